This design comes from an exercise in tuning for small area on the open sky130 flow, not from production work.
Only simulation tests tie the RTL to the original design; equivalence was not proved.
Runs are listed by start time; runs that overlapped did not see each other's results, and the first one shown may already differ from the original design.
Some runs may be left out. An edit can pass the tests and still lose a function that they never use.
Power and IR drop assume default switching activity.

==> design/flow/design.v <==
module idct_quant_ram #(
   parameter int WQ = 8,
   parameter logic [64*6-1:0] ZIGZAG = '0
)
(
   input  logic          clk,
   input  logic          rst,
   input  logic          q_we,
   input  logic [5:0]    q_addr,
   input  logic [WQ-1:0] q_data,
   input  logic [5:0]    rd_pos,
   output logic [WQ-1:0] rd_data
);
   logic [WQ-1:0] mem [64];
   logic [WQ-1:0] wdata;
   logic [63:0]   ld;
   assign wdata = rst ? WQ'(1) : q_data;
   always_comb
      for (int i = 0; i < 64; i++)
         ld[i] = rst || (q_we && q_addr == ZIGZAG[i*6 +: 6]);
   always_ff @(posedge clk)
      for (int i = 0; i < 64; i++)
         mem[i] <= ({WQ{ld[i]}} & wdata) | ({WQ{!ld[i]}} & mem[i]);
   assign rd_data = mem[rd_pos];
endmodule
module idct_dequant_loader #(
   parameter int WIN   = 12,    
   parameter int WCOEF = 12,    
   parameter int WQ    = 8      
)
(
   input  logic                    clk,
   input  logic                    rst,
   input  logic                    s_valid,
   output logic                    s_ready,
   input  logic signed [WCOEF-1:0] s_coef,
   input  logic                    s_last,
   input  logic                    q_we,
   input  logic [5:0]              q_addr,
   input  logic [WQ-1:0]           q_data,
   output logic [64*WIN-1:0]       out_block,
   output logic                    out_valid,
   output logic [15:0]             blk_count
);
   localparam int NCOEF = 64;
   localparam logic [NCOEF*6-1:0] ZIGZAG = {
      6'd63, 6'd62, 6'd55, 6'd47, 6'd54, 6'd61, 6'd60, 6'd53,
      6'd46, 6'd39, 6'd31, 6'd38, 6'd45, 6'd52, 6'd59, 6'd58,
      6'd51, 6'd44, 6'd37, 6'd30, 6'd23, 6'd15, 6'd22, 6'd29,
      6'd36, 6'd43, 6'd50, 6'd57, 6'd56, 6'd49, 6'd42, 6'd35,
      6'd28, 6'd21, 6'd14, 6'd7, 6'd6, 6'd13, 6'd20, 6'd27,
      6'd34, 6'd41, 6'd48, 6'd40, 6'd33, 6'd26, 6'd19, 6'd12,
      6'd5, 6'd4, 6'd11, 6'd18, 6'd25, 6'd32, 6'd24, 6'd17,
      6'd10, 6'd3, 6'd2, 6'd9, 6'd16, 6'd8, 6'd1, 6'd0
   };
   logic [5:0]             k;
   logic                   restart;
   logic                   pend;
   logic [5:0]             pos;
   logic                   accept;
   logic                   blk_end;
   logic [WQ-1:0]          q_val;
   logic [WIN-1:0]         p_lo;
   logic                   ovf;
   logic [WIN-1:0]         sat;
   logic [NCOEF*WIN-1:0]   buffer;    
   assign s_ready = !rst && !q_we;
   assign accept  = s_valid && s_ready;
   assign pos     = restart ? 6'd0 : k;
   assign blk_end = s_last || (pos == 6'd63);
   idct_quant_ram #(.WQ(WQ), .ZIGZAG(ZIGZAG)) u_qram (
      .clk     (clk),
      .rst     (rst),
      .q_we    (q_we),
      .q_addr  (q_addr),
      .q_data  (q_data),
      .rd_pos  (pos),
      .rd_data (q_val)
   );
   logic                   sgn;
   logic [WQ-1:0]          big;       
   logic                   ovf_big;
   assign p_lo = WIN'(s_coef) * WIN'(q_val);
   assign sgn  = s_coef[WCOEF-1];
   always_comb begin
      for (int j = 0; j < WQ; j++) begin
         big[j] = 1'b0;
         for (int i = 0; i < WCOEF-1; i++)
            if (i + 2 >= WIN + 1 - j)
               big[j] = big[j] | (s_coef[i] ^ sgn);
      end
   end
   assign ovf_big = |(big & q_val);
   assign ovf     = ovf_big || ((p_lo[WIN-1] ^ sgn) && (q_val != '0));
   assign sat     = ovf ? {sgn, {(WIN-1){!sgn}}} : p_lo;
   always_ff @(posedge clk) begin
      if (rst) begin
         restart <= 1'b1;
         pend    <= 1'b0;
      end else begin
         pend <= accept && blk_end;
         if (accept) begin
            restart <= blk_end;
            k       <= blk_end ? pos : pos + 6'd1;
         end
      end
   end
   logic [NCOEF-1:0] wr;
   always_comb
      for (int j = 0; j < NCOEF; j++)
         wr[j] = accept && pos == 6'(j);
   always_ff @(posedge clk)
      for (int j = 0; j < NCOEF; j++)
         buffer[j*WIN +: WIN] <= ({WIN{wr[j]}} & sat) |
                                 ({WIN{!wr[j]}} & buffer[j*WIN +: WIN]);
   logic [NCOEF-1:0] pub;
   logic             hold;
   always_comb
      for (int j = 0; j < NCOEF; j++)
         pub[j] = pend && !rst && 6'(j) <= k;
   assign hold = !pend && !rst;
   always_ff @(posedge clk)
      for (int j = 0; j < NCOEF; j++)
         out_block[ZIGZAG[j*6 +: 6]*WIN +: WIN] <=
            ({WIN{pub[j]}} & buffer[j*WIN +: WIN]) |
            ({WIN{hold}} & out_block[ZIGZAG[j*6 +: 6]*WIN +: WIN]);
   always_ff @(posedge clk) begin
      if (rst) begin
         out_valid <= 1'b0;
         blk_count <= '0;
      end else begin
         out_valid <= pend;
         if (pend)
            blk_count <= blk_count + 16'd1;
      end
   end
endmodule
==> design/flow/run.sh <==
#!/bin/bash
# synth_recipe.tcl (not shown) runs the flow's synth.tcl, then flattens the netlist and writes it again
# the make line also repeats each setting of config.mk as NAME=value (left out here)
make -C /OpenROAD-flow-scripts/flow DESIGN_CONFIG=/design/flow/config.mk WORK_HOME=/design/flow/orfs CLKGATE_MAP_FILE= SYNTH_SCRIPT=/design/flow/synth_recipe.tcl finish
==> design/flow/config.mk <==
export PLATFORM = sky130hd
export DESIGN_NAME = idct_dequant_loader
export DESIGN_NICKNAME = idct_dequant_loader
export VERILOG_FILES = /design/flow/design.v
export SDC_FILE = /design/flow/constraint.sdc
export NUM_CORES = 4
export LEC_CHECK = 0
export CAP_MARGIN = 20
export CORE_MARGIN = 2
export CORE_UTILIZATION = 40
export SLEW_MARGIN = 20
==> design/flow/constraint.sdc <==
create_clock -name core_clock -period 10.0 [get_ports {clk}]
set_input_delay 2.0000 -clock core_clock [delete_from_list [all_inputs] [get_ports {clk}]]
set_output_delay 2.0000 -clock core_clock [all_outputs]
set_load 0.01 [all_outputs]
==> flow_metrics.tcl, run 1 <==
set metrics [dict create \
    clk_root_buffer_cell "clkbuf_16" \
    path_class "flop to flop" \
    critPathSlowestCell "or4_1" \
    coreArea_um2 178000 \
    synthSimpleGateAreaFrac_pct 6.06 \
    fin_hold_ws_ns 0.405 \
    min_path_type "flop to flop" \
    synth_fp_nets 4641 \
    combinationalPowerShare_pct 16.5 \
    timing.final.ws_setup_ns 0.457 \
    p_seq_share_pct 48.5 \
    synthesis.instances 4550 \
    post_synth.cell_area_avg_um2 15.7 \
    fmax_mhz 105 \
    ys.flop_type "edfxtp_1" \
    cts-buffers-inserted 201 \
    route.detailed.wl_per_inst_um 32.3 \
    timing.critical_path.slowest_cell_delay_ns 0.76 \
    timing.final.hold_violations 0 \
    max_cap_violations 0 \
    final.setup_skew_ns 0.0671 \
    setup_repair_after_global_routing_missed_its_margin "false" \
    initialDrtViolationCount 6192 \
    placed_area_um2 83600 \
    cts.repair_timing.setup_buffer_count 0 \
    ir_drop_uv 457 \
    power.clock.fraction_pct 35.1 \
    power.internal_mw 15.8 \
    worst_setup_path_start_kind "flop" \
    syn-cell-area_um2 71600 \
    buffer_ports.inserted 816 \
    p_per_area_nw_per_um2 244 \
    critPathMaxFanout 64 \
    antenna_found_initial 6 \
    post_cts_resized 0 \
    final_antenna_net_count 0 \
    insertion_delay_ns 0.87 \
    ys_ff_latch 2073 \
    syn_to_final_growth_pct 26.4 \
    gp_routability_congestion 0.934 \
    floorplan.rows 155 \
    synth-compound-area-share_pct 13.1 \
    dp_hpwl_um 177000 \
    timing.final.setup_violations 0 \
    setup_tns_ns 0 \
    dp_worst_setup_slack_ns 0.634 \
    yosys.area_share.xor_xnor_pct 0.524 \
    worst-endpoint-arrival_ns 9.96 \
    floorplan.io_pins 817 \
    slew-limit-headroom_pct 13.1 \
    grt_first_pass_wirelength_um 353000 \
    htree_depth 4 \
    finish.instance_area_um2 90500 \
    clk_transition_reported_paths_ns 0.06 \
    remaining_drc_errors 0 \
    share_of_synthesized_flip_flops_with_an_asynchronous_set_or_reset_pct 0 \
    die_x_um 427 \
    end_kind "flop" \
    finalCriticalPeriod_ns 9.54 \
    synth_comb_area_leader "compound AO/OA/AOI/OAI gates" \
    sequential_cell_area_um2 54400 \
    final_cell_count_without_fillers 7980 \
    count_of_flip_flops_with_a_built_in_enable_after_synthesis 1286 \
    initial_utilization_pct 40.2 \
    worst_slew_pin_slew_ns 1.30 \
    run_status "complete, no violations" \
    net_switching_component_of_the_power_mw 6.25 \
    die_h_um 427 \
    finalWirelength_um 258000 \
    tritoncts_num_sinks 2073 \
    cp_data_required_time_ns 10.42 \
    seq_area_frac_synth_pct 76.0 \
    synth_cell_type_count 87 \
    nNetsFinal 5535 \
    tritoncts "built" \
    grt_overflow_total 0 \
    global_route.usage.total_pct 27.5 \
    cts_hold_buffers 0 \
    synth_mux_area_share_pct 0.727 \
    maxSlewViolCount 0 \
    drive_above_1_share_pct 11.2 \
    power.switching_fraction_pct 28.3 \
    layout.filler_cells 14800 \
    grt_pass1_vias 43600 \
    yosys_warnings 3 \
    clk_path_buf_depth 3 \
    detail_route.vias_per_cell 5.85 \
    routed-via-count 46600 \
    layout_worst_path_cycle_share_pct 95.4 \
    drt_first_pass_iters 5 \
    grt_max_degree 173 \
    multi_input_comb_area_um2 16300 \
    synth_fa_ha_area_share_pct 1.43 \
    dieArea_um2 182000 \
    leakagePower_nw 31.6 \
    placed_cells 7596 \
]
## layout make-up
class,instances,share of cell area [%]
Inverter,88,0.365
Antenna cell,3,0.00830
Timing Repair Buffer,996,10.8
Tap cell,2355,3.26
Sequential cell,2073,60.1
Multi-Input combinational cell,2084,18.0
Clock inverter,90,1.32
Clock buffer,291,6.21
## cells in the mapped netlist, drive strengths merged, types with 6 or more instances
library cell / count / area, um^2
xnor2: 18 / 158
clkbuf: 238 / 893
edfxtp: 1286 / 38600
a32o: 10 / 100
nor2b: 17 / 106
nand2b: 10 / 62.6
or2: 11 / 68.8
a32oi: 21 / 184
o2111ai: 7 / 61.3
mux2: 16 / 180
nor3b: 7 / 52.6
inv: 85 / 319
nand4b: 6 / 52.6
xor2: 17 / 149
and2: 31 / 194
a21oi: 55 / 275
a221oi: 6 / 52.6
o21ai: 23 / 115
fa: 36 / 721
a211oi: 7 / 52.6
nor3: 61 / 317
nor4bb: 6 / 60.1
nor4: 27 / 203
nand4: 64 / 400
a2bb2oi: 12 / 155
and3: 34 / 213
ha: 24 / 300
nand2: 111 / 417
a22o: 773 / 6770
a2111oi: 7 / 61.3
dfxtp: 787 / 15800
o211ai: 20 / 150
nand3: 222 / 1110
or4: 10 / 78.8
and4: 12 / 105
a21o: 58 / 435
mux2i: 34 / 340
a31oi: 6 / 37.5
nand3b: 12 / 90.1
o21bai: 27 / 203
a211o: 6 / 52.6
o31ai: 6 / 50.1
buf: 67 / 352
a22oi: 29 / 218
nor2: 157 / 589
## stage by stage
| stage | utilization (%) | power [mW] |
|---|---|---|
| 3_3_place_gp | 47.0 | 14.5 |
| 2_1_floorplan | - | 12.5 |
| 6_report | 50.8 | 22.1 |
| 4_1_cts | 50.8 | 22.2 |
| 5_1_grt | 50.8 | 22.7 |
| 3_5_place_dp | 47.0 | 14.6 |
## power by group through the flow
| stage | sequential (mW) | clock (mW) | combinational, mW |
|---|---|---|---|
| floorplan | 11.0 | 0 | 1.49 |
| global placement | 10.9 | 0 | 3.67 |
| detailed placement | 10.9 | 0 | 3.72 |
| CTS | 10.7 | 7.81 | 3.73 |
| global route | 10.7 | 8.14 | 3.83 |
| finish | 10.7 | 7.75 | 3.63 |
## cell families (layout without fill, tap and decap cells)
kind of cell | after synthesis | after routing
xor+xnor | 38 | 38
compound gates | 1116 | 1116
simple gates | 820 | 820
flops | 2073 | 2073
fa+ha+maj | 60 | 60
other cells | 0 | 3
buf+inv | 393 | 1465
mux | 50 | 50
## path summary, 6_finish.rpt
kind,startpoint,slack (ns),depth (start not counted),to
setup / recovery,restart,0.46,28,flop
hold / removal,flop,0.41,1,out_block[396]
setup reg to reg,restart,0.46,28,flop
hold reg to reg,flop,0.41,1,out_block[396]
## per-layer routing
metal / track usage (%) / vias to the layer above / part of all wire, %
met5: 0 / - / 0.023
met2: 44.9 / 2675 / 48
met1: 35.1 / 23900 / 38
li1: - / 19600 / -
met3: 5.29 / 479 / 8.5
met4: 13.2 / 10 / 5.4
## layout by cell type (no fill, tap or decap), types with 29 or more instances in the layout
| master | n |
|---|---|
| a22o_1 | 773 |
| a21o_1 | 58 |
| clkbuf_1 | 67 |
| and2_1 | 29 |
| and3_1 | 34 |
| a21oi_1 | 39 |
| buf_4 | 164 |
| mux2i_1 | 34 |
| edfxtp_1 | 1286 |
| fa_1 | 36 |
| a22oi_1 | 29 |
| inv_1 | 85 |
| clkbuf_16 | 203 |
| nand4_1 | 64 |
| dfxtp_1 | 786 |
| nor2_1 | 130 |
| clkdlybuf4s50_1 | 815 |
| nand3_1 | 222 |
| nand2_1 | 110 |
## critical path: cells and delay by family (launching register included)
| family | cells | cell delay, ns |
|---|---|---|
| buffers and inverters | 6 | 0.91 |
| flip-flops | 1 | 0.57 |
| AO/OA/AOI/OAI | 6 | 0.99 |
| AND/OR/NAND/NOR | 9 | 3.16 |
| adder cells (fa/ha/maj) | 5 | 2.25 |
| XOR/XNOR | 2 | 1.00 |
==> inputs of run 2 (changes only) <==
--- a/design/flow/design.v
+++ b/design/flow/design.v
@@ -20,6 +20,21 @@
          ld[i] = rst || (q_we && q_addr == ZIGZAG[i*6 +: 6]);
+   for (genvar i = 0; i < 64; i++) begin : g_ent
+      idct_hold_word #(.W(WQ)) u_ent (
+         .clk (clk), .ld (ld[i]), .keep (!ld[i]), .d (wdata), .q (mem[i])
+      );
+   end
+   assign rd_data = mem[rd_pos];
+endmodule
+module idct_hold_word #(
+   parameter int W = 8
+)
+(
+   input  logic         clk,
+   input  logic         ld,
+   input  logic         keep,
+   input  logic [W-1:0] d,
+   output logic [W-1:0] q
+);
    always_ff @(posedge clk)
-      for (int i = 0; i < 64; i++)
-         mem[i] <= ({WQ{ld[i]}} & wdata) | ({WQ{!ld[i]}} & mem[i]);
-   assign rd_data = mem[rd_pos];
+      q <= ({W{ld}} & d) | ({W{keep}} & q);
 endmodule
@@ -111,6 +126,8 @@
          wr[j] = accept && pos == 6'(j);
-   always_ff @(posedge clk)
-      for (int j = 0; j < NCOEF; j++)
-         buffer[j*WIN +: WIN] <= ({WIN{wr[j]}} & sat) |
-                                 ({WIN{!wr[j]}} & buffer[j*WIN +: WIN]);
+   for (genvar j = 0; j < NCOEF; j++) begin : g_buf
+      idct_hold_word #(.W(WIN)) u_slot (
+         .clk (clk), .ld (wr[j]), .keep (!wr[j]), .d (sat),
+         .q (buffer[j*WIN +: WIN])
+      );
+   end
    logic [NCOEF-1:0] pub;
@@ -121,7 +138,8 @@
    assign hold = !pend && !rst;
-   always_ff @(posedge clk)
-      for (int j = 0; j < NCOEF; j++)
-         out_block[ZIGZAG[j*6 +: 6]*WIN +: WIN] <=
-            ({WIN{pub[j]}} & buffer[j*WIN +: WIN]) |
-            ({WIN{hold}} & out_block[ZIGZAG[j*6 +: 6]*WIN +: WIN]);
+   for (genvar j = 0; j < NCOEF; j++) begin : g_out
+      idct_hold_word #(.W(WIN)) u_pos (
+         .clk (clk), .ld (pub[j]), .keep (hold), .d (buffer[j*WIN +: WIN]),
+         .q (out_block[ZIGZAG[j*6 +: 6]*WIN +: WIN])
+      );
+   end
    always_ff @(posedge clk) begin
--- a/design/flow/config.mk
+++ b/design/flow/config.mk
@@ -11 +11,3 @@
 export SLEW_MARGIN = 20
+export SYNTH_HIERARCHICAL = 1
+export SYNTH_MINIMUM_KEEP_SIZE = 0
==> flow_metrics.tcl, run 2 <==
set metrics [dict create \
    run_status "complete, no violations" \
    fmax_mhz 105 \
    post_synth.cell_area_avg_um2 12.3 \
    final_antenna_net_count 0 \
    r2r-end "g_buf[24].u_slot.q[4]" \
    clk_transition_reported_paths_ns 0.06 \
    finalWirelength_um 304000 \
    power.internal_mw 14.1 \
    finalCriticalPeriod_ns 9.53 \
    rr_worst_depth 25 \
    coreArea_um2 181000 \
    insertion_delay_ns 0.87 \
    p_seq_share_pct 43.3 \
    layout_worst_path_cycle_share_pct 95.3 \
    final_cell_count_without_fillers 9152 \
    synth_area_leader_cell "dfxtp_1" \
    min_from "g_buf[52].u_slot.q[2]" \
    post_cts_resized 0 \
    placed_area_um2 81300 \
    end_kind "flop" \
    leakagePower_nw 35.3 \
    biggestRegsByFlops "g_buf.u_slot.q (768), g_out.u_pos.q (768), u_qram.g_ent.u_ent.q (512)" \
    detail_route.vias_per_cell 6.20 \
    worst-endpoint-arrival_ns 10.28 \
    synth_area_leaders "dfxtp_1 (57%), a22o_1 (22%), buf_6 (5.1%)" \
    initial_utilization_pct 40.2 \
    syn_to_final_growth_pct 21.3 \
    dieArea_um2 185000 \
    dp_hpwl_um 213000 \
    timing.critical_path.slowest_cell_delay_ns 0.81 \
    maxSlewViolCount 0 \
    setup_tns_ns 0 \
    ir_drop_uv 371 \
    yosys.cell_count.top_type "dfxtp_1" \
    yosys.area.top_type_share_pct 56.9 \
    antenna_found_initial 17 \
    count_of_flip_flops_with_a_built_in_enable_after_synthesis 6 \
    power.switching_fraction_pct 31.2 \
    grt_pass1_vias 51900 \
    buffer_ports.inserted 816 \
    routed-via-count 56700 \
    synthesis.instances 5929 \
    hold_depth 1 \
    grt_max_degree 191 \
    global_route.usage.total_pct 31.3 \
    yosys_warnings 11 \
    drt_first_pass_iters 7 \
    critical_path.reg2reg.startpoint "k[0]" \
    mostFrequentLayoutCell "dfxtp_1" \
    htree_depth 4 \
    worst_slew_pin_slew_ns 1.28 \
    most-common-layout-cells "dfxtp_1 (2,067), a22o_1 (1,814), clkdlybuf4s50_1 (815)" \
    rrSetupSlack_ns 0.47 \
    final.setup_skew_ns 0.0720 \
    nNetsFinal 6695 \
    cts.repair_timing.setup_buffer_count 0 \
    ys.flop_type "dfxtp_1" \
    drive_above_1_share_pct 12.4 \
    path_class "flop to flop" \
    power.clock.fraction_pct 38.5 \
    max_cap_violations 0 \
    cts-buffers-inserted 205 \
    cp_common_cell "fa_1" \
    grt_overflow_total 0 \
    floorplan.io_pins 817 \
    share_of_synthesized_flip_flops_with_an_asynchronous_set_or_reset_pct 0 \
    remaining_drc_errors 0 \
    worst_setup_path_start_kind "flop" \
    setup_repair_after_global_routing_missed_its_margin "false" \
    tritoncts "built" \
    gp_routability_congestion 0.967 \
    slew-limit-headroom_pct 14.2 \
    timing.final.hold_violations 0 \
    cts_hold_buffers 0 \
    die_x_um 430 \
    syn-cell-area_um2 72700 \
    cp_data_required_time_ns 10.75 \
    critPathSlowestCell "nor2_1" \
    clk_path_buf_depth 3 \
    fin_hold_ws_ns 0.417 \
    finish.instance_area_um2 88200 \
    min_path_type "flop to flop" \
    combinationalPowerShare_pct 18.1 \
    initialDrtViolationCount 6507 \
    synth_cell_type_count 78 \
    placed_cells 8766 \
    p_per_area_nw_per_um2 232 \
    hold-path-endpoint "g_out[52].u_pos.q[2]" \
    synth_fp_nets 6021 \
    timing.final.setup_violations 0 \
    floorplan.rows 156 \
    synth_top_cells_by_count "dfxtp_1 (2,067), a22o_1 (1,814), buf_6 (328), a22o_2 (256), inv_1 (187)" \
    ys_ff_latch 2073 \
    tritoncts_num_sinks 2073 \
    clk_root_buffer_cell "clkbuf_16" \
    route.detailed.wl_per_inst_um 33.2 \
    die_h_um 430 \
    grt_first_pass_wirelength_um 419000 \
    seq_area_frac_synth_pct 57.2 \
    net_switching_component_of_the_power_mw 6.38 \
    critPathMaxFanout 64 \
]
[run 2: cell count changes after synthesis, moves of 54 or more]
cell | previous run | this run
dfxtp_1 | 787 | 2067
edfxtp_1 | 1286 | 6
a22o_1 | 773 | 1814
buf_6 | 4 | 328
a22o_2 | 0 | 256
nand3_1 | 222 | 66
clkbuf_1 | 238 | 83
inv_1 | 85 | 187
buf_2 | 32 | 88
nor2_1 | 157 | 103
[run 2: worst max path at each step]
stage / from / to / cells after the start
3_3_place_gp: k[0] / g_buf[63].u_slot.q[6] / 28
2_1_floorplan: k[2] / g_buf[0].u_slot.q[1] / 26
3_5_place_dp: k[0] / g_buf[40].u_slot.q[6] / 28
4_1_cts: k[0] / g_buf[40].u_slot.q[6] / 28
5_1_grt: k[0] / g_buf[56].u_slot.q[4] / 29
6_report: k[0] / g_buf[24].u_slot.q[4] / 25
[run 2: layer usage]
layer | wire length (um) | vias up | track usage, %
met5 | 52 | - | 0
met4 | 20600 | 8 | 18.6
met3 | 23500 | 664 | 5.86
li1 | - | 24200 | -
met2 | 138000 | 3006 | 49.5
met1 | 121000 | 28800 | 39.8
[run 2: area by class of cell]
cell class,instances,area [um^2]
multi-input cells,3158,26400
inverters,189,709
diodes,10,25.0
clock inverters,76,950
well taps,2370,2970
fillers,16000,92500
flip-flops and latches,2073,41600
clock buffers,300,5990
repair buffers,976,9650
[run 2: worst max-delay path, delay by kind of cell, from the launching register on]
kind,cells,cell delay (ns)
compound gates,5,1.27
flops,1,0.55
xor+xnor,4,1.56
buf+inv,5,1.67
simple gates,7,2.23
fa+ha+maj,4,1.98
[run 2: cell families (layout without fill, tap and decap cells)]
group / count (synthesis) / in the layout / synth area share (%)
xor+xnor: 35 / 35 / 0.480
other cells: 0 / 10 / 0
simple gates: 595 / 595 / 4.29
buf+inv: 698 / 1541 / 7.18
fa+ha+maj: 61 / 61 / 1.42
flops: 2073 / 2073 / 57.2
compound gates: 2446 / 2446 / 29.2
mux: 21 / 21 / 0.303
[run 2: power groups by stage]
stage	clock network (mW)	logic (mW)	registers, mW
3_5_place_dp	0	3.69	9.02
4_1_cts	7.94	3.69	8.84
3_3_place_gp	0	3.69	9.02
6_report	7.88	3.71	8.85
5_1_grt	8.29	3.82	8.87
2_1_floorplan	0	1.71	8.92
[run 2: through the flow]
stage	total power, mW	setup slack, ns	utilization, %
6_report	20.4	0.469	48.8
5_1_grt	21.0	0.148	48.8
4_1_cts	20.5	0.611	48.8
3_5_place_dp	12.7	0.659	45.0
3_3_place_gp	12.7	0.650	44.9
2_1_floorplan	10.6	0.667	-
==> inputs of run 3 (changes only) <==
--- a/design/flow/design.v
+++ b/design/flow/design.v
@@ -20,21 +20,6 @@
          ld[i] = rst || (q_we && q_addr == ZIGZAG[i*6 +: 6]);
-   for (genvar i = 0; i < 64; i++) begin : g_ent
-      idct_hold_word #(.W(WQ)) u_ent (
-         .clk (clk), .ld (ld[i]), .keep (!ld[i]), .d (wdata), .q (mem[i])
-      );
-   end
+   always_ff @(posedge clk)
+      for (int i = 0; i < 64; i++)
+         mem[i] <= ({WQ{ld[i]}} & wdata) | ({WQ{!ld[i]}} & mem[i]);
    assign rd_data = mem[rd_pos];
-endmodule
-module idct_hold_word #(
-   parameter int W = 8
-)
-(
-   input  logic         clk,
-   input  logic         ld,
-   input  logic         keep,
-   input  logic [W-1:0] d,
-   output logic [W-1:0] q
-);
-   always_ff @(posedge clk)
-      q <= ({W{ld}} & d) | ({W{keep}} & q);
 endmodule
@@ -126,8 +111,6 @@
          wr[j] = accept && pos == 6'(j);
-   for (genvar j = 0; j < NCOEF; j++) begin : g_buf
-      idct_hold_word #(.W(WIN)) u_slot (
-         .clk (clk), .ld (wr[j]), .keep (!wr[j]), .d (sat),
-         .q (buffer[j*WIN +: WIN])
-      );
-   end
+   always_ff @(posedge clk)
+      for (int j = 0; j < NCOEF; j++)
+         buffer[j*WIN +: WIN] <= ({WIN{wr[j]}} & sat) |
+                                 ({WIN{!wr[j]}} & buffer[j*WIN +: WIN]);
    logic [NCOEF-1:0] pub;
@@ -138,8 +121,7 @@
    assign hold = !pend && !rst;
-   for (genvar j = 0; j < NCOEF; j++) begin : g_out
-      idct_hold_word #(.W(WIN)) u_pos (
-         .clk (clk), .ld (pub[j]), .keep (hold), .d (buffer[j*WIN +: WIN]),
-         .q (out_block[ZIGZAG[j*6 +: 6]*WIN +: WIN])
-      );
-   end
+   always_ff @(posedge clk)
+      for (int j = 0; j < NCOEF; j++)
+         out_block[ZIGZAG[j*6 +: 6]*WIN +: WIN] <=
+            ({WIN{pub[j]}} & buffer[j*WIN +: WIN]) |
+            ({WIN{hold}} & out_block[ZIGZAG[j*6 +: 6]*WIN +: WIN]);
    always_ff @(posedge clk) begin
==> design/flow/flow/run.sh (new file) <==
#!/bin/bash
# The standard layout (standard.sh: standard synthesis, floorplan,
# placement, CTS, routing), with two knobs the flow settings do not reach:
# port buffers use the smallest buffer cell, and CTS inserts no dummy loads.
set -euo pipefail
export BUFFER_PORTS_ARGS="-buffer_cell sky130_fd_sc_hd__buf_1"
export CTS_ARGS="-sink_clustering_enable -repair_clock_nets -buf_list ${CTS_BUF_LIST:-sky130_fd_sc_hd__clkbuf_4} -dont_use_dummy_load"
bash standard.sh finish > standard_flow.log 2>&1
==> design/flow/standard.sh (new file) <==
#!/bin/bash
# synth_recipe.tcl (not shown) runs the flow's synth.tcl, then flattens the netlist and writes it again
# the make line also repeats each setting of config.mk as NAME=value (left out here)
make -C /OpenROAD-flow-scripts/flow DESIGN_CONFIG=/design/flow/config.mk WORK_HOME=/design/flow/orfs CLKGATE_MAP_FILE= SYNTH_SCRIPT=/design/flow/synth_recipe.tcl "${@:-finish}"
--- a/design/flow/config.mk
+++ b/design/flow/config.mk
@@ -9,5 +9,4 @@
 export CORE_MARGIN = 2
-export CORE_UTILIZATION = 40
+export CORE_UTILIZATION = 60
+export CTS_BUF_LIST = sky130_fd_sc_hd__clkbuf_4
 export SLEW_MARGIN = 20
-export SYNTH_HIERARCHICAL = 1
-export SYNTH_MINIMUM_KEEP_SIZE = 0
removed: design/flow/run.sh
==> flow_metrics.tcl, run 3 <==
set metrics [dict create \
    run_status "complete, no violations" \
    timing.final.ws_setup_ns 0.429 \
    initialDrtViolationCount 6958 \
    antenna_found_initial 8 \
    cts.repair_timing.setup_buffer_count 0 \
    critPathMaxFanout 64 \
    htree_depth 6 \
    finalCriticalPeriod_ns 9.57 \
    nNetsFinal 5882 \
    seq_area_frac_synth_pct 76.0 \
    setup_repair_after_global_routing_missed_its_margin "false" \
    sequential_cell_area_um2 54400 \
    floorplan.io_pins 817 \
    net_switching_component_of_the_power_mw 5.96 \
    worst_setup_path_start_kind "flop" \
    insertion_delay_ns 1.30 \
    yosys.cell_count.top_type "edfxtp_1" \
    path_class "flop to flop" \
    p_seq_share_pct 54.4 \
    timing.critical_path.slowest_cell_delay_ns 0.88 \
    critPathSlowestCell "nor4_1" \
    cp_data_required_time_ns 10.87 \
    count_of_flip_flops_with_a_built_in_enable_after_synthesis 1286 \
    cts-buffers-inserted 534 \
    synthesis.instances 4550 \
    slew-limit-headroom_pct 12.4 \
    drt_first_pass_iters 8 \
    share_of_synthesized_flip_flops_with_an_asynchronous_set_or_reset_pct 0 \
    setup_tns_ns 0 \
    final.setup_skew_ns 0.121 \
    grt_first_pass_wirelength_um 339000 \
    maxSlewViolCount 0 \
    dp_hpwl_um 167000 \
    synth_fp_nets 4641 \
    worst_slew_pin_slew_ns 1.30 \
    fmax_mhz 104 \
    dieArea_um2 122000 \
    route.detailed.wl_per_inst_um 33.7 \
    dp_worst_setup_slack_ns 0.557 \
    p_per_area_nw_per_um2 241 \
    power.switching_fraction_pct 30.3 \
    synth_area_leaders "edfxtp_1 (54%), dfxtp_1 (22%), a22o_1 (9.5%)" \
    yosys_warnings 3 \
    gp_routability_congestion 1.00 \
    routed-via-count 48900 \
    combinationalPowerShare_pct 18.5 \
    multi_input_comb_area_um2 16200 \
    initial_utilization_pct 60.5 \
    final_antenna_net_count 0 \
    synth_mux_area_share_pct 0.727 \
    ys.flop_type "edfxtp_1" \
    timing.final.hold_violations 0 \
    clk_root_buffer_cell "clkbuf_4" \
    ir_drop_uv 432 \
    grt_overflow_total 0 \
    synth_area_leader_cell "edfxtp_1" \
    drive_above_1_share_pct 15.1 \
    tritoncts "built" \
    synth-compound-area-share_pct 13.1 \
    grt_max_degree 210 \
    buffer_ports.inserted 816 \
    remaining_drc_errors 0 \
    post_synth.cell_area_avg_um2 15.7 \
    tritoncts_num_sinks 2073 \
    syn_to_final_growth_pct 14.1 \
    worst-endpoint-arrival_ns 10.45 \
    die_h_um 349 \
    layout.filler_cells 8315 \
    syn-cell-area_um2 71600 \
    grt_pass1_vias 45700 \
    layout_worst_path_cycle_share_pct 95.7 \
    leakagePower_nw 29.0 \
    global_route.usage.total_pct 39.7 \
    max_cap_violations 0 \
    ys_ff_latch 2073 \
    yosys.area.top_type_share_pct 54.0 \
    power.clock.fraction_pct 27.1 \
    synth_fa_ha_area_share_pct 1.43 \
    synth_comb_area_leader "compound AO/OA/AOI/OAI gates" \
    most-common-layout-cells "edfxtp_1 (1,286), buf_1 (815), dfxtp_1 (786)" \
    coreArea_um2 118000 \
    clk_transition_reported_paths_ns 0.07 \
    timing.final.setup_violations 0 \
    synthSimpleGateAreaFrac_pct 6.06 \
    end_kind "flop" \
    clk_path_buf_depth 4 \
    yosys.area_share.xor_xnor_pct 0.524 \
    finalWirelength_um 247000 \
    die_x_um 349 \
    min_path_type "flop to flop" \
    synth_cell_type_count 87 \
    detail_route.vias_per_cell 6.67 \
    synth_top_cells_by_count "edfxtp_1 (1,286), dfxtp_1 (787), a22o_1 (773), clkbuf_1 (238), nand3_1 (222)" \
    mostFrequentLayoutCell "edfxtp_1" \
    power.internal_mw 13.7 \
    floorplan.rows 126 \
]
-- run 3: cell count changes after synthesis, moves of 34 or more --
cell / change
buf_6: -324
nor2_1: +54
a22oi_1: -50
a32oi_1: -53
inv_1: -102
dfxtp_1: -1280
nand2_1: -34
edfxtp_1: +1280
clkbuf_1: +155
nand3_1: +156
a22o_1: -1041
buf_2: -56
a22o_2: -256
-- run 3: critical path, delay by kind of cell (launching register included) --
| family | cells | cell delay, ns |
|---|---|---|
| flops | 1 | 0.35 |
| compound gates | 6 | 1.17 |
| xor+xnor | 2 | 0.66 |
| buf+inv | 10 | 2.10 |
| simple gates | 7 | 2.00 |
| fa+ha+maj | 6 | 2.71 |
-- run 3: area by class of cell --
class	count	share of cell area, %
inverter	88	0.405
antenna	10	0.0306
tap	1536	2.35
sequential	2073	66.6
timing repair buffer	1010	5.85
clock buffer	534	4.91
multi-input combinational	2084	19.9
-- run 3: logic make-up after synthesis --
group | Yosys count
fa+ha+maj | 60
xor+xnor | 38
mux | 50
compound gates | 1116
simple gates | 820
buf+inv | 393
flops | 2073
-- run 3: worst paths after layout --
check,startpoint,end,slack (ns),cells after the start
max,k[1],flop,0.43,31
min,flop,out_block[261],0.38,1
max reg2reg,k[1],flop,0.43,31
min reg2reg,flop,out_block[261],0.38,1
-- run 3: metal layers --
layer	global-route usage, %	routed length, um	vias up
met4	24.9	16800	2
met2	60.1	113000	3651
met1	51.4	90600	24300
li1	-	-	20300
met5	0	13	-
met3	10.5	27400	696
-- run 3: timing repair --
item / in CTS / in global routing
gates resized for setup: 0 / 2
endpoints found under the setup margin: 0 / 31
hold buffers: 0 / 0
-- run 3: metrics by stage --
| stage | utilization [%] | std cells | hold WS (ns) | total power [mW] | instance area (um^2) |
|---|---|---|---|---|---|
| 3_5_place_dp | 65.6 | 6790 | 0.440 | 14.6 | 77600 |
| 6_report | 69.1 | 7335 | 0.382 | 19.7 | 81700 |
| 4_1_cts | 69.0 | 7324 | 0.382 | 19.8 | 81600 |
| 3_3_place_gp | 65.6 | 6788 | 0.436 | 14.5 | 77500 |
| 2_1_floorplan | - | 4550 | 0.436 | 12.5 | 71600 |
| 5_1_grt | 69.1 | 7332 | 0.404 | 20.3 | 81600 |
-- run 3: power groups by stage --
stage	combinational, mW	sequential [mW]	clock (mW)
floorplan	1.49	11.0	0
global placement	3.64	10.9	0
detailed placement	3.66	10.9	0
CTS	3.67	10.7	5.39
global route	3.81	10.7	5.81
finish	3.65	10.7	5.34
==> inputs of run 4 (changes only) <==
==> design/flow/design.v (replaced) <==
module idct_hold_word #(
   parameter int W = 8
)
(
   input  logic         clk,
   input  logic         ld,
   input  logic         keep,
   input  logic [W-1:0] d,
   output logic [W-1:0] q
);
   for (genvar b = 0; b < W; b++) begin : g_bit
      idct_hold_bit u_bit (.clk (clk), .ld (ld), .keep (keep), .d (d[b]), .q (q[b]));
   end
endmodule
module idct_hold_bit (
   input  logic clk,
   input  logic ld,
   input  logic keep,
   input  logic d,
   output logic q
);
   always_ff @(posedge clk)
      q <= (ld & d) | (keep & q);
endmodule
module idct_quant_ram #(
   parameter int WQ = 8
)
(
   input  logic             clk,
   input  logic [63:0]      ld,       
   input  logic [WQ-1:0]    wdata,
   output logic [64*WQ-1:0] mem       
);
   for (genvar i = 0; i < 64; i++) begin : g_ent
      idct_hold_word #(.W(WQ)) u_ent (
         .clk (clk), .ld (ld[i]), .keep (!ld[i]), .d (wdata),
         .q (mem[i*WQ +: WQ])
      );
   end
endmodule
module idct_sel8 (
   input  logic [7:0] s,
   input  logic [7:0] d,
   output logic       y
);
   assign y = |(s & d);
endmodule
module idct_dequant_loader #(
   parameter int WIN   = 12,    
   parameter int WCOEF = 12,    
   parameter int WQ    = 8      
)
(
   input  logic                    clk,
   input  logic                    rst,
   input  logic                    s_valid,
   output logic                    s_ready,
   input  logic signed [WCOEF-1:0] s_coef,
   input  logic                    s_last,
   input  logic                    q_we,
   input  logic [5:0]              q_addr,
   input  logic [WQ-1:0]           q_data,
   output logic [64*WIN-1:0]       out_block,
   output logic                    out_valid,
   output logic [15:0]             blk_count
);
   localparam int NCOEF = 64;
   localparam logic [NCOEF*6-1:0] ZIGZAG = {
      6'd63, 6'd62, 6'd55, 6'd47, 6'd54, 6'd61, 6'd60, 6'd53,
      6'd46, 6'd39, 6'd31, 6'd38, 6'd45, 6'd52, 6'd59, 6'd58,
      6'd51, 6'd44, 6'd37, 6'd30, 6'd23, 6'd15, 6'd22, 6'd29,
      6'd36, 6'd43, 6'd50, 6'd57, 6'd56, 6'd49, 6'd42, 6'd35,
      6'd28, 6'd21, 6'd14, 6'd7, 6'd6, 6'd13, 6'd20, 6'd27,
      6'd34, 6'd41, 6'd48, 6'd40, 6'd33, 6'd26, 6'd19, 6'd12,
      6'd5, 6'd4, 6'd11, 6'd18, 6'd25, 6'd32, 6'd24, 6'd17,
      6'd10, 6'd3, 6'd2, 6'd9, 6'd16, 6'd8, 6'd1, 6'd0
   };
   logic [5:0]             k;         
   logic                   pend;      
   logic                   accept;
   logic                   blk_end;
   logic [NCOEF-1:0]       at;        
   logic [WQ-1:0]          q_val;
   logic [WIN-1:0]         p_lo;
   logic                   ovf;
   logic [WIN-1:0]         sat;
   logic [NCOEF*WIN-1:0]   buffer;    
   assign s_ready = !rst && !q_we;
   assign accept  = s_valid && s_ready;
   assign blk_end = s_last || (k == 6'd63);
   always_comb
      for (int j = 0; j < NCOEF; j++)
         at[j] = k == 6'(j);
   logic [NCOEF-1:0]       q_ld;
   logic [WQ-1:0]          q_wdata;
   logic [NCOEF*WQ-1:0]    q_mem;
   always_comb
      for (int j = 0; j < NCOEF; j++)
         q_ld[j] = rst || (q_we && q_addr == ZIGZAG[j*6 +: 6]);
   assign q_wdata = rst ? WQ'(1) : q_data;
   idct_quant_ram #(.WQ(WQ)) u_qram (
      .clk   (clk),
      .ld    (q_ld),
      .wdata (q_wdata),
      .mem   (q_mem)
   );
   logic [7:0]        lo1h, hi1h;
   logic [8*WQ-1:0]   rowv;       
   always_comb
      for (int i = 0; i < 8; i++) begin
         lo1h[i] = k[2:0] == 3'(i);
         hi1h[i] = k[5:3] == 3'(i);
      end
   for (genvar b = 0; b < WQ; b++) begin : g_rd
      for (genvar r = 0; r < 8; r++) begin : g_row
         logic [7:0] col;
         for (genvar c = 0; c < 8; c++) begin : g_col
            assign col[c] = q_mem[(r*8+c)*WQ + b];
         end
         idct_sel8 u_row (.s (lo1h), .d (col), .y (rowv[b*8 + r]));
      end
      idct_sel8 u_fin (.s (hi1h), .d (rowv[b*8 +: 8]), .y (q_val[b]));
   end
   logic                   sgn;
   logic [WQ-1:0]          big;       
   logic                   ovf_big;
   idct_mul_lo u_mul (.a (s_coef), .b (q_val), .p (p_lo));
   assign sgn  = s_coef[WCOEF-1];
   always_comb begin
      for (int j = 0; j < WQ; j++) begin
         big[j] = 1'b0;
         for (int i = 0; i < WCOEF-1; i++)
            if (i + 2 >= WIN + 1 - j)
               big[j] = big[j] | (s_coef[i] ^ sgn);
      end
   end
   assign ovf_big = |(big & q_val);
   assign ovf     = ovf_big || ((p_lo[WIN-1] ^ sgn) && (q_val != '0));
   assign sat     = ovf ? {sgn, {(WIN-1){!sgn}}} : p_lo;
   always_ff @(posedge clk) begin
      if (rst) begin
         k    <= '0;
         pend <= 1'b0;
      end else begin
         pend <= accept && blk_end;
         if (accept)
            k <= blk_end ? 6'd0 : k + 6'd1;
      end
   end
   logic [NCOEF-1:0] wr;
   logic [NCOEF-1:0] bkeep;
   always_comb
      for (int j = 0; j < NCOEF; j++) begin
         wr[j]    = accept && at[j];
         bkeep[j] = !wr[j] && !pend && !rst;
      end
   for (genvar j = 0; j < NCOEF; j++) begin : g_buf
      idct_hold_word #(.W(WIN)) u_slot (
         .clk (clk), .ld (wr[j]), .keep (bkeep[j]), .d (sat),
         .q (buffer[j*WIN +: WIN])
      );
   end
   logic pub, hold;
   assign pub  = pend && !rst;
   assign hold = !pend && !rst;
   for (genvar j = 0; j < NCOEF; j++) begin : g_out
      idct_hold_word #(.W(WIN)) u_pos (
         .clk (clk), .ld (pub), .keep (hold), .d (buffer[j*WIN +: WIN]),
         .q (out_block[ZIGZAG[j*6 +: 6]*WIN +: WIN])
      );
   end
   always_ff @(posedge clk) begin
      if (rst) begin
         out_valid <= 1'b0;
         blk_count <= '0;
      end else begin
         out_valid <= pend;
         if (pend)
            blk_count <= blk_count + 16'd1;
      end
   end
endmodule
module idct_mul_lo (
   input  logic [11:0] a,
   input  logic [7:0] b,
   output logic [11:0] p
);
   logic n1;
   assign n1 = a[0] & b[0];
   logic n2;
   assign n2 = a[1] & b[0];
   logic n3;
   assign n3 = a[2] & b[0];
   logic n4;
   assign n4 = a[3] & b[0];
   logic n5;
   assign n5 = a[4] & b[0];
   logic n6;
   assign n6 = a[5] & b[0];
   logic n7;
   assign n7 = a[6] & b[0];
   logic n8;
   assign n8 = a[7] & b[0];
   logic n9;
   assign n9 = a[8] & b[0];
   logic n10;
   assign n10 = a[9] & b[0];
   logic n11;
   assign n11 = a[10] & b[0];
   logic n12;
   assign n12 = a[11] & b[0];
   logic n13;
   assign n13 = a[0] & b[1];
   logic n14;
   assign n14 = a[1] & b[1];
   logic n15;
   assign n15 = a[2] & b[1];
   logic n16;
   assign n16 = a[3] & b[1];
   logic n17;
   assign n17 = a[4] & b[1];
   logic n18;
   assign n18 = a[5] & b[1];
   logic n19;
   assign n19 = a[6] & b[1];
   logic n20;
   assign n20 = a[7] & b[1];
   logic n21;
   assign n21 = a[8] & b[1];
   logic n22;
   assign n22 = a[9] & b[1];
   logic n23;
   assign n23 = a[10] & b[1];
   logic n24;
   assign n24 = a[0] & b[2];
   logic n25;
   assign n25 = a[1] & b[2];
   logic n26;
   assign n26 = a[2] & b[2];
   logic n27;
   assign n27 = a[3] & b[2];
   logic n28;
   assign n28 = a[4] & b[2];
   logic n29;
   assign n29 = a[5] & b[2];
   logic n30;
   assign n30 = a[6] & b[2];
   logic n31;
   assign n31 = a[7] & b[2];
   logic n32;
   assign n32 = a[8] & b[2];
   logic n33;
   assign n33 = a[9] & b[2];
   logic n34;
   assign n34 = a[0] & b[3];
   logic n35;
   assign n35 = a[1] & b[3];
   logic n36;
   assign n36 = a[2] & b[3];
   logic n37;
   assign n37 = a[3] & b[3];
   logic n38;
   assign n38 = a[4] & b[3];
   logic n39;
   assign n39 = a[5] & b[3];
   logic n40;
   assign n40 = a[6] & b[3];
   logic n41;
   assign n41 = a[7] & b[3];
   logic n42;
   assign n42 = a[8] & b[3];
   logic n43;
   assign n43 = a[0] & b[4];
   logic n44;
   assign n44 = a[1] & b[4];
   logic n45;
   assign n45 = a[2] & b[4];
   logic n46;
   assign n46 = a[3] & b[4];
   logic n47;
   assign n47 = a[4] & b[4];
   logic n48;
   assign n48 = a[5] & b[4];
   logic n49;
   assign n49 = a[6] & b[4];
   logic n50;
   assign n50 = a[7] & b[4];
   logic n51;
   assign n51 = a[0] & b[5];
   logic n52;
   assign n52 = a[1] & b[5];
   logic n53;
   assign n53 = a[2] & b[5];
   logic n54;
   assign n54 = a[3] & b[5];
   logic n55;
   assign n55 = a[4] & b[5];
   logic n56;
   assign n56 = a[5] & b[5];
   logic n57;
   assign n57 = a[6] & b[5];
   logic n58;
   assign n58 = a[0] & b[6];
   logic n59;
   assign n59 = a[1] & b[6];
   logic n60;
   assign n60 = a[2] & b[6];
   logic n61;
   assign n61 = a[3] & b[6];
   logic n62;
   assign n62 = a[4] & b[6];
   logic n63;
   assign n63 = a[5] & b[6];
   logic n64;
   assign n64 = a[0] & b[7];
   logic n65;
   assign n65 = a[1] & b[7];
   logic n66;
   assign n66 = a[2] & b[7];
   logic n67;
   assign n67 = a[3] & b[7];
   logic n68;
   assign n68 = a[4] & b[7];
   logic n69;
   logic n70;
   idct_ha u_ha1 (.a(n7), .b(n18), .s(n69), .co(n70));
   logic n71;
   logic n72;
   idct_fa u_fa2 (.a(n8), .b(n19), .ci(n29), .s(n71), .co(n72));
   logic n73;
   logic n74;
   idct_ha u_ha3 (.a(n38), .b(n46), .s(n73), .co(n74));
   logic n75;
   logic n76;
   idct_fa u_fa4 (.a(n9), .b(n20), .ci(n30), .s(n75), .co(n76));
   logic n77;
   logic n78;
   idct_fa u_fa5 (.a(n39), .b(n47), .ci(n54), .s(n77), .co(n78));
   logic n79;
   logic n80;
   idct_fa u_fa6 (.a(n10), .b(n21), .ci(n31), .s(n79), .co(n80));
   logic n81;
   logic n82;
   idct_fa u_fa7 (.a(n40), .b(n48), .ci(n55), .s(n81), .co(n82));
   logic n83;
   logic n84;
   idct_fa u_fa8 (.a(n11), .b(n22), .ci(n32), .s(n83), .co(n84));
   logic n85;
   logic n86;
   idct_fa u_fa9 (.a(n41), .b(n49), .ci(n56), .s(n85), .co(n86));
   logic n87;
   assign n87 = n12 ^ n23 ^ n33;
   logic n88;
   assign n88 = n42 ^ n50 ^ n57;
   logic n89;
   logic n90;
   idct_ha u_ha10 (.a(n5), .b(n16), .s(n89), .co(n90));
   logic n91;
   logic n92;
   idct_fa u_fa11 (.a(n6), .b(n17), .ci(n27), .s(n91), .co(n92));
   logic n93;
   logic n94;
   idct_ha u_ha12 (.a(n36), .b(n44), .s(n93), .co(n94));
   logic n95;
   logic n96;
   idct_fa u_fa13 (.a(n69), .b(n28), .ci(n37), .s(n95), .co(n96));
   logic n97;
   logic n98;
   idct_fa u_fa14 (.a(n45), .b(n52), .ci(n58), .s(n97), .co(n98));
   logic n99;
   logic n100;
   idct_fa u_fa15 (.a(n71), .b(n73), .ci(n53), .s(n99), .co(n100));
   logic n101;
   logic n102;
   idct_fa u_fa16 (.a(n59), .b(n64), .ci(n70), .s(n101), .co(n102));
   logic n103;
   logic n104;
   idct_fa u_fa17 (.a(n75), .b(n77), .ci(n60), .s(n103), .co(n104));
   logic n105;
   logic n106;
   idct_fa u_fa18 (.a(n65), .b(n72), .ci(n74), .s(n105), .co(n106));
   logic n107;
   logic n108;
   idct_fa u_fa19 (.a(n79), .b(n81), .ci(n61), .s(n107), .co(n108));
   logic n109;
   logic n110;
   idct_fa u_fa20 (.a(n66), .b(n76), .ci(n78), .s(n109), .co(n110));
   logic n111;
   logic n112;
   idct_fa u_fa21 (.a(n83), .b(n85), .ci(n62), .s(n111), .co(n112));
   logic n113;
   logic n114;
   idct_fa u_fa22 (.a(n67), .b(n80), .ci(n82), .s(n113), .co(n114));
   logic n115;
   assign n115 = n87 ^ n88 ^ n63;
   logic n116;
   assign n116 = n68 ^ n84 ^ n86;
   logic n117;
   logic n118;
   idct_ha u_ha23 (.a(n4), .b(n15), .s(n117), .co(n118));
   logic n119;
   logic n120;
   idct_fa u_fa24 (.a(n89), .b(n26), .ci(n35), .s(n119), .co(n120));
   logic n121;
   logic n122;
   idct_fa u_fa25 (.a(n91), .b(n93), .ci(n51), .s(n121), .co(n122));
   logic n123;
   logic n124;
   idct_fa u_fa26 (.a(n95), .b(n97), .ci(n92), .s(n123), .co(n124));
   logic n125;
   logic n126;
   idct_fa u_fa27 (.a(n99), .b(n101), .ci(n96), .s(n125), .co(n126));
   logic n127;
   logic n128;
   idct_fa u_fa28 (.a(n103), .b(n105), .ci(n100), .s(n127), .co(n128));
   logic n129;
   logic n130;
   idct_fa u_fa29 (.a(n107), .b(n109), .ci(n104), .s(n129), .co(n130));
   logic n131;
   logic n132;
   idct_fa u_fa30 (.a(n111), .b(n113), .ci(n108), .s(n131), .co(n132));
   logic n133;
   assign n133 = n115 ^ n116 ^ n112;
   logic n134;
   logic n135;
   idct_ha u_ha31 (.a(n3), .b(n14), .s(n134), .co(n135));
   logic n136;
   logic n137;
   idct_fa u_fa32 (.a(n117), .b(n25), .ci(n34), .s(n136), .co(n137));
   logic n138;
   logic n139;
   idct_fa u_fa33 (.a(n119), .b(n43), .ci(n118), .s(n138), .co(n139));
   logic n140;
   logic n141;
   idct_fa u_fa34 (.a(n121), .b(n90), .ci(n120), .s(n140), .co(n141));
   logic n142;
   logic n143;
   idct_fa u_fa35 (.a(n123), .b(n94), .ci(n122), .s(n142), .co(n143));
   logic n144;
   logic n145;
   idct_fa u_fa36 (.a(n125), .b(n98), .ci(n124), .s(n144), .co(n145));
   logic n146;
   logic n147;
   idct_fa u_fa37 (.a(n127), .b(n102), .ci(n126), .s(n146), .co(n147));
   logic n148;
   logic n149;
   idct_fa u_fa38 (.a(n129), .b(n106), .ci(n128), .s(n148), .co(n149));
   logic n150;
   logic n151;
   idct_fa u_fa39 (.a(n131), .b(n110), .ci(n130), .s(n150), .co(n151));
   logic n152;
   assign n152 = n133 ^ n114 ^ n132;
   logic n153;
   logic n154;
   idct_ha u_ha40 (.a(n2), .b(n13), .s(n153), .co(n154));
   logic n155;
   logic n156;
   idct_fa u_fa41 (.a(n134), .b(n24), .ci(n154), .s(n155), .co(n156));
   logic n157;
   logic n158;
   idct_fa u_fa42 (.a(n136), .b(n135), .ci(n156), .s(n157), .co(n158));
   logic n159;
   logic n160;
   idct_fa u_fa43 (.a(n138), .b(n137), .ci(n158), .s(n159), .co(n160));
   logic n161;
   logic n162;
   idct_fa u_fa44 (.a(n140), .b(n139), .ci(n160), .s(n161), .co(n162));
   logic n163;
   logic n164;
   idct_fa u_fa45 (.a(n142), .b(n141), .ci(n162), .s(n163), .co(n164));
   logic n165;
   logic n166;
   idct_fa u_fa46 (.a(n144), .b(n143), .ci(n164), .s(n165), .co(n166));
   logic n167;
   logic n168;
   idct_fa u_fa47 (.a(n146), .b(n145), .ci(n166), .s(n167), .co(n168));
   logic n169;
   logic n170;
   idct_fa u_fa48 (.a(n148), .b(n147), .ci(n168), .s(n169), .co(n170));
   logic n171;
   logic n172;
   idct_fa u_fa49 (.a(n150), .b(n149), .ci(n170), .s(n171), .co(n172));
   logic n173;
   assign n173 = n152 ^ n151 ^ n172;
   assign p = {n173, n171, n169, n167, n165, n163, n161, n159, n157, n155, n153, n1};
endmodule
module idct_fa (input logic a, b, ci, output logic s, co);
   assign s  = a ^ b ^ ci;
   assign co = (a & b) | (a & ci) | (b & ci);
endmodule
module idct_ha (input logic a, b, output logic s, co);
   assign s  = a ^ b;
   assign co = a & b;
endmodule
==> design/flow/flow/run.sh (replaced) <==
#!/bin/bash
# The standard layout (standard.sh: standard synthesis, floorplan,
# placement, CTS, routing) with two knobs the flow settings do not reach:
# port buffers use the smallest buffer cell, and CTS inserts no dummy loads
# (clock tree: clkbuf_16, clusters of up to 20 sinks within 100 um).
set -euo pipefail
export BUFFER_PORTS_ARGS="-buffer_cell sky130_fd_sc_hd__buf_1"
export CTS_ARGS="-sink_clustering_enable -repair_clock_nets -buf_list sky130_fd_sc_hd__clkbuf_16 -sink_clustering_size 20 -sink_clustering_max_diameter 100 -dont_use_dummy_load"
bash standard.sh finish > standard_flow.log 2>&1
--- a/design/flow/config.mk
+++ b/design/flow/config.mk
@@ -9,4 +9,8 @@
 export CORE_MARGIN = 2
-export CORE_UTILIZATION = 60
-export CTS_BUF_LIST = sky130_fd_sc_hd__clkbuf_4
+export CORE_UTILIZATION = 65
+export CTS_BUF_LIST = sky130_fd_sc_hd__clkbuf_16
+export CTS_CLUSTER_DIAMETER = 100
+export CTS_CLUSTER_SIZE = 20
 export SLEW_MARGIN = 20
+export SYNTH_HIERARCHICAL = 1
+export SYNTH_MINIMUM_KEEP_SIZE = 0
==> flow_metrics.tcl, run 4 <==
set metrics [dict create \
    grt_overflow_total 0 \
    top_layer_used "met5" \
    synth_area_leaders "dfxtp_1 (63%), a22o_1 (27%), a22oi_1 (3.3%)" \
    max_cap_violations 0 \
    drt-met1-wl_um 86800 \
    drive_above_1_share_pct 5.49 \
    worst_setup_path_start_kind "flop" \
    cp_common_cell "fa_1" \
    worst_slew_pin_slew_ns 1.19 \
    biggestRegsByFlops "g_buf.u_slot.g_bit.u_bit.q (768), g_out.u_pos.g_bit.u_bit.q (768), u_qram.g_ent.u_ent.g_bit.u_bit.q (512)" \
    dieArea_um2 104000 \
    cts-buffers-inserted 113 \
    slew-limit-headroom_pct 19.8 \
    finish.utilization_pct 74.4 \
    initialDrtViolationCount 6401 \
    die_x_um 323 \
    timing.final.hold_violations 0 \
    min_from "g_buf[5].u_slot.g_bit[7].u_bit.q" \
    yosys.cell_count.top_type "dfxtp_1" \
    tritoncts_num_sinks 2072 \
    cp_data_required_time_ns 10.62 \
    dr_wl_met2_um 96300 \
    seq_area_frac_synth_pct 62.6 \
    final_cell_count_without_fillers 7568 \
    final.setup_skew_ns 0.0544 \
    synth_top_cells_by_count "dfxtp_1 (2,072), a22o_1 (2,048), a22oi_1 (288), nor2_1 (159), nand2_1 (91)" \
    finalWirelength_um 219000 \
    initial_utilization_pct 65.3 \
    insertion_delay_ns 0.76 \
    dp_worst_setup_slack_ns 0.387 \
    layout_worst_path_cycle_share_pct 97.1 \
    path_class "flop to flop" \
    grt_first_pass_wirelength_um 318000 \
    routed-via-count 52500 \
    timing.final.setup_violations 0 \
    fmax_mhz 103 \
    end_kind "flop" \
    leakagePower_nw 29.3 \
    clk_transition_reported_paths_ns 0.09 \
    dp_hpwl_um 145000 \
    route.detailed.wl_per_inst_um 28.9 \
    count_of_flip_flops_with_a_built_in_enable_after_synthesis 0 \
    clk_root_buffer_cell "clkbuf_16" \
    gp_routability_congestion 0.911 \
    yosys_warnings 8 \
    multi_input_comb_area_um2 24400 \
    ir_drop_uv 181 \
    ys_ff_latch 2072 \
    final_antenna_net_count 0 \
    cts.repair_timing.setup_buffer_count 0 \
    worst-endpoint-arrival_ns 10.33 \
    timing.critical_path.slowest_cell_delay_ns 0.53 \
    layout.filler_cells 7137 \
    critPathLaunch "k[0]" \
    synth_cell_type_count 54 \
    die_h_um 323 \
    p_per_area_nw_per_um2 196 \
    global_route.usage.total_pct 39.9 \
    drt_first_pass_iters 6 \
    grt_max_degree 215 \
    synth_fp_nets 5253 \
    coreArea_um2 101000 \
    maxSlewViolCount 0 \
    placed_cells 7452 \
    syn_to_final_growth_pct 13.9 \
    timing.final.ws_setup_ns 0.294 \
    htree_depth 3 \
    sequential_cell_area_um2 41500 \
    finalCriticalPeriod_ns 9.71 \
    critical_path.reg2reg.startpoint "k[0]" \
    yosys.area.top_type_share_pct 62.6 \
    tritoncts "built" \
    clk_path_buf_depth 3 \
    fin_hold_ws_ns 0.465 \
    detail_route.vias_per_cell 6.94 \
    buffer_ports.inserted 816 \
    post_synth.cell_area_avg_um2 12.8 \
    most-common-layout-cells "dfxtp_1 (2,072), a22o_1 (2,048), buf_1 (815)" \
    floorplan.io_pins 817 \
    nNetsFinal 6286 \
    floorplan.rows 117 \
    min_path_type "flop to flop" \
    remaining_drc_errors 0 \
    mostFrequentLayoutCell "dfxtp_1" \
    syn-cell-area_um2 66200 \
    antenna_found_initial 10 \
    critPathSlowestCell "fa_1" \
    setup_repair_after_global_routing_missed_its_margin "false" \
    setup_tns_ns 0 \
    critPathMaxFanout 29 \
    run_status "complete, no violations" \
    ys.flop_type "dfxtp_1" \
    share_of_synthesized_flip_flops_with_an_asynchronous_set_or_reset_pct 0 \
    synth_area_leader_cell "dfxtp_1" \
    grt_pass1_vias 47900 \
    met3_wirelength_um 21900 \
    synthesis.instances 5166 \
]
run 4: cell count changes in the layout (fill, tap and decap cells not counted), sizes merged, moves of 31 or more:
| cell | delta |
|---|---|
| nor3 | -48 |
| and2 | +33 |
| a22o | +1275 |
| dfxtp | +1285 |
| nand3 | -209 |
| a21o | -57 |
| a21oi | -48 |
| edfxtp | -1286 |
| a22oi | +259 |
| and3 | -31 |
| buf | -34 |
| clkbuf | -421 |
| mux2i | -33 |
run 4: metrics by stage:
| stage | instance area [um^2] | total power [mW] |
|---|---|---|
| 6_report | 75400 | 14.8 |
| 5_1_grt | 75400 | 15.1 |
| 4_1_cts | 75400 | 14.7 |
| 3_5_place_dp | 72600 | 10.4 |
| 3_3_place_gp | 72600 | 10.3 |
| 2_1_floorplan | 66300 | 9.56 |
run 4: report_power, final:
group	switching (mW)	internal, mW	total, mW
Sequential	0.107	8.43	8.53
Clock	2.56	2.00	4.55
Combinational	1.16	0.517	1.68
run 4: what timing repair did:
action	in CTS	in global routing
resized for setup	0	1
hold buffers	0	0
endpoints found under the setup margin	0	317
run 4: final cells by class:
type | instances | share of cell area [%]
clock buffer | 113 | 3.75
inverter | 71 | 0.358
multi-input combinational | 2965 | 32.4
sequential | 2072 | 55.0
tap | 1368 | 2.27
timing repair buffer | 976 | 6.24
antenna | 3 | 0.00995
run 4: path summary, 6_finish.rpt:
| kind | end | slack [ns] | depth (start not counted) |
|---|---|---|---|
| max | g_buf[22].u_slot.g_bit[8].u_bit.q | 0.29 | 31 |
| max reg2reg | g_buf[22].u_slot.g_bit[8].u_bit.q | 0.29 | 31 |
| min | g_out[5].u_pos.g_bit[7].u_bit.q | 0.46 | 1 |
| min reg2reg | g_out[5].u_pos.g_bit[7].u_bit.q | 0.46 | 1 |
run 4: worst max-delay path, delay by kind of cell (launching register included):
family                     cells  cell delay, ns
DFF                            1            0.42
adders and majority gates     11            4.37
xor gates and xnor gates       5            0.95
AOI/OAI and AO/OA              7            1.63
and+or+nand+nor                4            1.23
buffers and inverters          4            0.94
run 4: cell families (layout without fill, tap and decap cells):
logic type      after synthesis  count (layout)  synth area share, %
compound gates             2409            2409                 31.1
xor+xnor                     28              28                0.402
fa+ha+maj                    56              56                 1.53
buf+inv                     129            1160                0.837
flops                      2072            2072                 62.6
mux                           2               2               0.0321
other cells                   0               3                    0
simple gates                470             470                 3.50
run 4: per-module statistics from Yosys, one instance, submodules excluded, a selection:
module | cells inside | copies in the design | flops+latches
idct_ha | 1 | 7 | 0
idct_mul_lo | 95 | 1 | 0
idct_fa | 1 | 42 | 0
idct_hold_bit | 2 | 2048 | 1
idct_sel8 | 5 | 72 | 0
idct_dequant_loader | 502 | 1 | 24
run 4: per-layer routing:
metal | track usage (%) | vias up
li1 | - | 22700
met1 | 54.1 | 26200
met2 | 59.8 | 2988
met3 | 8.73 | 589
met4 | 21.5 | 14
met5 | 0 | -
==> inputs of run 5 (changes only) <==
==> design/flow/run.sh (new file) <==
#!/bin/bash
# synth_recipe.tcl (not shown) runs the flow's synth.tcl, then flattens the netlist and writes it again
# the make line also repeats each setting of config.mk as NAME=value (left out here)
make -C /OpenROAD-flow-scripts/flow DESIGN_CONFIG=/design/flow/config.mk WORK_HOME=/design/flow/orfs CLKGATE_MAP_FILE= SYNTH_SCRIPT=/design/flow/synth_recipe.tcl finish
removed: design/flow/flow/run.sh
removed: design/flow/standard.sh
==> flow_metrics.tcl, run 5 <==
set metrics [dict create \
    most-common-layout-cells "dfxtp_1 (2,072), a22o_1 (2,048), clkdlybuf4s50_1 (815)" \
    grt_first_pass_wirelength_um 327000 \
    synth_area_leader_cell "dfxtp_1" \
    hold_depth 1 \
    remaining_drc_errors 0 \
    final_cell_count_without_fillers 7590 \
    leakagePower_nw 31.3 \
    finalWirelength_um 224000 \
    buffer_ports.inserted 816 \
    rrSetupSlack_ns 0.35 \
    fmax_mhz 104 \
    timing.final.setup_violations 0 \
    initialDrtViolationCount 6902 \
    nNetsFinal 6300 \
    dp_hpwl_um 150000 \
    drt_first_pass_iters 7 \
    critPathMaxFanout 34 \
    insertion_delay_ns 0.74 \
    synthesis.instances 5166 \
    cp_data_required_time_ns 10.63 \
    placed_cells 7464 \
    worst_slew_pin_slew_ns 1.23 \
    clk_path_buf_depth 3 \
    global_route.usage.total_pct 41.1 \
    final_antenna_net_count 0 \
    path_class "flop to flop" \
    syn_to_final_growth_pct 21.9 \
    route.detailed.wl_per_inst_um 29.6 \
    syn-cell-area_um2 66200 \
    timing.final.hold_violations 0 \
    htree_depth 3 \
    synth_cell_type_count 54 \
    biggestRegsByFlops "g_buf.u_slot.g_bit.u_bit.q (768), g_out.u_pos.g_bit.u_bit.q (768), u_qram.g_ent.u_ent.g_bit.u_bit.q (512)" \
    cp_top_family "adder cells" \
    initial_utilization_pct 65.3 \
    cp_common_cell "fa_1" \
    drive_above_1_share_pct 5.74 \
    coreArea_um2 101000 \
    worst-endpoint-arrival_ns 10.27 \
    p_per_area_nw_per_um2 184 \
    rr_worst_depth 30 \
    grt_overflow_total 0 \
    sequential_cell_area_um2 41500 \
    detail_route.vias_per_cell 6.98 \
    synth_area_leaders "dfxtp_1 (63%), a22o_1 (27%), a22oi_1 (3.3%)" \
    yosys.cell_count.top_type "dfxtp_1" \
    yosys_warnings 8 \
    setup_repair_after_global_routing_missed_its_margin "false" \
    cts-buffers-inserted 113 \
    die_h_um 323 \
    ys_ff_latch 2072 \
    synth_top_cells_by_count "dfxtp_1 (2,072), a22o_1 (2,048), a22oi_1 (288), nor2_1 (159), nand2_1 (91)" \
    seq_area_frac_synth_pct 62.6 \
    worstPathBufferInverterCount 4 \
    layout_worst_path_cycle_share_pct 96.5 \
    clk_transition_reported_paths_ns 0.08 \
    critPathSlowestCell "fa_1" \
    ys.flop_type "dfxtp_1" \
    count_of_flip_flops_with_a_built_in_enable_after_synthesis 0 \
    clk_root_buffer_cell "clkbuf_16" \
    yosys.area.top_type_share_pct 62.6 \
    timing.critical_path.depth 30 \
    share_of_synthesized_flip_flops_with_an_asynchronous_set_or_reset_pct 0 \
    dieArea_um2 104000 \
    synth_fp_nets 5253 \
    floorplan.io_pins 817 \
    final.setup_skew_ns 0.0281 \
    ir_drop_uv 147 \
    fin_hold_ws_ns 0.466 \
    routed-via-count 52900 \
    end_kind "flop" \
    tritoncts_num_sinks 2072 \
    grt_max_degree 216 \
    worst_setup_path_start_kind "flop" \
    total_power_mw 14.9 \
    finalCriticalPeriod_ns 9.65 \
    multi_input_comb_area_um2 24400 \
    timing.critical_path.slowest_cell_delay_ns 0.52 \
    slew-limit-headroom_pct 17.8 \
    post_synth.cell_area_avg_um2 12.8 \
    floorplan.rows 117 \
    mostFrequentLayoutCell "dfxtp_1" \
    layout.filler_cells 6316 \
    max_cap_violations 0 \
    setup_tns_ns 0 \
    cts_hold_buffers 0 \
    tritoncts "built" \
    gp_routability_congestion 0.920 \
    grt_pass1_vias 49200 \
    die_x_um 323 \
    run_status "complete, no violations" \
    min_path_type "flop to flop" \
    maxSlewViolCount 0 \
    antenna_found_initial 9 \
]
## run 5: timing repair
item,4_1_cts,5_1_grt
endpoints found under the setup margin,0,25
setup buffers,0,0
resized for setup,0,2
## run 5: cells by family after synthesis
logic type | Yosys count | synth area share [%]
adder cells (fa/ha/maj) | 56 | 1.53
multiplexers | 2 | 0.0321
AO/OA/AOI/OAI | 2409 | 31.1
XOR/XNOR | 28 | 0.402
buffers and inverters | 129 | 0.837
AND/OR/NAND/NOR | 470 | 3.50
flip-flops | 2072 | 62.6
## run 5: path summary, 6_finish.rpt
kind | endpoint | start
max | g_buf[53].u_slot.g_bit[8].u_bit.q | k[0]
min | g_out[12].u_pos.g_bit[5].u_bit.q | g_buf[12].u_slot.g_bit[5].u_bit.q
max reg2reg | g_buf[53].u_slot.g_bit[8].u_bit.q | k[0]
min reg2reg | g_out[12].u_pos.g_bit[5].u_bit.q | g_buf[12].u_slot.g_bit[5].u_bit.q
## run 5: cell type report
cell class	instances	share of cell area, %
Clock buffer	114	3.53
Multi-Input combinational cell	2965	30.3
Tap cell	1368	2.12
Antenna cell	6	0.0186
Sequential cell	2072	51.4
Timing Repair Buffer	990	12.3
Inverter	71	0.335
Clock inverter	4	0.0527
## run 5: modules after synthesis (local to each module, per instance), a selection
module               flops+latches  copies in the design  cells  area, um^2
idct_dequant_loader             24                     1    502        2880
idct_fa                          0                    42      1        20.0
idct_hold_bit                    1                  2048      2        28.8
idct_sel8                        0                    72      5        36.3
idct_ha                          0                     7      1        12.5
idct_mul_lo                      0                     1     95         648
## run 5: layer usage
metal / vias up / track usage, % / wire [um]
li1: 22700 / - / -
met1: 26300 / 54.8 / 87000
met2: 3225 / 61.7 / 98500
met3: 628 / 9.15 / 23600
met4: 12 / 23.9 / 15300
met5: - / 0 / 81
## run 5: power breakdown
group | switching [mW] | internal, mW
clock network | 2.58 | 2.02
registers | 0.106 | 8.43
logic | 1.18 | 0.555
## run 5: stage by stage
| step | area, um^2 | util [%] | setup WS [ns] |
|---|---|---|---|
| floorplan | 66300 | - | -0.942 |
| global placement | 77800 | 76.7 | 0.539 |
| detailed placement | 77800 | 76.7 | 0.508 |
| CTS | 80700 | 79.5 | 0.472 |
| global route | 80700 | 79.6 | 0.0190 |
| finish | 80800 | 79.6 | 0.354 |
## run 5: worst reg2reg max path, delay by kind of cell (launching register included)
kind	cells	cell delay, ns
DFF	1	0.43
AOI/OAI and AO/OA	7	1.75
and+or+nand+nor	4	1.42
xor gates and xnor gates	5	0.94
adders and majority gates	10	4.00
buffers and inverters	4	1.01
==> inputs of run 6 (changes only) <==
==> design/flow/flow/run.sh (new file) <==
#!/bin/bash
# The standard layout (standard.sh: standard synthesis, floorplan,
# placement, CTS, routing) with two knobs the flow settings do not reach:
# port buffers use the smallest buffer cell, and CTS inserts no dummy loads
# (clock tree: clkbuf_16, clusters of up to 24 sinks within 100 um).
set -euo pipefail
export BUFFER_PORTS_ARGS="-buffer_cell sky130_fd_sc_hd__buf_1"
export CTS_ARGS="-sink_clustering_enable -repair_clock_nets -buf_list sky130_fd_sc_hd__clkbuf_16 -sink_clustering_size 24 -sink_clustering_max_diameter 100 -dont_use_dummy_load"
bash standard.sh finish > standard_flow.log 2>&1
==> design/flow/standard.sh (new file) <==
#!/bin/bash
# synth_recipe.tcl (not shown) runs the flow's synth.tcl, then flattens the netlist and writes it again
# the make line also repeats each setting of config.mk as NAME=value (left out here)
make -C /OpenROAD-flow-scripts/flow DESIGN_CONFIG=/design/flow/config.mk WORK_HOME=/design/flow/orfs CLKGATE_MAP_FILE= SYNTH_SCRIPT=/design/flow/synth_recipe.tcl "${@:-finish}"
--- a/design/flow/config.mk
+++ b/design/flow/config.mk
@@ -7,3 +7,3 @@
 export LEC_CHECK = 0
-export CAP_MARGIN = 20
+export CAP_MARGIN = 10
 export CORE_MARGIN = 2
@@ -12,4 +12,4 @@
 export CTS_CLUSTER_DIAMETER = 100
-export CTS_CLUSTER_SIZE = 20
-export SLEW_MARGIN = 20
+export CTS_CLUSTER_SIZE = 24
+export SLEW_MARGIN = 10
 export SYNTH_HIERARCHICAL = 1
removed: design/flow/run.sh
==> flow_metrics.tcl, run 6 <==
set metrics [dict create \
    buffer_ports.inserted 816 \
    share_of_synthesized_flip_flops_with_an_asynchronous_set_or_reset_pct 0 \
    drive_above_1_share_pct 5.11 \
    p_per_area_nw_per_um2 192 \
    die_x_um 323 \
    routed-via-count 52300 \
    gp_routability_congestion 0.911 \
    yosys.cell_count.top_type "dfxtp_1" \
    combinationalPowerShare_pct 11.6 \
    floorplan.io_pins 817 \
    die_h_um 323 \
    timing.critical_path.slowest_cell_delay_ns 0.53 \
    synth_cell_type_count 54 \
    layout.filler_cells 7176 \
    maxSlewViolCount 0 \
    r2r-end "g_buf[53].u_slot.g_bit[8].u_bit.q" \
    finalCriticalPeriod_ns 9.64 \
    seq_area_frac_synth_pct 62.6 \
    route.detailed.wl_per_inst_um 28.9 \
    dieArea_um2 104000 \
    grt_max_degree 215 \
    total_power_mw 14.4 \
    tritoncts_num_sinks 2072 \
    cp_common_cell "fa_1" \
    cp_top_family "adder cells" \
    power.clock.fraction_pct 29.2 \
    rr_worst_depth 32 \
    grt_first_pass_wirelength_um 318000 \
    syn_to_final_growth_pct 13.2 \
    finish.utilization_pct 73.9 \
    power.switching_fraction_pct 26.1 \
    htree_depth 3 \
    most-common-layout-cells "dfxtp_1 (2,072), a22o_1 (2,048), buf_1 (815)" \
    worst_slew_pin_slew_ns 1.36 \
    nNetsFinal 6269 \
    run_status "complete, no violations" \
    slew-limit-headroom_pct 9.09 \
    tritoncts "built" \
    dp_hpwl_um 145000 \
    ir_drop_uv 170 \
    mostFrequentLayoutCell "dfxtp_1" \
    synth_top_cells_by_count "dfxtp_1 (2,072), a22o_1 (2,048), a22oi_1 (288), nor2_1 (159), nand2_1 (91)" \
    drt_first_pass_iters 6 \
    syn-cell-area_um2 66200 \
    ys.flop_type "dfxtp_1" \
    synthesis.instances 5166 \
    path_class "flop to flop" \
    yosys.area.top_type_share_pct 62.6 \
    post_synth.cell_area_avg_um2 12.8 \
    cp_data_required_time_ns 10.60 \
    setup_repair_after_global_routing_missed_its_margin "false" \
    floorplan.rows 117 \
    clk_path_buf_depth 3 \
    critical_path.reg2reg.startpoint "k[0]" \
    power.internal_mw 10.7 \
    initialDrtViolationCount 6332 \
    leakagePower_nw 29.1 \
    initial_utilization_pct 65.3 \
    synth_area_leaders "dfxtp_1 (63%), a22o_1 (27%), a22oi_1 (3.3%)" \
    max_cap_violations 0 \
    coreArea_um2 101000 \
    yosys_warnings 8 \
    cts-buffers-inserted 96 \
    antenna_found_initial 7 \
    end_kind "flop" \
    critPathMaxFanout 29 \
    crit_path_end "g_buf[53].u_slot.g_bit[8].u_bit.q" \
    fmax_mhz 104 \
    synth_area_leader_cell "dfxtp_1" \
    final_antenna_net_count 0 \
    clk_transition_reported_paths_ns 0.09 \
    global_route.usage.total_pct 39.9 \
    timing.final.hold_violations 0 \
    synth_fp_nets 5253 \
    biggestRegsByFlops "g_buf.u_slot.g_bit.u_bit.q (768), g_out.u_pos.g_bit.u_bit.q (768), u_qram.g_ent.u_ent.g_bit.u_bit.q (512)" \
    finalWirelength_um 218000 \
    worst_setup_path_start_kind "flop" \
    final.setup_skew_ns 0.0389 \
    remaining_drc_errors 0 \
    timing.final.setup_violations 0 \
    insertion_delay_ns 0.72 \
    net_switching_component_of_the_power_mw 3.76 \
    critPathSlowestCell "fa_1" \
    timing.critical_path.depth 32 \
    min_path_type "flop to flop" \
    worst-endpoint-arrival_ns 10.24 \
    layout_worst_path_cycle_share_pct 96.4 \
    grt_overflow_total 0 \
    detail_route.vias_per_cell 6.92 \
    clk_root_buffer_cell "clkbuf_16" \
    ys_ff_latch 2072 \
    p_seq_share_pct 59.2 \
    worstPathBufferInverterCount 5 \
    rrSetupSlack_ns 0.36 \
    grt_pass1_vias 47800 \
    critPathLaunch "k[0]" \
    count_of_flip_flops_with_a_built_in_enable_after_synthesis 0 \
    cts_hold_buffers 0 \
]
-- run 6: cell types whose count changed in the layout (fill, tap and decap cells not counted), sizes merged --
cell / change
buf: +800
clkbuf: -17
clkdlybuf4s50: -815
clkinv: -1
diode: -1
inv: -3
-- run 6: final cells by class --
class | count | area, um^2 | area share [%]
Timing Repair Buffer | 976 | 4700 | 6.27
Multi-Input combinational cell | 2965 | 24400 | 32.6
Antenna cell | 5 | 12.5 | 0.0167
Sequential cell | 2072 | 41500 | 55.3
Inverter | 71 | 270 | 0.360
Tap cell | 1368 | 1710 | 2.28
Clock buffer | 96 | 2400 | 3.20
-- run 6: how the worst min path moves through the flow --
| stage | start | end | cells after the start |
|---|---|---|---|
| 2_1_floorplan | u_qram.g_ent[0].u_ent.g_bit[0].u_bit.q | u_qram.g_ent[0].u_ent.g_bit[0].u_bit.q | 1 |
| 3_3_place_gp | g_out[3].u_pos.g_bit[3].u_bit.q | g_out[3].u_pos.g_bit[3].u_bit.q | 1 |
| 3_5_place_dp | g_out[45].u_pos.g_bit[0].u_bit.q | g_out[45].u_pos.g_bit[0].u_bit.q | 1 |
| 4_1_cts | g_buf[59].u_slot.g_bit[5].u_bit.q | g_out[59].u_pos.g_bit[5].u_bit.q | 1 |
| 5_1_grt | g_out[3].u_pos.g_bit[9].u_bit.q | g_out[3].u_pos.g_bit[9].u_bit.q | 1 |
| 6_report | u_qram.g_ent[18].u_ent.g_bit[5].u_bit.q | u_qram.g_ent[18].u_ent.g_bit[5].u_bit.q | 1 |
-- run 6: power groups by stage --
stage          registers [mW]  clock network, mW  logic [mW]
2_1_floorplan            8.69                  0       0.873
3_3_place_gp             8.72                  0        1.62
3_5_place_dp             8.72                  0        1.64
4_1_cts                  8.53               4.21        1.64
5_1_grt                  8.55               4.50        1.75
6_report                 8.54               4.21        1.68
-- run 6: cells by family after synthesis --
family          count (synthesis)  synth area share, %
compound gates               2409                 31.1
flops                        2072                 62.6
simple gates                  470                 3.50
buf+inv                       129                0.837
fa+ha+maj                      56                 1.53
xor+xnor                       28                0.402
mux                             2               0.0321
-- run 6: per-stage QoR --
| step | setup TNS (ns) | hold WS, ns | cell area, um^2 | worst slack, ns | instances |
|---|---|---|---|---|---|
| 2_1_floorplan | -1361.79 | 0.440 | 66300 | -0.942 | 5166 |
| 3_3_place_gp | 0 | 0.451 | 72600 | 0.317 | 7451 |
| 3_5_place_dp | 0 | 0.450 | 72600 | 0.332 | 7451 |
| 4_1_cts | 0 | 0.471 | 75000 | 0.294 | 7547 |
| 5_1_grt | 0 | 0.482 | 75000 | 0.0155 | 7549 |
| 6_report | 0 | 0.470 | 75000 | 0.362 | 7553 |
-- run 6: metal layers --
metal | GRT usage [%] | routed length [um] | vias up | share of wire [%]
met4 | 20.8 | 13400 | 12 | 6.1
met5 | 0 | 79 | - | 0.036
li1 | - | - | 22700 | -
met1 | 53.7 | 86300 | 26100 | 40
met2 | 60.0 | 96300 | 2989 | 44
met3 | 9.21 | 22200 | 512 | 10
-- run 6: worst reg2reg max path, delay by kind of cell, from the launching register on --
| kind | cells | cell delay, ns |
|---|---|---|
| xor gates and xnor gates | 5 | 0.94 |
| and+or+nand+nor | 4 | 0.90 |
| buffers and inverters | 5 | 1.13 |
| DFF | 1 | 0.43 |
| adders and majority gates | 11 | 4.43 |
| AOI/OAI and AO/OA | 7 | 1.71 |
-- run 6: repair_timing --
action,4_1_cts,5_1_grt
gates resized for setup,0,1
setup endpoints to repair,0,764
setup buffers,0,1
-- run 6: modules after synthesis (local to each module, per instance), excerpt --
module               flip-flops and latches  area, um^2  copies in the design
idct_sel8                                 0        36.3                    72
idct_mul_lo                               0         648                     1
idct_dequant_loader                      24        2880                     1
idct_ha                                   0        12.5                     7
idct_hold_bit                             1        28.8                  2048
idct_fa                                   0        20.0                    42
==> inputs of run 7 (changes only) <==
==> design/flow/flow/run.sh (replaced) <==
#!/bin/bash
# The standard layout (standard.sh: standard synthesis, floorplan,
# placement, CTS, routing) with two knobs the flow settings do not reach:
# port buffers use the smallest buffer cell, and CTS inserts no dummy loads
# (clock tree: clkbuf_16, clusters of up to 20 sinks within 100 um).
set -euo pipefail
export BUFFER_PORTS_ARGS="-buffer_cell sky130_fd_sc_hd__buf_1"
export CTS_ARGS="-sink_clustering_enable -repair_clock_nets -buf_list sky130_fd_sc_hd__clkbuf_16 -sink_clustering_size 20 -sink_clustering_max_diameter 100 -dont_use_dummy_load"
bash standard.sh finish > standard_flow.log 2>&1
--- a/design/flow/config.mk
+++ b/design/flow/config.mk
@@ -7,9 +7,10 @@
 export LEC_CHECK = 0
-export CAP_MARGIN = 10
+export CAP_MARGIN = 20
 export CORE_MARGIN = 2
-export CORE_UTILIZATION = 65
+export CORE_UTILIZATION = 70
 export CTS_BUF_LIST = sky130_fd_sc_hd__clkbuf_16
 export CTS_CLUSTER_DIAMETER = 100
-export CTS_CLUSTER_SIZE = 24
-export SLEW_MARGIN = 10
+export CTS_CLUSTER_SIZE = 20
+export PLACE_DENSITY = 0.72
+export SLEW_MARGIN = 20
 export SYNTH_HIERARCHICAL = 1
==> flow_metrics.tcl, run 7 <==
set metrics [dict create \
    run_status "complete, no violations" \
    global_route.usage.total_pct 43.0 \
    power.switching_fraction_pct 25.9 \
    tritoncts_num_sinks 2072 \
    critPathSlowestCell "fa_1" \
    hold_depth 1 \
    detail_route.vias_per_cell 7.17 \
    max_cap_violations 0 \
    tritoncts "built" \
    yosys_warnings 8 \
    grt_first_pass_wirelength_um 323000 \
    grt_pass1_vias 48700 \
    finish.instance_area_um2 75100 \
    finalWirelength_um 219000 \
    cts-buffers-inserted 113 \
    path_class "flop to flop" \
    slew-limit-headroom_pct 18.0 \
    p_seq_share_pct 57.9 \
    nNetsFinal 6250 \
    worst_slew_pin_slew_ns 1.23 \
    count_of_flip_flops_with_a_built_in_enable_after_synthesis 0 \
    htree_depth 3 \
    net_switching_component_of_the_power_mw 3.81 \
    combinationalPowerShare_pct 11.4 \
    floorplan.io_pins 817 \
    drt_first_pass_iters 6 \
    worst-endpoint-arrival_ns 10.31 \
    remaining_drc_errors 0 \
    placed_area_um2 72200 \
    most-common-layout-cells "dfxtp_1 (2,072), a22o_1 (2,048), buf_1 (815)" \
    initial_utilization_pct 70.8 \
    insertion_delay_ns 0.73 \
    ir_drop_uv 186 \
    dieArea_um2 97100 \
    routed-via-count 53200 \
    finalCriticalPeriod_ns 9.71 \
    initialDrtViolationCount 7205 \
    ys.flop_type "dfxtp_1" \
    leakagePower_nw 29.1 \
    coreArea_um2 93600 \
    end_kind "flop" \
    power.clock.fraction_pct 30.8 \
    ys_ff_latch 2072 \
    grt_overflow_total 0 \
    p_per_area_nw_per_um2 196 \
    worst_setup_path_start_kind "flop" \
    clk_transition_reported_paths_ns 0.09 \
    timing.critical_path.slowest_cell_delay_ns 0.53 \
    cp_data_required_time_ns 10.60 \
    cp_common_cell "fa_1" \
    grt_max_degree 193 \
    power.internal_mw 10.9 \
    seq_area_frac_synth_pct 62.6 \
    antenna_found_initial 11 \
    fmax_mhz 103 \
    cts.repair_timing.setup_buffer_count 0 \
    route.detailed.wl_per_inst_um 29.5 \
    final.setup_skew_ns 0.0486 \
    clk_path_buf_depth 3 \
    total_power_mw 14.7 \
    syn_to_final_growth_pct 13.3 \
    gp_routability_congestion 0.916 \
    layout_worst_path_cycle_share_pct 97.1 \
    syn-cell-area_um2 66200 \
    critPathMaxFanout 21 \
    clk_root_buffer_cell "clkbuf_16" \
    synth_cell_type_count 54 \
    share_of_synthesized_flip_flops_with_an_asynchronous_set_or_reset_pct 0 \
    floorplan.rows 112 \
    synth_top_cells_by_count "dfxtp_1 (2,072), a22o_1 (2,048), a22oi_1 (288), nor2_1 (159), nand2_1 (91)" \
    timing.final.hold_violations 0 \
    post_synth.cell_area_avg_um2 12.8 \
    dp_hpwl_um 144000 \
    placed_cells 7299 \
    final_antenna_net_count 0 \
    buffer_ports.inserted 816 \
    die_h_um 312 \
    maxSlewViolCount 0 \
    synth_area_leader_cell "dfxtp_1" \
    biggestRegsByFlops "g_buf.u_slot.g_bit.u_bit.q (768), g_out.u_pos.g_bit.u_bit.q (768), u_qram.g_ent.u_ent.g_bit.u_bit.q (512)" \
    synthesis.instances 5166 \
    die_x_um 312 \
    yosys.cell_count.top_type "dfxtp_1" \
    timing.final.setup_violations 0 \
    final_cell_count_without_fillers 7422 \
    min_path_type "flop to flop" \
    rr_worst_depth 30 \
    finish.utilization_pct 80.2 \
    setup_repair_after_global_routing_missed_its_margin "false" \
    synth_fp_nets 5253 \
    yosys.area.top_type_share_pct 62.6 \
    synth_area_leaders "dfxtp_1 (63%), a22o_1 (27%), a22oi_1 (3.3%)" \
    drive_above_1_share_pct 4.93 \
    mostFrequentLayoutCell "dfxtp_1" \
]
==> run 7: cell counts after synthesis <==
Identical to the previous run, type by type.
==> run 7: metal layers <==
metal / GRT usage, % / wire (um) / vias up
li1: - / - / 22600
met1: 58.0 / 83900 / 26400
met2: 63.9 / 95300 / 3545
met3: 10.2 / 24800 / 646
met4: 24.5 / 15000 / 12
met5: 0 / 86 / -
==> run 7: Yosys stat by module, one instance, submodules excluded, excerpt <==
module               cell area, um^2  flip-flops and latches  copies in the design
idct_dequant_loader             2880                      24                     1
idct_sel8                       36.3                       0                    72
idct_fa                         20.0                       0                    42
idct_hold_bit                   28.8                       1                  2048
idct_mul_lo                      648                       0                     1
idct_ha                         12.5                       0                     7
==> run 7: worst paths after layout <==
path	slack (ns)	endpoint	from
setup / recovery	0.29	g_buf[41].u_slot.g_bit[7].u_bit.q	k[1]
hold / removal	0.47	g_out[9].u_pos.g_bit[1].u_bit.q	g_buf[9].u_slot.g_bit[1].u_bit.q
setup reg to reg	0.29	g_buf[41].u_slot.g_bit[7].u_bit.q	k[1]
hold reg to reg	0.47	g_out[9].u_pos.g_bit[1].u_bit.q	g_buf[9].u_slot.g_bit[1].u_bit.q
==> run 7: timing repair <==
action / CTS / global route
setup endpoints to repair: 0 / 552
hold buffers: 0 / 0
resized for setup: 0 / 1
==> run 7: power groups by stage <==
stage	Clock, mW	Sequential (mW)	Combinational, mW
after global placement	0	8.71	1.59
after detailed placement	0	8.72	1.62
after floorplan	0	8.69	0.873
after global routing	4.82	8.55	1.72
after CTS	4.52	8.53	1.62
final	4.54	8.53	1.67
==> run 7: per-stage QoR <==
stage	setup TNS [ns]	hold slack [ns]	setup WS [ns]
global placement	0	0.450	0.480
finish	0	0.472	0.288
floorplan	-1361.79	0.440	-0.942
detailed placement	0	0.451	0.374
CTS	0	0.472	0.304
global route	0	0.482	0.0392
==> run 7: layout make-up <==
type,instances,area [um^2]
Sequential cell,2072,41500
Timing Repair Buffer,940,4450
Clock buffer,113,2830
Fill cell,5852,18600
Tap cell,1254,1570
Antenna cell,7,17.5
Multi-Input combinational cell,2965,24400
Inverter,71,270
==> run 7: cells by family (layout without fill, tap and decap cells) <==
family / after synthesis / after routing / share of synthesized area, %
other: 0 / 7 / 0
multiplexers: 2 / 2 / 0.0321
adder cells (fa/ha/maj): 56 / 56 / 1.53
AND/OR/NAND/NOR: 470 / 470 / 3.50
buffers and inverters: 129 / 1124 / 0.837
flip-flops: 2072 / 2072 / 62.6
AO/OA/AOI/OAI: 2409 / 2409 / 31.1
XOR/XNOR: 28 / 28 / 0.402
==> run 7: worst max-delay path, delay by kind of cell, from the launching register on <==
| kind | cells | cell delay, ns |
|---|---|---|
| flops | 1 | 0.40 |
| buf+inv | 4 | 0.82 |
| compound gates | 7 | 1.78 |
| simple gates | 4 | 1.42 |
| xor+xnor | 5 | 0.94 |
| fa+ha+maj | 10 | 4.18 |
==> inputs of run 8 (changes only) <==
==> design/flow/flow/run.sh (replaced) <==
#!/bin/bash
# The standard layout (standard.sh: standard synthesis, floorplan,
# placement, CTS, routing) with two knobs the flow settings do not reach:
# port buffers use the smallest buffer cell, and CTS inserts no dummy loads
# (clock tree: clkbuf_16, clusters of up to 24 sinks within 100 um).
set -euo pipefail
export BUFFER_PORTS_ARGS="-buffer_cell sky130_fd_sc_hd__buf_1"
export CTS_ARGS="-sink_clustering_enable -repair_clock_nets -buf_list sky130_fd_sc_hd__clkbuf_16 -sink_clustering_size 24 -sink_clustering_max_diameter 100 -dont_use_dummy_load"
bash standard.sh finish > standard_flow.log 2>&1
--- a/design/flow/config.mk
+++ b/design/flow/config.mk
@@ -7,3 +7,3 @@
 export LEC_CHECK = 0
-export CAP_MARGIN = 20
+export CAP_MARGIN = 10
 export CORE_MARGIN = 2
@@ -12,5 +12,5 @@
 export CTS_CLUSTER_DIAMETER = 100
-export CTS_CLUSTER_SIZE = 20
+export CTS_CLUSTER_SIZE = 24
 export PLACE_DENSITY = 0.72
-export SLEW_MARGIN = 20
+export SLEW_MARGIN = 10
 export SYNTH_HIERARCHICAL = 1
==> flow_metrics.tcl, run 8 <==
set metrics [dict create \
    min_from "u_qram.g_ent[57].u_ent.g_bit[0].u_bit.q" \
    path_class "flop to flop" \
    die_h_um 312 \
    insertion_delay_ns 0.72 \
    buffer_ports.inserted 816 \
    timing.final.setup_violations 0 \
    timing.final.hold_violations 0 \
    ir_drop_uv 188 \
    grt_first_pass_wirelength_um 321000 \
    synth_area_leaders "dfxtp_1 (63%), a22o_1 (27%), a22oi_1 (3.3%)" \
    cp_common_cell "fa_1" \
    yosys_warnings 8 \
    synth_top_cells_by_count "dfxtp_1 (2,072), a22o_1 (2,048), a22oi_1 (288), nor2_1 (159), nand2_1 (91)" \
    hold-path-endpoint "u_qram.g_ent[57].u_ent.g_bit[0].u_bit.q" \
    finish.utilization_pct 79.7 \
    setup_repair_after_global_routing_missed_its_margin "false" \
    remaining_drc_errors 0 \
    maxSlewViolCount 0 \
    dieArea_um2 97100 \
    seq_area_frac_synth_pct 62.6 \
    gp_routability_congestion 0.916 \
    r2r-end "g_buf[41].u_slot.g_bit[7].u_bit.q" \
    critPathMaxFanout 21 \
    run_status "complete, no violations" \
    power.internal_mw 10.6 \
    die_x_um 312 \
    cts-buffers-inserted 96 \
    initialDrtViolationCount 7483 \
    worst_slew_pin_slew_ns 1.29 \
    finalCriticalPeriod_ns 9.64 \
    synth_fp_nets 5253 \
    drive_above_1_share_pct 4.48 \
    rr_worst_depth 29 \
    worst-endpoint-arrival_ns 10.22 \
    yosys.area.top_type_share_pct 62.6 \
    p_seq_share_pct 59.2 \
    share_of_synthesized_flip_flops_with_an_asynchronous_set_or_reset_pct 0 \
    layout.filler_cells 5988 \
    grt_overflow_total 0 \
    clk_path_buf_depth 3 \
    ys.flop_type "dfxtp_1" \
    syn-cell-area_um2 66200 \
    initial_utilization_pct 70.8 \
    yosys.cell_count.top_type "dfxtp_1" \
    synth_area_leader_cell "dfxtp_1" \
    post_synth.cell_area_avg_um2 12.8 \
    floorplan.io_pins 817 \
    max_cap_violations 0 \
    hold_depth 1 \
    finish.instance_area_um2 74600 \
    antenna_found_initial 14 \
    routed-via-count 52900 \
    min_path_type "flop to flop" \
    floorplan.rows 112 \
    cts_hold_buffers 0 \
    biggestRegsByFlops "g_buf.u_slot.g_bit.u_bit.q (768), g_out.u_pos.g_bit.u_bit.q (768), u_qram.g_ent.u_ent.g_bit.u_bit.q (512)" \
    coreArea_um2 93600 \
    rrSetupSlack_ns 0.36 \
    combinationalPowerShare_pct 11.7 \
    clk_transition_reported_paths_ns 0.10 \
    synthesis.instances 5166 \
    detail_route.vias_per_cell 7.14 \
    leakagePower_nw 28.9 \
    end_kind "flop" \
    slew-limit-headroom_pct 13.6 \
    power.switching_fraction_pct 26.1 \
    grt_max_degree 193 \
    final.setup_skew_ns 0.0525 \
    count_of_flip_flops_with_a_built_in_enable_after_synthesis 0 \
    clk_root_buffer_cell "clkbuf_16" \
    syn_to_final_growth_pct 12.6 \
    ys_ff_latch 2072 \
    finalWirelength_um 218000 \
    dp_hpwl_um 144000 \
    nNetsFinal 6231 \
    global_route.usage.total_pct 42.8 \
    htree_depth 3 \
    power.clock.fraction_pct 29.0 \
    tritoncts_num_sinks 2072 \
    timing.critical_path.slowest_cell_delay_ns 0.53 \
    most-common-layout-cells "dfxtp_1 (2,072), a22o_1 (2,048), buf_1 (815)" \
    critical_path.reg2reg.startpoint "k[0]" \
    p_per_area_nw_per_um2 193 \
    mostFrequentLayoutCell "dfxtp_1" \
    synth_cell_type_count 54 \
    net_switching_component_of_the_power_mw 3.76 \
    placed_area_um2 72100 \
    cp_data_required_time_ns 10.58 \
    worst_setup_path_start_kind "flop" \
    route.detailed.wl_per_inst_um 29.5 \
    layout_worst_path_cycle_share_pct 96.4 \
    critPathSlowestCell "fa_1" \
    fmax_mhz 104 \
    tritoncts "built" \
    grt_pass1_vias 48400 \
    final_antenna_net_count 0 \
    drt_first_pass_iters 7 \
]
[run 8: cell counts after synthesis]
Identical to the previous run, type by type.
[run 8: stage by stage]
stage | total power, mW | cells | hold WS (ns) | TNS [ns] | setup WS (ns)
after floorplan | 9.56 | 5166 | 0.440 | -1361.79 | -0.942
after global placement | 10.3 | 7299 | 0.450 | 0 | 0.480
after detailed placement | 10.3 | 7299 | 0.451 | 0 | 0.402
after CTS | 14.3 | 7395 | 0.466 | 0 | 0.342
after global routing | 14.7 | 7400 | 0.487 | 0 | 0.0383
final | 14.4 | 7404 | 0.473 | 0 | 0.361
[run 8: power groups by stage]
stage	combinational, mW	sequential (mW)	clock [mW]
after global placement	1.59	8.71	0
final	1.69	8.54	4.19
after global routing	1.73	8.55	4.46
after floorplan	0.873	8.69	0
after CTS	1.63	8.53	4.17
after detailed placement	1.62	8.72	0
[run 8: what timing repair did]
| item | in CTS | in global routing |
|---|---|---|
| endpoints found under the hold margin | 0 | 0 |
| setup buffers | 0 | 0 |
| resized for setup | 0 | 2 |
| endpoints found under the setup margin | 0 | 642 |
[run 8: per-module statistics from Yosys, one instance, submodules excluded, excerpt]
module,flops+latches,copies in the design
idct_ha,0,7
idct_hold_bit,1,2048
idct_fa,0,42
idct_mul_lo,0,1
idct_sel8,0,72
idct_dequant_loader,24,1
[run 8: kinds of logic after synthesis]
family,after synthesis,synth area share [%]
compound gates,2409,31.1
xor+xnor,28,0.402
fa+ha+maj,56,1.53
buf+inv,129,0.837
flops,2072,62.6
mux,2,0.0321
simple gates,470,3.50
[run 8: how the worst max path moves through the flow]
stage | from | endpoint | slack (ns) | depth (start not counted)
CTS | k[0] | g_buf[39].u_slot.g_bit[7].u_bit.q | 0.34 | 32
floorplan | k[0] | g_buf[0].u_slot.g_bit[10].u_bit.q | -0.94 | 31
global route | k[0] | g_buf[29].u_slot.g_bit[7].u_bit.q | 0.04 | 32
detailed placement | k[0] | g_buf[20].u_slot.g_bit[7].u_bit.q | 0.40 | 32
finish | k[0] | g_buf[41].u_slot.g_bit[7].u_bit.q | 0.36 | 29
global placement | k[0] | g_buf[46].u_slot.g_bit[7].u_bit.q | 0.48 | 32
[run 8: critical path: cells and delay by family (launching register included)]
| kind | cells | cell delay, ns |
|---|---|---|
| adder cells (fa/ha/maj) | 11 | 4.68 |
| AO/OA/AOI/OAI | 7 | 1.77 |
| flip-flops | 1 | 0.36 |
| XOR/XNOR | 5 | 0.94 |
| buffers and inverters | 3 | 0.76 |
| AND/OR/NAND/NOR | 3 | 0.97 |
[run 8: layer usage]
layer / track usage, % / wire length [um]
met3: 10.5 / 25000
met5: 0 / 108
met1: 57.7 / 83400
met2: 62.9 / 94300
met4: 25.1 / 15300
[run 8: cell type report]
cell class | count | area [um^2] | area share, %
Timing Repair Buffer | 938 | 4430 | 5.94
Antenna cell | 8 | 20.0 | 0.0268
Sequential cell | 2072 | 41500 | 55.6
Inverter | 71 | 270 | 0.362
Clock buffer | 96 | 2400 | 3.22
Tap cell | 1254 | 1570 | 2.10
Multi-Input combinational cell | 2965 | 24400 | 32.7
==> inputs of run 9 (changes only) <==
==> design/flow/flow/run.sh (replaced) <==
#!/bin/bash
# The standard layout (standard.sh: standard synthesis, floorplan,
# placement, CTS, routing) with two knobs the flow settings do not reach:
# port buffers use the smallest buffer cell, and CTS inserts no dummy loads
# (clock tree: clkbuf_8, clusters of up to 14 sinks within 80 um).
set -euo pipefail
export BUFFER_PORTS_ARGS="-buffer_cell sky130_fd_sc_hd__buf_1"
export CTS_ARGS="-sink_clustering_enable -repair_clock_nets -buf_list sky130_fd_sc_hd__clkbuf_8 -sink_clustering_size 14 -sink_clustering_max_diameter 80 -dont_use_dummy_load"
bash standard.sh finish > standard_flow.log 2>&1
--- a/design/flow/config.mk
+++ b/design/flow/config.mk
@@ -10,5 +10,5 @@
 export CORE_UTILIZATION = 70
-export CTS_BUF_LIST = sky130_fd_sc_hd__clkbuf_16
-export CTS_CLUSTER_DIAMETER = 100
-export CTS_CLUSTER_SIZE = 24
+export CTS_BUF_LIST = sky130_fd_sc_hd__clkbuf_8
+export CTS_CLUSTER_DIAMETER = 80
+export CTS_CLUSTER_SIZE = 14
 export PLACE_DENSITY = 0.72
==> flow_metrics.tcl, run 9 <==
set metrics [dict create \
    slew-limit-headroom_pct 14.9 \
    final.setup_skew_ns 0.0689 \
    finalCriticalPeriod_ns 9.68 \
    floorplan.rows 112 \
    layout.filler_cells 6003 \
    dieArea_um2 97100 \
    synth_top_cells_by_count "dfxtp_1 (2,072), a22o_1 (2,048), a22oi_1 (288), nor2_1 (159), nand2_1 (91)" \
    timing.final.hold_violations 0 \
    worst_slew_pin_slew_ns 1.27 \
    dp_hpwl_um 144000 \
    synth_area_leaders "dfxtp_1 (63%), a22o_1 (27%), a22oi_1 (3.3%)" \
    grt_first_pass_wirelength_um 322000 \
    run_status "complete, no violations" \
    drive_above_1_share_pct 5.54 \
    drt_first_pass_iters 6 \
    die_h_um 312 \
    timing.final.setup_violations 0 \
    end_kind "flop" \
    gp_routability_congestion 0.916 \
    setup_repair_after_global_routing_missed_its_margin "false" \
    ys.flop_type "dfxtp_1" \
    fmax_mhz 103 \
    critPathMaxFanout 21 \
    sequential_cell_area_um2 41500 \
    grt_max_degree 193 \
    synth_fp_nets 5253 \
    global_route.usage.total_pct 43.1 \
    count_of_flip_flops_with_a_built_in_enable_after_synthesis 0 \
    multi_input_comb_area_um2 24400 \
    timing.critical_path.slowest_cell_delay_ns 0.53 \
    ir_drop_uv 189 \
    worst-endpoint-arrival_ns 10.43 \
    detail_route.vias_per_cell 7.11 \
    post_synth.cell_area_avg_um2 12.8 \
    initialDrtViolationCount 7365 \
    buffer_ports.inserted 816 \
    mostFrequentLayoutCell "dfxtp_1" \
    die_x_um 312 \
    cp_common_cell "fa_1" \
    max_cap_violations 0 \
    syn-cell-area_um2 66200 \
    min_path_type "flop to flop" \
    tritoncts_num_sinks 2072 \
    fin_hold_ws_ns 0.446 \
    leakagePower_nw 28.9 \
    path_class "flop to flop" \
    initial_utilization_pct 70.8 \
    clk_path_buf_depth 3 \
    total_power_mw 14.2 \
    route.detailed.wl_per_inst_um 29.2 \
    ys_ff_latch 2072 \
    grt_pass1_vias 48800 \
    yosys.cell_count.top_type "dfxtp_1" \
    p_per_area_nw_per_um2 191 \
    biggestRegsByFlops "g_buf.u_slot.g_bit.u_bit.q (768), g_out.u_pos.g_bit.u_bit.q (768), u_qram.g_ent.u_ent.g_bit.u_bit.q (512)" \
    most-common-layout-cells "dfxtp_1 (2,072), a22o_1 (2,048), buf_1 (815)" \
    synthesis.instances 5166 \
    tritoncts "built" \
    seq_area_frac_synth_pct 62.6 \
    routed-via-count 53100 \
    antenna_found_initial 14 \
    insertion_delay_ns 0.91 \
    clk_transition_reported_paths_ns 0.10 \
    maxSlewViolCount 0 \
    remaining_drc_errors 0 \
    yosys_warnings 8 \
    worst_setup_path_start_kind "flop" \
    htree_depth 4 \
    synth_area_leader_cell "dfxtp_1" \
    yosys.area.top_type_share_pct 62.6 \
    clk_root_buffer_cell "clkbuf_8" \
    cp_data_required_time_ns 10.74 \
    nNetsFinal 6300 \
    cts.repair_timing.setup_buffer_count 0 \
    synth_cell_type_count 54 \
    coreArea_um2 93600 \
    critPathSlowestCell "fa_1" \
    grt_overflow_total 0 \
    finalWirelength_um 219000 \
    floorplan.io_pins 817 \
    cts-buffers-inserted 165 \
    layout_worst_path_cycle_share_pct 96.8 \
    finish.utilization_pct 79.5 \
    rr_worst_depth 30 \
    final_antenna_net_count 0 \
    syn_to_final_growth_pct 12.4 \
    share_of_synthesized_flip_flops_with_an_asynchronous_set_or_reset_pct 0 \
    hold_depth 1 \
]
[run 9: cells by family after synthesis]
group           count (synthesis)  synth area share, %
fa+ha+maj                      56                 1.53
simple gates                  470                 3.50
xor+xnor                       28                0.402
compound gates               2409                 31.1
flops                        2072                 62.6
mux                             2               0.0321
buf+inv                       129                0.837
[run 9: final timing paths]
check,startpoint,endpoint,slack (ns)
hold / removal,g_buf[22].u_slot.g_bit[7].u_bit.q,g_out[22].u_pos.g_bit[7].u_bit.q,0.45
hold reg to reg,g_buf[22].u_slot.g_bit[7].u_bit.q,g_out[22].u_pos.g_bit[7].u_bit.q,0.45
setup / recovery,k[0],g_buf[27].u_slot.g_bit[7].u_bit.q,0.32
setup reg to reg,k[0],g_buf[27].u_slot.g_bit[7].u_bit.q,0.32
[run 9: final cells by class]
| cell class | instances | share of cell area [%] |
|---|---|---|
| diodes | 8 | 0.0269 |
| clock buffers | 165 | 3.05 |
| inverters | 71 | 0.363 |
| multi-input cells | 2965 | 32.8 |
| flip-flops and latches | 2072 | 55.7 |
| well taps | 1254 | 2.11 |
| repair buffers | 938 | 5.95 |
[run 9: timing repair]
item	4_1_cts	5_1_grt
hold buffers	0	0
gates resized for setup	0	2
endpoints found under the setup margin	0	643
[run 9: critical path: cells and delay by family, from the launching register on]
family	cells	cell delay, ns
DFF	1	0.42
buffers and inverters	4	0.83
and+or+nand+nor	4	1.40
adders and majority gates	10	4.17
AOI/OAI and AO/OA	7	1.71
xor gates and xnor gates	5	0.94
[run 9: layer usage]
metal	vias up	global-route usage [%]	wire length, um
met5	-	0	104
met4	16	26.0	15000
met3	627	10.8	25200
met2	3459	62.9	94400
met1	26300	57.9	83800
li1	22700	-	-
[run 9: power breakdown]
group | internal, mW | leakage (nW) | switching (mW) | total (mW)
combinational | 0.505 | 10.9 | 1.18 | 1.68
clock | 1.48 | 1.19 | 2.53 | 4.00
sequential | 8.43 | 16.8 | 0.108 | 8.53
[run 9: metrics by stage]
step,instances,setup WS (ns),area (um^2),setup TNS (ns)
after floorplan,5166,-0.942,66300,-1361.79
after global placement,7299,0.480,72100,0
after detailed placement,7299,0.402,72100,0
after CTS,7464,0.335,74400,0
after global routing,7470,0.0358,74400,0
final,7473,0.316,74500,0
[run 9: Yosys stat by module, one instance, submodules excluded, a selection]
| module | copies in the design | flops+latches | cells |
|---|---|---|---|
| idct_sel8 | 72 | 0 | 5 |
| idct_hold_bit | 2048 | 1 | 2 |
| idct_ha | 7 | 0 | 1 |
| idct_fa | 42 | 0 | 1 |
| idct_mul_lo | 1 | 0 | 95 |
| idct_dequant_loader | 1 | 24 | 502 |
==> inputs of run 10 (changes only) <==
--- a/design/flow/design.v
+++ b/design/flow/design.v
@@ -77,3 +77,4 @@
    };
-   logic [5:0]             k;         
+   logic [7:0]             lo1h;      
+   logic [7:0]             hi1h;      
    logic                   pend;      
@@ -89,6 +90,6 @@
    assign accept  = s_valid && s_ready;
-   assign blk_end = s_last || (k == 6'd63);
+   assign blk_end = s_last || (lo1h[7] && hi1h[7]);
    always_comb
       for (int j = 0; j < NCOEF; j++)
-         at[j] = k == 6'(j);
+         at[j] = lo1h[j%8] && hi1h[j/8];
    logic [NCOEF-1:0]       q_ld;
@@ -106,9 +107,3 @@
    );
-   logic [7:0]        lo1h, hi1h;
    logic [8*WQ-1:0]   rowv;       
-   always_comb
-      for (int i = 0; i < 8; i++) begin
-         lo1h[i] = k[2:0] == 3'(i);
-         hi1h[i] = k[5:3] == 3'(i);
-      end
    for (genvar b = 0; b < WQ; b++) begin : g_rd
@@ -136,8 +131,16 @@
    end
+   logic [WIN-1:0]         sat0, sat1;
+   logic                   ovf0, ovf1;
    assign ovf_big = |(big & q_val);
-   assign ovf     = ovf_big || ((p_lo[WIN-1] ^ sgn) && (q_val != '0));
-   assign sat     = ovf ? {sgn, {(WIN-1){!sgn}}} : p_lo;
+   assign ovf0    = ovf_big || (sgn && (q_val != '0));
+   assign ovf1    = ovf_big || (!sgn && (q_val != '0));
+   assign sat0    = ovf0 ? {sgn, {(WIN-1){!sgn}}} : {1'b0, p_lo[WIN-2:0]};
+   assign sat1    = ovf1 ? {sgn, {(WIN-1){!sgn}}} : {1'b1, p_lo[WIN-2:0]};
+   for (genvar i = 0; i < WIN; i++) begin : g_sat
+      idct_mux2 u_sel (.s (p_lo[WIN-1]), .a (sat0[i]), .b (sat1[i]), .y (sat[i]));
+   end
    always_ff @(posedge clk) begin
       if (rst) begin
-         k    <= '0;
+         lo1h <= 8'd1;
+         hi1h <= 8'd1;
          pend <= 1'b0;
@@ -145,4 +148,12 @@
          pend <= accept && blk_end;
-         if (accept)
-            k <= blk_end ? 6'd0 : k + 6'd1;
+         if (accept) begin
+            if (blk_end) begin
+               lo1h <= 8'd1;
+               hi1h <= 8'd1;
+            end else begin
+               lo1h <= {lo1h[6:0], lo1h[7]};
+               if (lo1h[7])
+                  hi1h <= {hi1h[6:0], hi1h[7]};
+            end
+         end
       end
@@ -486,2 +497,10 @@
 endmodule
+module idct_mux2 (
+   input  logic s,
+   input  logic a,
+   input  logic b,
+   output logic y
+);
+   assign y = s ? b : a;
+endmodule
 module idct_fa (input logic a, b, ci, output logic s, co);
==> flow_metrics.tcl, run 10 <==
set metrics [dict create \
    synth_top_cells_by_count "dfxtp_1 (2,082), a22o_1 (2,048), a22oi_1 (302), nor2_1 (104), nand4_1 (80)" \
    setup_repair_after_global_routing_missed_its_margin "false" \
    floorplan.rows 113 \
    drt_first_pass_iters 6 \
    final_antenna_net_count 0 \
    ys_ff_latch 2082 \
    remaining_drc_errors 0 \
    slew-limit-headroom_pct 14.4 \
    detail_route.vias_per_cell 7.10 \
    timing.final.setup_violations 0 \
    p_per_area_nw_per_um2 207 \
    maxSlewViolCount 0 \
    global_route.usage.total_pct 41.5 \
    fmax_mhz 112 \
    layout.filler_cells 6206 \
    worst_slew_pin_slew_ns 1.28 \
    cp_data_required_time_ns 10.81 \
    initialDrtViolationCount 6945 \
    critPathMaxFanout 41 \
    finalCriticalPeriod_ns 8.96 \
    cts-buffers-inserted 167 \
    ys.flop_type "dfxtp_1" \
    synth_area_leader_cell "dfxtp_1" \
    ir_drop_uv 329 \
    path_class "flop to flop" \
    grt_pass1_vias 48600 \
    syn-cell-area_um2 66800 \
    grt_max_degree 233 \
    cts_hold_buffers 0 \
    die_h_um 313 \
    tritoncts_num_sinks 2082 \
    worst-endpoint-arrival_ns 9.78 \
    mostFrequentLayoutCell "dfxtp_1" \
    seq_area_frac_synth_pct 62.4 \
    timing.final.hold_violations 0 \
    final.setup_skew_ns 0.103 \
    synth_fp_nets 5223 \
    syn_to_final_growth_pct 11.4 \
    drive_above_1_share_pct 5.10 \
    cts.repair_timing.setup_buffer_count 0 \
    dieArea_um2 97900 \
    max_cap_violations 0 \
    post_cts_resized 0 \
    total_power_mw 15.4 \
    synth_area_leaders "dfxtp_1 (62%), a22o_1 (27%), a22oi_1 (3.4%)" \
    post_synth.cell_area_avg_um2 13.0 \
    nNetsFinal 6243 \
    gp_routability_congestion 0.895 \
    clk_root_buffer_cell "clkbuf_8" \
    buffer_ports.inserted 816 \
    worst_setup_path_start_kind "flop" \
    htree_depth 4 \
    coreArea_um2 94700 \
    routed-via-count 52800 \
    yosys.cell_count.top_type "dfxtp_1" \
    antenna_found_initial 4 \
    initial_utilization_pct 70.5 \
    dp_hpwl_um 141000 \
    synth_cell_type_count 49 \
    layout_worst_path_cycle_share_pct 89.6 \
    leakagePower_nw 29.4 \
    met2_track_demand_over_resource_in_global_routing_pct 63.4 \
    end_kind "flop" \
    run_status "complete, no violations" \
    biggestRegsByFlops "g_buf.u_slot.g_bit.u_bit.q (768), g_out.u_pos.g_bit.u_bit.q (768), u_qram.g_ent.u_ent.g_bit.u_bit.q (512)" \
    insertion_delay_ns 0.89 \
    most-common-layout-cells "dfxtp_1 (2,074), a22o_1 (2,048), buf_1 (815)" \
    synthesis.instances 5142 \
    finalWirelength_um 213000 \
    clk_path_buf_depth 3 \
    grt_overflow_total 0 \
    count_of_flip_flops_with_a_built_in_enable_after_synthesis 0 \
    placed_area_um2 72100 \
    finish.instance_area_um2 74400 \
    yosys.area.top_type_share_pct 62.4 \
    route.detailed.wl_per_inst_um 28.7 \
    clk_transition_reported_paths_ns 0.09 \
    grt_first_pass_wirelength_um 314000 \
    min_path_type "flop to flop" \
    use_met3_pct 7.93 \
    grt.busiest_layer "met2" \
    floorplan.io_pins 817 \
    tritoncts "built" \
    die_x_um 313 \
    fin_hold_ws_ns 0.417 \
    use_met1_pct 55.2 \
    finish.utilization_pct 78.5 \
    share_of_synthesized_flip_flops_with_an_asynchronous_set_or_reset_pct 0 \
    yosys_warnings 8 \
]
[run 10: cell type report]
| class | instances | area, um^2 | area share [%] |
|---|---|---|---|
| Timing Repair Buffer | 907 | 3960 | 5.33 |
| Inverter | 67 | 255 | 0.343 |
| Antenna cell | 3 | 7.51 | 0.0101 |
| Sequential cell | 2082 | 41700 | 56.0 |
| Multi-Input combinational cell | 2937 | 24600 | 33.1 |
| Clock buffer | 167 | 2300 | 3.09 |
| Tap cell | 1265 | 1580 | 2.13 |
[run 10: final timing paths]
kind | start | to | slack [ns] | depth (start not counted)
min | g_buf[53].u_slot.g_bit[4].u_bit.q | g_out[53].u_pos.g_bit[4].u_bit.q | 0.42 | 1
max reg2reg | lo1h[0] | g_buf[28].u_slot.g_bit[4].u_bit.q | 1.04 | 23
min reg2reg | g_buf[53].u_slot.g_bit[4].u_bit.q | g_out[53].u_pos.g_bit[4].u_bit.q | 0.42 | 1
max | lo1h[0] | g_buf[28].u_slot.g_bit[4].u_bit.q | 1.04 | 23
[run 10: where the power goes]
part	internal (mW)	leakage, nW	switching (mW)
clock network	1.49	1.20	2.53
registers	8.47	16.9	0.118
logic	0.695	11.3	2.13
total	10.7	29.4	4.77
[run 10: critical path, cell delays in order (launching register included)]
cell and delay, ns:
dfxtp_2 0.65, buf_4 0.33, a22oi_1 0.20, nand4_1 0.19, a22oi_1 0.49, nand4_1 0.60
and2_1 0.38, ha_1 0.30, fa_1 0.51, fa_1 0.52, fa_1 0.44, fa_1 0.39
fa_1 0.38, fa_1 0.39, fa_1 0.38, fa_1 0.39, xor2_1 0.17, xnor2_1 0.21
xnor2_1 0.15, xnor3_1 0.23, buf_4 0.22, mux2_4 0.66, buf_4 0.43, a22o_1 0.20
[run 10: cell families after synthesis]
| family | synth area share, % |
|---|---|
| XOR/XNOR | 0.412 |
| multiplexers | 0.482 |
| AO/OA/AOI/OAI | 31.2 |
| adder cells (fa/ha/maj) | 1.41 |
| flip-flops | 62.4 |
| buffers and inverters | 0.826 |
| AND/OR/NAND/NOR | 3.22 |
[run 10: per-layer routing]
layer	vias to the layer above	wire length (um)
li1	22700	-
met1	26100	82500
met2	3287	95500
met3	636	20500
met4	4	14800
met5	-	26
[run 10: per-module statistics from Yosys, one instance, submodules excluded, excerpt]
module | cell area, um^2 | flops+latches
idct_mul_lo | 648 | 0
idct_hold_bit | 28.8 | 1
idct_ha | 12.5 | 0
idct_dequant_loader | 3220 | 34
idct_fa | 20.0 | 0
idct_sel8 | 36.3 | 0
idct_mux2 | 15.0 | 0
[run 10: stage by stage]
stage,instances,worst slack (ns),TNS [ns]
3_3_place_gp,7258,1.18,0
4_1_cts,7425,1.15,0
3_5_place_dp,7258,1.11,0
2_1_floorplan,5142,-1.02,-781.49
6_report,7428,1.04,0
5_1_grt,7427,0.856,0
==> inputs of run 11 (changes only) <==
--- a/design/flow/design.v
+++ b/design/flow/design.v
@@ -161,11 +161,10 @@
    logic [NCOEF-1:0] wr;
-   logic [NCOEF-1:0] bkeep;
+   logic             bkeep;
    always_comb
-      for (int j = 0; j < NCOEF; j++) begin
-         wr[j]    = accept && at[j];
-         bkeep[j] = !wr[j] && !pend && !rst;
-      end
+      for (int j = 0; j < NCOEF; j++)
+         wr[j] = accept && at[j];
+   assign bkeep = !pend && !rst;
    for (genvar j = 0; j < NCOEF; j++) begin : g_buf
       idct_hold_word #(.W(WIN)) u_slot (
-         .clk (clk), .ld (wr[j]), .keep (bkeep[j]), .d (sat),
+         .clk (clk), .ld (wr[j]), .keep (bkeep), .d (sat),
          .q (buffer[j*WIN +: WIN])
==> design/flow/flow/run.sh (replaced) <==
#!/bin/bash
# The standard layout (standard.sh: standard synthesis, floorplan,
# placement, CTS, routing) with two knobs the flow settings do not reach:
# port buffers use the smallest buffer cell, and CTS inserts no dummy loads
# (clock tree: clkbuf_8, clusters of up to 16 sinks within 80 um).
set -euo pipefail
export BUFFER_PORTS_ARGS="-buffer_cell sky130_fd_sc_hd__buf_1"
export CTS_ARGS="-sink_clustering_enable -repair_clock_nets -buf_list sky130_fd_sc_hd__clkbuf_8 -sink_clustering_size 16 -sink_clustering_max_diameter 80 -dont_use_dummy_load"
bash standard.sh finish > standard_flow.log 2>&1
--- a/design/flow/config.mk
+++ b/design/flow/config.mk
@@ -12,3 +12,3 @@
 export CTS_CLUSTER_DIAMETER = 80
-export CTS_CLUSTER_SIZE = 14
+export CTS_CLUSTER_SIZE = 16
 export PLACE_DENSITY = 0.72
==> flow_metrics.tcl, run 11 <==
set metrics [dict create \
    initialDrtViolationCount 7744 \
    leakagePower_nw 29.0 \
    post_synth.cell_area_avg_um2 13.1 \
    die_h_um 312 \
    coreArea_um2 94600 \
    cts-buffers-inserted 148 \
    synth_fa_ha_area_share_pct 1.41 \
    p_per_area_nw_per_um2 202 \
    run_status "complete, no violations" \
    htree_depth 4 \
    post_cts_resized 0 \
    mostFrequentLayoutCell "dfxtp_1" \
    synth_area_leader_cell "dfxtp_1" \
    critPathMaxFanout 64 \
    dp_hpwl_um 135000 \
    grt_overflow_total 0 \
    grt_pass1_vias 46100 \
    insertion_delay_ns 0.91 \
    fmax_mhz 109 \
    route.detailed.wl_per_inst_um 28.0 \
    end_kind "flop" \
    setup_repair_after_global_routing_missed_its_margin "false" \
    yosys_warnings 8 \
    cp_data_required_time_ns 10.77 \
    path_class "flop to flop" \
    ys_ff_latch 2082 \
    count_of_flip_flops_with_a_built_in_enable_after_synthesis 0 \
    slew-limit-headroom_pct 11.0 \
    ys.flop_type "dfxtp_1" \
    initial_utilization_pct 70.3 \
    antenna_found_initial 10 \
    floorplan.io_pins 817 \
    synth_cell_type_count 50 \
    clk_root_buffer_cell "clkbuf_8" \
    timing.final.setup_violations 0 \
    share_of_synthesized_flip_flops_with_an_asynchronous_set_or_reset_pct 0 \
    yosys.cell_count.top_type "dfxtp_1" \
    buffer_ports.inserted 816 \
    syn_to_final_growth_pct 10.8 \
    most-common-layout-cells "dfxtp_1 (2,074), a22o_1 (2,048), buf_1 (815)" \
    tritoncts_num_sinks 2082 \
    finalCriticalPeriod_ns 9.16 \
    maxSlewViolCount 0 \
    worst_slew_pin_slew_ns 1.34 \
    cp_common_cell "fa_1" \
    final_antenna_net_count 0 \
    global_route.usage.total_pct 40.1 \
    critPathSlowestCell "mux2_4" \
    layout_worst_path_cycle_share_pct 91.6 \
    synth_area_leaders "dfxtp_1 (63%), a22o_1 (27%), a22oi_1 (3.4%)" \
    dieArea_um2 97500 \
    grt_first_pass_wirelength_um 302000 \
    total_power_mw 14.9 \
    remaining_drc_errors 0 \
    yosys.area.top_type_share_pct 62.7 \
    final.setup_skew_ns 0.0830 \
    worst_setup_path_start_kind "flop" \
    cts_hold_buffers 0 \
    synthesis.instances 5072 \
    ir_drop_uv 314 \
    nNetsFinal 6137 \
    biggestRegsByFlops "g_buf.u_slot.g_bit.u_bit.q (768), g_out.u_pos.g_bit.u_bit.q (768), u_qram.g_ent.u_ent.g_bit.u_bit.q (512)" \
    synth_fp_nets 5153 \
    synth_mux_area_share_pct 0.484 \
    grt_max_degree 266 \
    tritoncts "built" \
    synth-compound-area-share_pct 31.3 \
    die_x_um 312 \
    synth_comb_area_leader "compound AO/OA/AOI/OAI gates" \
    routed-via-count 51900 \
    clk_path_buf_depth 3 \
    gp_routability_congestion 0.923 \
    clk_transition_reported_paths_ns 0.10 \
    drt_first_pass_iters 7 \
    synthSimpleGateAreaFrac_pct 2.89 \
    timing.final.hold_violations 0 \
    drive_above_1_share_pct 4.44 \
    finish.utilization_pct 77.9 \
    yosys.area_share.xor_xnor_pct 0.414 \
    seq_area_frac_synth_pct 62.7 \
    worst-endpoint-arrival_ns 9.93 \
    max_cap_violations 0 \
    min_path_type "flop to flop" \
    synth_top_cells_by_count "dfxtp_1 (2,082), a22o_1 (2,048), a22oi_1 (302), nand4_1 (83), and3_1 (69)" \
    setup_tns_ns 0 \
    timing.critical_path.slowest_cell_delay_ns 0.87 \
    syn-cell-area_um2 66500 \
    detail_route.vias_per_cell 7.09 \
    fin_hold_ws_ns 0.446 \
    floorplan.rows 113 \
    worstPathCellList "buf_4, a22oi_1, nand4_1, a22oi_1, nand4_1, and2_1, fa_1, fa_1, fa_1, fa_1, fa_1, fa_1, fa_1, fa_1, xor2_1, xnor2_1, xnor2_1, xnor3_1, buf_4, mux2_4, a22o_1" \
    cts.repair_timing.setup_buffer_count 0 \
    finalWirelength_um 205000 \
]
[run 11: cell count changes after synthesis, moves of 2 or more]
cell	before	now
and2_1	53	55
nand4_1	80	83
clkbuf_1	36	29
and4_1	2	0
nand3_1	8	6
nor2_1	104	40
nor3_1	8	10
or2_2	8	6
[run 11: worst paths after layout]
path                                           start  depth (start not counted)                                 to  slack [ns]
setup / recovery                             lo1h[3]                         21  g_buf[59].u_slot.g_bit[2].u_bit.q        0.84
hold / removal    g_buf[49].u_slot.g_bit[10].u_bit.q                          1  g_out[49].u_pos.g_bit[10].u_bit.q        0.45
setup reg to reg                             lo1h[3]                         21  g_buf[59].u_slot.g_bit[2].u_bit.q        0.84
hold reg to reg   g_buf[49].u_slot.g_bit[10].u_bit.q                          1  g_out[49].u_pos.g_bit[10].u_bit.q        0.45
[run 11: layout make-up]
type                    instances  area (um^2)
flip-flops and latches       2082        41700
multi-input cells            2875        24400
fillers                      6274        20900
repair buffers                883         3760
clock buffers                 148         2040
well taps                    1265         1580
inverters                      66          248
diodes                         10         25.0
[run 11: metal layers]
layer  track usage (%)  vias to the layer above  wire (um)
met5                 0                        -         45
met4              22.7                        6      13600
met3              6.64                      582      19000
met2              60.2                     3021      91000
met1              55.3                    25900      81600
li1                  -                    22400          -
[run 11: cells by family (layout without fill, tap and decap cells)]
| family | Yosys count | in the layout |
|---|---|---|
| other cells | 0 | 10 |
| flops | 2082 | 2082 |
| compound gates | 2437 | 2437 |
| buf+inv | 115 | 1097 |
| fa+ha+maj | 50 | 50 |
| mux | 26 | 26 |
| xor+xnor | 29 | 29 |
| simple gates | 333 | 333 |
[run 11: modules after synthesis, one instance, submodules excluded, a selection]
module	flip-flops and latches	area, um^2
idct_dequant_loader	34	2960
idct_mul_lo	0	648
idct_sel8	0	36.3
idct_hold_bit	1	28.8
idct_fa	0	20.0
idct_mux2	0	15.0
idct_ha	0	12.5
[run 11: per-stage QoR]
step / std cells / setup slack [ns] / cell area (um^2)
floorplan: 5072 / -9.62 / 66600
global placement: 7171 / 1.11 / 71700
detailed placement: 7171 / 1.09 / 71700
CTS: 7319 / 1.10 / 73700
global route: 7326 / 0.790 / 73700
finish: 7329 / 0.840 / 73700
[run 11: worst max-delay path: cells and delay by family, from the launching register on]
kind                       cells  cell delay [ns]
adders and majority gates      8             3.58
xor gates and xnor gates       4             0.76
AOI/OAI and AO/OA              3             1.00
buffers and inverters          2             0.62
and+or+nand+nor                3             1.26
muxes                          1             0.87
DFF                            1             0.72
[run 11: power breakdown]
group	total (mW)	switching (mW)	internal [mW]
clock network	3.80	2.47	1.33
logic	2.48	1.92	0.559
registers	8.59	0.114	8.47
total	14.9	4.50	10.4
==> inputs of run 12 (changes only) <==
--- a/design/flow/config.mk
+++ b/design/flow/config.mk
@@ -9,3 +9,3 @@
 export CORE_MARGIN = 2
-export CORE_UTILIZATION = 70
+export CORE_UTILIZATION = 76
 export CTS_BUF_LIST = sky130_fd_sc_hd__clkbuf_8
@@ -13,3 +13,3 @@
 export CTS_CLUSTER_SIZE = 16
-export PLACE_DENSITY = 0.72
+export PLACE_DENSITY = 0.8
 export SLEW_MARGIN = 10
==> flow_metrics.tcl, run 12 <==
set metrics [dict create \
    power.switching_fraction_pct 30.6 \
    timing.final.ws_setup_ns 0.723 \
    remaining_drc_errors 0 \
    combinationalPowerShare_pct 17.1 \
    syn_to_final_growth_pct 10.8 \
    floorplan.rows 108 \
    routed-via-count 52500 \
    final.setup_skew_ns 0.0545 \
    grt_max_degree 267 \
    gp_routability_congestion 0.976 \
    most-common-layout-cells "dfxtp_1 (2,074), a22o_1 (2,048), buf_1 (815)" \
    run_status "complete, no violations" \
    biggestRegsByFlops "g_buf.u_slot.g_bit.u_bit.q (768), g_out.u_pos.g_bit.u_bit.q (768), u_qram.g_ent.u_ent.g_bit.u_bit.q (512)" \
    insertion_delay_ns 0.87 \
    post_synth.cell_area_avg_um2 13.1 \
    max_cap_violations 0 \
    seq_area_frac_synth_pct 62.7 \
    cts_hold_buffers 0 \
    clk_path_buf_depth 3 \
    leakagePower_nw 29.0 \
    setup_tns_ns 0 \
    htree_depth 4 \
    min_path_type "flop to flop" \
    final_antenna_net_count 0 \
    nNetsFinal 6143 \
    dieArea_um2 89900 \
    fmax_mhz 108 \
    die_h_um 300 \
    grt_pass1_vias 48300 \
    finish.utilization_pct 84.9 \
    path_class "flop to flop" \
    drive_above_1_share_pct 4.54 \
    worst_setup_path_start_kind "flop" \
    synth_top_cells_by_count "dfxtp_1 (2,082), a22o_1 (2,048), a22oi_1 (302), nand4_1 (83), and3_1 (69)" \
    antenna_found_initial 7 \
    initial_utilization_pct 76.7 \
    post_cts_resized 0 \
    yosys_warnings 8 \
    finalWirelength_um 206000 \
    grt_overflow_total 0 \
    global_route.usage.total_pct 43.8 \
    cts-buffers-inserted 148 \
    worst_slew_pin_slew_ns 1.25 \
    ir_drop_uv 406 \
    end_kind "flop" \
    count_of_flip_flops_with_a_built_in_enable_after_synthesis 0 \
    synthesis.instances 5072 \
    sequential_cell_area_um2 41700 \
    detail_route.vias_per_cell 7.27 \
    clk_transition_reported_paths_ns 0.09 \
    worst-endpoint-arrival_ns 10.07 \
    critPathMaxFanout 64 \
    timing.final.setup_violations 0 \
    clk_root_buffer_cell "clkbuf_8" \
    cp_data_required_time_ns 10.79 \
    multi_input_comb_area_um2 24400 \
    dp_worst_setup_slack_ns 1.04 \
    layout.filler_cells 4759 \
    grt_first_pass_wirelength_um 306000 \
    net_switching_component_of_the_power_mw 4.56 \
    setup_repair_after_global_routing_missed_its_margin "false" \
    slew-limit-headroom_pct 16.5 \
    synth_area_leaders "dfxtp_1 (63%), a22o_1 (27%), a22oi_1 (3.4%)" \
    timing.final.hold_violations 0 \
    synth_cell_type_count 50 \
    ys_ff_latch 2082 \
    yosys.cell_count.top_type "dfxtp_1" \
    yosys.area.top_type_share_pct 62.7 \
    mostFrequentLayoutCell "dfxtp_1" \
    p_per_area_nw_per_um2 203 \
    floorplan.io_pins 817 \
    synth_fp_nets 5153 \
    tritoncts "built" \
    synth_area_leader_cell "dfxtp_1" \
    drt_first_pass_iters 6 \
    power.clock.fraction_pct 25.4 \
    die_x_um 300 \
    layout_worst_path_cycle_share_pct 92.8 \
    dp_hpwl_um 135000 \
    cts.repair_timing.setup_buffer_count 0 \
    maxSlewViolCount 0 \
    syn-cell-area_um2 66500 \
    ys.flop_type "dfxtp_1" \
    coreArea_um2 86800 \
    power.internal_mw 10.4 \
    finalCriticalPeriod_ns 9.28 \
    tritoncts_num_sinks 2082 \
    initialDrtViolationCount 7476 \
    share_of_synthesized_flip_flops_with_an_asynchronous_set_or_reset_pct 0 \
    buffer_ports.inserted 816 \
    p_seq_share_pct 57.6 \
    route.detailed.wl_per_inst_um 28.6 \
]
==> run 12: cell counts after synthesis <==
Identical to the previous run, type by type.
==> run 12: worst max-delay path, cell delays in order, from the launching register on <==
cell	delay [ns]
dfxtp_2	0.65
buf_12	0.31
a22oi_1	0.22
nand4_1	0.17
a22oi_1	0.40
nand4_1	0.52
and2_1	0.33
ha_1	0.31
fa_1	0.51
fa_1	0.52
fa_1	0.46
fa_1	0.39
fa_1	0.40
fa_1	0.40
fa_1	0.40
fa_1	0.39
fa_1	0.39
xor2_1	0.17
xnor2_1	0.21
xnor2_1	0.15
xnor3_1	0.23
buf_4	0.23
mux2_4	1.01
a22o_1	0.33
==> run 12: modules after synthesis (local to each module, per instance), excerpt <==
| module | cells | times used |
|---|---|---|
| idct_mul_lo | 95 | 1 |
| idct_mux2 | 1 | 12 |
| idct_dequant_loader | 396 | 1 |
| idct_fa | 1 | 42 |
| idct_sel8 | 5 | 72 |
| idct_hold_bit | 2 | 2048 |
| idct_ha | 1 | 7 |
==> run 12: path summary, 6_finish.rpt <==
| kind | startpoint | to | slack [ns] | depth (start not counted) |
|---|---|---|---|---|
| setup reg to reg | lo1h[4] | g_buf[27].u_slot.g_bit[6].u_bit.q | 0.72 | 23 |
| hold / removal | g_buf[54].u_slot.g_bit[10].u_bit.q | g_out[54].u_pos.g_bit[10].u_bit.q | 0.46 | 1 |
| hold reg to reg | g_buf[54].u_slot.g_bit[10].u_bit.q | g_out[54].u_pos.g_bit[10].u_bit.q | 0.46 | 1 |
| setup / recovery | lo1h[4] | g_buf[27].u_slot.g_bit[6].u_bit.q | 0.72 | 23 |
==> run 12: logic make-up (layout without fill, tap and decap cells) <==
| kind of cell | Yosys count | in the layout | share of synthesized area (%) |
|---|---|---|---|
| and+or+nand+nor | 333 | 333 | 2.89 |
| buffers and inverters | 115 | 1103 | 0.785 |
| muxes | 26 | 26 | 0.483 |
| xor gates and xnor gates | 29 | 29 | 0.414 |
| adders and majority gates | 50 | 50 | 1.41 |
| AOI/OAI and AO/OA | 2437 | 2437 | 31.3 |
| DFF | 2082 | 2082 | 62.7 |
| other | 0 | 11 | 0 |
==> run 12: final cells by class <==
type	instances	area share, %
sequential	2082	56.6
multi-input combinational	2875	33.1
timing repair buffer	889	5.21
clock buffer	148	2.77
tap	1155	1.96
inverter	66	0.336
antenna	11	0.0374
==> run 12: routing by layer <==
layer | vias to the layer above | part of all wire, % | GRT usage, %
met5 | - | 0.0053 | 0
met4 | 2 | 8.3 | 31.5
met3 | 715 | 10 | 8.95
met2 | 3495 | 44 | 65.7
met1 | 25900 | 37 | 57.1
li1 | 22400 | - | -
==> run 12: power by group through the flow <==
stage          Sequential [mW]  Combinational, mW  Clock (mW)
2_1_floorplan             8.74               1.28           0
3_3_place_gp              8.77               2.38           0
3_5_place_dp              8.78               2.43           0
4_1_cts                   8.59               2.45        3.78
5_1_grt                   8.61               2.56        4.08
6_report                  8.59               2.55        3.79
==> run 12: stage by stage <==
step / hold WS, ns / instances / power (mW) / instance area (um^2)
after global routing: 0.476 / 7217 / 15.2 / 73600
after CTS: 0.463 / 7215 / 14.8 / 73600
final: 0.463 / 7226 / 14.9 / 73700
after detailed placement: 0.451 / 7067 / 11.2 / 71600
after global placement: 0.451 / 7067 / 11.1 / 71600
after floorplan: 0.440 / 5072 / 10.0 / 66600
==> inputs of run 13 (changes only) <==
--- a/design/flow/design.v
+++ b/design/flow/design.v
@@ -121,3 +121,3 @@
    logic                   ovf_big;
-   idct_mul_lo u_mul (.a (s_coef), .b (q_val), .p (p_lo));
+   idct_mul_lo u_mul (.an (~s_coef), .bn (~q_val), .p (p_lo));
    assign sgn  = s_coef[WCOEF-1];
@@ -193,4 +193,4 @@
 module idct_mul_lo (
-   input  logic [11:0] a,
-   input  logic [7:0] b,
+   input  logic [11:0] an,
+   input  logic [7:0] bn,
    output logic [11:0] p
@@ -198,137 +198,137 @@
    logic n1;
-   assign n1 = a[0] & b[0];
+   assign n1 = !(an[0] | bn[0]);
    logic n2;
-   assign n2 = a[1] & b[0];
+   assign n2 = !(an[1] | bn[0]);
    logic n3;
-   assign n3 = a[2] & b[0];
+   assign n3 = !(an[2] | bn[0]);
    logic n4;
-   assign n4 = a[3] & b[0];
+   assign n4 = !(an[3] | bn[0]);
    logic n5;
-   assign n5 = a[4] & b[0];
+   assign n5 = !(an[4] | bn[0]);
    logic n6;
-   assign n6 = a[5] & b[0];
+   assign n6 = !(an[5] | bn[0]);
    logic n7;
-   assign n7 = a[6] & b[0];
+   assign n7 = !(an[6] | bn[0]);
    logic n8;
-   assign n8 = a[7] & b[0];
+   assign n8 = !(an[7] | bn[0]);
    logic n9;
-   assign n9 = a[8] & b[0];
+   assign n9 = !(an[8] | bn[0]);
    logic n10;
-   assign n10 = a[9] & b[0];
+   assign n10 = !(an[9] | bn[0]);
    logic n11;
-   assign n11 = a[10] & b[0];
+   assign n11 = !(an[10] | bn[0]);
    logic n12;
-   assign n12 = a[11] & b[0];
+   assign n12 = !(an[11] | bn[0]);
    logic n13;
-   assign n13 = a[0] & b[1];
+   assign n13 = !(an[0] | bn[1]);
    logic n14;
-   assign n14 = a[1] & b[1];
+   assign n14 = !(an[1] | bn[1]);
    logic n15;
-   assign n15 = a[2] & b[1];
+   assign n15 = !(an[2] | bn[1]);
    logic n16;
-   assign n16 = a[3] & b[1];
+   assign n16 = !(an[3] | bn[1]);
    logic n17;
-   assign n17 = a[4] & b[1];
+   assign n17 = !(an[4] | bn[1]);
    logic n18;
-   assign n18 = a[5] & b[1];
+   assign n18 = !(an[5] | bn[1]);
    logic n19;
-   assign n19 = a[6] & b[1];
+   assign n19 = !(an[6] | bn[1]);
    logic n20;
-   assign n20 = a[7] & b[1];
+   assign n20 = !(an[7] | bn[1]);
    logic n21;
-   assign n21 = a[8] & b[1];
+   assign n21 = !(an[8] | bn[1]);
    logic n22;
-   assign n22 = a[9] & b[1];
+   assign n22 = !(an[9] | bn[1]);
    logic n23;
-   assign n23 = a[10] & b[1];
+   assign n23 = !(an[10] | bn[1]);
    logic n24;
-   assign n24 = a[0] & b[2];
+   assign n24 = !(an[0] | bn[2]);
    logic n25;
-   assign n25 = a[1] & b[2];
+   assign n25 = !(an[1] | bn[2]);
    logic n26;
-   assign n26 = a[2] & b[2];
+   assign n26 = !(an[2] | bn[2]);
    logic n27;
-   assign n27 = a[3] & b[2];
+   assign n27 = !(an[3] | bn[2]);
    logic n28;
-   assign n28 = a[4] & b[2];
+   assign n28 = !(an[4] | bn[2]);
    logic n29;
-   assign n29 = a[5] & b[2];
+   assign n29 = !(an[5] | bn[2]);
    logic n30;
-   assign n30 = a[6] & b[2];
+   assign n30 = !(an[6] | bn[2]);
    logic n31;
-   assign n31 = a[7] & b[2];
+   assign n31 = !(an[7] | bn[2]);
    logic n32;
-   assign n32 = a[8] & b[2];
+   assign n32 = !(an[8] | bn[2]);
    logic n33;
-   assign n33 = a[9] & b[2];
+   assign n33 = !(an[9] | bn[2]);
    logic n34;
-   assign n34 = a[0] & b[3];
+   assign n34 = !(an[0] | bn[3]);
    logic n35;
-   assign n35 = a[1] & b[3];
+   assign n35 = !(an[1] | bn[3]);
    logic n36;
-   assign n36 = a[2] & b[3];
+   assign n36 = !(an[2] | bn[3]);
    logic n37;
-   assign n37 = a[3] & b[3];
+   assign n37 = !(an[3] | bn[3]);
    logic n38;
-   assign n38 = a[4] & b[3];
+   assign n38 = !(an[4] | bn[3]);
    logic n39;
-   assign n39 = a[5] & b[3];
+   assign n39 = !(an[5] | bn[3]);
    logic n40;
-   assign n40 = a[6] & b[3];
+   assign n40 = !(an[6] | bn[3]);
    logic n41;
-   assign n41 = a[7] & b[3];
+   assign n41 = !(an[7] | bn[3]);
    logic n42;
-   assign n42 = a[8] & b[3];
+   assign n42 = !(an[8] | bn[3]);
    logic n43;
-   assign n43 = a[0] & b[4];
+   assign n43 = !(an[0] | bn[4]);
    logic n44;
-   assign n44 = a[1] & b[4];
+   assign n44 = !(an[1] | bn[4]);
    logic n45;
-   assign n45 = a[2] & b[4];
+   assign n45 = !(an[2] | bn[4]);
    logic n46;
-   assign n46 = a[3] & b[4];
+   assign n46 = !(an[3] | bn[4]);
    logic n47;
-   assign n47 = a[4] & b[4];
+   assign n47 = !(an[4] | bn[4]);
    logic n48;
-   assign n48 = a[5] & b[4];
+   assign n48 = !(an[5] | bn[4]);
    logic n49;
-   assign n49 = a[6] & b[4];
+   assign n49 = !(an[6] | bn[4]);
    logic n50;
-   assign n50 = a[7] & b[4];
+   assign n50 = !(an[7] | bn[4]);
    logic n51;
-   assign n51 = a[0] & b[5];
+   assign n51 = !(an[0] | bn[5]);
    logic n52;
-   assign n52 = a[1] & b[5];
+   assign n52 = !(an[1] | bn[5]);
    logic n53;
-   assign n53 = a[2] & b[5];
+   assign n53 = !(an[2] | bn[5]);
    logic n54;
-   assign n54 = a[3] & b[5];
+   assign n54 = !(an[3] | bn[5]);
    logic n55;
-   assign n55 = a[4] & b[5];
+   assign n55 = !(an[4] | bn[5]);
    logic n56;
-   assign n56 = a[5] & b[5];
+   assign n56 = !(an[5] | bn[5]);
    logic n57;
-   assign n57 = a[6] & b[5];
+   assign n57 = !(an[6] | bn[5]);
    logic n58;
-   assign n58 = a[0] & b[6];
+   assign n58 = !(an[0] | bn[6]);
    logic n59;
-   assign n59 = a[1] & b[6];
+   assign n59 = !(an[1] | bn[6]);
    logic n60;
-   assign n60 = a[2] & b[6];
+   assign n60 = !(an[2] | bn[6]);
    logic n61;
-   assign n61 = a[3] & b[6];
+   assign n61 = !(an[3] | bn[6]);
    logic n62;
-   assign n62 = a[4] & b[6];
+   assign n62 = !(an[4] | bn[6]);
    logic n63;
-   assign n63 = a[5] & b[6];
+   assign n63 = !(an[5] | bn[6]);
    logic n64;
-   assign n64 = a[0] & b[7];
+   assign n64 = !(an[0] | bn[7]);
    logic n65;
-   assign n65 = a[1] & b[7];
+   assign n65 = !(an[1] | bn[7]);
    logic n66;
-   assign n66 = a[2] & b[7];
+   assign n66 = !(an[2] | bn[7]);
    logic n67;
-   assign n67 = a[3] & b[7];
+   assign n67 = !(an[3] | bn[7]);
    logic n68;
-   assign n68 = a[4] & b[7];
+   assign n68 = !(an[4] | bn[7]);
    logic n69;
--- a/design/flow/config.mk
+++ b/design/flow/config.mk
@@ -9,3 +9,3 @@
 export CORE_MARGIN = 2
-export CORE_UTILIZATION = 76
+export CORE_UTILIZATION = 70
 export CTS_BUF_LIST = sky130_fd_sc_hd__clkbuf_8
@@ -13,3 +13,3 @@
 export CTS_CLUSTER_SIZE = 16
-export PLACE_DENSITY = 0.8
+export PLACE_DENSITY = 0.72
 export SLEW_MARGIN = 10
==> flow_metrics.tcl, run 13 <==
set metrics [dict create \
    worstPathCellList "a22oi_1, nand4_1, a22oi_1, nand4_1, inv_1, buf_4, nor2_1, ha_1, fa_1, fa_1, fa_1, fa_1, fa_1, fa_1, fa_1, fa_1, fa_1, xor2_1, xnor2_1, xnor2_1, xnor3_1, buf_4, mux2_4, a22o_1" \
    grt_pass1_vias 46100 \
    share_of_synthesized_flip_flops_with_an_asynchronous_set_or_reset_pct 0 \
    ys_ff_latch 2082 \
    end_kind "flop" \
    critPathSlowestCell "mux2_4" \
    cts-buffers-inserted 148 \
    post_synth.cell_area_avg_um2 13.0 \
    worst_slew_pin_slew_ns 1.37 \
    path_class "flop to flop" \
    insertion_delay_ns 0.88 \
    finish.utilization_pct 78.1 \
    remaining_drc_errors 0 \
    worst-endpoint-arrival_ns 9.93 \
    setup_repair_after_global_routing_missed_its_margin "false" \
    routed-via-count 51600 \
    combinationalPowerShare_pct 17.6 \
    antenna_found_initial 4 \
    timing.final.setup_violations 0 \
    gp_routability_congestion 0.958 \
    buffer_ports.inserted 816 \
    cts.repair_timing.setup_buffer_count 0 \
    synth_area_leader_cell "dfxtp_1" \
    route.detailed.wl_per_inst_um 28.0 \
    layout.filler_cells 6185 \
    drt_first_pass_iters 8 \
    nNetsFinal 6177 \
    clk_transition_reported_paths_ns 0.11 \
    power.clock.fraction_pct 25.3 \
    die_x_um 312 \
    synth_cell_type_count 51 \
    hold_depth 1 \
    dieArea_um2 97400 \
    r2r-end "g_buf[19].u_slot.g_bit[5].u_bit.q" \
    power.internal_mw 10.5 \
    leakagePower_nw 29.2 \
    power.switching_fraction_pct 30.5 \
    floorplan.rows 113 \
    coreArea_um2 94600 \
    p_per_area_nw_per_um2 204 \
    critical_path.reg2reg.startpoint "lo1h[6]" \
    synth_fp_nets 5179 \
    cp_data_required_time_ns 10.80 \
    floorplan.io_pins 817 \
    fmax_mhz 110 \
    grt_first_pass_wirelength_um 304000 \
    ir_drop_uv 287 \
    ys.flop_type "dfxtp_1" \
    min_from "g_buf[59].u_slot.g_bit[9].u_bit.q" \
    hold-path-endpoint "g_out[59].u_pos.g_bit[9].u_bit.q" \
    biggestRegsByFlops "g_buf.u_slot.g_bit.u_bit.q (768), g_out.u_pos.g_bit.u_bit.q (768), u_qram.g_ent.u_ent.g_bit.u_bit.q (512)" \
    run_status "complete, no violations" \
    synth_area_leaders "dfxtp_1 (63%), a22o_1 (27%), a22oi_1 (3.4%)" \
    initialDrtViolationCount 7209 \
    max_cap_violations 0 \
    clk_root_buffer_cell "clkbuf_8" \
    synth_top_cells_by_count "dfxtp_1 (2,082), a22o_1 (2,048), a22oi_1 (302), nor2_1 (104), inv_1 (91)" \
    layout_worst_path_cycle_share_pct 91.3 \
    final_antenna_net_count 0 \
    post_cts_resized 0 \
    p_seq_share_pct 57.0 \
    syn_to_final_growth_pct 11.1 \
    synthesis.instances 5098 \
    critPathMaxFanout 64 \
    dr_wl_met2_um 91100 \
    die_h_um 312 \
    syn-cell-area_um2 66500 \
    yosys_warnings 8 \
    min_path_type "flop to flop" \
    htree_depth 4 \
    timing.final.hold_violations 0 \
    seq_area_frac_synth_pct 62.7 \
    yosys.cell_count.top_type "dfxtp_1" \
    tritoncts_num_sinks 2082 \
    timing.final.ws_setup_ns 0.869 \
    cp_common_cell "fa_1" \
    cts_hold_buffers 0 \
    tritoncts "built" \
    worst_setup_path_start_kind "flop" \
    initial_utilization_pct 70.3 \
    multi_input_comb_area_um2 24200 \
    dp_hpwl_um 137000 \
    rrSetupSlack_ns 0.87 \
    fin_hold_ws_ns 0.427 \
    net_switching_component_of_the_power_mw 4.59 \
    grt_max_degree 249 \
    count_of_flip_flops_with_a_built_in_enable_after_synthesis 0 \
    final.setup_skew_ns 0.0866 \
    rr_worst_depth 24 \
    most-common-layout-cells "dfxtp_1 (2,074), a22o_1 (2,048), buf_1 (815)" \
    maxSlewViolCount 0 \
    finalWirelength_um 206000 \
    met3_wirelength_um 18500 \
    timing.critical_path.slowest_cell_delay_ns 0.92 \
    slew-limit-headroom_pct 8.33 \
    grt_overflow_total 0 \
    drt-met1-wl_um 81400 \
    drive_above_1_share_pct 4.69 \
    yosys.area.top_type_share_pct 62.7 \
    setup_tns_ns 0 \
    finalCriticalPeriod_ns 9.13 \
    detail_route.vias_per_cell 7.01 \
    sequential_cell_area_um2 41700 \
    dp_worst_setup_slack_ns 0.902 \
    clk_path_buf_depth 3 \
    top_layer_used "met5" \
    global_route.usage.total_pct 40.3 \
    mostFrequentLayoutCell "dfxtp_1" \
]
==> run 13: cell count changes after synthesis, sizes merged, moves of 3 or more <==
cell | before | now
inv | 66 | 91
or4 | 3 | 0
xnor2 | 13 | 17
nand4 | 83 | 80
mux2i | 13 | 8
nand2 | 28 | 17
nor2 | 40 | 109
xor2 | 15 | 8
buf | 19 | 30
and2 | 63 | 2
a21oi | 3 | 8
==> run 13: how the worst max path moves through the flow <==
| stage | startpoint | to | slack, ns | depth (start not counted) |
|---|---|---|---|---|
| final | lo1h[6] | g_buf[19].u_slot.g_bit[5].u_bit.q | 0.87 | 24 |
| after floorplan | rst | g_buf[0].u_slot.g_bit[0].u_bit.q | -9.56 | 5 |
| after CTS | lo1h[3] | g_buf[19].u_slot.g_bit[5].u_bit.q | 0.96 | 24 |
| after detailed placement | s_coef[4] | g_buf[19].u_slot.g_bit[5].u_bit.q | 0.90 | 20 |
| after global routing | lo1h[4] | g_buf[50].u_slot.g_bit[5].u_bit.q | 0.77 | 24 |
| after global placement | s_coef[4] | g_buf[14].u_slot.g_bit[3].u_bit.q | 0.95 | 20 |
==> run 13: modules after synthesis, one instance, submodules excluded, excerpt <==
module / area, um^2 / cells / times used / flops+latches
idct_dequant_loader: 3020 / 414 / 1 / 34
idct_fa: 20.0 / 1 / 42 / 0
idct_ha: 12.5 / 1 / 7 / 0
idct_hold_bit: 28.8 / 2 / 2048 / 1
idct_mul_lo: 554 / 103 / 1 / 0
idct_mux2: 15.0 / 1 / 12 / 0
idct_sel8: 36.3 / 5 / 72 / 0
==> run 13: final cells by class <==
class / count / share of cell area, %
clock buffer: 148 / 2.76
timing repair buffer: 905 / 5.40
sequential: 2082 / 56.5
inverter: 91 / 0.463
tap: 1265 / 2.14
multi-input combinational: 2868 / 32.8
antenna: 6 / 0.0203
==> run 13: power by group through the flow <==
stage          Clock (mW)  Combinational [mW]  Sequential, mW
2_1_floorplan           0                1.28            8.74
3_3_place_gp            0                2.56            8.76
3_5_place_dp            0                2.58            8.77
4_1_cts              3.83                2.59            8.58
5_1_grt              4.13                2.70            8.61
6_report             3.81                2.66            8.59
==> run 13: layer usage <==
metal,vias up,global-route usage (%)
met2,2926,60.0
met4,2,25.4
li1,22500,-
met3,546,7.28
met1,25700,54.9
met5,-,0
==> run 13: cell families after synthesis <==
logic type      synth area share [%]
compound gates                  31.5
mux                            0.392
xor+xnor                       0.363
flops                           62.7
buf+inv                         1.00
simple gates                    2.66
fa+ha+maj                       1.42
==> run 13: metrics by stage <==
| step | cell area (um^2) | total power [mW] | instances |
|---|---|---|---|
| 2_1_floorplan | 66500 | 10.0 | 5098 |
| 3_3_place_gp | 71800 | 11.3 | 7211 |
| 3_5_place_dp | 71800 | 11.4 | 7211 |
| 4_1_cts | 73800 | 15.0 | 7359 |
| 5_1_grt | 73800 | 15.4 | 7363 |
| 6_report | 73800 | 15.1 | 7365 |
==> run 13: critical path, delay by kind of cell (launching register included) <==
family          cells  cell delay [ns]
flops               1             0.64
simple gates        3             0.55
xor+xnor            4             0.86
fa+ha+maj          10             4.02
mux                 1             0.92
compound gates      3             1.09
buf+inv             3             0.89
==> inputs of run 14 (changes only) <==
==> design/flow/flow/run.sh (replaced) <==
#!/bin/bash
# The standard layout (standard.sh: standard synthesis, floorplan,
# placement, CTS, routing) with two knobs the flow settings do not reach:
# port buffers use the smallest buffer cell, and CTS inserts no dummy loads
# (clock tree: clkbuf_8, clusters of up to 18 sinks within 80 um).
set -euo pipefail
export BUFFER_PORTS_ARGS="-buffer_cell sky130_fd_sc_hd__buf_1"
export CTS_ARGS="-sink_clustering_enable -repair_clock_nets -buf_list sky130_fd_sc_hd__clkbuf_8 -sink_clustering_size 18 -sink_clustering_max_diameter 80 -dont_use_dummy_load"
bash standard.sh finish > standard_flow.log 2>&1
--- a/design/flow/config.mk
+++ b/design/flow/config.mk
@@ -12,3 +12,3 @@
 export CTS_CLUSTER_DIAMETER = 80
-export CTS_CLUSTER_SIZE = 16
+export CTS_CLUSTER_SIZE = 18
 export PLACE_DENSITY = 0.72
==> flow_metrics.tcl, run 14 <==
set metrics [dict create \
    ys_ff_latch 2082 \
    biggestRegsByFlops "g_buf.u_slot.g_bit.u_bit.q (768), g_out.u_pos.g_bit.u_bit.q (768), u_qram.g_ent.u_ent.g_bit.u_bit.q (512)" \
    route.detailed.wl_per_inst_um 27.9 \
    synth_fa_ha_area_share_pct 1.42 \
    share_of_synthesized_flip_flops_with_an_asynchronous_set_or_reset_pct 0 \
    p_per_area_nw_per_um2 202 \
    critPathMaxFanout 64 \
    syn_to_final_growth_pct 10.8 \
    clk_transition_reported_paths_ns 0.12 \
    dp_worst_setup_slack_ns 0.902 \
    leakagePower_nw 29.1 \
    synthesis.instances 5098 \
    timing.final.hold_violations 0 \
    final.setup_skew_ns 0.0910 \
    yosys.area.top_type_share_pct 62.7 \
    timing.final.ws_setup_ns 0.832 \
    placed_cells 7211 \
    maxSlewViolCount 0 \
    critPathSlowestCell "mux2_4" \
    remaining_drc_errors 0 \
    synth_cell_type_count 51 \
    clk_path_buf_depth 3 \
    coreArea_um2 94600 \
    dp_hpwl_um 137000 \
    detail_route.vias_per_cell 7.01 \
    min_path_type "flop to flop" \
    insertion_delay_ns 0.89 \
    setup_repair_after_global_routing_missed_its_margin "false" \
    worst_slew_pin_slew_ns 1.30 \
    synth-compound-area-share_pct 31.5 \
    cp_data_required_time_ns 10.80 \
    synth_area_leaders "dfxtp_1 (63%), a22o_1 (27%), a22oi_1 (3.4%)" \
    finalCriticalPeriod_ns 9.17 \
    grt_pass1_vias 46100 \
    worst-endpoint-arrival_ns 9.97 \
    synth_top_cells_by_count "dfxtp_1 (2,082), a22o_1 (2,048), a22oi_1 (302), nor2_1 (104), inv_1 (91)" \
    path_class "flop to flop" \
    cp_common_cell "fa_1" \
    grt_first_pass_wirelength_um 303000 \
    fmax_mhz 109 \
    timing.final.setup_violations 0 \
    cts.repair_timing.setup_buffer_count 0 \
    finish.utilization_pct 77.9 \
    tritoncts_num_sinks 2082 \
    floorplan.rows 113 \
    cts_hold_buffers 0 \
    fin_hold_ws_ns 0.433 \
    total_power_mw 14.9 \
    synthSimpleGateAreaFrac_pct 2.66 \
    synth_comb_area_leader "compound AO/OA/AOI/OAI gates" \
    yosys.cell_count.top_type "dfxtp_1" \
    synth_mux_area_share_pct 0.392 \
    finalWirelength_um 205000 \
    most-common-layout-cells "dfxtp_1 (2,074), a22o_1 (2,048), buf_1 (815)" \
    syn-cell-area_um2 66500 \
    final_antenna_net_count 0 \
    count_of_flip_flops_with_a_built_in_enable_after_synthesis 0 \
    htree_depth 4 \
    cts-buffers-inserted 134 \
    final_cell_count_without_fillers 7354 \
    grt_max_degree 249 \
    nNetsFinal 6163 \
    grt_overflow_total 0 \
    floorplan.io_pins 817 \
    global_route.usage.total_pct 40.2 \
    timing.critical_path.slowest_cell_delay_ns 0.82 \
    layout_worst_path_cycle_share_pct 91.7 \
    mostFrequentLayoutCell "dfxtp_1" \
    post_synth.cell_area_avg_um2 13.0 \
    die_x_um 312 \
    finish.instance_area_um2 73700 \
    ys.flop_type "dfxtp_1" \
    synth_fp_nets 5179 \
    clk_root_buffer_cell "clkbuf_8" \
    slew-limit-headroom_pct 12.7 \
    yosys.area_share.xor_xnor_pct 0.363 \
    end_kind "flop" \
    synth_area_leader_cell "dfxtp_1" \
    gp_routability_congestion 0.958 \
    worst_setup_path_start_kind "flop" \
    dieArea_um2 97400 \
    seq_area_frac_synth_pct 62.7 \
    post_cts_resized 0 \
    placed_area_um2 71800 \
    initialDrtViolationCount 7478 \
    worstPathCellList "a22oi_1, nand4_1, a22oi_1, nand4_1, inv_1, buf_4, nor2_1, ha_1, fa_1, fa_1, fa_1, fa_1, fa_1, fa_1, fa_1, fa_1, fa_1, xor2_1, xnor2_1, xnor2_1, xnor3_1, buf_4, mux2_4, a22o_1" \
    ir_drop_uv 274 \
    antenna_found_initial 6 \
    yosys_warnings 8 \
    drive_above_1_share_pct 4.47 \
    setup_tns_ns 0 \
    routed-via-count 51500 \
    run_status "complete, no violations" \
    max_cap_violations 0 \
    die_h_um 312 \
    drt_first_pass_iters 6 \
    tritoncts "built" \
    initial_utilization_pct 70.3 \
    buffer_ports.inserted 816 \
]
==> run 14: cell counts after synthesis <==
Identical to the previous run, type by type.
==> run 14: report_power, final <==
group / switching [mW] / internal, mW
logic: 1.98 / 0.661
clock network: 2.45 / 1.21
registers: 0.115 / 8.48
==> run 14: logic make-up (layout without fill, tap and decap cells) <==
group	Yosys count	after routing
buf+inv	148	1130
fa+ha+maj	50	50
mux	20	20
simple gates	326	326
xor+xnor	26	26
compound gates	2446	2446
flops	2082	2082
other cells	0	9
==> run 14: final timing paths <==
kind	to	slack, ns	from	cells after the start
max	g_buf[9].u_slot.g_bit[5].u_bit.q	0.83	lo1h[4]	24
min reg2reg	g_out[32].u_pos.g_bit[3].u_bit.q	0.43	g_buf[32].u_slot.g_bit[3].u_bit.q	1
min	g_out[32].u_pos.g_bit[3].u_bit.q	0.43	g_buf[32].u_slot.g_bit[3].u_bit.q	1
max reg2reg	g_buf[9].u_slot.g_bit[5].u_bit.q	0.83	lo1h[4]	24
==> run 14: critical path: cells and delay by family, from the launching register on <==
| family | cells | cell delay [ns] |
|---|---|---|
| compound gates | 3 | 1.11 |
| xor+xnor | 4 | 0.86 |
| fa+ha+maj | 10 | 4.00 |
| buf+inv | 3 | 0.85 |
| flops | 1 | 0.65 |
| mux | 1 | 0.82 |
| simple gates | 3 | 0.58 |
==> run 14: layout make-up <==
type / count / area [um^2]
sequential: 2082 / 41700
multi-input combinational: 2868 / 24200
tap: 1265 / 1580
clock buffer: 134 / 1840
fill: 6217 / 20900
inverter: 91 / 342
antenna: 9 / 22.5
timing repair buffer: 905 / 3990
==> run 14: per-module statistics from Yosys (local to each module, per instance), a selection <==
| module | flip-flops and latches | copies in the design |
|---|---|---|
| idct_hold_bit | 1 | 2048 |
| idct_fa | 0 | 42 |
| idct_mul_lo | 0 | 1 |
| idct_dequant_loader | 34 | 1 |
| idct_mux2 | 0 | 12 |
| idct_ha | 0 | 7 |
| idct_sel8 | 0 | 72 |
==> run 14: metal layers <==
| layer | wire (um) | share of wire [%] | GRT usage, % | up-vias |
|---|---|---|---|---|
| met5 | 18 | 0.0088 | 0 | - |
| met4 | 14400 | 7.0 | 24.8 | 2 |
| met3 | 18100 | 8.8 | 7.05 | 539 |
| met2 | 91100 | 44 | 60.1 | 2871 |
| met1 | 81600 | 40 | 54.9 | 25700 |
| li1 | - | - | - | 22400 |
==> inputs of run 15 (changes only) <==
--- a/design/flow/design.v
+++ b/design/flow/design.v
@@ -29,3 +29,4 @@
    input  logic             clk,
-   input  logic [63:0]      ld,       
+   input  logic [63:0]      ld_col,   
+   input  logic [63:0]      ld_row,
    input  logic [WQ-1:0]    wdata,
@@ -34,4 +35,4 @@
    for (genvar i = 0; i < 64; i++) begin : g_ent
-      idct_hold_word #(.W(WQ)) u_ent (
-         .clk (clk), .ld (ld[i]), .keep (!ld[i]), .d (wdata),
+      idct_tbl_word #(.W(WQ)) u_ent (
+         .clk (clk), .ld_col (ld_col[i]), .ld_row (ld_row[i]), .d (wdata),
          .q (mem[i*WQ +: WQ])
@@ -40,2 +41,31 @@
 endmodule
+module idct_tbl_word #(
+   parameter int W = 8
+)
+(
+   input  logic         clk,
+   input  logic         ld_col,
+   input  logic         ld_row,
+   input  logic [W-1:0] d,
+   output logic [W-1:0] q
+);
+   logic ld;
+   assign ld = ld_col && ld_row;
+   idct_hold_word #(.W(W)) u_w (.clk (clk), .ld (ld), .keep (!ld), .d (d), .q (q));
+endmodule
+module idct_buf_word #(
+   parameter int W = 12
+)
+(
+   input  logic         clk,
+   input  logic         ld_col_n,
+   input  logic         ld_row_n,
+   input  logic         keep,
+   input  logic [W-1:0] d,
+   output logic [W-1:0] q
+);
+   idct_hold_word #(.W(W)) u_w (
+      .clk (clk), .ld (!(ld_col_n || ld_row_n)), .keep (keep), .d (d), .q (q)
+   );
+endmodule
 module idct_sel8 (
@@ -82,3 +112,2 @@
    logic                   blk_end;
-   logic [NCOEF-1:0]       at;        
    logic [WQ-1:0]          q_val;
@@ -91,17 +120,23 @@
    assign blk_end = s_last || (lo1h[7] && hi1h[7]);
-   always_comb
-      for (int j = 0; j < NCOEF; j++)
-         at[j] = lo1h[j%8] && hi1h[j/8];
-   logic [NCOEF-1:0]       q_ld;
+   logic [7:0]             q_col, q_row;    
+   logic [NCOEF-1:0]       q_ld_col, q_ld_row;
    logic [WQ-1:0]          q_wdata;
    logic [NCOEF*WQ-1:0]    q_mem;
-   always_comb
-      for (int j = 0; j < NCOEF; j++)
-         q_ld[j] = rst || (q_we && q_addr == ZIGZAG[j*6 +: 6]);
+   always_comb begin
+      for (int i = 0; i < 8; i++) begin
+         q_col[i] = rst || (q_we && q_addr[2:0] == 3'(i));
+         q_row[i] = rst || (q_addr[5:3] == 3'(i));
+      end
+      for (int j = 0; j < NCOEF; j++) begin
+         q_ld_col[j] = q_col[ZIGZAG[j*6 +: 3]];
+         q_ld_row[j] = q_row[ZIGZAG[j*6+3 +: 3]];
+      end
+   end
    assign q_wdata = rst ? WQ'(1) : q_data;
    idct_quant_ram #(.WQ(WQ)) u_qram (
-      .clk   (clk),
-      .ld    (q_ld),
-      .wdata (q_wdata),
-      .mem   (q_mem)
+      .clk    (clk),
+      .ld_col (q_ld_col),
+      .ld_row (q_ld_row),
+      .wdata  (q_wdata),
+      .mem    (q_mem)
    );
@@ -160,12 +195,12 @@
    end
-   logic [NCOEF-1:0] wr;
+   logic [7:0]       wr_col_n;    
+   logic [7:0]       wr_row_n;    
    logic             bkeep;
-   always_comb
-      for (int j = 0; j < NCOEF; j++)
-         wr[j] = accept && at[j];
-   assign bkeep = !pend && !rst;
+   assign wr_col_n = ~({8{accept}} & lo1h);
+   assign wr_row_n = ~hi1h;
+   assign bkeep    = !pend && !rst;
    for (genvar j = 0; j < NCOEF; j++) begin : g_buf
-      idct_hold_word #(.W(WIN)) u_slot (
-         .clk (clk), .ld (wr[j]), .keep (bkeep), .d (sat),
-         .q (buffer[j*WIN +: WIN])
+      idct_buf_word #(.W(WIN)) u_slot (
+         .clk (clk), .ld_col_n (wr_col_n[j%8]), .ld_row_n (wr_row_n[j/8]),
+         .keep (bkeep), .d (sat), .q (buffer[j*WIN +: WIN])
       );
==> design/flow/flow/run.sh (replaced) <==
#!/bin/bash
# The standard layout (standard.sh: standard synthesis, floorplan,
# placement, CTS, routing) with two knobs the flow settings do not reach:
# port buffers use the smallest buffer cell, and CTS inserts no dummy loads
# (clock tree: clkbuf_8, clusters of up to 16 sinks within 80 um).
set -euo pipefail
export BUFFER_PORTS_ARGS="-buffer_cell sky130_fd_sc_hd__buf_1"
export CTS_ARGS="-sink_clustering_enable -repair_clock_nets -buf_list sky130_fd_sc_hd__clkbuf_8 -sink_clustering_size 16 -sink_clustering_max_diameter 80 -dont_use_dummy_load"
bash standard.sh finish > standard_flow.log 2>&1
--- a/design/flow/config.mk
+++ b/design/flow/config.mk
@@ -12,3 +12,3 @@
 export CTS_CLUSTER_DIAMETER = 80
-export CTS_CLUSTER_SIZE = 18
+export CTS_CLUSTER_SIZE = 16
 export PLACE_DENSITY = 0.72
==> flow_metrics.tcl, run 15 <==
set metrics [dict create \
    total_power_mw 15.2 \
    synth_area_leaders "dfxtp_1 (63%), a22o_1 (27%), a22oi_1 (3.4%)" \
    combinationalPowerShare_pct 17.5 \
    tritoncts "built" \
    initialDrtViolationCount 7254 \
    grt_pass1_vias 46400 \
    synth_area_leader_cell "dfxtp_1" \
    power.internal_mw 10.4 \
    ys_ff_latch 2082 \
    timing.final.hold_violations 0 \
    cp_common_cell "fa_1" \
    die_x_um 312 \
    fmax_mhz 110 \
    coreArea_um2 93500 \
    critPathMaxFanout 64 \
    htree_depth 4 \
    p_seq_share_pct 57.4 \
    buffer_ports.inserted 816 \
    clk_root_buffer_cell "clkbuf_8" \
    floorplan.io_pins 817 \
    grt_overflow_total 0 \
    seq_area_frac_synth_pct 63.0 \
    final.setup_skew_ns 0.0756 \
    share_of_synthesized_flip_flops_with_an_asynchronous_set_or_reset_pct 0 \
    final_antenna_net_count 0 \
    syn-cell-area_um2 66200 \
    ir_drop_uv 483 \
    drive_above_1_share_pct 4.55 \
    yosys_warnings 8 \
    worst-endpoint-arrival_ns 9.91 \
    synth_cell_type_count 47 \
    yosys.cell_count.top_type "dfxtp_1" \
    synthesis.instances 5088 \
    leakagePower_nw 28.6 \
    critPathSlowestCell "mux2_4" \
    cts-buffers-inserted 148 \
    finalWirelength_um 208000 \
    nNetsFinal 6170 \
    cp_top_family "adder cells" \
    worst_setup_path_start_kind "flop" \
    dieArea_um2 97100 \
    global_route.usage.total_pct 40.9 \
    setup_repair_after_global_routing_missed_its_margin "false" \
    antenna_found_initial 10 \
    post_cts_resized 0 \
    synth_top_cells_by_count "dfxtp_1 (2,082), a22o_1 (2,048), a22oi_1 (302), nor2_1 (169), nand2_1 (84)" \
    power.clock.fraction_pct 25.1 \
    count_of_flip_flops_with_a_built_in_enable_after_synthesis 0 \
    detail_route.vias_per_cell 7.04 \
    routed-via-count 51700 \
    synth_fp_nets 5169 \
    mostFrequentLayoutCell "dfxtp_1" \
    timing.final.ws_setup_ns 0.895 \
    clk_path_buf_depth 3 \
    finalCriticalPeriod_ns 9.10 \
    route.detailed.wl_per_inst_um 28.3 \
    end_kind "flop" \
    worstPathBufferInverterCount 4 \
    run_status "complete, no violations" \
    cts_hold_buffers 0 \
    cts.repair_timing.setup_buffer_count 0 \
    p_per_area_nw_per_um2 207 \
    maxSlewViolCount 0 \
    initial_utilization_pct 70.8 \
    cp_data_required_time_ns 10.81 \
    insertion_delay_ns 0.88 \
    ys.flop_type "dfxtp_1" \
    grt_first_pass_wirelength_um 307000 \
    die_h_um 312 \
    worstPathCellList "buf_12, buf_4, a22oi_1, nand4_1, a22oi_1, nand4_1, inv_1, nor2_1, fa_1, fa_1, fa_1, fa_1, fa_1, fa_1, fa_1, fa_1, fa_1, xor2_1, xnor2_1, xnor2_1, xnor3_1, buf_4, mux2_4, a22o_1" \
    power.switching_fraction_pct 31.2 \
    dp_hpwl_um 136000 \
    worst_slew_pin_slew_ns 1.33 \
    timing.final.setup_violations 0 \
    path_class "flop to flop" \
    biggestRegsByFlops "g_buf.u_slot.u_w.g_bit.u_bit.q (768), g_out.u_pos.g_bit.u_bit.q (768), u_qram.g_ent.u_ent.u_w.g_bit.u_bit.q (512)" \
    grt_max_degree 239 \
    layout_worst_path_cycle_share_pct 91.0 \
    min_path_type "flop to flop" \
    max_cap_violations 0 \
    timing.critical_path.slowest_cell_delay_ns 1.12 \
    clk_transition_reported_paths_ns 0.09 \
    syn_to_final_growth_pct 11.0 \
    most-common-layout-cells "dfxtp_1 (2,074), a22o_1 (2,048), buf_1 (815)" \
    tritoncts_num_sinks 2082 \
    setup_tns_ns 0 \
    gp_routability_congestion 0.924 \
    remaining_drc_errors 0 \
    drt_first_pass_iters 6 \
    net_switching_component_of_the_power_mw 4.73 \
    floorplan.rows 112 \
    dp_worst_setup_slack_ns 0.963 \
    slew-limit-headroom_pct 11.3 \
    yosys.area.top_type_share_pct 63.0 \
    post_synth.cell_area_avg_um2 13.0 \
]
==> run 15: per-stage QoR <==
| step | cells | util [%] | instance area, um^2 | hold slack (ns) |
|---|---|---|---|---|
| global route | 7343 | 78.6 | 73500 | 0.486 |
| CTS | 7340 | 78.6 | 73500 | 0.471 |
| finish | 7345 | 78.6 | 73500 | 0.471 |
| global placement | 7192 | 76.4 | 71400 | 0.450 |
| detailed placement | 7192 | 76.4 | 71400 | 0.451 |
| floorplan | 5088 | - | 66200 | 0.440 |
==> run 15: path summary, 6_finish.rpt <==
check	start	slack, ns	cells after the start	end
worst max register to register	lo1h[0]	0.90	24	g_buf[37].u_slot.u_w.g_bit[5].u_bit.q
worst min register to register	g_buf[27].u_slot.u_w.g_bit[3].u_bit.q	0.47	1	g_out[27].u_pos.g_bit[3].u_bit.q
worst max-delay path	lo1h[0]	0.90	24	g_buf[37].u_slot.u_w.g_bit[5].u_bit.q
worst min-delay path	g_buf[27].u_slot.u_w.g_bit[3].u_bit.q	0.47	1	g_out[27].u_pos.g_bit[3].u_bit.q
==> run 15: cell families (layout without fill, tap and decap cells) <==
group           Yosys count  after routing  synth area share [%]
flops                  2082           2082                  63.0
fa+ha+maj                50             50                  1.42
mux                      20             20                 0.393
xor+xnor                 28             28                 0.391
compound gates         2394           2394                  31.0
simple gates            435            435                  3.20
buf+inv                  79           1078                 0.607
other cells               0              4                     0
==> run 15: cell type report <==
cell class                 count  area, um^2
antenna                        4        10.0
tap                         1254        1570
clock buffer                 148        2040
fill                        6115       20000
inverter                      38         143
multi-input combinational   2927       24200
timing repair buffer         892        3810
sequential                  2082       41700
==> run 15: layer usage <==
| layer | share of wire [%] | global-route usage (%) | vias up |
|---|---|---|---|
| li1 | - | - | 22500 |
| met1 | 39 | 55.6 | 25600 |
| met3 | 10 | 8.74 | 556 |
| met4 | 6.5 | 23.0 | 10 |
| met2 | 44 | 61.2 | 3171 |
| met5 | 0.032 | 0 | - |
==> run 15: worst register-to-register path, stage by stage, from the launching register on <==
cell and delay [ns]:
dfxtp_2 0.58, buf_12 0.29, buf_4 0.18, a22oi_1 0.23
nand4_1 0.19, a22oi_1 0.37, nand4_1 0.29, inv_1 0.41
nor2_1 0.12, fa_1 0.47, fa_1 0.53, fa_1 0.52
fa_1 0.44, fa_1 0.38, fa_1 0.40, fa_1 0.41
fa_1 0.40, fa_1 0.38, xor2_1 0.16, xnor2_1 0.20
xnor2_1 0.15, xnor3_1 0.24, buf_4 0.22, mux2_4 1.12
a22o_1 0.36
==> run 15: per-module statistics from Yosys (local to each module, per instance), a selection <==
module / area, um^2 / times used / flip-flops and latches
idct_mux2: 15.0 / 12 / 0
idct_sel8: 36.3 / 72 / 0
idct_ha: 12.5 / 7 / 0
idct_mul_lo: 554 / 1 / 0
idct_fa: 20.0 / 42 / 0
idct_dequant_loader: 2120 / 1 / 34
idct_hold_bit: 28.8 / 2048 / 1
==> run 15: power by group through the flow <==
stage / sequential [mW] / combinational (mW) / clock, mW
after detailed placement: 8.89 / 2.60 / 0
final: 8.72 / 2.65 / 3.81
after global placement: 8.89 / 2.56 / 0
after global routing: 8.74 / 2.74 / 4.10
after CTS: 8.71 / 2.60 / 3.82
after floorplan: 8.85 / 1.52 / 0
==> inputs of run 16 (changes only) <==
==> design/flow/flow/run.sh (replaced) <==
#!/bin/bash
# The standard layout (standard.sh: standard synthesis, floorplan,
# placement, CTS, routing) with two knobs the flow settings do not reach:
# port buffers use the smallest buffer cell, and CTS inserts no dummy loads
# (clock tree: clkbuf_8, clusters of up to 18 sinks within 80 um).
set -euo pipefail
export BUFFER_PORTS_ARGS="-buffer_cell sky130_fd_sc_hd__buf_1"
export CTS_ARGS="-sink_clustering_enable -repair_clock_nets -buf_list sky130_fd_sc_hd__clkbuf_8 -sink_clustering_size 18 -sink_clustering_max_diameter 80 -dont_use_dummy_load"
bash standard.sh finish > standard_flow.log 2>&1
--- a/design/flow/config.mk
+++ b/design/flow/config.mk
@@ -12,3 +12,3 @@
 export CTS_CLUSTER_DIAMETER = 80
-export CTS_CLUSTER_SIZE = 16
+export CTS_CLUSTER_SIZE = 18
 export PLACE_DENSITY = 0.72
==> flow_metrics.tcl, run 16 <==
set metrics [dict create \
    run_status "complete, no violations" \
    finish.instance_area_um2 73300 \
    maxSlewViolCount 0 \
    post_cts_resized 0 \
    worstPathBufferInverterCount 4 \
    setup_tns_ns 0 \
    rr_worst_depth 24 \
    routed-via-count 51600 \
    rrSetupSlack_ns 0.92 \
    total_power_mw 15.0 \
    route.detailed.wl_per_inst_um 28.4 \
    synth_top_cells_by_count "dfxtp_1 (2,082), a22o_1 (2,048), a22oi_1 (302), nor2_1 (169), nand2_1 (84)" \
    finalCriticalPeriod_ns 9.08 \
    slew-limit-headroom_pct 12.0 \
    critical_path.reg2reg.startpoint "lo1h[0]" \
    global_route.usage.total_pct 41.0 \
    floorplan.rows 112 \
    path_class "flop to flop" \
    grt_pass1_vias 46400 \
    gp_routability_congestion 0.924 \
    worst-endpoint-arrival_ns 9.90 \
    cts.repair_timing.setup_buffer_count 0 \
    synth_cell_type_count 47 \
    setup_repair_after_global_routing_missed_its_margin "false" \
    hold_depth 1 \
    cp_common_cell "fa_1" \
    coreArea_um2 93500 \
    count_of_flip_flops_with_a_built_in_enable_after_synthesis 0 \
    antenna_found_initial 9 \
    insertion_delay_ns 0.89 \
    timing.critical_path.slowest_cell_delay_ns 1.12 \
    clk_root_buffer_cell "clkbuf_8" \
    drt_first_pass_iters 6 \
    ir_drop_uv 475 \
    end_kind "flop" \
    timing.final.hold_violations 0 \
    critPathSlowestCell "mux2_4" \
    floorplan.io_pins 817 \
    dr_wl_met2_um 91600 \
    max_cap_violations 0 \
    cts-buffers-inserted 133 \
    placed_area_um2 71400 \
    fmax_mhz 110 \
    fin_hold_ws_ns 0.445 \
    tritoncts "built" \
    finalWirelength_um 208000 \
    r2r-end "g_buf[37].u_slot.u_w.g_bit[5].u_bit.q" \
    layout_worst_path_cycle_share_pct 90.8 \
    yosys_warnings 8 \
    cp_top_family "adder cells" \
    final.setup_skew_ns 0.0602 \
    syn_to_final_growth_pct 10.7 \
    share_of_synthesized_flip_flops_with_an_asynchronous_set_or_reset_pct 0 \
    mostFrequentLayoutCell "dfxtp_1" \
    p_per_area_nw_per_um2 205 \
    worst_setup_path_start_kind "flop" \
    worst_slew_pin_slew_ns 1.32 \
    most-common-layout-cells "dfxtp_1 (2,074), a22o_1 (2,048), buf_1 (815)" \
    timing.final.setup_violations 0 \
    tritoncts_num_sinks 2082 \
    final_antenna_net_count 0 \
    yosys.area.top_type_share_pct 63.0 \
    met3_wirelength_um 20700 \
    top_layer_used "met5" \
    detail_route.vias_per_cell 7.04 \
    leakagePower_nw 28.5 \
    post_synth.cell_area_avg_um2 13.0 \
    initial_utilization_pct 70.8 \
    clk_path_buf_depth 3 \
    ys.flop_type "dfxtp_1" \
    yosys.cell_count.top_type "dfxtp_1" \
    min_path_type "flop to flop" \
    ys_ff_latch 2082 \
    critPathLaunch "lo1h[0]" \
    drt-met1-wl_um 81900 \
    cp_data_required_time_ns 10.82 \
    min_from "g_buf[34].u_slot.u_w.g_bit[9].u_bit.q" \
    worstPathCellList "buf_12, buf_4, a22oi_1, nand4_1, a22oi_1, nand4_1, inv_1, nor2_1, fa_1, fa_1, fa_1, fa_1, fa_1, fa_1, fa_1, fa_1, fa_1, xor2_1, xnor2_1, xnor2_1, xnor3_1, buf_4, mux2_4, a22o_1" \
    htree_depth 4 \
    grt_max_degree 239 \
    remaining_drc_errors 0 \
    die_h_um 312 \
    buffer_ports.inserted 816 \
    die_x_um 312 \
    initialDrtViolationCount 7259 \
    cts_hold_buffers 0 \
    drive_above_1_share_pct 4.31 \
    synthesis.instances 5088 \
    dp_hpwl_um 136000 \
    grt_first_pass_wirelength_um 307000 \
    critPathMaxFanout 64 \
    synth_area_leaders "dfxtp_1 (63%), a22o_1 (27%), a22oi_1 (3.4%)" \
    syn-cell-area_um2 66200 \
    synth_area_leader_cell "dfxtp_1" \
    dieArea_um2 97100 \
    hold-path-endpoint "g_out[34].u_pos.g_bit[9].u_bit.q" \
    biggestRegsByFlops "g_buf.u_slot.u_w.g_bit.u_bit.q (768), g_out.u_pos.g_bit.u_bit.q (768), u_qram.g_ent.u_ent.u_w.g_bit.u_bit.q (512)" \
    seq_area_frac_synth_pct 63.0 \
    grt_overflow_total 0 \
    synth_fp_nets 5169 \
    finish.utilization_pct 78.4 \
    nNetsFinal 6156 \
    clk_transition_reported_paths_ns 0.11 \
]
## run 16: cell counts after synthesis
No cell type changed its count.
## run 16: logic make-up after synthesis
| family | after synthesis | synth area share, % |
|---|---|---|
| XOR/XNOR | 28 | 0.391 |
| AND/OR/NAND/NOR | 435 | 3.20 |
| flip-flops | 2082 | 63.0 |
| buffers and inverters | 79 | 0.607 |
| AO/OA/AOI/OAI | 2394 | 31.0 |
| multiplexers | 20 | 0.393 |
| adder cells (fa/ha/maj) | 50 | 1.42 |
## run 16: final cells by class
cell class	count	area [um^2]
Multi-Input combinational cell	2927	24200
Sequential cell	2082	41700
Clock buffer	133	1830
Tap cell	1254	1570
Inverter	38	143
Antenna cell	1	2.50
Timing Repair Buffer	893	3820
Fill cell	6165	20200
## run 16: metal layers
metal	up-vias	track usage [%]
met5	-	0
met4	14	22.9
met3	600	9.14
met2	2976	61.3
met1	25600	55.4
li1	22400	-
## run 16: how the worst max path moves through the flow
| stage | depth (start not counted) | endpoint | slack [ns] |
|---|---|---|---|
| final | 24 | g_buf[37].u_slot.u_w.g_bit[5].u_bit.q | 0.92 |
| after detailed placement | 20 | g_buf[34].u_slot.u_w.g_bit[5].u_bit.q | 0.96 |
| after floorplan | 5 | g_buf[0].u_slot.u_w.g_bit[0].u_bit.q | -9.63 |
| after CTS | 24 | g_buf[6].u_slot.u_w.g_bit[5].u_bit.q | 1.09 |
| after global placement | 20 | g_buf[37].u_slot.u_w.g_bit[5].u_bit.q | 1.03 |
| after global routing | 25 | g_buf[22].u_slot.u_w.g_bit[5].u_bit.q | 0.79 |
## run 16: power breakdown
part / switching [mW] / internal, mW
clock: 2.45 / 1.20
combinational: 2.10 / 0.556
sequential: 0.162 / 8.56
## run 16: per-stage QoR
| stage | cells | setup slack, ns |
|---|---|---|
| after floorplan | 5088 | -9.63 |
| after global placement | 7192 | 1.03 |
| after detailed placement | 7192 | 0.963 |
| after CTS | 7325 | 1.09 |
| after global routing | 7328 | 0.791 |
| final | 7328 | 0.921 |
## run 16: modules after synthesis, one instance, submodules excluded, excerpt
| module | flip-flops and latches | cells inside |
|---|---|---|
| idct_dequant_loader | 34 | 276 |
| idct_hold_bit | 1 | 2 |
| idct_ha | 0 | 1 |
| idct_mul_lo | 0 | 103 |
| idct_mux2 | 0 | 1 |
| idct_sel8 | 0 | 5 |
| idct_fa | 0 | 1 |

## static timing again, ports no longer ideal
The flow's constraints put no driver on any port. The routed layouts listed below were extracted and timed again, unchanged, in two steps.
Step 1: set_driving_cell puts a clkbuf_16 on clk and a buf_2 on each other input, an assumption about the parent block.
Step 2, shift: input delay + t, output delay - t, t = (earliest + latest rising clock arrival at the registers) / 2. This alone moves slack from input paths to output paths.
a / b / c = ideal / step 1 / step 2; a / b = the first two.
run | t (ns) | setup slack, ns | worst setup path after step 2 | latest minus earliest clock arrival (ns) | slew at the worst register clock pin (ns)
run 1 | 0.921 | 0.456 / 0.457 / 0.457 | register to register | 0.073 / 0.072 | 0.07 / 0.07
run 2 | 0.927 | 0.469 / 0.469 / 0.469 | register to register | 0.072 / 0.072 | 0.07 / 0.07
run 3 | 1.312 | 0.429 / 0.429 / 0.429 | register to register | 0.120 / 0.121 | 0.07 / 0.07
run 4 | 0.810 | 0.294 / 0.294 / 0.294 | register to register | 0.055 / 0.054 | 0.09 / 0.09
run 5 | 0.807 | 0.354 / 0.354 / 0.354 | register to register | 0.028 / 0.028 | 0.09 / 0.09
run 6 | 0.780 | 0.362 / 0.362 / 0.362 | register to register | 0.039 / 0.039 | 0.10 / 0.10
run 7 | 0.788 | 0.288 / 0.288 / 0.288 | register to register | 0.049 / 0.048 | 0.09 / 0.09
run 8 | 0.770 | 0.361 / 0.361 / 0.361 | register to register | 0.053 / 0.053 | 0.10 / 0.10
run 9 | 0.951 | 0.316 / 0.316 / 0.316 | register to register | 0.069 / 0.069 | 0.10 / 0.10
run 10 | 0.919 | 1.036 / 1.036 / 1.036 | register to register | 0.118 / 0.118 | 0.10 / 0.10
run 11 | 0.943 | 0.840 / 0.840 / 0.840 | register to register | 0.084 / 0.085 | 0.10 / 0.10
run 12 | 0.903 | 0.723 / 0.723 / 0.723 | register to register | 0.068 / 0.069 | 0.11 / 0.11
run 13 | 0.912 | 0.869 / 0.869 / 0.855 | input to register | 0.088 / 0.088 | 0.11 / 0.11
run 14 | 0.916 | 0.832 / 0.832 / 0.832 | register to register | 0.091 / 0.091 | 0.12 / 0.12
run 15 | 0.923 | 0.895 / 0.895 / 0.832 | input to register | 0.075 / 0.075 | 0.10 / 0.10
run 16 | 0.942 | 0.921 / 0.921 / 0.857 | input to register | 0.060 / 0.060 | 0.11 / 0.11
After both steps setup and hold are still met in every run listed. The setup slack of run 16, which loses most, moves by 0.000 ns with the drivers and by -0.064 ns with both steps.
